This is an optimization exercise on Yosys and OpenROAD, whose aim is small area, a short achievable clock period and few clock cycles per item, not a production implementation.
At most, simulation tests tie the RTL to the original design; equivalence was not proved.
Order is by start time. A run may have started before the one above it ended, and the first run may already hold edits.
The series may have gaps, and a smaller design here may also do less where the tests do not look.
No functional check of the RTL was part of runs 7 to 11, 13 and 14.
Power and IR drop assume default switching activity.

## flow/design.v

```verilog
`timescale 1ns/1ps
package pe_pkg;
    typedef struct packed {
        logic [8-1:0]   idx;
        logic [16-1:0] delta;
    } pe_event_t;
    typedef logic [16-1:0] vertex_val_t;
    typedef struct packed {
        logic [16-1:0] addr;
        logic                  write;
        logic [32-1:0] wdata;
    } bus_req_t;
    typedef union packed {
        logic [1:0][15:0]           rowptr;
        logic [3:0][8-1:0]  colidx;
    } edge_word_t;
endpackage
`timescale 1ns/1ps
module bus_arbiter
(
    input  logic                  clk_i,
    input  logic                  rst_i,
    input  pe_pkg::bus_req_t              vu_req_i,
    input  logic                  vu_valid_i,
    output logic                  vu_done_o,
    input  pe_pkg::bus_req_t              ew_req_i,
    input  logic                  ew_valid_i,
    output logic                  ew_done_o,
    output logic [32-1:0] rdata_o,
    output logic [16-1:0] paddr_o,
    output logic                  pwrite_o,
    output logic [32-1:0] pwdata_o,
    output logic                  psel_o,
    output logic                  penable_o,
    input  logic [32-1:0] prdata_i,
    input  logic                  pready_i
);
    typedef enum logic [1:0] {S_IDLE, S_SETUP, S_ACCESS} apb_state_e;
    apb_state_e state_q;
    logic       owner_q;
    logic       done_q;
    logic       grant;
    logic       xfer_end;
    pe_pkg::bus_req_t   cur_q;
    assign grant    = (state_q == S_IDLE) && !done_q && (vu_valid_i || ew_valid_i);
    assign xfer_end = (state_q == S_ACCESS) && pready_i;
    always_ff @(posedge clk_i)
    begin
        if (rst_i)
        begin
            state_q <= S_IDLE;
            owner_q <= 1'b0;
            done_q  <= 1'b0;
        end
        else
        begin
            done_q <= xfer_end;
            case (state_q)
                S_IDLE:
                begin
                    if (grant)
                    begin
                        state_q <= S_SETUP;
                        owner_q <= !vu_valid_i;
                    end
                end
                S_SETUP:  state_q <= S_ACCESS;
                S_ACCESS: if (pready_i) state_q <= S_IDLE;
                default:  state_q <= S_IDLE;
            endcase
        end
    end
    always_ff @(posedge clk_i)
    begin
        if (grant)
            cur_q <= vu_valid_i ? vu_req_i : ew_req_i;
        if (xfer_end)
            rdata_o <= prdata_i;
    end
    assign paddr_o   = cur_q.addr;
    assign pwrite_o  = cur_q.write;
    assign pwdata_o  = cur_q.wdata;
    assign psel_o    = (state_q != S_IDLE);
    assign penable_o = (state_q == S_ACCESS);
    assign vu_done_o = done_q && !owner_q;
    assign ew_done_o = done_q && owner_q;
endmodule
`timescale 1ns/1ps
module vertex_updater
(
    input  logic                  clk_i,
    input  logic                  rst_i,
    input  logic                  start_i,
    input  pe_pkg::pe_event_t             ev_i,
    output pe_pkg::bus_req_t              req_o,
    output logic                  req_valid_o,
    input  logic                  done_i,
    input  logic [32-1:0] rdata_i,
    output logic                  fin_o
);
    typedef enum logic [1:0] {S_IDLE, S_READ, S_WRITE} vu_state_e;
    vu_state_e   state_q;
    pe_pkg::pe_event_t   ev_q;
    pe_pkg::vertex_val_t val_q;
    always_ff @(posedge clk_i)
    begin
        if (rst_i)
            state_q <= S_IDLE;
        else
        begin
            case (state_q)
                S_IDLE:  if (start_i) state_q <= S_READ;
                S_READ:  if (done_i) state_q <= S_WRITE;
                S_WRITE: if (done_i) state_q <= S_IDLE;
                default: state_q <= S_IDLE;
            endcase
        end
    end
    always_ff @(posedge clk_i)
    begin
        if (start_i)
            ev_q <= ev_i;
        if ((state_q == S_READ) && done_i)
            val_q <= rdata_i[16-1:0] + ev_q.delta;
    end
    assign req_valid_o = (state_q != S_IDLE);
    assign req_o.addr  = 16'h0000 + {{(16-8){1'b0}}, ev_q.idx};
    assign req_o.write = (state_q == S_WRITE);
    assign req_o.wdata = {{(32-16){1'b0}}, val_q};
    assign fin_o       = (state_q == S_WRITE) && done_i;
endmodule
`timescale 1ns/1ps
module edge_walker
(
    input  logic                  clk_i,
    input  logic                  rst_i,
    input  logic                  start_i,
    input  pe_pkg::pe_event_t             ev_i,
    output pe_pkg::bus_req_t              req_o,
    output logic                  req_valid_o,
    input  logic                  done_i,
    input  logic [32-1:0] rdata_i,
    output pe_pkg::pe_event_t             pro_o,
    output logic                  pro_valid_o,
    input  logic                  pro_ready_i,
    output logic                  fin_o
);
    typedef enum logic [2:0] {S_IDLE, S_ROW0, S_ROW1, S_DIV, S_COL, S_EMIT} ew_state_e;
    ew_state_e              state_q;
    logic                   fin_q;
    logic                   odd_q;
    logic [16-1:0]  rp_addr_q;
    logic [15:0]            pos_q;
    logic [15:0]            end_q;
    logic [16-1:0] num_q;
    logic [16-1:0] pdelta_q;
    pe_pkg::edge_word_t             col_q;
    pe_pkg::edge_word_t             rp_word;
    logic [16+7:0] damped;
    logic [15:0]            degree;
    logic [15:0]            pos_next;
    assign rp_word  = rdata_i;
    assign damped   = {8'd0, ev_i.delta} * {{16{1'b0}}, 8'd217};
    assign degree   = end_q - pos_q;
    assign pos_next = pos_q + 16'd1;
    always_ff @(posedge clk_i)
    begin
        if (rst_i)
        begin
            state_q <= S_IDLE;
            fin_q   <= 1'b0;
        end
        else
        begin
            fin_q <= 1'b0;
            case (state_q)
                S_IDLE: if (start_i) state_q <= S_ROW0;
                S_ROW0: if (done_i) state_q <= odd_q ? S_ROW1 : S_DIV;
                S_ROW1: if (done_i) state_q <= S_DIV;
                S_DIV:
                begin
                    if (degree == 16'd0)
                    begin
                        state_q <= S_IDLE;
                        fin_q   <= 1'b1;
                    end
                    else
                        state_q <= S_COL;
                end
                S_COL: if (done_i) state_q <= S_EMIT;
                S_EMIT:
                begin
                    if (pro_ready_i)
                    begin
                        if (pos_next == end_q)
                        begin
                            state_q <= S_IDLE;
                            fin_q   <= 1'b1;
                        end
                        else if (pos_next[1:0] == 2'b00)
                            state_q <= S_COL;
                    end
                end
                default: state_q <= S_IDLE;
            endcase
        end
    end
    always_ff @(posedge clk_i)
    begin
        if (start_i)
        begin
            odd_q     <= ev_i.idx[0];
            num_q     <= damped[16+7:8];
            rp_addr_q <= 16'h0100
                         + {{(16-8+1){1'b0}}, ev_i.idx[8-1:1]};
        end
        if ((state_q == S_ROW0) && done_i)
        begin
            if (odd_q)
            begin
                pos_q     <= rp_word.rowptr[1];
                rp_addr_q <= rp_addr_q + 1'b1;
            end
            else
            begin
                pos_q <= rp_word.rowptr[0];
                end_q <= rp_word.rowptr[1];
            end
        end
        if ((state_q == S_ROW1) && done_i)
            end_q <= rp_word.rowptr[0];
        if ((state_q == S_DIV) && (degree != 16'd0))
            pdelta_q <= num_q / degree;
        if ((state_q == S_COL) && done_i)
            col_q <= rdata_i;
        if ((state_q == S_EMIT) && pro_ready_i)
            pos_q <= pos_next;
    end
    assign req_valid_o = (state_q == S_ROW0) || (state_q == S_ROW1) || (state_q == S_COL);
    assign req_o.addr  = (state_q == S_COL) ? 16'h0200 + {2'b00, pos_q[15:2]}
                                            : rp_addr_q;
    assign req_o.write = 1'b0;
    assign req_o.wdata = '0;
    assign pro_valid_o = (state_q == S_EMIT);
    assign pro_o.idx   = col_q.colidx[pos_q[1:0]];
    assign pro_o.delta = pdelta_q;
    assign fin_o       = fin_q;
endmodule
`timescale 1ns/1ps
module event_ctrl
(
    input  logic      clk_i,
    input  logic      rst_i,
    input  pe_pkg::pe_event_t ev_i,
    input  logic      ev_valid_i,
    output logic      ev_ready_o,
    output pe_pkg::pe_event_t ev_o,
    output logic      vu_start_o,
    output logic      ew_start_o,
    input  logic      vu_fin_i,
    input  logic      ew_fin_i
);
    logic      vu_pend_q;
    logic      ew_pend_q;
    logic      accept;
    logic      above;
    pe_pkg::pe_event_t ev_q;
    assign ev_ready_o = !vu_pend_q && !ew_pend_q;
    assign accept     = ev_valid_i && ev_ready_o;
    assign above      = (ev_i.delta > 16'd64);
    always_ff @(posedge clk_i)
    begin
        if (rst_i)
        begin
            vu_pend_q  <= 1'b0;
            ew_pend_q  <= 1'b0;
            vu_start_o <= 1'b0;
            ew_start_o <= 1'b0;
        end
        else
        begin
            vu_start_o <= accept;
            ew_start_o <= accept && above;
            if (accept)
            begin
                vu_pend_q <= 1'b1;
                ew_pend_q <= above;
            end
            else
            begin
                if (vu_fin_i)
                    vu_pend_q <= 1'b0;
                if (ew_fin_i)
                    ew_pend_q <= 1'b0;
            end
        end
    end
    always_ff @(posedge clk_i)
    begin
        if (accept)
            ev_q <= ev_i;
    end
    assign ev_o = ev_q;
endmodule
`timescale 1ns/1ps
module pe_top
(
    input  logic                  clk_i,
    input  logic                  rst_i,
    input  logic [8+16-1:0] ev_i,
    input  logic                  ev_valid_i,
    output logic                  ev_ready_o,
    output logic [8+16-1:0] pro_o,
    output logic                  pro_valid_o,
    input  logic                  pro_ready_i,
    output logic [16-1:0] paddr_o,
    output logic                  pwrite_o,
    output logic [32-1:0] pwdata_o,
    output logic                  psel_o,
    output logic                  penable_o,
    input  logic [32-1:0] prdata_i,
    input  logic                  pready_i
);
    pe_pkg::pe_event_t             ev_cur;
    logic                  vu_start;
    logic                  ew_start;
    logic                  vu_fin;
    logic                  ew_fin;
    pe_pkg::bus_req_t              vu_req;
    pe_pkg::bus_req_t              ew_req;
    logic                  vu_req_valid;
    logic                  ew_req_valid;
    logic                  vu_done;
    logic                  ew_done;
    logic [32-1:0] rdata;
    event_ctrl u_event_ctrl (
        .clk_i      (clk_i),
        .rst_i      (rst_i),
        .ev_i       (ev_i),
        .ev_valid_i (ev_valid_i),
        .ev_ready_o (ev_ready_o),
        .ev_o       (ev_cur),
        .vu_start_o (vu_start),
        .ew_start_o (ew_start),
        .vu_fin_i   (vu_fin),
        .ew_fin_i   (ew_fin)
    );
    vertex_updater u_vertex_updater (
        .clk_i       (clk_i),
        .rst_i       (rst_i),
        .start_i     (vu_start),
        .ev_i        (ev_cur),
        .req_o       (vu_req),
        .req_valid_o (vu_req_valid),
        .done_i      (vu_done),
        .rdata_i     (rdata),
        .fin_o       (vu_fin)
    );
    edge_walker u_edge_walker (
        .clk_i       (clk_i),
        .rst_i       (rst_i),
        .start_i     (ew_start),
        .ev_i        (ev_cur),
        .req_o       (ew_req),
        .req_valid_o (ew_req_valid),
        .done_i      (ew_done),
        .rdata_i     (rdata),
        .pro_o       (pro_o),
        .pro_valid_o (pro_valid_o),
        .pro_ready_i (pro_ready_i),
        .fin_o       (ew_fin)
    );
    bus_arbiter u_bus_arbiter (
        .clk_i      (clk_i),
        .rst_i      (rst_i),
        .vu_req_i   (vu_req),
        .vu_valid_i (vu_req_valid),
        .vu_done_o  (vu_done),
        .ew_req_i   (ew_req),
        .ew_valid_i (ew_req_valid),
        .ew_done_o  (ew_done),
        .rdata_o    (rdata),
        .paddr_o    (paddr_o),
        .pwrite_o   (pwrite_o),
        .pwdata_o   (pwdata_o),
        .psel_o     (psel_o),
        .penable_o  (penable_o),
        .prdata_i   (prdata_i),
        .pready_i   (pready_i)
    );
endmodule
```

## flow/run.sh

```bash
#!/bin/bash
# synth_recipe.tcl (not shown) runs the flow's synth.tcl, then flattens the netlist and writes it again
# the make line also repeats each setting of config.mk as NAME=value (left out here)
make -C /OpenROAD-flow-scripts/flow DESIGN_CONFIG=/design/flow/config.mk WORK_HOME=/design/flow/orfs CLKGATE_MAP_FILE= SYNTH_SCRIPT=/design/flow/synth_recipe.tcl finish
```

## flow/config.mk

```make
export PLATFORM = sky130hd
export DESIGN_NAME = pe_top
export DESIGN_NICKNAME = pe_top
export VERILOG_FILES = /design/flow/design.v
export SDC_FILE = /design/flow/constraint.sdc
export NUM_CORES = 4
export LEC_CHECK = 0
export CAP_MARGIN = 20
export CORE_MARGIN = 2
export CORE_UTILIZATION = 40
export SLEW_MARGIN = 20
```

## flow/constraint.sdc

```tcl
create_clock -name core_clock -period 36.0 [get_ports {clk_i}]
set_input_delay 7.2000 -clock core_clock [delete_from_list [all_inputs] [get_ports {clk_i}]]
set_output_delay 7.2000 -clock core_clock [all_outputs]
set_load 0.01 [all_outputs]
```

==> results of run 1 <==
[sequential cells by signal, indices dropped and copies added, names as in the netlist]
signal	cells
u_vertex_updater.ev_q	24
u_edge_walker.state_q	3
u_bus_arbiter.cur_q	33
u_event_ctrl.vu_pend_q	1
u_edge_walker.pos_q	16
u_bus_arbiter.owner_q	1
u_event_ctrl.ev_q	24
u_bus_arbiter.state_q	2
u_vertex_updater.state_q	2
u_edge_walker.fin_q	1
u_edge_walker.pdelta_q	16
u_event_ctrl.vu_start_o	1
u_edge_walker.rp_addr_q	16
u_bus_arbiter.rdata_o	32
u_bus_arbiter.done_q	1
u_edge_walker.end_q	16
u_edge_walker.odd_q	1
u_event_ctrl.ew_start_o	1
u_vertex_updater.val_q	16
u_edge_walker.col_q	32
u_edge_walker.num_q	16
u_event_ctrl.ew_pend_q	1
[stage by stage]
stage | hold slack, ns | cell area, um^2
detailed placement | 0.4400 | 22520
CTS | 0.4567 | 23490
global placement | 0.4299 | 22520
global route | 0.4708 | 23770
finish | 0.4602 | 23780
floorplan | 0.4205 | 20690
[what timing repair did]
item | 4_1_cts | 5_1_grt
setup buffers | 0 | 13
setup endpoints to repair | 0 | 2
gates resized for setup | 0 | 44
hold buffers | 0 | 0
[report_power, final]
part,leakage [nW],internal [W],switching (W)
Sequential,2.30,0.000368,0.0000269
Clock,0.475,0.000171,0.000131
Combinational,6.80,0.000278,0.000342
[metal layers]
layer | up-vias | routed length [um]
li1 | 7987 | -
met1 | 7995 | 27740
met2 | 550 | 26550
met3 | 135 | 3478
met4 | 0 | 2370
met5 | - | 0
[placed cells by master, fill, tap and decap left out, types with 31 or more instances in the layout]
| cell | netlist | routed |
|---|---|---|
| nor2b_1 | 35 | 35 |
| nand3_1 | 61 | 59 |
| fa_1 | 38 | 38 |
| nand2_1 | 152 | 152 |
| a21oi_1 | 104 | 104 |
| buf_4 | 22 | 39 |
| nor3_1 | 83 | 79 |
| mux2_2 | 52 | 52 |
| edfxtp_1 | 226 | 226 |
| a31oi_1 | 34 | 31 |
| o21ai_0 | 92 | 87 |
| a21o_1 | 34 | 34 |
| nor2_1 | 200 | 196 |
| ha_1 | 232 | 231 |
| xor2_1 | 46 | 46 |
| inv_1 | 137 | 136 |
| o21a_1 | 44 | 44 |
| xnor2_1 | 72 | 72 |
| clkdlybuf4s50_1 | 0 | 121 |
[area by class of cell]
type	instances	area, um^2	area share, %
clock inverter	20	196.4	0.8262
clock buffer	34	774.5	3.257
sequential	256	7388	31.07
antenna	1	2.502	0.01052
inverter	145	560.5	2.358
multi-input combinational	1650	12500	52.57
timing repair buffer	160	1504	6.325
tap	680	850.8	3.578
[how the worst max path moves through the flow]
stage,slack [ns],endpoint,cells after the start
floorplan,4.12,u_edge_walker.pdelta_q[0],162
global placement,1.55,u_edge_walker.pdelta_q[0],154
detailed placement,0.45,u_edge_walker.pdelta_q[0],155
CTS,0.26,u_edge_walker.pdelta_q[0],156
global route,-0.19,u_edge_walker.pdelta_q[0],165
finish,2.37,u_edge_walker.pdelta_q[0],164
[cells by family after synthesis]
| kind of cell | Yosys count |
|---|---|
| AOI/OAI and AO/OA | 468 |
| adders and majority gates | 270 |
| buffers and inverters | 227 |
| muxes | 75 |
| and+or+nand+nor | 702 |
| xor gates and xnor gates | 119 |
| DFF | 256 |
| other | 1 |
[worst min-delay path, stage by stage, from the launching register on]
cell	delay, ns
dfxtp_1	0.31
nand2_1	0.05
a21oi_1	0.05
==> results.py, run 1 <==
metrics = {
    "status": {
        "status": "finished clean",
    },
    "worst_setup_path": {
        "path_class": "reg -> reg",
        "critPathBufInv": 11,
        "cp_max_fo": 20,
        "r2r_slack_ns": 2.37,
        "arrival_ns": 33.96,
        "cp_slowest_cell": "nor3_1",
        "crit_family": "compound AO/OA/AOI/OAI gates",
        "rr_endpoint": "u_edge_walker.pdelta_q[0]",
        "crit_top_cell": "a21oi_1",
        "startpoint": "u_edge_walker.pos_q[5]",
        "start_kind": "register",
        "crit-reg2reg-launch": "u_edge_walker.pos_q[5]",
        "cpPeakStageDelay_ns": 0.52,
        "endpoint_kind": "register",
        "crit_required_ns": 36.33,
        "reg2reg_depth": 164,
    },
    "logic_synthesis": {
        "yosysSeqAreaShare_pct": 35.80,
        "syn_inst": 2118,
        "yosys-top-cells-count": "ha_1 (232), edfxtp_1 (226), nor2_1 (200)",
        "ys_types": 105,
        "synth_xor_area_share_pct": 5.088,
        "synthSimpleGateAreaFrac_pct": 16.73,
        "synth_comb_area_leader": "adder cells",
        "synth_compound_area_share_pct": 15.45,
        "synthAdderAreaFrac_pct": 17.76,
        "synth_area_leaders": "edfxtp_1 (33%), ha_1 (14%), fa_1 (3.7%), nor2_1 (3.6%), xnor2_1 (3.1%)",
        "yosysMostFrequentCell": "ha_1",
        "synth_mux_area_share_pct": 4.445,
        "ys.flop_type": "edfxtp_1",
        "synth_top_area_cell": "edfxtp_1",
        "synth_top_area_share_pct": 32.89,
        "syn_avg_cell_area_um2": 9.741,
        "netlist_area_um2": 20630,
        "async_flop_share_pct": 0,
        "ys_seq_elements": 256,
        "ys_warn_count": 4,
        "synth_edf_count": 226,
    },
    "global_routing": {
        "grt_max_degree": 34,
        "busiest_layer": "met2",
        "grt_usage_pct": 22.33,
        "met2_usage_pct": 35.37,
        "grt_pass1_wl_um": 93160,
        "antenna_found_initial": 0,
        "overflow": 0,
        "grt_pass1_vias": 16380,
        "use_met1_pct": 31.20,
        "grt_util_met3_pct": 2.707,
    },
    "power": {
        "p_leak_nw": 9.571,
        "p_per_area_nw_per_um2": 55.31,
        "fin_total_pwr_w": 0.001315,
        "ir_drop_mv": 0.04264,
    },
    "finish": {
        "fin_nets": 2573,
        "final_cells": 2946,
        "fin_util_pct": 46.44,
        "n_fill_cell": 4894,
        "areaGrowthSynthToFinish_pct": 15.24,
        "drive_gt1_share_pct": 10.95,
    },
    "floorplanning": {
        "ioPinCount": 138,
        "core-area_um2": 51200,
        "rows": 83,
        "initial_core_util_pct": 40.30,
        "die_x_um": 231.1,
        "dieHeight_um": 231.1,
        "die-area_um2": 53410,
    },
    "detailed_routing": {
        "via_per_inst": 5.658,
        "initialDrtViolationCount": 1419,
        "ant_nets": 0,
        "avgRoutedWirePerCell_um": 20.41,
        "drt-total-wl_um": 60140,
        "drc": 0,
        "dr_total_vias": 16670,
        "first_pass_iters": 5,
    },
    "sta": {
        "skew_ns": 0.03256,
        "worst_pin_slew_ns": 1.070,
        "hold_viol_final": 0,
        "max_slew_margin_pct": 28.61,
        "period_minus_slack_ns": 33.63,
        "setup_slack_ns": 2.367,
        "fin_tns_setup_ns": 0,
        "setup_viol": 0,
        "max_freq_mhz": 29.73,
        "final_max_slew_viol_count": 0,
        "post-route-period-util_pct": 93.43,
    },
    "clocking": {
        "htree_levels": 1,
        "clock_sinks": 256,
        "root_buffer": "clkbuf_16",
        "cts.clk_slew.worst_paths_ns": 0.06,
        "clockBufferDepth": 3,
        "numCtsBuffers": 29,
        "clkLatencyLatePin_ns": 0.60,
        "cts_tree": "done",
    },
    "worst_hold_path": {
        "min_path_type": "reg -> reg",
        "hold_path_depth": 2,
        "min_from": "u_event_ctrl.vu_pend_q",
        "min_to": "u_event_ctrl.vu_pend_q",
    },
    "placement": {
        "dp.cells": 2878,
        "finalWeightedCongestion": 0.9709,
        "dpl_worst_slack_ns": 0.4500,
        "port_buffers": 121,
        "hpwl_um": 46750,
    },
    "job": {
        "maxCapViolations": 0,
    },
}
Testbench counts, summed over its fixed seeds: cycles 30,650, items 1,200.
==> run 2, diff against run 1 <==
==> flow/design.v (replaced) <==
`timescale 1ns/1ps
package pe_pkg;
    typedef struct packed {
        logic [8-1:0]   idx;
        logic [16-1:0] delta;
    } pe_event_t;
    typedef logic [16-1:0] vertex_val_t;
    typedef struct packed {
        logic [16-1:0] addr;
        logic                  write;
        logic [32-1:0] wdata;
    } bus_req_t;
    typedef union packed {
        logic [1:0][15:0]           rowptr;
        logic [3:0][8-1:0]  colidx;
    } edge_word_t;
endpackage
`timescale 1ns/1ps
module pe_top
(
    input  logic                  clk_i,
    input  logic                  rst_i,
    input  logic [8+16-1:0] ev_i,
    input  logic                  ev_valid_i,
    output logic                  ev_ready_o,
    output logic [8+16-1:0] pro_o,
    output logic                  pro_valid_o,
    input  logic                  pro_ready_i,
    output logic [16-1:0] paddr_o,
    output logic                  pwrite_o,
    output logic [32-1:0] pwdata_o,
    output logic                  psel_o,
    output logic                  penable_o,
    input  logic [32-1:0] prdata_i,
    input  logic                  pready_i
);
    localparam int DS = 2;
    localparam int DN = 16 / DS;
    localparam logic [2:0] K_RP0 = 3'd0;
    localparam logic [2:0] K_RP1 = 3'd1;
    localparam logic [2:0] K_VR  = 3'd2;
    localparam logic [2:0] K_VW  = 3'd3;
    localparam logic [2:0] K_COL = 3'd4;
    localparam logic [2:0] PH_IDLE = 3'd0;
    localparam logic [2:0] PH_RP0  = 3'd1;
    localparam logic [2:0] PH_RP1  = 3'd2;
    localparam logic [2:0] PH_VR   = 3'd3;
    localparam logic [2:0] PH_POST = 3'd4;
    logic        eb_free_q;
    logic [7:0]  eb_idx_q;
    logic [15:0] eb_delta_q;
    logic        accept;
    logic        eb_release;
    logic        above;
    assign ev_ready_o = eb_free_q;
    assign accept     = ev_valid_i && eb_free_q;
    assign above      = (eb_delta_q > 16'd64);
    logic [2:0]  ph_q;
    logic        vw_done_q;
    logic        col_pend_q;
    logic        col_first_q;
    logic        ptr_wait_q;
    logic        ptr_eval_q;
    logic        div_need_q;
    logic [1:0]  vr_stage_q;
    logic [15:0] ps_q;
    logic [15:0] pe_q;
    logic        psel_q;
    logic        pen_q;
    logic [15:0] paddr_q;
    logic        pwrite_q;
    logic [15:0] pwdata_q;
    logic [2:0]  kind_q;
    logic        tf_first_q;
    logic [1:0]  tf_eoff_q;
    logic        div_busy_q;
    logic        div_full_q;
    logic [3:0] div_cnt_q;
    logic [15:0] div_d_q;
    logic [15:0] div_r_q;
    logic [15:0] div_q_q;
    logic [1:0]       cb_v_q;
    logic [1:0][31:0] cb_data_q;
    logic [1:0][1:0]  cb_pos_q;
    logic [1:0][1:0]  cb_eoff_q;
    logic [1:0]       cb_first_q;
    logic             cb_rd_q;
    logic             cb_wr_q;
    logic        pro_valid_q;
    logic [7:0]  pro_idx_q;
    logic [15:0] pro_delta_q;
    logic        bus_free;
    logic        xfer_end;
    logic        inflight_col;
    logic        slot_ok;
    logic        col_can;
    logic        vw_can;
    logic        issue;
    logic [2:0]  issue_kind;
    logic [15:0] issue_addr;
    logic [13:0] ps_w_inc;
    logic        col_last;
    logic        div_free;
    assign xfer_end     = pen_q && pready_i;
    assign bus_free     = !psel_q || xfer_end;
    assign inflight_col = psel_q && (kind_q == K_COL);
    assign slot_ok      = ({1'b0, cb_v_q[0]} + {1'b0, cb_v_q[1]} + {1'b0, inflight_col}) < 2'd2;
    assign col_can      = (ph_q == PH_POST) && col_pend_q && !div_need_q && slot_ok;
    assign vw_can       = (ph_q == PH_POST) && !vw_done_q && !ptr_wait_q && !div_need_q
                          && (vr_stage_q != 2'd0);
    assign ps_w_inc     = ps_q[15:2] + 14'd1;
    assign col_last     = ({1'b0, ps_w_inc, 2'b00} >= {1'b0, pe_q});
    assign div_free     = !div_busy_q && !div_full_q;
    always_comb
    begin
        issue      = 1'b0;
        issue_kind = K_VR;
        issue_addr = {8'h00, eb_idx_q};
        case (ph_q)
            PH_IDLE:
            begin
                issue = !eb_free_q;
                if (above)
                begin
                    issue_kind = K_RP0;
                    issue_addr = {8'h01, 1'b0, eb_idx_q[7:1]};
                end
            end
            PH_RP0:
            begin
                issue      = 1'b1;
                issue_kind = K_RP0;
                issue_addr = {8'h01, 1'b0, eb_idx_q[7:1]};
            end
            PH_RP1:
            begin
                issue      = 1'b1;
                issue_kind = K_RP1;
                issue_addr = {8'h01, {1'b0, eb_idx_q[7:1]} + 8'd1};
            end
            PH_VR:
                issue = 1'b1;
            PH_POST:
            begin
                if (col_can)
                begin
                    issue      = 1'b1;
                    issue_kind = K_COL;
                    issue_addr = {2'b00, ps_q[15:2]} + 16'h0200;
                end
                else if (vw_can)
                begin
                    issue      = 1'b1;
                    issue_kind = K_VW;
                end
            end
            default: ;
        endcase
    end
    logic do_issue;
    assign do_issue   = bus_free && issue;
    assign eb_release = do_issue && (issue_kind == K_VW);
    always_ff @(posedge clk_i)
    begin
        if (rst_i)
        begin
            eb_free_q   <= 1'b1;
            ph_q        <= PH_IDLE;
            psel_q      <= 1'b0;
            pen_q       <= 1'b0;
            vw_done_q   <= 1'b0;
            col_pend_q  <= 1'b0;
            ptr_wait_q  <= 1'b0;
            ptr_eval_q  <= 1'b0;
            div_need_q  <= 1'b0;
            vr_stage_q  <= 2'd0;
        end
        else
        begin
            if (accept)
                eb_free_q <= 1'b0;
            else if (eb_release)
                eb_free_q <= 1'b1;
            if (do_issue)
            begin
                psel_q <= 1'b1;
                pen_q  <= 1'b0;
            end
            else if (psel_q && !pen_q)
                pen_q <= 1'b1;
            else if (xfer_end)
            begin
                psel_q <= 1'b0;
                pen_q  <= 1'b0;
            end
            if (do_issue)
            begin
                case (ph_q)
                    PH_IDLE:
                    begin
                        vw_done_q  <= 1'b0;
                        vr_stage_q <= 2'd0;
                        ptr_wait_q <= above;
                        if (above)
                            ph_q <= eb_idx_q[0] ? PH_RP1 : PH_VR;
                        else
                            ph_q <= PH_POST;
                    end
                    PH_RP0:  ph_q <= eb_idx_q[0] ? PH_RP1 : PH_VR;
                    PH_RP1:  ph_q <= PH_VR;
                    PH_VR:   ph_q <= PH_POST;
                    PH_POST:
                    begin
                        if (issue_kind == K_VW)
                        begin
                            vw_done_q <= 1'b1;
                            if (!col_pend_q)
                                ph_q <= PH_IDLE;
                        end
                        else
                        begin
                            col_pend_q <= !col_last;
                            if (col_last && vw_done_q)
                                ph_q <= PH_IDLE;
                        end
                    end
                    default: ph_q <= PH_IDLE;
                endcase
            end
            ptr_eval_q <= 1'b0;
            if (xfer_end && ((kind_q == K_RP1) || ((kind_q == K_RP0) && !eb_idx_q[0])))
                ptr_eval_q <= 1'b1;
            if (ptr_eval_q)
            begin
                ptr_wait_q <= 1'b0;
                col_pend_q <= (pe_q != ps_q);
                div_need_q <= (pe_q != ps_q);
            end
            if (div_need_q && div_free)
                div_need_q <= 1'b0;
            if (xfer_end && (kind_q == K_VR))
                vr_stage_q <= 2'd1;
            else if (vr_stage_q == 2'd1)
                vr_stage_q <= 2'd2;
        end
    end
    always_ff @(posedge clk_i)
    begin
        if (do_issue)
        begin
            paddr_q  <= issue_addr;
            pwrite_q <= (issue_kind == K_VW);
            kind_q   <= issue_kind;
        end
        if (do_issue && (issue_kind == K_COL))
        begin
            ps_q[15:2] <= ps_w_inc;
            tf_first_q <= col_first_q;
            tf_eoff_q  <= col_last ? (pe_q[1:0] - 2'd1) : 2'd3;
            col_first_q <= 1'b0;
        end
        if (ptr_eval_q)
            col_first_q <= 1'b1;
        if (xfer_end)
        begin
            case (kind_q)
                K_RP0:
                begin
                    if (eb_idx_q[0])
                        ps_q <= prdata_i[31:16];
                    else
                    begin
                        ps_q <= prdata_i[15:0];
                        pe_q <= prdata_i[31:16];
                    end
                end
                K_RP1: pe_q <= prdata_i[15:0];
                K_VR:  pwdata_q <= prdata_i[15:0];
                default: ;
            endcase
        end
        if (vr_stage_q == 2'd1)
            pwdata_q <= pwdata_q + eb_delta_q;
        if (accept)
        begin
            eb_idx_q   <= ev_i[23:16];
            eb_delta_q <= ev_i[15:0];
        end
    end
    assign paddr_o   = paddr_q;
    assign pwrite_o  = pwrite_q;
    assign pwdata_o  = {16'h0000, pwdata_q};
    assign psel_o    = psel_q;
    assign penable_o = pen_q;
    logic [23:0] damped;
    logic        div_load;
    logic        share_take;
    logic [15:0] st_r [0:DS];
    logic [15:0] st_q [0:DS];
    logic [16:0] st_t [0:DS-1];
    logic [16:0] st_s [0:DS-1];
    assign damped   = {8'd0, eb_delta_q} * 24'd217;
    assign div_load = div_need_q && div_free;
    always_comb
    begin
        st_r[0] = div_r_q;
        st_q[0] = div_q_q;
        for (int i = 0; i < DS; i++)
        begin
            st_t[i] = {st_r[i], st_q[i][15]};
            st_s[i] = st_t[i] - {1'b0, div_d_q};
            if (!st_s[i][16])
            begin
                st_r[i+1] = st_s[i][15:0];
                st_q[i+1] = {st_q[i][14:0], 1'b1};
            end
            else
            begin
                st_r[i+1] = st_t[i][15:0];
                st_q[i+1] = {st_q[i][14:0], 1'b0};
            end
        end
    end
    always_ff @(posedge clk_i)
    begin
        if (rst_i)
        begin
            div_busy_q <= 1'b0;
            div_full_q <= 1'b0;
        end
        else
        begin
            if (div_load)
                div_busy_q <= 1'b1;
            else if (div_busy_q && (div_cnt_q == 4'(DN - 1)))
            begin
                div_busy_q <= 1'b0;
                div_full_q <= 1'b1;
            end
            if (share_take)
                div_full_q <= 1'b0;
        end
    end
    always_ff @(posedge clk_i)
    begin
        if (div_load)
        begin
            div_d_q   <= pe_q - ps_q;
            div_r_q   <= 16'd0;
            div_q_q   <= damped[23:8];
            div_cnt_q <= '0;
        end
        else if (div_busy_q)
        begin
            div_r_q   <= st_r[DS];
            div_q_q   <= st_q[DS];
            div_cnt_q <= div_cnt_q + 1'b1;
        end
    end
    logic       h_v;
    logic [31:0] h_data;
    logic [1:0] h_pos;
    logic [1:0] h_eoff;
    logic       h_first;
    logic       load;
    logic       cap;
    logic [7:0] h_byte;
    assign h_v     = cb_v_q[cb_rd_q];
    assign h_data  = cb_data_q[cb_rd_q];
    assign h_pos   = cb_pos_q[cb_rd_q];
    assign h_eoff  = cb_eoff_q[cb_rd_q];
    assign h_first = cb_first_q[cb_rd_q];
    assign h_byte  = h_data[8*h_pos +: 8];
    assign load    = h_v && (!pro_valid_q || pro_ready_i) && (!h_first || div_full_q);
    assign share_take = load && h_first;
    assign cap     = xfer_end && (kind_q == K_COL);
    always_ff @(posedge clk_i)
    begin
        if (rst_i)
        begin
            cb_v_q      <= 2'b00;
            cb_rd_q     <= 1'b0;
            cb_wr_q     <= 1'b0;
            pro_valid_q <= 1'b0;
        end
        else
        begin
            if (load && (h_pos == h_eoff))
            begin
                cb_v_q[cb_rd_q] <= 1'b0;
                cb_rd_q         <= !cb_rd_q;
            end
            if (cap)
            begin
                cb_v_q[cb_wr_q] <= 1'b1;
                cb_wr_q         <= !cb_wr_q;
            end
            if (load)
                pro_valid_q <= 1'b1;
            else if (pro_ready_i)
                pro_valid_q <= 1'b0;
        end
    end
    always_ff @(posedge clk_i)
    begin
        if (load)
        begin
            cb_pos_q[cb_rd_q]   <= h_pos + 2'd1;
            cb_first_q[cb_rd_q] <= 1'b0;
            pro_idx_q           <= h_byte;
            if (h_first)
                pro_delta_q <= div_q_q;
        end
        if (cap)
        begin
            cb_data_q[cb_wr_q]  <= prdata_i;
            cb_pos_q[cb_wr_q]   <= tf_first_q ? ps_q[1:0] : 2'd0;
            cb_eoff_q[cb_wr_q]  <= tf_eoff_q;
            cb_first_q[cb_wr_q] <= tf_first_q;
        end
    end
    assign pro_o       = {pro_idx_q, pro_delta_q};
    assign pro_valid_o = pro_valid_q;
endmodule
==> run 2 against run 1 <==
Compared with the run above:
- hold slack got worse by 0.014 ns
- critical path depth decreased by 157
- critical path type is now in -> reg
- largest power group unchanged
- final cell count decreased by 24%
- largest cell class unchanged
- first-iteration DRC count fell by 55%
- critical endpoint is now ph_q[0]
- design area fell by 19%
- worst setup slack gained 25 ns
==> results.py, run 2 <==
metrics = {
    "status": {
        "status": "finished clean",
    },
    "power": {
        "switchingPower_w": 0.0005861,
        "ir_drop_mv": 0.04539,
        "p_per_area_nw_per_um2": 76.45,
        "pwr-share-comb_pct": 51.3,
        "p_leak_nw": 7.982,
        "sw_frac_of_total_pct": 39.74,
        "sequentialPowerShare_pct": 28.8,
        "clkPwrFrac_pct": 20.0,
        "p_int_w": 0.0008887,
    },
    "detailed_routing": {
        "first_pass_iters": 5,
        "drt-total-wl_um": 41040,
        "initialDrtViolationCount": 636,
        "dr_total_vias": 11730,
        "drc": 0,
        "ant_nets": 0,
        "avgRoutedWirePerCell_um": 18.22,
        "via_per_inst": 5.208,
    },
    "logic_synthesis": {
        "synth_top_area_cell": "edfxtp_1",
        "yosys-top-cells-count": "edfxtp_1 (204), inv_1 (203), ha_1 (154)",
        "netlist_area_um2": 16590,
        "synth_edf_count": 204,
        "ys_seq_elements": 265,
        "synth_area_leaders": "edfxtp_1 (37%), ha_1 (12%), dfxtp_1 (7.4%), fa_1 (4.8%), inv_1 (4.6%)",
        "yosysSeqAreaShare_pct": 44.29,
        "ys.flop_type": "edfxtp_1",
        "syn_avg_cell_area_um2": 10.56,
        "ys_types": 76,
        "synth_top_area_share_pct": 36.93,
        "syn_inst": 1571,
        "yosysMostFrequentCell": "edfxtp_1",
        "ys_warn_count": 5,
        "async_flop_share_pct": 0,
    },
    "sta": {
        "setup_slack_ns": 27.06,
        "max_slew_margin_pct": 32.38,
        "setup_viol": 0,
        "skew_ns": 0.05631,
        "period_minus_slack_ns": 8.944,
        "rsz0062_at_grt": "false",
        "max_freq_mhz": 111.8,
        "worst_pin_slew_ns": 1.005,
        "fin_tns_setup_ns": 0,
        "hold_viol_final": 0,
        "post-route-period-util_pct": 24.85,
        "final_max_slew_viol_count": 0,
    },
    "clocking": {
        "cts.clk_slew.worst_paths_ns": 0.06,
        "cts_tree": "done",
        "postCtsSetupBuffers": 0,
        "clockBufferDepth": 3,
        "clkLatencyLatePin_ns": 0.61,
        "numCtsBuffers": 30,
        "post_cts_resized": 0,
        "holdBufCountCts": 0,
        "htree_levels": 1,
        "clock_sinks": 265,
        "root_buffer": "clkbuf_16",
    },
    "floorplanning": {
        "dieHeight_um": 207.6,
        "initial_core_util_pct": 40.53,
        "die_x_um": 207.6,
        "die-area_um2": 43110,
        "rows": 74,
        "core-area_um2": 40920,
        "ioPinCount": 138,
    },
    "global_routing": {
        "overflow": 0,
        "grt_usage_pct": 18.98,
        "grt_pass1_vias": 11910,
        "antenna_found_initial": 0,
        "grt_max_degree": 41,
        "grt_pass1_wl_um": 64830,
    },
    "placement": {
        "hpwl_um": 31980,
        "port_buffers": 120,
        "dpl_worst_slack_ns": 26.46,
        "dp.cells": 2196,
        "dpl_cell_area_um2": 18310,
        "finalWeightedCongestion": 0.8778,
    },
    "finish": {
        "multiInputGateArea_um2": 8257,
        "areaGrowthSynthToFinish_pct": 16.29,
        "fin_nets": 1952,
        "drive_gt1_share_pct": 6.566,
        "n_fill_cell": 3823,
        "layout_commonest_cell": "edfxtp_1",
        "final_cells": 2253,
        "final_cell_mix": "edfxtp_1 (204), inv_1 (202), ha_1 (154)",
        "postLayoutCellArea_um2": 19290,
        "diodes": 0,
        "ff_latch_area_um2": 7347,
    },
    "worst_setup_path": {
        "cp_max_fo": 21,
        "critPathBufInv": 2,
        "cp_slowest_cell": "inv_1",
        "arrival_ns": 9.46,
        "crit_required_ns": 36.51,
        "crit_family": "buffers and inverters",
        "endpoint_kind": "register",
        "start_kind": "primary input",
        "cpPeakStageDelay_ns": 0.62,
        "worstPathCellList": "clkdlybuf4s50_1 -> nand2_1 -> nand2_1 -> o31ai_1 -> inv_1 -> or3_1 -> o31ai_1",
        "path_class": "in -> reg",
    },
    "job": {
        "maxCapViolations": 0,
    },
    "worst_hold_path": {
        "min_path_type": "reg -> reg",
    },
}
[run 2: worst paths after layout]
path,startpoint,end,slack (ns),cells past startpoint
worst min register to register,col_first_q,tf_first_q,0.45,0
worst max-delay path,pready_i,ph_q[0],27.06,7
worst max register to register,div_q_q[15],div_q_q[0],29.90,20
worst min-delay path,col_first_q,tf_first_q,0.45,0
[run 2: through the flow]
| step | hold WS [ns] | util, % | total power [W] |
|---|---|---|---|
| after global placement | 0.4145 | 44.74 | 0.001173 |
| after floorplan | 0.4090 | - | 0.001020 |
| after CTS | 0.4388 | 47.06 | 0.001485 |
| after global routing | 0.4589 | 47.14 | 0.001592 |
| after detailed placement | 0.4208 | 44.74 | 0.001186 |
| final | 0.4461 | 47.14 | 0.001475 |
[run 2: layer usage]
layer  vias to the layer above  wire length, um  global-route usage (%)
met5                         -                0                       0
met4                         0              752                   4.378
met3                        49             2310                   2.814
met2                       300            19740                   32.75
met1                      5608            18240                   25.22
li1                       5777                -                       -
[run 2: cell families (layout without fill, tap and decap cells)]
| group | Yosys count | count (layout) | share of synthesized area, % |
|---|---|---|---|
| AO/OA/AOI/OAI | 329 | 329 | 12.62 |
| XOR/XNOR | 96 | 96 | 5.182 |
| adder cells (fa/ha/maj) | 194 | 194 | 16.44 |
| buffers and inverters | 259 | 393 | 6.517 |
| flip-flops | 265 | 265 | 44.29 |
| multiplexers | 78 | 78 | 4.911 |
| other | 1 | 17 | 0.02261 |
| AND/OR/NAND/NOR | 349 | 349 | 10.01 |
[run 2: area by class of cell]
type	count	area share, %
clock buffer	39	4.171
clock inverter	17	0.7394
inverter	205	3.989
multi-input combinational	1063	42.80
sequential	265	38.09
tap	532	3.451
timing repair buffer	132	6.759
[run 2: power groups by stage]
stage | Sequential, W | Combinational [W] | Clock [W]
floorplan | 0.000416 | 0.000605 | 0
detailed placement | 0.000430 | 0.000755 | 0
global placement | 0.000431 | 0.000742 | 0
global route | 0.000430 | 0.000850 | 0.000312
finish | 0.000424 | 0.000756 | 0.000294
CTS | 0.000424 | 0.000761 | 0.000300
Testbench counts for the RTL of run 2, summed over its fixed seeds: cycles 13,447, items 1,200.
==> run 3, diff against run 2 <==
--- a/flow/design.v
+++ b/flow/design.v
@@ -34,7 +34,7 @@
     input  logic [32-1:0] prdata_i,
     input  logic                  pready_i
 );
-    localparam int DS = 2;
+    localparam int DS = 4;
     localparam int DN = 16 / DS;
     localparam logic [2:0] K_RP0 = 3'd0;
     localparam logic [2:0] K_RP1 = 3'd1;
==> run 3 against run 2 <==
Compared with the run above:
- worst setup slack worse by 4.3 ns
- register-to-register slack got worse by 7.2 ns
- non-clock buffer count rose by 5
- critical path depth rose by 39
- via count increased by 19%
- global-route usage increased by 1.7 points
- largest cell class unchanged
==> results.py, run 3 <==
metrics = {
    "status": {
        "status": "finished clean",
    },
    "job": {
        "maxCapViolations": 0,
    },
    "worst_setup_path": {
        "startpoint": "div_d_q[1]",
        "path_class": "reg -> reg",
        "endpoint_kind": "register",
        "reg2reg_depth": 46,
        "r2r_slack_ns": 22.75,
        "cpPeakStageDelay_ns": 0.76,
        "crit_required_ns": 36.43,
        "crit-reg2reg-launch": "div_d_q[1]",
        "arrival_ns": 13.68,
        "rr_endpoint": "div_r_q[7]",
        "start_kind": "register",
        "cp_slowest_cell": "xnor2_1",
        "cp_max_fo": 21,
    },
    "detailed_routing": {
        "ant_nets": 0,
        "avgRoutedWirePerCell_um": 19.39,
        "dr_total_vias": 13930,
        "via_per_inst": 5.464,
        "first_pass_iters": 5,
        "drc": 0,
        "initialDrtViolationCount": 941,
        "drt-total-wl_um": 49440,
    },
    "finish": {
        "final_cell_mix": "edfxtp_1 (204), ha_1 (187), inv_1 (170)",
        "final_cells": 2549,
        "fin_nets": 2214,
        "drive_gt1_share_pct": 6.927,
        "areaGrowthSynthToFinish_pct": 15.97,
        "diodes": 0,
        "layout_commonest_cell": "edfxtp_1",
    },
    "floorplanning": {
        "rows": 78,
        "die-area_um2": 47620,
        "core-area_um2": 45380,
        "initial_core_util_pct": 40.45,
        "ioPinCount": 138,
        "die_x_um": 218.2,
        "dieHeight_um": 218.2,
    },
    "global_routing": {
        "grt_max_degree": 40,
        "antenna_found_initial": 0,
        "grt_pass1_wl_um": 76800,
        "grt_pass1_vias": 13410,
        "overflow": 0,
        "grt_usage_pct": 20.68,
    },
    "clocking": {
        "post_cts_resized": 0,
        "clockBufferDepth": 3,
        "cts_tree": "done",
        "holdBufCountCts": 0,
        "htree_levels": 1,
        "clkLatencyLatePin_ns": 0.59,
        "clock_sinks": 265,
        "root_buffer": "clkbuf_16",
        "numCtsBuffers": 31,
        "cts.clk_slew.worst_paths_ns": 0.06,
        "postCtsSetupBuffers": 0,
    },
    "logic_synthesis": {
        "syn_avg_cell_area_um2": 10.18,
        "ys_warn_count": 5,
        "synth_top_area_cell": "edfxtp_1",
        "ys.flop_type": "edfxtp_1",
        "yosysMostFrequentCell": "edfxtp_1",
        "ys_types": 81,
        "synth_top_area_share_pct": 33.37,
        "yosys-top-cells-count": "edfxtp_1 (204), ha_1 (187), inv_1 (171)",
        "syn_inst": 1803,
        "synth_area_leaders": "edfxtp_1 (33%), ha_1 (13%), dfxtp_1 (6.7%), fa_1 (4.6%), xnor2_1 (3.9%)",
        "yosysSeqAreaShare_pct": 40.02,
        "ys_seq_elements": 265,
        "synth_edf_count": 204,
        "async_flop_share_pct": 0,
        "netlist_area_um2": 18360,
    },
    "sta": {
        "worst_pin_slew_ns": 1.047,
        "post-route-period-util_pct": 36.82,
        "setup_slack_ns": 22.75,
        "setup_viol": 0,
        "final_max_slew_viol_count": 0,
        "max_freq_mhz": 75.45,
        "period_minus_slack_ns": 13.25,
        "rsz0062_at_grt": "false",
        "max_slew_margin_pct": 29.74,
        "hold_viol_final": 0,
        "fin_tns_setup_ns": 0,
        "skew_ns": 0.02849,
    },
    "placement": {
        "dp.cells": 2491,
        "dpl_worst_slack_ns": 22.99,
        "hpwl_um": 38720,
        "port_buffers": 120,
        "finalWeightedCongestion": 0.9145,
    },
    "worst_hold_path": {
        "min_path_type": "reg -> reg",
        "min_from": "col_first_q",
        "hold_path_depth": 0,
        "min_to": "tf_first_q",
    },
}
## run 3: logic make-up after synthesis
logic type | count (synthesis) | share of synthesized area, %
XOR/XNOR | 131 | 6.414
multiplexers | 57 | 3.333
adder cells (fa/ha/maj) | 229 | 17.33
other | 1 | 0.02043
flip-flops | 265 | 40.02
buffers and inverters | 240 | 5.296
AND/OR/NAND/NOR | 434 | 11.41
AO/OA/AOI/OAI | 446 | 16.17
## run 3: through the flow
step                cell area (um^2)  hold slack [ns]  util, %
floorplan                      18420           0.4090        -
CTS                            21290           0.4383    46.91
global route                   21290           0.4588    46.91
detailed placement             20240           0.4231    44.60
global placement               20210           0.4168    44.54
finish                         21290           0.4354    46.91
## run 3: worst max-delay path by stage
stage | slack (ns) | depth (start not counted) | end
after floorplan | 24.79 | 49 | div_r_q[7]
after global placement | 23.36 | 47 | div_r_q[7]
after global routing | 21.78 | 46 | div_r_q[7]
final | 22.75 | 46 | div_r_q[7]
after detailed placement | 22.99 | 46 | div_r_q[7]
after CTS | 22.91 | 46 | div_r_q[7]
## run 3: critical path, delay by kind of cell, from the launching register on
kind            cells  cell delay, ns
compound gates     24            6.19
simple gates        9            2.38
fa+ha+maj           4            1.65
buf+inv             6            1.19
xor+xnor            3            1.16
flops               1            0.49
## run 3: final cells by class
| cell class | instances | area (um^2) |
|---|---|---|
| tap | 600 | 750.7 |
| timing repair buffer | 137 | 1341 |
| clock inverter | 10 | 107.6 |
| inverter | 175 | 656.9 |
| clock buffer | 48 | 940.9 |
| sequential | 265 | 7347 |
| multi-input combinational | 1314 | 10140 |
| fill | 4253 | 24090 |
## run 3: routing by layer
layer | global-route usage (%) | routed length, um | vias up
met5 | 0 | 0 | -
met4 | 5.147 | 1057 | 0
met3 | 2.255 | 2375 | 68
met2 | 34.83 | 23590 | 360
met1 | 28.38 | 22410 | 6739
li1 | - | - | 6761
Testbench counts for the RTL of run 3, summed over its fixed seeds: cycles 12,599, items 1,200.
Power of run 3 is left out: the tool's default activity adds up to more than one toggle a clock period on the data nets, which glitch-free logic cannot reach.
==> run 4, diff against run 3 <==
--- a/flow/design.v
+++ b/flow/design.v
@@ -34,7 +34,7 @@
     input  logic [32-1:0] prdata_i,
     input  logic                  pready_i
 );
-    localparam int DS = 4;
+    localparam int DS = 2;
     localparam int DN = 16 / DS;
     localparam logic [2:0] K_RP0 = 3'd0;
     localparam logic [2:0] K_RP1 = 3'd1;
@@ -234,9 +234,10 @@
             begin
                 ptr_wait_q <= 1'b0;
                 col_pend_q <= (pe_q != ps_q);
-                div_need_q <= (pe_q != ps_q);
             end
-            if (div_need_q && div_free)
+            if (ptr_eval_q && (pe_q != ps_q) && !div_free)
+                div_need_q <= 1'b1;
+            else if (div_free)
                 div_need_q <= 1'b0;
             if (xfer_end && (kind_q == K_VR))
                 vr_stage_q <= 2'd1;
@@ -299,8 +300,16 @@
     logic [15:0] st_q [0:DS];
     logic [16:0] st_t [0:DS-1];
     logic [16:0] st_s [0:DS-1];
+    logic [15:0] num;
+    logic [15:0] deg;
+    logic        skip8;
+    logic        skip4;
     assign damped   = {8'd0, eb_delta_q} * 24'd217;
-    assign div_load = div_need_q && div_free;
+    assign num      = damped[23:8];
+    assign deg      = pe_q - ps_q;
+    assign skip8    = ({8'd0, num[15:8]} < deg);
+    assign skip4    = ({12'd0, num[15:12]} < deg);
+    assign div_load = (div_need_q || (ptr_eval_q && (pe_q != ps_q))) && div_free;
     always_comb
     begin
         st_r[0] = div_r_q;
@@ -345,10 +354,25 @@
     begin
         if (div_load)
         begin
-            div_d_q   <= pe_q - ps_q;
-            div_r_q   <= 16'd0;
-            div_q_q   <= damped[23:8];
-            div_cnt_q <= '0;
+            div_d_q   <= deg;
+            if (skip8)
+            begin
+                div_r_q   <= {8'd0, num[15:8]};
+                div_q_q   <= {num[7:0], 8'd0};
+                div_cnt_q <= 4'(8 / DS);
+            end
+            else if (skip4)
+            begin
+                div_r_q   <= {12'd0, num[15:12]};
+                div_q_q   <= {num[11:0], 4'd0};
+                div_cnt_q <= 4'(4 / DS);
+            end
+            else
+            begin
+                div_r_q   <= 16'd0;
+                div_q_q   <= num;
+                div_cnt_q <= '0;
+            end
         end
         else if (div_busy_q)
         begin
==> run 4 against run 3 <==
Compared with the run above:
- still clean on timing, DRC and antenna
- hold slack improved by 0.0095 ns
- core utilization hardly changed
- sequential cell count stayed put
- highest routed layer unchanged
==> results.py, run 4 <==
metrics = {
    "worst_setup_path": {
        "reg2reg_depth": 26,
        "cpPeakStageDelay_ns": 0.60,
        "start_kind": "register",
        "cp_slowest_cell": "clkdlybuf4s50_1",
        "critPathBufInv": 1,
        "arrival_ns": 1.65,
        "worstPathCellList": "clkdlybuf4s50_1",
        "crit_required_ns": 28.80,
        "cp.depth": 1,
        "crit_family": "buffers and inverters",
        "path_class": "reg -> out",
        "cp_max_fo": 4,
        "endpoint_kind": "primary output",
    },
    "clocking": {
        "numCtsBuffers": 29,
        "root_buffer": "clkbuf_16",
        "clock_sinks": 265,
        "holdBufCountCts": 0,
        "cts_tree": "done",
        "cts.clk_slew.worst_paths_ns": 0.06,
        "postCtsSetupBuffers": 0,
        "clockBufferDepth": 3,
        "htree_levels": 1,
        "post_cts_resized": 0,
        "clkLatencyLatePin_ns": 0.58,
    },
    "logic_synthesis": {
        "yosysSeqAreaShare_pct": 43.25,
        "ys.flop_type": "edfxtp_1",
        "synth_edf_count": 224,
        "synth_top_area_share_pct": 38.54,
        "synth_top_area_cell": "edfxtp_1",
        "ys_seq_elements": 265,
        "yosys-top-cells-count": "edfxtp_1 (224), ha_1 (171), inv_1 (157)",
        "async_flop_share_pct": 0,
        "netlist_area_um2": 17450,
        "syn_inst": 1632,
        "synth_area_leaders": "edfxtp_1 (39%), ha_1 (12%), dfxtp_1 (4.7%), fa_1 (3.8%), xnor2_1 (3.4%)",
        "ys_warn_count": 5,
        "ys_types": 83,
        "yosysMostFrequentCell": "edfxtp_1",
        "syn_avg_cell_area_um2": 10.69,
    },
    "placement": {
        "dpl_cell_area_um2": 19240,
        "port_buffers": 120,
        "hpwl_um": 34480,
        "dp.cells": 2304,
        "finalWeightedCongestion": 0.9012,
    },
    "job": {
        "maxCapViolations": 0,
    },
    "global_routing": {
        "met2_usage_pct": 32.42,
        "overflow": 0,
        "grt_pass1_wl_um": 69450,
        "grt_util_met3_pct": 2.721,
        "antenna_found_initial": 0,
        "grt_pass1_vias": 12390,
        "busiest_layer": "met2",
        "grt_max_degree": 41,
        "grt_usage_pct": 19.69,
        "use_met1_pct": 27.46,
    },
    "detailed_routing": {
        "avgRoutedWirePerCell_um": 18.83,
        "via_per_inst": 5.369,
        "drt-total-wl_um": 44420,
        "ant_nets": 0,
        "drc": 0,
        "dr_total_vias": 12670,
        "initialDrtViolationCount": 867,
        "first_pass_iters": 6,
    },
    "power": {
        "p_leak_nw": 8.216,
        "p_per_area_nw_per_um2": 65.55,
        "ir_drop_mv": 0.03663,
    },
    "sta": {
        "skew_ns": 0.02429,
        "hold_viol_final": 0,
        "setup_viol": 0,
        "period_minus_slack_ns": 8.848,
        "rsz0062_at_grt": "false",
        "post-route-period-util_pct": 24.58,
        "final_max_slew_viol_count": 0,
        "max_freq_mhz": 113.0,
        "fin_tns_setup_ns": 0,
        "worst_pin_slew_ns": 0.9616,
        "max_slew_margin_pct": 34.06,
    },
    "worst_hold_path": {
        "hold_path_depth": 0,
        "min_path_type": "reg -> reg",
    },
    "floorplanning": {
        "dieHeight_um": 212.9,
        "ioPinCount": 138,
        "core-area_um2": 43080,
        "die-area_um2": 45320,
        "initial_core_util_pct": 40.51,
        "rows": 76,
        "die_x_um": 212.9,
    },
    "finish": {
        "diodes": 0,
        "final_cell_mix": "edfxtp_1 (224), ha_1 (171), inv_1 (157)",
        "fin_nets": 2016,
        "fin_util_pct": 46.93,
        "n_fill_cell": 3965,
        "areaGrowthSynthToFinish_pct": 15.84,
        "layout_commonest_cell": "edfxtp_1",
        "final_cells": 2359,
        "postLayoutCellArea_um2": 20220,
        "drive_gt1_share_pct": 6.821,
    },
    "status": {
        "status": "finished clean",
    },
}
[run 4: final timing paths]
check,start,to,slack (ns)
worst max register to register,eb_delta_q[3],div_r_q[3],28.35
worst min-delay path,col_first_q,tf_first_q,0.44
worst min register to register,col_first_q,tf_first_q,0.44
worst max-delay path,eb_free_q,ev_ready_o,27.15
[run 4: final cells by class]
class                           count  area (um^2)  area share (%)
Multi-Input combinational cell   1161         9077           44.90
Sequential cell                   265         7547           37.33
Timing Repair Buffer              134         1326           6.560
Clock buffer                       46        830.8           4.109
Tap cell                          585        732.0           3.620
Inverter                          160        600.6           2.971
Clock inverter                      8        102.6          0.5075
[run 4: kinds of logic after synthesis]
logic type | share of synthesized area (%)
adders and majority gates | 16.05
buffers and inverters | 5.313
xor gates and xnor gates | 5.714
other | 0.02149
and+or+nand+nor | 10.51
DFF | 43.25
AOI/OAI and AO/OA | 14.16
muxes | 4.990
[run 4: routing by layer]
layer	wire, um	part of all wire (%)
met3	2476	5.6
met1	20360	46
met2	20630	46
met4	954	2.1
met5	0	0
[run 4: report_power, final]
group	internal, W	switching [W]	leakage (nW)	total (W)
Clock	0.000173	0.000122	0.454	0.000295
Sequential	0.000382	0.0000338	2.38	0.000416
Combinational	0.000250	0.000365	5.38	0.000615
[run 4: metrics by stage]
| stage | worst slack (ns) | total power (W) | hold slack [ns] |
|---|---|---|---|
| 2_1_floorplan | 25.50 | 0.0008531 | 0.4090 |
| 3_3_place_gp | 26.68 | 0.001017 | 0.4336 |
| 3_5_place_dp | 26.62 | 0.001030 | 0.4257 |
| 4_1_cts | 27.14 | 0.001329 | 0.4425 |
| 5_1_grt | 27.04 | 0.001420 | 0.4537 |
| 6_report | 27.15 | 0.001325 | 0.4449 |
Testbench counts for the RTL of run 4, summed over its fixed seeds: cycles 11,999, items 1,200.
==> run 5, diff against run 4 <==
==> flow/flow/run.sh (new file) <==
#!/bin/bash
set -euo pipefail
export SETUP_SLACK_MARGIN=28
bash standard.sh > std_flow.log 2>&1
==> flow/standard.sh (new file) <==
#!/bin/bash
# synth_recipe.tcl (not shown) runs the flow's synth.tcl, then flattens the netlist and writes it again
# the make line also repeats each setting of config.mk as NAME=value (left out here)
make -C /OpenROAD-flow-scripts/flow DESIGN_CONFIG=/design/flow/config.mk WORK_HOME=/design/flow/orfs CLKGATE_MAP_FILE= SYNTH_SCRIPT=/design/flow/synth_recipe.tcl "${@:-finish}"
removed: flow/run.sh
==> run 5 against run 4 <==
Compared with the run above:
- still clean on timing, DRC and antenna
- maximum frequency is 5.4% higher
- via count is 1.9% higher
- core utilization is 0.75 points higher
- first-iteration DRC count is 2.8% lower
- synthesized area stayed put
- non-clock buffer count is 36 higher
- routed wire length is 3.5% higher
- clock-buffer cell count is 14 lower
- die area stayed put
- highest routed layer unchanged
==> results.py, run 5 <==
metrics = {
    "sta": {
        "hold_slack_ns": 0.4426,
        "worst_pin_slew_ns": 1.010,
        "max_slew_margin_pct": 30.75,
        "post-route-period-util_pct": 23.32,
        "rsz0062_at_grt": "true",
        "max_freq_mhz": 119.1,
        "skew_ns": 0.02483,
        "setup_viol": 0,
        "fin_tns_setup_ns": 0,
        "period_minus_slack_ns": 8.396,
        "hold_viol_final": 0,
        "setup_slack_ns": 27.60,
        "final_max_slew_viol_count": 0,
    },
    "clocking": {
        "cts.clk_slew.worst_paths_ns": 0.06,
        "numCtsBuffers": 29,
        "cts_tree": "done",
        "root_buffer": "clkbuf_16",
        "clkLatencyLatePin_ns": 0.58,
        "clock_sinks": 265,
        "htree_levels": 1,
        "clockBufferDepth": 3,
        "holdBufCountCts": 0,
    },
    "worst_setup_path": {
        "start_kind": "register",
        "crit_family": "flip-flops",
        "cp_slowest_cell": "edfxtp_1",
        "cpPeakStageDelay_ns": 0.44,
        "crit_required_ns": 28.80,
        "worstPathCellList": "buf_2",
        "endpoint_kind": "primary output",
        "arrival_ns": 1.20,
        "path_class": "reg -> out",
        "critPathBufInv": 1,
        "cp_max_fo": 2,
    },
    "placement": {
        "dpl_cell_area_um2": 19400,
        "hpwl_um": 34920,
        "dpl_worst_slack_ns": 26.57,
        "port_buffers": 120,
        "finalWeightedCongestion": 0.8810,
    },
    "detailed_routing": {
        "ant_nets": 0,
        "drc": 0,
        "first_pass_iters": 5,
        "wl_met1_um": 21050,
        "avgRoutedWirePerCell_um": 19.16,
        "dr_total_vias": 12900,
        "wl_met3_um": 2534,
        "via_per_inst": 5.375,
        "initialDrtViolationCount": 843,
        "top_layer": "met4",
        "dr_wl_met2_um": 21440,
        "drt-total-wl_um": 45990,
    },
    "global_routing": {
        "overflow": 0,
        "grt_pass1_vias": 12580,
        "grt_pass1_wl_um": 71440,
        "grt_usage_pct": 20.33,
        "grt_max_degree": 37,
        "antenna_found_initial": 1,
    },
    "finish": {
        "diodes": 0,
        "drive_gt1_share_pct": 14.16,
        "final_cell_mix": "edfxtp_1 (224), ha_1 (171), inv_1 (153)",
        "postLayoutCellArea_um2": 20540,
        "layout_commonest_cell": "edfxtp_1",
        "fin_nets": 2057,
        "fin_util_pct": 47.69,
        "areaGrowthSynthToFinish_pct": 17.70,
    },
    "worst_hold_path": {
        "min_path_type": "reg -> reg",
    },
    "logic_synthesis": {
        "synth_top_area_share_pct": 38.54,
        "syn_avg_cell_area_um2": 10.69,
        "synthSimpleGateAreaFrac_pct": 10.51,
        "synth_area_leaders": "edfxtp_1 (39%), ha_1 (12%), dfxtp_1 (4.7%), fa_1 (3.8%), xnor2_1 (3.4%)",
        "synth_mux_area_share_pct": 4.990,
        "ys.flop_type": "edfxtp_1",
        "async_flop_share_pct": 0,
        "synthAdderAreaFrac_pct": 16.05,
        "yosys-top-cells-count": "edfxtp_1 (224), ha_1 (171), inv_1 (157)",
        "netlist_area_um2": 17450,
        "ys_warn_count": 5,
        "synth_comb_area_leader": "adder cells",
        "ys_types": 83,
        "synth_xor_area_share_pct": 5.714,
        "ys_seq_elements": 265,
        "synth_top_area_cell": "edfxtp_1",
        "synth_compound_area_share_pct": 14.16,
        "yosysMostFrequentCell": "edfxtp_1",
        "synth_edf_count": 224,
        "yosysSeqAreaShare_pct": 43.25,
        "syn_inst": 1632,
    },
    "floorplanning": {
        "die-area_um2": 45320,
        "initial_core_util_pct": 40.51,
        "die_x_um": 212.9,
        "ioPinCount": 138,
        "core-area_um2": 43080,
        "rows": 76,
        "dieHeight_um": 212.9,
    },
    "power": {
        "ir_drop_mv": 0.03872,
        "p_leak_nw": 8.475,
        "p_per_area_nw_per_um2": 65.73,
    },
    "status": {
        "status": "finished clean",
    },
    "job": {
        "maxCapViolations": 0,
    },
}
run 5: logic make-up after synthesis:
| kind of cell | count (synthesis) |
|---|---|
| AO/OA/AOI/OAI | 371 |
| XOR/XNOR | 113 |
| adder cells (fa/ha/maj) | 204 |
| buffers and inverters | 222 |
| flip-flops | 265 |
| multiplexers | 83 |
| other | 1 |
| AND/OR/NAND/NOR | 373 |
run 5: final cells by class:
cell class	instances	area [um^2]
timing repair buffer	170	1389
inverter	160	610.6
multi-input combinational	1163	9264
clock buffer	32	737.0
tap	585	732.0
sequential	265	7560
fill	3974	22540
timing repair inverter	3	22.52
clock inverter	22	226.5
run 5: worst paths after layout:
kind | start | slack [ns] | endpoint | cells past startpoint
worst max-delay path | pwdata_q[11] | 27.60 | pwdata_o[11] | 1
worst min-delay path | col_first_q | 0.44 | tf_first_q | 0
worst max register to register | eb_delta_q[4] | 28.52 | div_r_q[2] | 24
worst min register to register | col_first_q | 0.44 | tf_first_q | 0
run 5: what timing repair did:
action / CTS / global route
setup buffers: 30 / 7
pin swaps: 6 / 1
resized for setup: 271 / 6
setup endpoints to repair: 264 / 70
cloned: 5 / 0
run 5: worst reg2reg max path, cell delays in order, from the launching register on:
cell	delay, ns
edfxtp_1	0.56
ha_1	0.41
xor2_1	0.18
ha_1	0.32
fa_1	0.53
inv_1	0.06
fa_1	0.53
inv_1	0.05
ha_1	0.33
o21ai_0	0.10
o21ai_1	0.26
a41oi_2	0.21
a211o_1	0.38
a21oi_1	0.23
a41o_1	0.23
a21oi_1	0.08
xnor2_1	0.46
inv_1	0.18
ha_1	0.34
nand4_1	0.10
o31ai_1	0.49
nand4_1	0.49
nor2_4	0.45
a22oi_1	0.19
o211ai_1	0.15
run 5: per-layer routing:
metal	up-vias	GRT usage, %
met2	357	32.99
met1	6268	28.76
met3	52	2.589
met4	0	5.209
met5	-	0
li1	6224	-
run 5: per-stage QoR:
| stage | total power (W) | instances |
|---|---|---|
| floorplan | 0.0008614 | 1648 |
| global placement | 0.001028 | 2303 |
| detailed placement | 0.001043 | 2304 |
| CTS | 0.001351 | 2393 |
| global route | 0.001445 | 2400 |
| finish | 0.001350 | 2400 |
run 5: power by group:
| part | internal [W] | switching, W |
|---|---|---|
| registers | 0.000382 | 0.0000352 |
| logic | 0.000252 | 0.000376 |
| clock network | 0.000177 | 0.000127 |
==> run 6, diff against run 5 <==
--- a/flow/design.v
+++ b/flow/design.v
@@ -62,7 +62,7 @@
     logic        ptr_wait_q;
     logic        ptr_eval_q;
     logic        div_need_q;
-    logic [1:0]  vr_stage_q;
+    logic        vr_done_q;
     logic [15:0] ps_q;
     logic [15:0] pe_q;
     logic        psel_q;
@@ -107,7 +107,7 @@
     assign slot_ok      = ({1'b0, cb_v_q[0]} + {1'b0, cb_v_q[1]} + {1'b0, inflight_col}) < 2'd2;
     assign col_can      = (ph_q == PH_POST) && col_pend_q && !div_need_q && slot_ok;
     assign vw_can       = (ph_q == PH_POST) && !vw_done_q && !ptr_wait_q && !div_need_q
-                          && (vr_stage_q != 2'd0);
+                          && (vr_done_q || (xfer_end && (kind_q == K_VR)));
     assign ps_w_inc     = ps_q[15:2] + 14'd1;
     assign col_last     = ({1'b0, ps_w_inc, 2'b00} >= {1'b0, pe_q});
     assign div_free     = !div_busy_q && !div_full_q;
@@ -173,7 +173,7 @@
             ptr_wait_q  <= 1'b0;
             ptr_eval_q  <= 1'b0;
             div_need_q  <= 1'b0;
-            vr_stage_q  <= 2'd0;
+            vr_done_q   <= 1'b0;
         end
         else
         begin
@@ -199,7 +199,7 @@
                     PH_IDLE:
                     begin
                         vw_done_q  <= 1'b0;
-                        vr_stage_q <= 2'd0;
+                        vr_done_q  <= 1'b0;
                         ptr_wait_q <= above;
                         if (above)
                             ph_q <= eb_idx_q[0] ? PH_RP1 : PH_VR;
@@ -240,9 +240,7 @@
             else if (div_free)
                 div_need_q <= 1'b0;
             if (xfer_end && (kind_q == K_VR))
-                vr_stage_q <= 2'd1;
-            else if (vr_stage_q == 2'd1)
-                vr_stage_q <= 2'd2;
+                vr_done_q <= 1'b1;
         end
     end
     always_ff @(posedge clk_i)
@@ -276,12 +274,10 @@
                     end
                 end
                 K_RP1: pe_q <= prdata_i[15:0];
-                K_VR:  pwdata_q <= prdata_i[15:0];
+                K_VR:  pwdata_q <= prdata_i[15:0] + eb_delta_q;
                 default: ;
             endcase
         end
-        if (vr_stage_q == 2'd1)
-            pwdata_q <= pwdata_q + eb_delta_q;
         if (accept)
         begin
             eb_idx_q   <= ev_i[23:16];
@@ -304,7 +300,9 @@
     logic [15:0] deg;
     logic        skip8;
     logic        skip4;
-    assign damped   = {8'd0, eb_delta_q} * 24'd217;
+    logic [20:0] d31;
+    assign d31      = {eb_delta_q, 5'd0} - {5'd0, eb_delta_q};
+    assign damped   = {d31, 3'd0} - {3'd0, d31};
     assign num      = damped[23:8];
     assign deg      = pe_q - ps_q;
     assign skip8    = ({8'd0, num[15:8]} < deg);
==> run 6 against run 5 <==
Compared with the run above:
- still clean
- non-clock buffer count rose by 24
- synthesized area fell by 6.1%
- synthesized cell count fell by 3.9%
- core utilization rose by 1.2 points
- sequential share of layout area rose by 1.2 points
- routed wire length fell by 6.8%
- critical path depth rose by 14
- via count fell by 4.0%
- combinational power fell by 23%
- register-to-register slack improved by 0.15 ns
- clock skew fell by 0.017 ns
- final cell count fell by 4.0%
- critical path type is now in -> reg
- largest cell class unchanged
- largest power group unchanged
- highest routed layer unchanged
==> results.py, run 6 <==
metrics = {
    "detailed_routing": {
        "top_layer": "met4",
        "ant_nets": 0,
        "dr_total_vias": 12380,
        "wl_met1_um": 19330,
        "dr_wl_met2_um": 20750,
        "wl_met3_um": 1703,
        "first_pass_iters": 5,
        "avgRoutedWirePerCell_um": 18.60,
        "drc": 0,
        "initialDrtViolationCount": 826,
        "via_per_inst": 5.370,
        "drt-total-wl_um": 42870,
    },
    "logic_synthesis": {
        "synth_edf_count": 224,
        "synth_top_area_cell": "edfxtp_1",
        "syn_avg_cell_area_um2": 10.45,
        "yosys-top-cells-count": "edfxtp_1 (224), inv_1 (138), ha_1 (122)",
        "synth_area_leaders": "edfxtp_1 (41%), ha_1 (9.3%), dfxtp_1 (4.9%), xnor2_1 (4.8%), mux2i_1 (3.2%)",
        "yosysMostFrequentCell": "edfxtp_1",
        "netlist_area_um2": 16390,
        "async_flop_share_pct": 0,
        "ys_seq_elements": 264,
        "syn_inst": 1568,
        "synth_top_area_share_pct": 41.05,
        "ys_types": 78,
        "ys_warn_count": 5,
        "yosysSeqAreaShare_pct": 45.94,
        "ys.flop_type": "edfxtp_1",
    },
    "sta": {
        "skew_ns": 0.008009,
        "max_slew_margin_pct": 30.31,
        "final_max_slew_viol_count": 0,
        "worst_pin_slew_ns": 1.043,
        "setup_viol": 0,
        "post-route-period-util_pct": 25.02,
        "hold_viol_final": 0,
        "rsz0062_at_grt": "true",
        "max_freq_mhz": 111.0,
        "period_minus_slack_ns": 9.009,
        "fin_tns_setup_ns": 0,
        "hold_slack_ns": 0.4365,
    },
    "worst_setup_path": {
        "r2r_slack_ns": 28.67,
        "startpoint": "prdata_i[0]",
        "cp_max_fo": 3,
        "arrival_ns": 9.30,
        "endpoint_kind": "register",
        "crit-reg2reg-launch": "eb_delta_q[2]",
        "path_class": "in -> reg",
        "crit_end": "pwdata_q[14]",
        "reg2reg_depth": 24,
        "crit_required_ns": 36.29,
        "start_kind": "primary input",
        "rr_endpoint": "div_q_q[12]",
    },
    "placement": {
        "dp.cells": 2187,
        "hpwl_um": 31070,
        "finalWeightedCongestion": 0.8614,
        "port_buffers": 120,
    },
    "floorplanning": {
        "die_x_um": 206.4,
        "rows": 74,
        "core-area_um2": 40650,
        "die-area_um2": 42600,
        "initial_core_util_pct": 40.31,
        "dieHeight_um": 206.4,
        "ioPinCount": 138,
    },
    "status": {
        "status": "finished clean",
    },
    "global_routing": {
        "grt_pass1_wl_um": 67230,
        "grt_pass1_vias": 12430,
        "overflow": 0,
        "grt_max_degree": 42,
        "grt_usage_pct": 20.22,
        "antenna_found_initial": 0,
    },
    "power": {
        "ir_drop_mv": 0.03244,
        "fin_total_pwr_w": 0.001189,
        "p_per_area_nw_per_um2": 59.86,
        "p_leak_nw": 7.932,
    },
    "finish": {
        "layout_commonest_cell": "edfxtp_1",
        "n_fill_cell": 3661,
        "fin_nets": 1938,
        "final_cell_mix": "edfxtp_1 (224), inv_1 (134), ha_1 (116)",
        "final_cells": 2305,
        "drive_gt1_share_pct": 16.92,
        "areaGrowthSynthToFinish_pct": 21.20,
        "diodes": 0,
    },
    "clocking": {
        "htree_levels": 1,
        "root_buffer": "clkbuf_16",
        "clkLatencyLatePin_ns": 0.55,
        "clockBufferDepth": 3,
        "cts_tree": "done",
        "numCtsBuffers": 29,
        "clock_sinks": 264,
        "cts.clk_slew.worst_paths_ns": 0.06,
        "holdBufCountCts": 0,
    },
    "job": {
        "maxCapViolations": 0,
    },
    "worst_hold_path": {
        "min_path_type": "reg -> reg",
    },
}
-- run 6: cell count changes after synthesis, sizes merged, moves of 11 or more --
| cell | delta |
|---|---|
| a211oi | +12 |
| a21oi | +12 |
| fa | -29 |
| ha | -49 |
| inv | -20 |
| o21ai | -12 |
| xnor2 | +21 |
| xor2 | -11 |
-- run 6: layout make-up --
type                    instances  area [um^2]  area share [%]
repair buffers                194         1642           8.266
flip-flops and latches        264         7540           37.96
inverters                     139        533.0           2.684
multi-input cells            1122         8527           42.93
clock inverters                21        209.0           1.052
well taps                     532        665.6           3.352
repair inverters                1        7.507         0.03780
clock buffers                  32        737.0           3.711
-- run 6: logic make-up (layout without fill, tap and decap cells) --
| family | count (synthesis) | count (layout) | synth area share (%) |
|---|---|---|---|
| compound gates | 389 | 390 | 15.71 |
| fa+ha+maj | 126 | 126 | 9.805 |
| mux | 81 | 81 | 5.170 |
| xor+xnor | 123 | 123 | 6.575 |
| buf+inv | 199 | 387 | 5.040 |
| simple gates | 385 | 385 | 11.74 |
| flops | 264 | 264 | 45.94 |
| other cells | 1 | 17 | 0.02289 |
-- run 6: worst min path at each step --
| stage | start | to | depth (start not counted) | slack [ns] |
|---|---|---|---|---|
| final | col_first_q | tf_first_q | 0 | 0.44 |
| after global routing | col_first_q | tf_first_q | 0 | 0.44 |
| after CTS | col_first_q | tf_first_q | 0 | 0.44 |
| after detailed placement | col_first_q | tf_first_q | 0 | 0.42 |
| after global placement | col_first_q | tf_first_q | 0 | 0.42 |
| after floorplan | col_first_q | tf_first_q | 0 | 0.41 |
-- run 6: timing repair --
| item | in CTS | in global routing |
|---|---|---|
| pin swaps | 32 | 15 |
| resized for setup | 320 | 40 |
| setup buffers | 47 | 15 |
| hold endpoints to repair | 0 | 0 |
| gates cloned | 3 | 0 |
| endpoints found under the setup margin | 294 | 184 |
-- run 6: critical path: stages --
cell	delay [ns]
buf_8	0.08
ha_4	0.13
inv_2	0.04
fa_2	0.39
nor2b_2	0.17
o21ai_2	0.09
a21boi_2	0.19
o21ai_2	0.10
a21boi_2	0.16
o21ai_1	0.09
nand2b_1	0.10
a21o_1	0.11
a21o_1	0.18
a311o_1	0.18
o211ai_1	0.08
-- run 6: layer usage --
| metal | GRT usage, % | up-vias |
|---|---|---|
| met1 | 26.67 | 5949 |
| met2 | 34.89 | 259 |
| li1 | - | 6111 |
| met4 | 5.434 | 0 |
| met5 | 0 | - |
| met3 | 2.586 | 60 |
-- run 6: power breakdown --
group / switching [W] / leakage, nW / internal (W) / total (W)
Sequential: 0.0000291 / 2.38 / 0.000376 / 0.000405
Combinational: 0.000276 / 5.10 / 0.000211 / 0.000487
Clock: 0.000122 / 0.461 / 0.000176 / 0.000297
-- run 6: per-stage QoR --
step                      instance area, um^2  utilization, %  setup slack, ns
after detailed placement                18280           44.98            25.75
after floorplan                         16630               -            26.42
after global routing                    19860           48.86            26.88
after global placement                  18280           44.98            25.78
final                                   19860           48.86            26.99
after CTS                               19550           48.10            27.08
Testbench counts for the RTL of run 6, summed over its fixed seeds: cycles 11,587, items 1,200.
==> run 7, diff against run 6 <==
--- a/flow/design.v
+++ b/flow/design.v
@@ -243,6 +243,25 @@
                 vr_done_q <= 1'b1;
         end
     end
+    logic [4:0]  vs_lo;
+    logic [3:0]  vs_g0 [1:3];
+    logic [3:0]  vs_g1 [1:3];
+    logic [3:0]  vs_c;
+    logic [15:0] vsum;
+    always_comb
+    begin
+        vs_lo   = {1'b0, prdata_i[3:0]} + {1'b0, eb_delta_q[3:0]};
+        vs_c[0] = vs_lo[4];
+        vsum[3:0] = vs_lo[3:0];
+        for (int g = 1; g < 4; g++)
+        begin
+            vs_g0[g] = prdata_i[4*g +: 4] + eb_delta_q[4*g +: 4];
+            vs_g1[g] = prdata_i[4*g +: 4] + eb_delta_q[4*g +: 4] + 4'd1;
+            vsum[4*g +: 4] = vs_c[g-1] ? vs_g1[g] : vs_g0[g];
+            vs_c[g] = vs_c[g-1] ? ({1'b0, prdata_i[4*g +: 4]} + {1'b0, eb_delta_q[4*g +: 4]} + 5'd1) >> 4 != 5'd0
+                                : ({1'b0, prdata_i[4*g +: 4]} + {1'b0, eb_delta_q[4*g +: 4]}) >> 4 != 5'd0;
+        end
+    end
     always_ff @(posedge clk_i)
     begin
         if (do_issue)
@@ -274,7 +293,7 @@
                     end
                 end
                 K_RP1: pe_q <= prdata_i[15:0];
-                K_VR:  pwdata_q <= prdata_i[15:0] + eb_delta_q;
+                K_VR:  pwdata_q <= vsum;
                 default: ;
             endcase
         end
==> run 7 against run 6 <==
Compared with the run above:
- critical path depth is 6 lower
- via count is 1.3% lower
- largest power group unchanged
- routed wire length is 3.5% higher
- maximum frequency is 1.1% higher
- hold slack better by 0.0070 ns
- clock power is 9.8% higher
==> results.py, run 7 <==
metrics = {
    "floorplanning": {
        "die_x_um": 206.9,
        "die-area_um2": 42790,
        "ioPinCount": 138,
        "initial_core_util_pct": 40.40,
        "rows": 74,
        "dieHeight_um": 206.9,
        "core-area_um2": 40740,
    },
    "sta": {
        "max_freq_mhz": 112.3,
        "post-route-period-util_pct": 24.75,
        "setup_viol": 0,
        "fin_tns_setup_ns": 0,
        "skew_ns": 0.03067,
        "period_minus_slack_ns": 8.908,
        "max_slew_margin_pct": 34.46,
        "worst_pin_slew_ns": 0.9799,
        "hold_viol_final": 0,
        "final_max_slew_viol_count": 0,
        "rsz0062_at_grt": "true",
    },
    "finish": {
        "layout_commonest_cell": "edfxtp_1",
        "areaGrowthSynthToFinish_pct": 20.47,
        "n_fill_cell": 3749,
        "final_cell_mix": "edfxtp_1 (224), ha_1 (117), inv_1 (112)",
        "postLayoutCellArea_um2": 19830,
        "final_cells": 2248,
        "drive_gt1_share_pct": 18.02,
        "fin_nets": 1884,
    },
    "logic_synthesis": {
        "syn_avg_cell_area_um2": 10.74,
        "syn_inst": 1533,
        "synth_top_area_share_pct": 40.87,
        "synthSimpleGateAreaFrac_pct": 10.96,
        "synth_edf_count": 224,
        "synth_area_leaders": "edfxtp_1 (41%), ha_1 (9.5%), dfxtp_1 (4.9%), xnor2_1 (4.4%), a21oi_1 (2.9%)",
        "async_flop_share_pct": 0,
        "yosys-top-cells-count": "edfxtp_1 (224), ha_1 (125), inv_1 (119)",
        "synthAdderAreaFrac_pct": 10.35,
        "synth_mux_area_share_pct": 4.417,
        "ys_seq_elements": 264,
        "ys_types": 89,
        "synth_xor_area_share_pct": 7.434,
        "ys.flop_type": "edfxtp_1",
        "yosysSeqAreaShare_pct": 45.73,
        "synth_compound_area_share_pct": 16.47,
        "yosysMostFrequentCell": "edfxtp_1",
        "netlist_area_um2": 16460,
        "synth_comb_area_leader": "compound AO/OA/AOI/OAI gates",
        "synth_top_area_cell": "edfxtp_1",
        "ys_warn_count": 7,
    },
    "placement": {
        "finalWeightedCongestion": 0.8293,
        "hpwl_um": 32550,
        "port_buffers": 120,
        "dp.cells": 2154,
        "dpl_cell_area_um2": 18460,
    },
    "worst_setup_path": {
        "endpoint_kind": "register",
        "crit_required_ns": 36.34,
        "crit_family": "adder cells",
        "path_class": "in -> reg",
        "arrival_ns": 9.25,
        "cp_slowest_cell": "fa_2",
        "start_kind": "primary input",
        "cp_max_fo": 4,
        "cpPeakStageDelay_ns": 0.56,
        "worstPathCellList": "buf_8 -> ha_4 -> fa_2 -> ha_4 -> nand4_1 -> xor2_2 -> nand4_1 -> xor2_2 -> mux2_4",
        "critPathBufInv": 1,
    },
    "job": {
        "maxCapViolations": 0,
    },
    "clocking": {
        "holdBufCountCts": 0,
        "clock_sinks": 264,
        "clkLatencyLatePin_ns": 0.59,
        "root_buffer": "clkbuf_16",
        "htree_levels": 1,
        "clockBufferDepth": 3,
        "cts.clk_slew.worst_paths_ns": 0.07,
        "cts_tree": "done",
        "numCtsBuffers": 30,
    },
    "detailed_routing": {
        "first_pass_iters": 5,
        "drc": 0,
        "initialDrtViolationCount": 991,
        "drt-total-wl_um": 44370,
        "avgRoutedWirePerCell_um": 19.74,
        "dr_total_vias": 12220,
        "via_per_inst": 5.436,
        "ant_nets": 0,
    },
    "status": {
        "status": "finished clean",
    },
    "worst_hold_path": {
        "min_path_type": "reg -> reg",
    },
    "global_routing": {
        "grt_pass1_wl_um": 69090,
        "grt_usage_pct": 20.91,
        "grt_pass1_vias": 12210,
        "antenna_found_initial": 1,
        "overflow": 0,
        "grt_max_degree": 42,
    },
    "power": {
        "fin_total_pwr_w": 0.001256,
        "ir_drop_mv": 0.04347,
        "p_per_area_nw_per_um2": 63.32,
        "p_leak_nw": 7.798,
    },
}
## run 7: changes by cell type after synthesis, sizes merged, moves of 12 or more
cell	delta
nand2	-15
inv	-17
mux2i	-12
and2	+15
xor2	+13
## run 7: layout make-up
class	count	area (um^2)	area share (%)
Timing Repair Buffer	166	1348	6.796
Clock inverter	20	269.0	1.357
Clock buffer	36	793.3	4.001
Multi-Input combinational cell	1105	8706	43.90
Antenna cell	1	2.502	0.01262
Inverter	122	484.2	2.442
Tap cell	532	665.6	3.357
Timing Repair inverter	2	18.77	0.09465
Sequential cell	264	7542	38.04
## run 7: cells by family after synthesis
logic type,Yosys count
compound gates,396
xor+xnor,131
fa+ha+maj,132
buf+inv,180
flops,264
mux,69
other cells,1
simple gates,360
## run 7: where the power goes
group	leakage [nW]	internal [W]	total (W)	switching (W)
registers	2.38	0.000380	0.000415	0.0000344
logic	4.91	0.000216	0.000515	0.000299
clock network	0.518	0.000195	0.000326	0.000131
## run 7: path summary, 6_finish.rpt
check                startpoint            to  slack, ns  cells after the start
setup / recovery    prdata_i[4]  pwdata_q[13]      27.09                      9
hold / removal     tf_eoff_q[0]      register       0.44                      0
setup reg to reg  eb_delta_q[5]    div_r_q[3]      28.76                     27
hold reg to reg    tf_eoff_q[0]      register       0.44                      0
## run 7: what timing repair did
action                                  in CTS  in global routing
setup buffers                               27                  8
pin swaps                                   20                 16
endpoints found under the setup margin     285                 83
resized for setup                          334                 19
endpoints found under the hold margin        0                  0
gates cloned                                 2                  0
## run 7: through the flow
step                utilization, %  setup slack, ns  hold slack (ns)
floorplan                        -            26.58           0.4090
global route                 48.67            27.05           0.4583
CTS                          48.30            27.05           0.4406
global placement             45.30            25.74           0.4224
detailed placement           45.31            25.68           0.4310
finish                       48.67            27.09           0.4435
## run 7: worst reg2reg max path, cell delays in order (launching register included)
cell and delay [ns]:
edfxtp_1 0.59, inv_1 0.09, ha_1 0.37, and3_1 0.21, a221oi_2 0.46, o21ai_1 0.15, o21ai_0 0.18, o2bb2ai_1 0.22
inv_1 0.08, ha_1 0.33, nor2_1 0.09, a211oi_4 0.24, and2_2 0.17, a31o_2 0.12, or4b_4 0.48, a31oi_4 0.21
o2111ai_4 0.18, a21oi_2 0.20, xor2_2 0.35, ha_1 0.31, a21o_1 0.16, a21o_1 0.17, a21oi_1 0.21, nand2_1 0.10
o311ai_1 0.38, or2_2 0.39, nor2b_2 0.15, a221o_1 0.37
## run 7: metal layers
layer  vias up  share of wire, %  GRT usage [%]  routed length, um
met3        63               5.6          3.265               2479
met2       304                46          34.11              20620
met4         0               2.7          5.927               1187
met5         -                 0              0                  0
met1      5907                45          28.86              20080
li1       5946                 -              -                  -
==> run 8, diff against run 7 <==
--- a/flow/config.mk
+++ b/flow/config.mk
@@ -8,4 +8,6 @@
 export CAP_MARGIN = 20
 export CORE_MARGIN = 2
 export CORE_UTILIZATION = 40
+export CTS_CLUSTER_DIAMETER = 80
+export CTS_CLUSTER_SIZE = 35
 export SLEW_MARGIN = 20
==> run 8 against run 7 <==
Compared with the run above:
- still clean
- combinational power is essentially flat
- worst setup slack gained 0.013 ns
- die area unchanged
- routed wire length shrank 0.85%
- via count fell by 0.79%
- sequential power barely moved
- synthesized cell count unchanged
- design area down 0.99%
- clock-buffer cell count decreased by 16
- critical endpoint unchanged
- highest routed layer unchanged
==> results.py, run 8 <==
metrics = {
    "status": {
        "status": "finished clean",
    },
    "finish": {
        "final_cells": 2230,
        "final_cell_mix": "edfxtp_1 (224), ha_1 (116), inv_1 (112)",
        "fin_nets": 1879,
        "fin_util_pct": 48.19,
        "diodes": 0,
        "drive_gt1_share_pct": 17.43,
        "layout_commonest_cell": "edfxtp_1",
        "n_fill_cell": 3776,
        "areaGrowthSynthToFinish_pct": 19.28,
    },
    "clocking": {
        "numCtsBuffers": 19,
        "cts.clk_slew.worst_paths_ns": 0.12,
        "root_buffer": "clkbuf_16",
        "htree_levels": 1,
        "clockBufferDepth": 3,
        "holdBufCountCts": 0,
        "clkLatencyLatePin_ns": 0.56,
        "clock_sinks": 264,
        "cts_tree": "done",
    },
    "floorplanning": {
        "die_x_um": 206.9,
        "die-area_um2": 42790,
        "dieHeight_um": 206.9,
        "rows": 74,
        "ioPinCount": 138,
        "initial_core_util_pct": 40.40,
        "core-area_um2": 40740,
    },
    "power": {
        "p_per_area_nw_per_um2": 60.71,
        "p_leak_nw": 7.689,
        "ir_drop_mv": 0.04741,
        "fin_total_pwr_w": 0.001192,
    },
    "detailed_routing": {
        "ant_nets": 0,
        "dr_total_vias": 12120,
        "avgRoutedWirePerCell_um": 19.73,
        "initialDrtViolationCount": 910,
        "drt-total-wl_um": 43990,
        "via_per_inst": 5.436,
        "drc": 0,
        "first_pass_iters": 5,
    },
    "sta": {
        "final_max_slew_viol_count": 0,
        "period_minus_slack_ns": 8.895,
        "worst_pin_slew_ns": 0.9923,
        "rsz0062_at_grt": "true",
        "max_freq_mhz": 112.4,
        "max_slew_margin_pct": 33.63,
        "setup_viol": 0,
        "hold_viol_final": 0,
        "fin_tns_setup_ns": 0,
        "skew_ns": 0.05222,
        "hold_slack_ns": 0.4557,
        "post-route-period-util_pct": 24.71,
    },
    "worst_setup_path": {
        "cp_slowest_cell": "mux2_4",
        "crit_family": "XOR/XNOR gates",
        "worstPathCellList": "clkbuf_4 -> ha_4 -> a21o_1 -> a21oi_2 -> xnor2_2 -> nand4_1 -> xor2_2 -> nand4_1 -> xor2_2 -> mux2_4",
        "cp_max_fo": 6,
        "cpPeakStageDelay_ns": 0.33,
        "arrival_ns": 9.22,
        "crit_required_ns": 36.33,
        "critPathBufInv": 1,
        "path_class": "in -> reg",
        "start_kind": "primary input",
        "endpoint_kind": "register",
    },
    "logic_synthesis": {
        "synth_area_leaders": "edfxtp_1 (41%), ha_1 (9.5%), dfxtp_1 (4.9%), xnor2_1 (4.4%), a21oi_1 (2.9%)",
        "netlist_area_um2": 16460,
        "synth_edf_count": 224,
        "yosysMostFrequentCell": "edfxtp_1",
        "yosysSeqAreaShare_pct": 45.73,
        "yosys-top-cells-count": "edfxtp_1 (224), ha_1 (125), inv_1 (119)",
        "syn_inst": 1533,
        "ys.flop_type": "edfxtp_1",
        "async_flop_share_pct": 0,
        "synth_top_area_cell": "edfxtp_1",
        "synth_top_area_share_pct": 40.87,
        "ys_warn_count": 7,
        "ys_seq_elements": 264,
        "syn_avg_cell_area_um2": 10.74,
        "ys_types": 89,
    },
    "global_routing": {
        "met2_usage_pct": 33.96,
        "grt_pass1_wl_um": 68390,
        "grt_max_degree": 42,
        "antenna_found_initial": 0,
        "use_met1_pct": 28.70,
        "grt_usage_pct": 20.70,
        "grt_pass1_vias": 12070,
        "overflow": 0,
        "busiest_layer": "met2",
        "grt_util_met3_pct": 3.077,
    },
    "worst_hold_path": {
        "min_path_type": "reg -> reg",
    },
    "placement": {
        "dp.cells": 2154,
        "finalWeightedCongestion": 0.8293,
        "hpwl_um": 32550,
        "port_buffers": 120,
    },
    "job": {
        "maxCapViolations": 0,
    },
}
[run 8: final timing paths]
check / from / to / slack, ns / depth (start not counted)
min: tf_eoff_q[0] / register / 0.46 / 0
min reg2reg: tf_eoff_q[0] / register / 0.46 / 0
max: prdata_i[5] / pwdata_q[13] / 27.10 / 10
max reg2reg: eb_delta_q[2] / div_r_q[3] / 28.76 / 26
[run 8: report_power, final]
group          internal (W)  total (W)  switching (W)  leakage (nW)
combinational      0.000217   0.000516       0.000299          4.95
sequential         0.000380   0.000414      0.0000345          2.38
clock              0.000128   0.000261       0.000133         0.369
[run 8: layer usage]
layer	vias to the layer above	share of wire (%)	wire (um)
met3	48	5.2	2273
met4	0	2.5	1121
met2	297	46	20400
met1	5854	46	20200
li1	5924	-	-
met5	-	0	0
[run 8: through the flow]
| step | instance area (um^2) | worst slack (ns) |
|---|---|---|
| finish | 19630 | 27.10 |
| global route | 19630 | 27.08 |
| CTS | 19420 | 27.02 |
| detailed placement | 18460 | 25.68 |
| global placement | 18460 | 25.74 |
| floorplan | 16810 | 26.58 |
[run 8: area by class of cell]
cell class / instances / area, um^2 / area share, %
Multi-Input combinational cell: 1105 / 8715 / 44.39
Sequential cell: 264 / 7542 / 38.42
Timing Repair Buffer: 172 / 1413 / 7.195
Tap cell: 532 / 665.6 / 3.390
Clock buffer: 20 / 500.5 / 2.549
Inverter: 122 / 493.0 / 2.511
Clock inverter: 13 / 285.3 / 1.453
Timing Repair inverter: 2 / 18.77 / 0.09560
[run 8: what timing repair did]
action                                  CTS  global route
resized for setup                       335            23
pin swaps                                21            14
setup buffers                            28            13
gates cloned                              2             0
endpoints found under the setup margin  285           119
[run 8: cell families (layout without fill, tap and decap cells)]
family,count (synthesis),count (layout),share of synthesized area [%]
AOI/OAI and AO/OA,396,396,16.47
and+or+nand+nor,360,360,10.96
DFF,264,264,45.73
buffers and inverters,180,329,4.607
adders and majority gates,132,132,10.35
xor gates and xnor gates,131,131,7.434
muxes,69,69,4.417
other,1,17,0.02278
==> run 9, diff against run 8 <==
--- a/flow/design.v
+++ b/flow/design.v
@@ -16,6 +16,15 @@
     } edge_word_t;
 endpackage
 `timescale 1ns/1ps
+module vertex_add
+(
+    input  logic [15:0] a_i,
+    input  logic [15:0] b_i,
+    output logic [15:0] y_o
+);
+    assign y_o = a_i + b_i;
+endmodule
+`timescale 1ns/1ps
 module pe_top
 (
     input  logic                  clk_i,
@@ -243,25 +252,12 @@
                 vr_done_q <= 1'b1;
         end
     end
-    logic [4:0]  vs_lo;
-    logic [3:0]  vs_g0 [1:3];
-    logic [3:0]  vs_g1 [1:3];
-    logic [3:0]  vs_c;
     logic [15:0] vsum;
-    always_comb
-    begin
-        vs_lo   = {1'b0, prdata_i[3:0]} + {1'b0, eb_delta_q[3:0]};
-        vs_c[0] = vs_lo[4];
-        vsum[3:0] = vs_lo[3:0];
-        for (int g = 1; g < 4; g++)
-        begin
-            vs_g0[g] = prdata_i[4*g +: 4] + eb_delta_q[4*g +: 4];
-            vs_g1[g] = prdata_i[4*g +: 4] + eb_delta_q[4*g +: 4] + 4'd1;
-            vsum[4*g +: 4] = vs_c[g-1] ? vs_g1[g] : vs_g0[g];
-            vs_c[g] = vs_c[g-1] ? ({1'b0, prdata_i[4*g +: 4]} + {1'b0, eb_delta_q[4*g +: 4]} + 5'd1) >> 4 != 5'd0
-                                : ({1'b0, prdata_i[4*g +: 4]} + {1'b0, eb_delta_q[4*g +: 4]}) >> 4 != 5'd0;
-        end
-    end
+    vertex_add u_vertex_add (
+        .a_i (prdata_i[15:0]),
+        .b_i (eb_delta_q),
+        .y_o (vsum)
+    );
     always_ff @(posedge clk_i)
     begin
         if (do_issue)
--- a/flow/config.mk
+++ b/flow/config.mk
@@ -8,6 +8,5 @@
 export CAP_MARGIN = 20
 export CORE_MARGIN = 2
 export CORE_UTILIZATION = 40
-export CTS_CLUSTER_DIAMETER = 80
-export CTS_CLUSTER_SIZE = 35
 export SLEW_MARGIN = 20
+export SYNTH_HIERARCHICAL = 1
==> run 9 against run 8 <==
Compared with the run above:
- still clean on timing, DRC and antenna
- global-route usage down 0.64 points
- design area up 5.6%
- clock power rose by 17%
- maximum frequency up 3.2%
- sequential power decreased by 1%
- register-to-register slack got worse by 0.25 ns
- synthesized area is 2.5% higher
- sequential cell count stayed put
- combinational power up 2%
- critical path type unchanged
- critical endpoint is now pwdata_q[12]
==> results.py, run 9 <==
metrics = {
    "status": {
        "status": "finished clean",
    },
    "logic_synthesis": {
        "yosys-top-cells-count": "edfxtp_1 (224), ha_1 (121), a21oi_1 (116)",
        "ys_seq_elements": 264,
        "yosysMostFrequentCell": "edfxtp_1",
        "yosysSeqAreaShare_pct": 44.61,
        "syn_avg_cell_area_um2": 10.36,
        "synth_area_leaders": "edfxtp_1 (40%), ha_1 (9.0%), dfxtp_1 (4.7%), xnor2_1 (4.2%), a21oi_1 (3.4%)",
        "netlist_area_um2": 16870,
        "async_flop_share_pct": 0,
        "synth_top_area_share_pct": 39.87,
        "ys_warn_count": 11,
        "synth_top_area_cell": "edfxtp_1",
        "ys_types": 98,
        "syn_inst": 1628,
        "synth_edf_count": 224,
        "ys.flop_type": "edfxtp_1",
    },
    "detailed_routing": {
        "drc": 0,
        "ant_nets": 0,
        "via_per_inst": 5.568,
        "drt-total-wl_um": 45400,
        "avgRoutedWirePerCell_um": 19.11,
        "first_pass_iters": 5,
        "dr_total_vias": 13230,
        "initialDrtViolationCount": 759,
    },
    "placement": {
        "dpl_worst_slack_ns": 25.53,
        "hpwl_um": 32260,
        "finalWeightedCongestion": 0.8430,
        "dpl_cell_area_um2": 18970,
        "port_buffers": 120,
    },
    "sta": {
        "max_slew_margin_pct": 41.45,
        "period_minus_slack_ns": 8.622,
        "hold_viol_final": 0,
        "max_freq_mhz": 116.0,
        "skew_ns": 0.01151,
        "fin_tns_setup_ns": 0,
        "setup_slack_ns": 27.38,
        "rsz0062_at_grt": "true",
        "final_max_slew_viol_count": 0,
        "post-route-period-util_pct": 23.95,
        "worst_pin_slew_ns": 0.8768,
        "setup_viol": 0,
    },
    "global_routing": {
        "overflow": 0,
        "grt_usage_pct": 20.06,
        "grt_max_degree": 41,
        "grt_pass1_vias": 12760,
        "grt_pass1_wl_um": 70400,
        "antenna_found_initial": 1,
    },
    "power": {
        "ir_drop_mv": 0.04059,
        "fin_total_pwr_w": 0.001237,
        "p_leak_nw": 8.021,
        "p_per_area_nw_per_um2": 59.67,
    },
    "finish": {
        "postLayoutCellArea_um2": 20740,
        "diodes": 0,
        "fin_nets": 1999,
        "n_fill_cell": 3781,
        "layout_commonest_cell": "edfxtp_1",
        "fin_util_pct": 49.66,
        "drive_gt1_share_pct": 20.36,
        "final_cell_mix": "edfxtp_1 (224), inv_1 (112), ha_1 (106)",
        "areaGrowthSynthToFinish_pct": 22.90,
    },
    "worst_setup_path": {
        "cpPeakStageDelay_ns": 0.40,
        "critPathBufInv": 1,
        "path_class": "in -> reg",
        "crit_family": "compound AO/OA/AOI/OAI gates",
        "crit_required_ns": 36.31,
        "start_kind": "primary input",
        "worstPathCellList": "buf_12 -> ha_4 -> fa_2 -> a21o_4 -> a311oi_4 -> nor3_2 -> o41ai_2 -> xnor2_1",
        "endpoint_kind": "register",
        "arrival_ns": 8.93,
        "cp_max_fo": 3,
        "cp_slowest_cell": "a311oi_4",
    },
    "clocking": {
        "cts.clk_slew.worst_paths_ns": 0.06,
        "clock_sinks": 264,
        "clkLatencyLatePin_ns": 0.57,
        "cts_tree": "done",
        "root_buffer": "clkbuf_16",
        "holdBufCountCts": 0,
        "htree_levels": 1,
        "clockBufferDepth": 3,
        "numCtsBuffers": 30,
    },
    "floorplanning": {
        "ioPinCount": 138,
        "dieHeight_um": 209.4,
        "die_x_um": 209.4,
        "die-area_um2": 43840,
        "rows": 75,
        "core-area_um2": 41760,
        "initial_core_util_pct": 40.40,
    },
    "worst_hold_path": {
        "min_path_type": "reg -> reg",
    },
    "job": {
        "maxCapViolations": 0,
    },
}
-- run 9: logic make-up (layout without fill, tap and decap cells) --
| group | count (synthesis) | count (layout) | synth area share, % |
|---|---|---|---|
| AND/OR/NAND/NOR | 422 | 424 | 12.58 |
| multiplexers | 76 | 76 | 4.753 |
| AO/OA/AOI/OAI | 435 | 436 | 17.48 |
| buffers and inverters | 183 | 373 | 4.598 |
| XOR/XNOR | 122 | 122 | 6.504 |
| other | 1 | 17 | 0.02223 |
| adder cells (fa/ha/maj) | 125 | 125 | 9.448 |
| flip-flops | 264 | 264 | 44.61 |
-- run 9: metrics by stage --
step	hold slack (ns)	instances
after floorplan	0.4090	1644
after global placement	0.4188	2253
after detailed placement	0.4302	2253
after CTS	0.4433	2349
after global routing	0.4523	2376
final	0.4500	2376
-- run 9: worst paths after layout --
kind	start	endpoint	slack [ns]	depth (start not counted)
setup / recovery	prdata_i[0]	pwdata_q[12]	27.38	8
hold / removal	col_first_q	tf_first_q	0.45	0
setup reg to reg	eb_delta_q[1]	div_q_q[13]	28.51	28
hold reg to reg	col_first_q	tf_first_q	0.45	0
-- run 9: worst reg2reg max path: cells and delay by family, from the launching register on --
family,cells,cell delay [ns]
DFF,1,0.59
AOI/OAI and AO/OA,14,2.84
adders and majority gates,3,1.15
and+or+nand+nor,7,1.59
buffers and inverters,2,0.26
xor gates and xnor gates,2,0.82
-- run 9: where the power goes --
group | leakage (nW) | internal (W) | total, W | switching, W
Clock | 0.477 | 0.000176 | 0.000305 | 0.000128
Combinational | 5.17 | 0.000225 | 0.000525 | 0.000300
Sequential | 2.38 | 0.000376 | 0.000408 | 0.0000314
Total | 8.02 | 0.000778 | 0.00124 | 0.000459
-- run 9: what timing repair did --
action,4_1_cts,5_1_grt
endpoints found under the setup margin,285,160
pin swaps,28,37
setup buffers,36,22
resized for setup,375,81
gates cloned,4,4
endpoints found under the hold margin,0,0
-- run 9: final cells by class --
cell class | count | area (um^2) | share of cell area, %
inverters | 120 | 466.7 | 2.251
multi-input cells | 1200 | 9376 | 45.22
flip-flops and latches | 264 | 7542 | 36.37
clock buffers | 40 | 829.5 | 4.000
clock inverters | 16 | 143.9 | 0.6939
repair buffers | 195 | 1688 | 8.140
well taps | 539 | 674.4 | 3.252
repair inverters | 2 | 15.01 | 0.07241
-- run 9: per-module statistics from Yosys, one instance, submodules excluded --
| module | cells | cell area [um^2] | flip-flops and latches |
|---|---|---|---|
| pe_top | 1527 | 16130 | 264 |
| vertex_add | 101 | 745.7 | 0 |
-- run 9: per-layer routing --
| metal | up-vias | GRT usage, % | share of wire, % | wire, um |
|---|---|---|---|---|
| met5 | - | 0 | 0 | 0 |
| met4 | 0 | 5.862 | 2.6 | 1177 |
| met3 | 65 | 1.915 | 4.0 | 1812 |
| met2 | 309 | 33.94 | 48 | 21770 |
| met1 | 6456 | 27.39 | 45 | 20640 |
| li1 | 6400 | - | - | - |
==> run 10, diff against run 9 <==
==> flow/flow/run.sh (replaced) <==
#!/bin/bash
set -euo pipefail
export SETUP_SLACK_MARGIN=27.7
bash standard.sh > std_flow.log 2>&1
--- a/flow/config.mk
+++ b/flow/config.mk
@@ -7,6 +7,6 @@
 export LEC_CHECK = 0
 export CAP_MARGIN = 20
 export CORE_MARGIN = 2
-export CORE_UTILIZATION = 40
+export CORE_UTILIZATION = 60
 export SLEW_MARGIN = 20
 export SYNTH_HIERARCHICAL = 1
==> run 10 against run 9 <==
Compared with the run above:
- still clean on timing, DRC and antenna
- synthesized cell count unchanged
- global-route usage up 8.7 points
- sequential cell count unchanged
- total power down 3.4%
- sequential share of layout area up 1.9 points
- hold slack better by 0.0014 ns
- sequential power about the same
- clock-buffer cell count down 5
- core utilization up 22 points
- worst setup slack worse by 0.0014 ns
- final cell count down 8.4%
- synthesized area unchanged
- critical path type unchanged
==> results.py, run 10 <==
metrics = {
    "status": {
        "status": "finished clean",
    },
    "detailed_routing": {
        "first_pass_iters": 5,
        "initialDrtViolationCount": 1086,
        "ant_nets": 0,
        "drc": 0,
        "dr_total_vias": 13100,
        "via_per_inst": 6.017,
        "drt-total-wl_um": 42100,
        "avgRoutedWirePerCell_um": 19.34,
    },
    "floorplanning": {
        "die-area_um2": 29480,
        "core-area_um2": 27710,
        "ioPinCount": 138,
        "dieHeight_um": 171.7,
        "die_x_um": 171.7,
        "rows": 61,
        "initial_core_util_pct": 60.90,
    },
    "sta": {
        "worst_pin_slew_ns": 1.131,
        "hold_viol_final": 0,
        "max_freq_mhz": 116.0,
        "post-route-period-util_pct": 23.95,
        "max_slew_margin_pct": 22.43,
        "fin_tns_setup_ns": 0,
        "setup_viol": 0,
        "final_max_slew_viol_count": 0,
        "skew_ns": 0.04517,
        "period_minus_slack_ns": 8.624,
        "rsz0062_at_grt": "true",
    },
    "placement": {
        "port_buffers": 120,
        "finalWeightedCongestion": 0.8595,
        "hpwl_um": 30830,
    },
    "clocking": {
        "htree_levels": 1,
        "numCtsBuffers": 28,
        "cts_tree": "done",
        "clkLatencyLatePin_ns": 0.59,
        "root_buffer": "clkbuf_16",
        "clock_sinks": 264,
        "clockBufferDepth": 3,
        "cts.clk_slew.worst_paths_ns": 0.06,
    },
    "global_routing": {
        "grt_pass1_wl_um": 66210,
        "grt_max_degree": 42,
        "grt_pass1_vias": 12560,
        "overflow": 0,
        "antenna_found_initial": 0,
        "grt_usage_pct": 28.72,
    },
    "worst_setup_path": {
        "endpoint_kind": "register",
        "cp_slowest_cell": "a311oi_4",
        "start_kind": "primary input",
        "crit_required_ns": 36.34,
        "crit_family": "compound AO/OA/AOI/OAI gates",
        "path_class": "in -> reg",
        "cp_max_fo": 3,
        "critPathBufInv": 2,
        "r2r_slack_ns": 28.48,
        "arrival_ns": 8.96,
        "worstPathCellList": "buf_12 -> ha_4 -> fa_2 -> a21o_4 -> a311oi_4 -> buf_4 -> nor2_1 -> a211oi_2 -> xnor2_1",
        "cpPeakStageDelay_ns": 0.36,
    },
    "finish": {
        "areaGrowthSynthToFinish_pct": 16.86,
        "diodes": 0,
        "fin_util_pct": 71.16,
        "final_cell_mix": "edfxtp_1 (224), inv_1 (112), ha_1 (108)",
        "drive_gt1_share_pct": 16.51,
        "fin_nets": 1963,
        "layout_commonest_cell": "edfxtp_1",
    },
    "logic_synthesis": {
        "synth_edf_count": 224,
        "synth_top_area_cell": "edfxtp_1",
        "ys_seq_elements": 264,
        "synth_area_leaders": "edfxtp_1 (40%), ha_1 (9.0%), dfxtp_1 (4.7%), xnor2_1 (4.2%), a21oi_1 (3.4%)",
        "yosysMostFrequentCell": "edfxtp_1",
        "ys.flop_type": "edfxtp_1",
        "yosys-top-cells-count": "edfxtp_1 (224), ha_1 (121), a21oi_1 (116)",
        "yosysSeqAreaShare_pct": 44.61,
        "netlist_area_um2": 16870,
        "async_flop_share_pct": 0,
        "ys_types": 98,
        "syn_avg_cell_area_um2": 10.36,
        "synth_top_area_share_pct": 39.87,
        "syn_inst": 1628,
        "ys_warn_count": 11,
    },
    "power": {
        "p_per_area_nw_per_um2": 60.65,
        "ir_drop_mv": 0.04966,
        "fin_total_pwr_w": 0.001196,
        "p_leak_nw": 7.677,
    },
    "job": {
        "maxCapViolations": 0,
    },
    "worst_hold_path": {
        "min_path_type": "reg -> reg",
    },
}
run 10: cell counts after synthesis:
Identical to the previous run, type by type.
run 10: through the flow:
stage | cells | hold slack [ns] | setup slack [ns] | cell area [um^2]
floorplan | 1644 | 0.4090 | 26.29 | 17280
global placement | 2093 | 0.4214 | 25.91 | 18730
detailed placement | 2093 | 0.4398 | 25.84 | 18730
CTS | 2165 | 0.4370 | 27.41 | 19580
global route | 2177 | 0.4425 | 27.29 | 19720
finish | 2177 | 0.4514 | 27.38 | 19720
run 10: worst register-to-register path, delay by kind of cell (launching register included):
kind | cells | cell delay [ns]
AOI/OAI and AO/OA | 14 | 2.84
and+or+nand+nor | 7 | 1.63
adders and majority gates | 3 | 1.13
xor gates and xnor gates | 2 | 0.82
DFF | 1 | 0.56
buffers and inverters | 2 | 0.24
run 10: path summary, 6_finish.rpt:
check / start / end / cells after the start
setup / recovery: prdata_i[0] / pwdata_q[14] / 9
setup reg to reg: eb_delta_q[1] / div_q_q[13] / 28
hold / removal: tf_eoff_q[1] / register / 0
hold reg to reg: tf_eoff_q[1] / register / 0
run 10: final cells by class:
class,instances,area (um^2)
fillers,2063,7989
repair buffers,162,1212
flip-flops and latches,264,7537
clock buffers,35,747.0
clock inverters,17,196.4
multi-input cells,1199,9077
inverters,120,457.9
well taps,378,473.0
repair inverters,2,15.01
run 10: timing repair:
| item | 4_1_cts | 5_1_grt |
|---|---|---|
| resized for setup | 302 | 21 |
| setup buffers | 16 | 10 |
| pin swaps | 13 | 8 |
| cloned | 4 | 0 |
| hold buffers | 0 | 0 |
| setup endpoints to repair | 230 | 110 |
run 10: cells by family after synthesis:
group / share of synthesized area (%)
AOI/OAI and AO/OA: 17.48
buffers and inverters: 4.598
other: 0.02223
xor gates and xnor gates: 6.504
and+or+nand+nor: 12.58
muxes: 4.753
DFF: 44.61
adders and majority gates: 9.448
run 10: routing by layer:
layer / up-vias / track usage [%] / part of all wire [%]
met5: - / 0 / 0
met4: 0 / 9.027 / 3.2
met3: 82 / 3.543 / 6.4
met2: 438 / 47.72 / 47
met1: 6257 / 39.36 / 43
li1: 6323 / - / -
run 10: power by group:
group,total (W),switching (W),leakage [nW],internal (W)
clock network,0.000296,0.000126,0.454,0.000170
registers,0.000406,0.0000297,2.38,0.000376
logic,0.000494,0.000287,4.85,0.000207
run 10: modules after synthesis, one instance, submodules excluded:
module | copies in the design | area [um^2] | flip-flops and latches
pe_top | 1 | 16130 | 264
vertex_add | 1 | 745.7 | 0
==> run 11, diff against run 10 <==
--- a/flow/design.v
+++ b/flow/design.v
@@ -16,15 +16,6 @@
     } edge_word_t;
 endpackage
 `timescale 1ns/1ps
-module vertex_add
-(
-    input  logic [15:0] a_i,
-    input  logic [15:0] b_i,
-    output logic [15:0] y_o
-);
-    assign y_o = a_i + b_i;
-endmodule
-`timescale 1ns/1ps
 module pe_top
 (
     input  logic                  clk_i,
@@ -71,7 +62,7 @@
     logic        ptr_wait_q;
     logic        ptr_eval_q;
     logic        div_need_q;
-    logic        vr_done_q;
+    logic [1:0]  vr_stage_q;
     logic [15:0] ps_q;
     logic [15:0] pe_q;
     logic        psel_q;
@@ -116,9 +107,9 @@
     assign slot_ok      = ({1'b0, cb_v_q[0]} + {1'b0, cb_v_q[1]} + {1'b0, inflight_col}) < 2'd2;
     assign col_can      = (ph_q == PH_POST) && col_pend_q && !div_need_q && slot_ok;
     assign vw_can       = (ph_q == PH_POST) && !vw_done_q && !ptr_wait_q && !div_need_q
-                          && (vr_done_q || (xfer_end && (kind_q == K_VR)));
+                          && (vr_stage_q != 2'd0);
     assign ps_w_inc     = ps_q[15:2] + 14'd1;
-    assign col_last     = ({1'b0, ps_w_inc, 2'b00} >= {1'b0, pe_q});
+    assign col_last     = (pe_q[1:0] == 2'd0) ? (ps_w_inc == pe_q[15:2]) : (ps_q[15:2] == pe_q[15:2]);
     assign div_free     = !div_busy_q && !div_full_q;
     always_comb
     begin
@@ -182,7 +173,7 @@
             ptr_wait_q  <= 1'b0;
             ptr_eval_q  <= 1'b0;
             div_need_q  <= 1'b0;
-            vr_done_q   <= 1'b0;
+            vr_stage_q  <= 2'd0;
         end
         else
         begin
@@ -208,7 +199,7 @@
                     PH_IDLE:
                     begin
                         vw_done_q  <= 1'b0;
-                        vr_done_q  <= 1'b0;
+                        vr_stage_q <= 2'd0;
                         ptr_wait_q <= above;
                         if (above)
                             ph_q <= eb_idx_q[0] ? PH_RP1 : PH_VR;
@@ -249,15 +240,11 @@
             else if (div_free)
                 div_need_q <= 1'b0;
             if (xfer_end && (kind_q == K_VR))
-                vr_done_q <= 1'b1;
+                vr_stage_q <= 2'd1;
+            else if (vr_stage_q == 2'd1)
+                vr_stage_q <= 2'd2;
         end
     end
-    logic [15:0] vsum;
-    vertex_add u_vertex_add (
-        .a_i (prdata_i[15:0]),
-        .b_i (eb_delta_q),
-        .y_o (vsum)
-    );
     always_ff @(posedge clk_i)
     begin
         if (do_issue)
@@ -289,10 +276,12 @@
                     end
                 end
                 K_RP1: pe_q <= prdata_i[15:0];
-                K_VR:  pwdata_q <= vsum;
+                K_VR:  pwdata_q <= prdata_i[15:0];
                 default: ;
             endcase
         end
+        if (vr_stage_q == 2'd1)
+            pwdata_q <= pwdata_q + eb_delta_q;
         if (accept)
         begin
             eb_idx_q   <= ev_i[23:16];
@@ -387,11 +376,12 @@
                 div_cnt_q <= '0;
             end
         end
-        else if (div_busy_q)
+        else
         begin
             div_r_q   <= st_r[DS];
-            div_q_q   <= st_q[DS];
             div_cnt_q <= div_cnt_q + 1'b1;
+            if (div_busy_q)
+                div_q_q <= st_q[DS];
         end
     end
     logic       h_v;
--- a/flow/config.mk
+++ b/flow/config.mk
@@ -9,4 +9,3 @@
 export CORE_MARGIN = 2
 export CORE_UTILIZATION = 60
 export SLEW_MARGIN = 20
-export SYNTH_HIERARCHICAL = 1
==> run 11 against run 10 <==
Compared with the run above:
- die area barely moved
- non-clock buffer count up 1
- sequential cell count grew 1
- highest routed layer is now met5
- maximum frequency is 2.7% higher
- synthesized area barely moved
- sequential share of layout area fell by 0.36 points
- clock skew down 0.025 ns
- hold slack got worse by 0.0016 ns
- still clean
- combinational power up 67%
- critical path type is now reg -> out
==> results.py, run 11 <==
metrics = {
    "detailed_routing": {
        "ant_nets": 0,
        "drc": 0,
        "via_per_inst": 6.020,
        "dr_total_vias": 13520,
        "drt-total-wl_um": 43570,
        "avgRoutedWirePerCell_um": 19.41,
        "first_pass_iters": 5,
        "initialDrtViolationCount": 971,
    },
    "finish": {
        "fin_nets": 2015,
        "postLayoutCellArea_um2": 19440,
        "fin_util_pct": 69.96,
        "drive_gt1_share_pct": 14.30,
        "n_fill_cell": 2192,
        "layout_commonest_cell": "edfxtp_1",
        "areaGrowthSynthToFinish_pct": 15.11,
        "final_cell_mix": "edfxtp_1 (204), nand2_1 (175), inv_1 (114)",
        "diodes": 0,
    },
    "clocking": {
        "clockBufferDepth": 3,
        "clkLatencyLatePin_ns": 0.56,
        "root_buffer": "clkbuf_16",
        "htree_levels": 1,
        "cts.clk_slew.worst_paths_ns": 0.06,
        "clock_sinks": 265,
        "numCtsBuffers": 29,
        "holdBufCountCts": 0,
        "cts_tree": "done",
    },
    "status": {
        "status": "finished clean",
    },
    "logic_synthesis": {
        "ys_warn_count": 5,
        "ys.flop_type": "edfxtp_1",
        "synth_top_area_share_pct": 36.28,
        "synth_mux_area_share_pct": 5.053,
        "yosysSeqAreaShare_pct": 43.51,
        "ys_seq_elements": 265,
        "yosys-top-cells-count": "edfxtp_1 (204), nand2_1 (178), inv_1 (117)",
        "synth_xor_area_share_pct": 5.987,
        "synth_edf_count": 204,
        "synthAdderAreaFrac_pct": 8.454,
        "syn_inst": 1698,
        "syn_avg_cell_area_um2": 9.945,
        "async_flop_share_pct": 0,
        "synthSimpleGateAreaFrac_pct": 15.69,
        "synth_compound_area_share_pct": 16.55,
        "yosysMostFrequentCell": "edfxtp_1",
        "netlist_area_um2": 16890,
        "synth_top_area_cell": "edfxtp_1",
        "ys_types": 104,
        "synth_area_leaders": "edfxtp_1 (36%), ha_1 (7.9%), dfxtp_1 (7.2%), xnor2_1 (4.3%), nand2_1 (4.0%)",
        "synth_comb_area_leader": "compound AO/OA/AOI/OAI gates",
    },
    "power": {
        "fin_total_pwr_w": 0.001541,
        "clkPwrFrac_pct": 18.5,
        "pwr-share-comb_pct": 53.7,
        "p_per_area_nw_per_um2": 79.28,
        "switchingPower_w": 0.0006320,
        "p_int_w": 0.0009090,
        "p_leak_nw": 7.883,
        "sw_frac_of_total_pct": 41.01,
        "ir_drop_mv": 0.07271,
        "sequentialPowerShare_pct": 27.8,
    },
    "placement": {
        "port_buffers": 120,
        "dpl_cell_area_um2": 18410,
        "hpwl_um": 32210,
        "finalWeightedCongestion": 0.9174,
    },
    "job": {
        "maxCapViolations": 0,
    },
    "floorplanning": {
        "rows": 61,
        "dieHeight_um": 171.8,
        "initial_core_util_pct": 60.78,
        "die_x_um": 171.8,
        "die-area_um2": 29500,
        "core-area_um2": 27780,
        "ioPinCount": 138,
    },
    "worst_setup_path": {
        "arrival_ns": 1.20,
        "worstPathCellList": "buf_2",
        "start_kind": "register",
        "endpoint_kind": "primary output",
        "crit_required_ns": 28.80,
        "cpPeakStageDelay_ns": 0.46,
        "critPathBufInv": 1,
        "startpoint": "pwdata_q[14]",
        "cp_max_fo": 2,
        "crit_family": "flip-flops",
        "cp_slowest_cell": "edfxtp_1",
        "path_class": "reg -> out",
        "crit-reg2reg-launch": "eb_delta_q[1]",
    },
    "sta": {
        "hold_viol_final": 0,
        "fin_tns_setup_ns": 0,
        "worst_pin_slew_ns": 1.071,
        "post-route-period-util_pct": 23.32,
        "max_slew_margin_pct": 28.10,
        "max_freq_mhz": 119.1,
        "final_max_slew_viol_count": 0,
        "hold_slack_ns": 0.4498,
        "skew_ns": 0.02061,
        "setup_viol": 0,
        "rsz0062_at_grt": "true",
        "period_minus_slack_ns": 8.396,
    },
    "worst_hold_path": {
        "min_path_type": "reg -> reg",
        "min_from": "div_q_q[1]",
    },
    "global_routing": {
        "grt_usage_pct": 29.80,
        "grt_max_degree": 44,
        "grt_pass1_vias": 13070,
        "antenna_found_initial": 5,
        "overflow": 0,
        "grt_pass1_wl_um": 68480,
    },
}
-- run 11: cell count changes after synthesis, moves of 12 or more --
cell,before,now
a21oi_1,116,90
mux2i_1,43,31
o21a_1,11,24
edfxtp_1,224,204
dfxtp_1,40,61
ha_1,121,106
nand2_1,95,178
o21ai_0,77,100
-- run 11: final cells by class --
type | count | area [um^2] | area share, %
tap | 378 | 473.0 | 2.433
timing repair buffer | 163 | 1287 | 6.624
multi-input combinational | 1265 | 8942 | 46.01
sequential | 265 | 7361 | 37.87
inverter | 119 | 450.4 | 2.317
clock inverter | 17 | 130.1 | 0.6695
clock buffer | 37 | 785.8 | 4.042
timing repair inverter | 1 | 7.507 | 0.03862
-- run 11: cells by family after synthesis --
group | after synthesis
flops | 265
buf+inv | 185
simple gates | 536
compound gates | 415
fa+ha+maj | 112
mux | 71
xor+xnor | 113
other cells | 1
-- run 11: repair_timing --
action | 4_1_cts | 5_1_grt
setup endpoints to repair | 243 | 102
cloned | 2 | 0
gates resized for setup | 258 | 12
setup buffers | 25 | 9
pin swaps | 4 | 1
endpoints found under the hold margin | 0 | 0
-- run 11: metrics by stage --
| step | setup WS [ns] | std cells |
|---|---|---|
| 2_1_floorplan | 27.54 | 1714 |
| 3_3_place_gp | 26.51 | 2155 |
| 3_5_place_dp | 26.47 | 2155 |
| 4_1_cts | 27.53 | 2236 |
| 5_1_grt | 27.58 | 2245 |
| 6_report | 27.60 | 2245 |
-- run 11: power by group through the flow --
stage          Clock (W)  Sequential [W]  Combinational (W)
5_1_grt         0.000301        0.000434           0.000918
3_5_place_dp           0        0.000434           0.000818
4_1_cts         0.000289        0.000428           0.000818
6_report        0.000285        0.000429           0.000827
3_3_place_gp           0        0.000433           0.000798
2_1_floorplan          0        0.000421           0.000632
-- run 11: worst reg2reg max path: stages, from the launching register on --
cell and delay, ns:
edfxtp_1 0.47, inv_1 0.20, ha_1 0.25, or4b_1 0.51, o211ai_1 0.29, a21oi_1 0.13
xnor2_1 0.32, inv_1 0.15, ha_1 0.38, and3_2 0.24, a211o_1 0.29, maj3_1 0.40
a311oi_2 0.53, nor2_1 0.10, o41ai_1 0.37, xor2_1 0.54, inv_1 0.14, ha_1 0.34
o21a_1 0.14, o21a_1 0.12, o21ai_0 0.07, nor4_1 0.31, nor3b_2 0.40, o211a_1 0.42
mux2_2 0.38, o21ai_1 0.11
-- run 11: metal layers --
metal | GRT usage (%) | wire [um] | up-vias
li1 | - | - | 6524
met1 | 39.55 | 18370 | 6434
met2 | 49.71 | 20330 | 465
met3 | 5.223 | 3313 | 91
met4 | 9.828 | 1548 | 2
met5 | 0 | 12 | -
-- run 11: worst paths after layout --
kind              cells after the start  slack (ns)        endpoint
setup / recovery                      1       27.60    pwdata_o[14]
hold reg to reg                       0        0.45  pro_delta_q[1]
hold / removal                        0        0.45  pro_delta_q[1]
setup reg to reg                     25       28.26      div_q_q[7]
==> run 12, diff against run 11 <==
--- a/flow/design.v
+++ b/flow/design.v
@@ -16,6 +16,15 @@
     } edge_word_t;
 endpackage
 `timescale 1ns/1ps
+module vertex_add
+(
+    input  logic [15:0] a_i,
+    input  logic [15:0] b_i,
+    output logic [15:0] y_o
+);
+    assign y_o = a_i + b_i;
+endmodule
+`timescale 1ns/1ps
 module pe_top
 (
     input  logic                  clk_i,
@@ -62,7 +71,7 @@
     logic        ptr_wait_q;
     logic        ptr_eval_q;
     logic        div_need_q;
-    logic [1:0]  vr_stage_q;
+    logic        vr_done_q;
     logic [15:0] ps_q;
     logic [15:0] pe_q;
     logic        psel_q;
@@ -107,7 +116,7 @@
     assign slot_ok      = ({1'b0, cb_v_q[0]} + {1'b0, cb_v_q[1]} + {1'b0, inflight_col}) < 2'd2;
     assign col_can      = (ph_q == PH_POST) && col_pend_q && !div_need_q && slot_ok;
     assign vw_can       = (ph_q == PH_POST) && !vw_done_q && !ptr_wait_q && !div_need_q
-                          && (vr_stage_q != 2'd0);
+                          && (vr_done_q || (xfer_end && (kind_q == K_VR)));
     assign ps_w_inc     = ps_q[15:2] + 14'd1;
     assign col_last     = (pe_q[1:0] == 2'd0) ? (ps_w_inc == pe_q[15:2]) : (ps_q[15:2] == pe_q[15:2]);
     assign div_free     = !div_busy_q && !div_full_q;
@@ -173,7 +182,7 @@
             ptr_wait_q  <= 1'b0;
             ptr_eval_q  <= 1'b0;
             div_need_q  <= 1'b0;
-            vr_stage_q  <= 2'd0;
+            vr_done_q   <= 1'b0;
         end
         else
         begin
@@ -199,7 +208,7 @@
                     PH_IDLE:
                     begin
                         vw_done_q  <= 1'b0;
-                        vr_stage_q <= 2'd0;
+                        vr_done_q  <= 1'b0;
                         ptr_wait_q <= above;
                         if (above)
                             ph_q <= eb_idx_q[0] ? PH_RP1 : PH_VR;
@@ -240,11 +249,15 @@
             else if (div_free)
                 div_need_q <= 1'b0;
             if (xfer_end && (kind_q == K_VR))
-                vr_stage_q <= 2'd1;
-            else if (vr_stage_q == 2'd1)
-                vr_stage_q <= 2'd2;
+                vr_done_q <= 1'b1;
         end
     end
+    logic [15:0] vsum;
+    vertex_add u_vertex_add (
+        .a_i (prdata_i[15:0]),
+        .b_i (eb_delta_q),
+        .y_o (vsum)
+    );
     always_ff @(posedge clk_i)
     begin
         if (do_issue)
@@ -276,12 +289,10 @@
                     end
                 end
                 K_RP1: pe_q <= prdata_i[15:0];
-                K_VR:  pwdata_q <= prdata_i[15:0];
+                K_VR:  pwdata_q <= vsum;
                 default: ;
             endcase
         end
-        if (vr_stage_q == 2'd1)
-            pwdata_q <= pwdata_q + eb_delta_q;
         if (accept)
         begin
             eb_idx_q   <= ev_i[23:16];
--- a/flow/config.mk
+++ b/flow/config.mk
@@ -9,3 +9,4 @@
 export CORE_MARGIN = 2
 export CORE_UTILIZATION = 60
 export SLEW_MARGIN = 20
+export SYNTH_HIERARCHICAL = 1
==> run 12 against run 11 <==
Compared with the run above:
- critical path type is now in -> reg
- core utilization is 2.6 points higher
- design area rose by 0.59%
- maximum frequency is 1.4% lower
- sequential power shrank 2%
- total power is 0.93% lower
- highest routed layer is now met4
- clock skew down 0.010 ns
- synthesized cell count decreased by 4.5%
- combinational power shrank 2%
- synthesized area down 2.5%
==> results.py, run 12 <==
metrics = {
    "logic_synthesis": {
        "ys_types": 97,
        "syn_avg_cell_area_um2": 10.16,
        "netlist_area_um2": 16470,
        "synth_mux_area_share_pct": 6.138,
        "synth_compound_area_share_pct": 16.08,
        "yosysMostFrequentCell": "edfxtp_1",
        "synth_comb_area_leader": "compound AO/OA/AOI/OAI gates",
        "async_flop_share_pct": 0,
        "synth_top_area_cell": "edfxtp_1",
        "ys_seq_elements": 264,
        "ys.flop_type": "edfxtp_1",
        "synthSimpleGateAreaFrac_pct": 13.63,
        "synth_edf_count": 204,
        "synthAdderAreaFrac_pct": 8.524,
        "synth_area_leaders": "edfxtp_1 (37%), ha_1 (8.0%), dfxtp_1 (7.3%), xnor2_1 (4.6%), a21oi_1 (3.3%)",
        "yosysSeqAreaShare_pct": 44.49,
        "synth_xor_area_share_pct": 6.382,
        "synth_top_area_share_pct": 37.20,
        "yosys-top-cells-count": "edfxtp_1 (204), nand2_1 (133), inv_1 (124)",
        "syn_inst": 1621,
        "ys_warn_count": 11,
    },
    "placement": {
        "hpwl_um": 30640,
        "finalWeightedCongestion": 0.9205,
        "port_buffers": 120,
    },
    "sta": {
        "fin_tns_setup_ns": 0,
        "max_freq_mhz": 117.4,
        "worst_pin_slew_ns": 0.9840,
        "rsz0062_at_grt": "true",
        "max_slew_margin_pct": 34.19,
        "post-route-period-util_pct": 23.65,
        "setup_viol": 0,
        "skew_ns": 0.01038,
        "period_minus_slack_ns": 8.516,
        "hold_viol_final": 0,
        "final_max_slew_viol_count": 0,
        "hold_slack_ns": 0.4452,
    },
    "finish": {
        "n_fill_cell": 1994,
        "layout_commonest_cell": "edfxtp_1",
        "fin_nets": 1950,
        "areaGrowthSynthToFinish_pct": 18.71,
        "final_cell_mix": "edfxtp_1 (204), nand2_1 (129), inv_1 (118)",
        "drive_gt1_share_pct": 18.04,
        "diodes": 0,
    },
    "global_routing": {
        "overflow": 0,
        "grt_pass1_wl_um": 66620,
        "grt_max_degree": 44,
        "antenna_found_initial": 0,
        "grt_pass1_vias": 12640,
        "grt_usage_pct": 29.24,
    },
    "detailed_routing": {
        "drc": 0,
        "first_pass_iters": 6,
        "ant_nets": 0,
        "dr_total_vias": 13090,
        "drt-total-wl_um": 42150,
        "avgRoutedWirePerCell_um": 19.67,
        "via_per_inst": 6.106,
        "initialDrtViolationCount": 1103,
    },
    "clocking": {
        "htree_levels": 1,
        "clkLatencyLatePin_ns": 0.54,
        "root_buffer": "clkbuf_16",
        "clockBufferDepth": 3,
        "clock_sinks": 264,
        "numCtsBuffers": 28,
        "cts_tree": "done",
        "cts.clk_slew.worst_paths_ns": 0.06,
    },
    "worst_hold_path": {
        "min_path_type": "reg -> reg",
        "hold_path_depth": 0,
    },
    "worst_setup_path": {
        "cp_max_fo": 3,
        "reg2reg_depth": 23,
        "endpoint_kind": "register",
        "start_kind": "primary input",
        "crit_required_ns": 36.29,
        "path_class": "in -> reg",
        "cpPeakStageDelay_ns": 0.35,
        "cp.depth": 8,
        "worstPathCellList": "buf_8 -> ha_4 -> fa_2 -> a21o_4 -> a311oi_4 -> nor3_2 -> o41ai_2 -> xnor2_1",
        "crit_family": "compound AO/OA/AOI/OAI gates",
        "critPathBufInv": 1,
        "cp_slowest_cell": "fa_2",
        "arrival_ns": 8.80,
    },
    "power": {
        "p_per_area_nw_per_um2": 78.09,
        "ir_drop_mv": 0.05551,
        "p_leak_nw": 7.500,
    },
    "floorplanning": {
        "dieHeight_um": 169.7,
        "die_x_um": 169.7,
        "initial_core_util_pct": 61.11,
        "rows": 60,
        "ioPinCount": 138,
        "core-area_um2": 26950,
        "die-area_um2": 28790,
    },
    "job": {
        "maxCapViolations": 0,
    },
    "status": {
        "status": "finished clean",
    },
}
==> run 12: cell count changes in the layout (fill, tap and decap cells not counted), sizes merged, moves of 8 or more <==
cell,delta
nand3,-12
nand2,-45
clkdlybuf4s50,-15
o21a,-12
buf,+10
a21oi,+20
nor2,-9
mux2,+9
o211a,-8
a21o,-13
==> run 12: kinds of logic after synthesis <==
group,after synthesis
adders and majority gates,110
DFF,264
AOI/OAI and AO/OA,403
and+or+nand+nor,449
other,1
xor gates and xnor gates,120
buffers and inverters,188
muxes,86
==> run 12: per-module statistics from Yosys (local to each module, per instance) <==
module,area [um^2],cells,flip-flops and latches,times used
vertex_add,745.7,101,0,1
pe_top,15720,1520,264,1
==> run 12: what timing repair did <==
action	CTS	global route
hold buffers	0	0
pin swaps	14	15
setup endpoints to repair	225	79
gates cloned	6	1
resized for setup	321	25
setup buffers	28	7
==> run 12: report_power, final <==
part | switching, W | internal, W | leakage [nW] | total, W
registers | 0.0000374 | 0.000385 | 2.34 | 0.000422
clock network | 0.000122 | 0.000173 | 0.470 | 0.000295
logic | 0.000452 | 0.000358 | 4.69 | 0.000809
==> run 12: metal layers <==
layer	vias up	routed length, um	track usage [%]
met3	70	2846	3.755
met5	-	0	0
li1	6275	-	-
met1	6253	18270	40.12
met2	487	19800	48.55
met4	0	1226	9.290
==> run 12: per-stage QoR <==
stage | util, % | total power, W | area, um^2 | worst slack [ns] | std cells
after floorplan | - | 0.001023 | 16870 | 26.73 | 1637
after global placement | 67.80 | 0.001184 | 18270 | 26.17 | 2048
after detailed placement | 67.86 | 0.001203 | 18290 | 26.11 | 2049
after CTS | 72.01 | 0.001510 | 19410 | 27.43 | 2135
after global routing | 72.54 | 0.001636 | 19550 | 27.44 | 2143
final | 72.54 | 0.001527 | 19550 | 27.48 | 2143
==> run 12: worst paths after layout <==
check,startpoint,endpoint,slack [ns]
worst max-delay path,prdata_i[0],pwdata_q[12],27.48
worst min-delay path,div_q_q[12],pro_delta_q[12],0.45
worst max register to register,eb_delta_q[2],div_q_q[12],28.38
worst min register to register,div_q_q[12],pro_delta_q[12],0.45
==> run 12: cell type report <==
cell class | count | area [um^2] | area share (%)
well taps | 341 | 426.7 | 2.182
multi-input cells | 1188 | 8947 | 45.76
repair inverters | 1 | 7.507 | 0.03840
flip-flops and latches | 264 | 7336 | 37.52
inverters | 127 | 490.5 | 2.509
clock inverters | 17 | 170.2 | 0.8703
clock buffers | 35 | 768.2 | 3.929
repair buffers | 170 | 1405 | 7.187
Testbench counts for the RTL of run 12, summed over its fixed seeds: cycles 11,587, items 1,200.
==> run 13, diff against run 12 <==
==> flow/design.v: back to that of run 11 <==
--- a/flow/config.mk
+++ b/flow/config.mk
@@ -7,6 +7,5 @@
 export LEC_CHECK = 0
 export CAP_MARGIN = 20
 export CORE_MARGIN = 2
-export CORE_UTILIZATION = 60
+export CORE_UTILIZATION = 75
 export SLEW_MARGIN = 20
-export SYNTH_HIERARCHICAL = 1
==> run 13 against run 12 <==
Compared with the run above:
- via count rose by 14%
- worst setup slack better by 0.056 ns
- sequential cell count rose by 1
- hold slack better by 0.0022 ns
- design area down 1.1%
- combinational power grew 4.4%
- largest power group unchanged
==> results.py, run 13 <==
metrics = {
    "status": {
        "status": "finished clean",
    },
    "clocking": {
        "numCtsBuffers": 27,
        "clockBufferDepth": 3,
        "root_buffer": "clkbuf_16",
        "cts_tree": "done",
        "clkLatencyLatePin_ns": 0.58,
        "cts.clk_slew.worst_paths_ns": 0.07,
        "clock_sinks": 265,
        "holdBufCountCts": 0,
        "htree_levels": 1,
    },
    "detailed_routing": {
        "dr_total_vias": 14910,
        "ant_nets": 0,
        "via_per_inst": 6.946,
        "drc": 0,
        "avgRoutedWirePerCell_um": 23.93,
        "drt-total-wl_um": 51380,
        "first_pass_iters": 6,
        "initialDrtViolationCount": 2098,
    },
    "floorplanning": {
        "dieHeight_um": 154.1,
        "initial_core_util_pct": 76.90,
        "rows": 54,
        "core-area_um2": 21960,
        "die_x_um": 154.1,
        "ioPinCount": 138,
        "die-area_um2": 23730,
    },
    "global_routing": {
        "grt_pass1_vias": 14750,
        "grt_usage_pct": 42.54,
        "grt_max_degree": 44,
        "grt_pass1_wl_um": 78870,
        "antenna_found_initial": 1,
        "overflow": 0,
    },
    "power": {
        "pwr-share-comb_pct": 54.1,
        "sw_frac_of_total_pct": 41.99,
        "p_leak_nw": 7.914,
        "p_int_w": 0.0009063,
        "sequentialPowerShare_pct": 27.5,
        "clkPwrFrac_pct": 18.4,
        "ir_drop_mv": 0.06220,
        "p_per_area_nw_per_um2": 80.76,
        "switchingPower_w": 0.0006560,
        "fin_total_pwr_w": 0.001562,
    },
    "worst_setup_path": {
        "endpoint_kind": "primary output",
        "critPathBufInv": 1,
        "path_class": "reg -> out",
        "cp_max_fo": 2,
        "arrival_ns": 1.26,
        "cp_slowest_cell": "edfxtp_1",
        "cpPeakStageDelay_ns": 0.50,
        "worstPathCellList": "buf_2",
        "crit_family": "flip-flops",
        "start_kind": "register",
        "crit_required_ns": 28.80,
    },
    "logic_synthesis": {
        "synth_comb_area_leader": "compound AO/OA/AOI/OAI gates",
        "synth_top_area_share_pct": 36.28,
        "syn_avg_cell_area_um2": 9.945,
        "synth_mux_area_share_pct": 5.053,
        "netlist_area_um2": 16890,
        "synthAdderAreaFrac_pct": 8.454,
        "async_flop_share_pct": 0,
        "ys_seq_elements": 265,
        "ys_types": 104,
        "synth_edf_count": 204,
        "synth_xor_area_share_pct": 5.987,
        "synth_compound_area_share_pct": 16.55,
        "synthSimpleGateAreaFrac_pct": 15.69,
        "syn_inst": 1698,
        "synth_area_leaders": "edfxtp_1 (36%), ha_1 (7.9%), dfxtp_1 (7.2%), xnor2_1 (4.3%), nand2_1 (4.0%)",
        "synth_top_area_cell": "edfxtp_1",
        "yosysSeqAreaShare_pct": 43.51,
        "yosys-top-cells-count": "edfxtp_1 (204), nand2_1 (178), inv_1 (117)",
        "yosysMostFrequentCell": "edfxtp_1",
        "ys_warn_count": 5,
        "ys.flop_type": "edfxtp_1",
    },
    "finish": {
        "final_cell_mix": "edfxtp_1 (204), nand2_1 (175), inv_1 (114)",
        "drive_gt1_share_pct": 14.36,
        "layout_commonest_cell": "edfxtp_1",
        "fin_util_pct": 88.09,
        "final_cells": 2147,
        "fin_nets": 2017,
        "areaGrowthSynthToFinish_pct": 14.55,
    },
    "sta": {
        "setup_viol": 0,
        "post-route-period-util_pct": 23.50,
        "worst_pin_slew_ns": 1.111,
        "setup_slack_ns": 27.54,
        "final_max_slew_viol_count": 0,
        "fin_tns_setup_ns": 0,
        "rsz0062_at_grt": "true",
        "max_freq_mhz": 118.2,
        "max_slew_margin_pct": 25.81,
        "period_minus_slack_ns": 8.460,
        "skew_ns": 0.02514,
        "hold_viol_final": 0,
    },
    "placement": {
        "hpwl_um": 32800,
        "finalWeightedCongestion": 0.9272,
        "dp.cells": 2056,
        "dpl_worst_slack_ns": 26.38,
        "port_buffers": 120,
    },
    "job": {
        "maxCapViolations": 0,
    },
    "worst_hold_path": {
        "min_path_type": "reg -> reg",
    },
}
[run 13: logic make-up after synthesis]
family,count (synthesis)
AND/OR/NAND/NOR,536
AO/OA/AOI/OAI,415
flip-flops,265
buffers and inverters,185
XOR/XNOR,113
adder cells (fa/ha/maj),112
multiplexers,71
other,1
[run 13: routing by layer]
layer  wire length (um)  GRT usage [%]  share of wire (%)  vias to the layer above
met1              17470          50.78                 34                     6889
met3               6287          9.526                 12                      327
met5                  0              0                  0                        -
met4               3746          24.03                7.3                        0
met2              23880          71.56                 46                     1168
li1                   -              -                  -                     6529
[run 13: worst paths after layout]
kind | start | to | slack (ns) | depth (start not counted)
setup / recovery | pwdata_q[14] | pwdata_o[14] | 27.54 | 1
hold / removal | col_first_q | tf_first_q | 0.45 | 0
setup reg to reg | eb_delta_q[1] | div_q_q[7] | 28.21 | 25
hold reg to reg | col_first_q | tf_first_q | 0.45 | 0
[run 13: area by class of cell]
class / instances / area, um^2
Fill cell: 1008 / 2615
Clock inverter: 18 / 170.2
Clock buffer: 31 / 710.7
Timing Repair inverter: 1 / 7.507
Tap cell: 280 / 350.3
Timing Repair Buffer: 165 / 1335
Antenna cell: 1 / 2.502
Inverter: 119 / 450.4
Multi-Input combinational cell: 1267 / 8957
Sequential cell: 265 / 7360
[run 13: what timing repair did]
item / in CTS / in global routing
gates resized for setup: 259 / 11
setup endpoints to repair: 260 / 63
gates cloned: 4 / 0
pin swaps: 6 / 0
setup buffers: 32 / 5
[run 13: through the flow]
step | hold slack [ns] | instance area [um^2]
finish | 0.4474 | 19340
global route | 0.4529 | 19340
CTS | 0.4434 | 19250
detailed placement | 0.4262 | 18280
global placement | 0.4220 | 18280
floorplan | 0.4013 | 17010
[run 13: power by group through the flow]
| stage | Sequential (W) | Clock [W] | Combinational, W |
|---|---|---|---|
| floorplan | 0.000421 | 0 | 0.000632 |
| detailed placement | 0.000433 | 0 | 0.000813 |
| global placement | 0.000431 | 0 | 0.000782 |
| CTS | 0.000428 | 0.000283 | 0.000823 |
| global route | 0.000433 | 0.000293 | 0.000927 |
| finish | 0.000430 | 0.000287 | 0.000845 |
==> run 14, diff against run 13 <==
--- a/flow/design.v
+++ b/flow/design.v
@@ -62,6 +62,8 @@
     logic        ptr_wait_q;
     logic        ptr_eval_q;
     logic        div_need_q;
+    logic        pvw_q;
+    logic        pvw_issue;
     logic [1:0]  vr_stage_q;
     logic [15:0] ps_q;
     logic [15:0] pe_q;
@@ -79,13 +81,12 @@
     logic [15:0] div_d_q;
     logic [15:0] div_r_q;
     logic [15:0] div_q_q;
-    logic [1:0]       cb_v_q;
-    logic [1:0][31:0] cb_data_q;
-    logic [1:0][1:0]  cb_pos_q;
-    logic [1:0][1:0]  cb_eoff_q;
-    logic [1:0]       cb_first_q;
-    logic             cb_rd_q;
-    logic             cb_wr_q;
+    logic        cb_v_q;
+    logic [31:0] cb_data_q;
+    logic [1:0]  cb_pos_q;
+    logic [1:0]  cb_eoff_q;
+    logic        cb_first_q;
+    logic        retry_q;
     logic        pro_valid_q;
     logic [7:0]  pro_idx_q;
     logic [15:0] pro_delta_q;
@@ -104,18 +105,43 @@
     assign xfer_end     = pen_q && pready_i;
     assign bus_free     = !psel_q || xfer_end;
     assign inflight_col = psel_q && (kind_q == K_COL);
-    assign slot_ok      = ({1'b0, cb_v_q[0]} + {1'b0, cb_v_q[1]} + {1'b0, inflight_col}) < 2'd2;
+    assign slot_ok      = !inflight_col
+                          && (!cb_v_q || (!((cb_pos_q == 2'd0) && (cb_eoff_q == 2'd3))
+                                          && (!cb_first_q || div_full_q)));
     assign col_can      = (ph_q == PH_POST) && col_pend_q && !div_need_q && slot_ok;
     assign vw_can       = (ph_q == PH_POST) && !vw_done_q && !ptr_wait_q && !div_need_q
                           && (vr_stage_q != 2'd0);
     assign ps_w_inc     = ps_q[15:2] + 14'd1;
     assign col_last     = (pe_q[1:0] == 2'd0) ? (ps_w_inc == pe_q[15:2]) : (ps_q[15:2] == pe_q[15:2]);
     assign div_free     = !div_busy_q && !div_full_q;
+    assign pvw_issue = pvw_q && (vr_stage_q != 2'd0);
     always_comb
     begin
         issue      = 1'b0;
         issue_kind = K_VR;
         issue_addr = {8'h00, eb_idx_q};
+        if (retry_q)
+        begin
+            issue      = slot_ok;
+            issue_kind = K_COL;
+            issue_addr = paddr_q;
+        end
+        else if (pvw_issue)
+        begin
+            issue      = 1'b1;
+            issue_kind = K_VW;
+            issue_addr = {8'h00, pe_q[7:0]};
+        end
+        else if (pvw_q)
+        begin
+            if ((ph_q == PH_IDLE) && above)
+            begin
+                issue      = !eb_free_q;
+                issue_kind = K_RP0;
+                issue_addr = {8'h01, 1'b0, eb_idx_q[7:1]};
+            end
+        end
+        else
         case (ph_q)
             PH_IDLE:
             begin
@@ -158,8 +184,12 @@
         endcase
     end
     logic do_issue;
-    assign do_issue   = bus_free && issue;
-    assign eb_release = do_issue && (issue_kind == K_VW);
+    logic load;
+    logic cap;
+    logic cap_ok;
+    assign do_issue   = bus_free && issue && !(cap && !cap_ok);
+    assign eb_release = do_issue && !pvw_issue && !retry_q
+                        && ((issue_kind == K_VW) || ((ph_q == PH_IDLE) && !above));
     always_ff @(posedge clk_i)
     begin
         if (rst_i)
@@ -172,6 +202,7 @@
             col_pend_q  <= 1'b0;
             ptr_wait_q  <= 1'b0;
             ptr_eval_q  <= 1'b0;
+            pvw_q       <= 1'b0;
             div_need_q  <= 1'b0;
             vr_stage_q  <= 2'd0;
         end
@@ -193,18 +224,19 @@
                 psel_q <= 1'b0;
                 pen_q  <= 1'b0;
             end
-            if (do_issue)
+            if (do_issue && pvw_issue)
+                pvw_q <= 1'b0;
+            if (do_issue && !pvw_issue && !retry_q)
             begin
                 case (ph_q)
                     PH_IDLE:
                     begin
                         vw_done_q  <= 1'b0;
-                        vr_stage_q <= 2'd0;
                         ptr_wait_q <= above;
                         if (above)
                             ph_q <= eb_idx_q[0] ? PH_RP1 : PH_VR;
                         else
-                            ph_q <= PH_POST;
+                            pvw_q <= 1'b1;
                     end
                     PH_RP0:  ph_q <= eb_idx_q[0] ? PH_RP1 : PH_VR;
                     PH_RP1:  ph_q <= PH_VR;
@@ -239,7 +271,9 @@
                 div_need_q <= 1'b1;
             else if (div_free)
                 div_need_q <= 1'b0;
-            if (xfer_end && (kind_q == K_VR))
+            if (do_issue && (issue_kind == K_VW))
+                vr_stage_q <= 2'd0;
+            else if (xfer_end && (kind_q == K_VR))
                 vr_stage_q <= 2'd1;
             else if (vr_stage_q == 2'd1)
                 vr_stage_q <= 2'd2;
@@ -253,7 +287,7 @@
             pwrite_q <= (issue_kind == K_VW);
             kind_q   <= issue_kind;
         end
-        if (do_issue && (issue_kind == K_COL))
+        if (do_issue && (issue_kind == K_COL) && !retry_q)
         begin
             ps_q[15:2] <= ps_w_inc;
             tf_first_q <= col_first_q;
@@ -281,7 +315,12 @@
             endcase
         end
         if (vr_stage_q == 2'd1)
-            pwdata_q <= pwdata_q + eb_delta_q;
+            pwdata_q <= pwdata_q + (pvw_q ? ps_q : eb_delta_q);
+        if (do_issue && !pvw_q && !retry_q && (ph_q == PH_IDLE) && !above)
+        begin
+            pe_q[7:0] <= eb_idx_q;
+            ps_q      <= eb_delta_q;
+        end
         if (accept)
         begin
             eb_idx_q   <= ev_i[23:16];
@@ -384,44 +423,28 @@
                 div_q_q <= st_q[DS];
         end
     end
-    logic       h_v;
-    logic [31:0] h_data;
-    logic [1:0] h_pos;
-    logic [1:0] h_eoff;
-    logic       h_first;
-    logic       load;
-    logic       cap;
-    logic [7:0] h_byte;
-    assign h_v     = cb_v_q[cb_rd_q];
-    assign h_data  = cb_data_q[cb_rd_q];
-    assign h_pos   = cb_pos_q[cb_rd_q];
-    assign h_eoff  = cb_eoff_q[cb_rd_q];
-    assign h_first = cb_first_q[cb_rd_q];
-    assign h_byte  = h_data[8*h_pos +: 8];
-    assign load    = h_v && (!pro_valid_q || pro_ready_i) && (!h_first || div_full_q);
-    assign share_take = load && h_first;
+    logic       h_last;
+    assign h_last  = (cb_pos_q == cb_eoff_q);
+    assign load    = cb_v_q && (!pro_valid_q || pro_ready_i) && (!cb_first_q || div_full_q);
+    assign share_take = load && cb_first_q;
     assign cap     = xfer_end && (kind_q == K_COL);
+    assign cap_ok  = !cb_v_q || (load && h_last);
     always_ff @(posedge clk_i)
     begin
         if (rst_i)
         begin
-            cb_v_q      <= 2'b00;
-            cb_rd_q     <= 1'b0;
-            cb_wr_q     <= 1'b0;
+            cb_v_q      <= 1'b0;
+            retry_q     <= 1'b0;
             pro_valid_q <= 1'b0;
         end
         else
         begin
-            if (load && (h_pos == h_eoff))
-            begin
-                cb_v_q[cb_rd_q] <= 1'b0;
-                cb_rd_q         <= !cb_rd_q;
-            end
+            if (cap && cap_ok)
+                cb_v_q <= 1'b1;
+            else if (load && h_last)
+                cb_v_q <= 1'b0;
             if (cap)
-            begin
-                cb_v_q[cb_wr_q] <= 1'b1;
-                cb_wr_q         <= !cb_wr_q;
-            end
+                retry_q <= !cap_ok;
             if (load)
                 pro_valid_q <= 1'b1;
             else if (pro_ready_i)
@@ -432,18 +455,18 @@
     begin
         if (load)
         begin
-            cb_pos_q[cb_rd_q]   <= h_pos + 2'd1;
-            cb_first_q[cb_rd_q] <= 1'b0;
-            pro_idx_q           <= h_byte;
-            if (h_first)
+            cb_pos_q    <= cb_pos_q + 2'd1;
+            cb_first_q  <= 1'b0;
+            pro_idx_q   <= cb_data_q[8*cb_pos_q +: 8];
+            if (cb_first_q)
                 pro_delta_q <= div_q_q;
         end
-        if (cap)
+        if (cap && cap_ok)
         begin
-            cb_data_q[cb_wr_q]  <= prdata_i;
-            cb_pos_q[cb_wr_q]   <= tf_first_q ? ps_q[1:0] : 2'd0;
-            cb_eoff_q[cb_wr_q]  <= tf_eoff_q;
-            cb_first_q[cb_wr_q] <= tf_first_q;
+            cb_data_q  <= prdata_i;
+            cb_pos_q   <= tf_first_q ? ps_q[1:0] : 2'd0;
+            cb_eoff_q  <= tf_eoff_q;
+            cb_first_q <= tf_first_q;
         end
     end
     assign pro_o       = {pro_idx_q, pro_delta_q};
--- a/flow/config.mk
+++ b/flow/config.mk
@@ -7,5 +7,5 @@
 export LEC_CHECK = 0
 export CAP_MARGIN = 20
 export CORE_MARGIN = 2
-export CORE_UTILIZATION = 75
+export CORE_UTILIZATION = 60
 export SLEW_MARGIN = 20
==> run 14 against run 13 <==
Compared with the run above:
- non-clock buffer count rose by 29
- clock-buffer cell count rose by 2
- global-route usage fell by 10 points
- via count fell by 8.1%
- design area fell by 2.4%
- routed wire length fell by 9.7%
- sequential power fell by 9.1%
- hold slack got worse by 0.012 ns
- sequential share of layout area fell by 4.8 points
- register-to-register slack improved by 0.12 ns
- critical endpoint is now ps_q[14]
==> results.py, run 14 <==
metrics = {
    "global_routing": {
        "grt_pass1_wl_um": 71310,
        "grt_pass1_vias": 13030,
        "grt_usage_pct": 32.25,
        "grt_max_degree": 45,
        "antenna_found_initial": 3,
        "overflow": 0,
    },
    "clocking": {
        "clock_sinks": 227,
        "clkLatencyLatePin_ns": 0.54,
        "cts_tree": "done",
        "clockBufferDepth": 3,
        "holdBufCountCts": 0,
        "root_buffer": "clkbuf_16",
        "cts.clk_slew.worst_paths_ns": 0.07,
        "htree_levels": 1,
        "numCtsBuffers": 26,
    },
    "sta": {
        "final_max_slew_viol_count": 0,
        "fin_tns_setup_ns": 0,
        "rsz0062_at_grt": "true",
        "max_slew_margin_pct": 27.88,
        "skew_ns": 0.02658,
        "hold_viol_final": 0,
        "worst_pin_slew_ns": 1.072,
        "setup_viol": 0,
        "hold_slack_ns": 0.4353,
        "post-route-period-util_pct": 24.95,
        "setup_slack_ns": 27.02,
        "period_minus_slack_ns": 8.981,
        "max_freq_mhz": 111.4,
    },
    "power": {
        "clkPwrFrac_pct": 18.6,
        "sequentialPowerShare_pct": 26.8,
        "p_per_area_nw_per_um2": 77.41,
        "pwr-share-comb_pct": 54.6,
        "p_int_w": 0.0008504,
        "sw_frac_of_total_pct": 41.80,
        "ir_drop_mv": 0.09576,
        "p_leak_nw": 7.621,
        "switchingPower_w": 0.0006107,
    },
    "placement": {
        "dpl_cell_area_um2": 17290,
        "port_buffers": 120,
        "hpwl_um": 33430,
        "dpl_worst_slack_ns": 25.88,
        "finalWeightedCongestion": 0.9816,
    },
    "logic_synthesis": {
        "synth_edf_count": 173,
        "synth_area_leaders": "edfxtp_1 (33%), ha_1 (8.3%), dfxtp_1 (6.8%), xnor2_1 (4.1%), o21ai_0 (3.9%)",
        "ys_seq_elements": 227,
        "syn_inst": 1650,
        "async_flop_share_pct": 0,
        "ys_warn_count": 5,
        "yosysSeqAreaShare_pct": 39.62,
        "synth_top_area_share_pct": 32.80,
        "ys.flop_type": "edfxtp_1",
        "syn_avg_cell_area_um2": 9.600,
        "netlist_area_um2": 15840,
        "synth_top_area_cell": "edfxtp_1",
        "ys_types": 94,
        "yosysMostFrequentCell": "edfxtp_1",
        "yosys-top-cells-count": "edfxtp_1 (173), nand2_1 (139), o21ai_0 (122)",
    },
    "detailed_routing": {
        "drc": 0,
        "drt-total-wl_um": 46400,
        "initialDrtViolationCount": 1560,
        "ant_nets": 0,
        "avgRoutedWirePerCell_um": 21.41,
        "via_per_inst": 6.327,
        "first_pass_iters": 6,
        "dr_total_vias": 13710,
    },
    "finish": {
        "final_cell_mix": "edfxtp_1 (173), nand2_1 (124), inv_1 (119)",
        "areaGrowthSynthToFinish_pct": 19.16,
        "drive_gt1_share_pct": 16.99,
        "layout_commonest_cell": "edfxtp_1",
        "fin_nets": 1981,
        "postLayoutCellArea_um2": 18870,
        "largest_reg_flops": 32,
        "regMostFlops": "cb_data_q",
    },
    "worst_setup_path": {
        "endpoint_kind": "register",
        "start_kind": "primary input",
        "path_class": "in -> reg",
        "cp_max_fo": 4,
        "arrival_ns": 9.43,
        "crit_required_ns": 36.44,
    },
    "floorplanning": {
        "die-area_um2": 27720,
        "die_x_um": 166.5,
        "initial_core_util_pct": 60.96,
        "ioPinCount": 138,
        "dieHeight_um": 166.5,
        "rows": 59,
        "core-area_um2": 25980,
    },
    "status": {
        "status": "finished clean",
    },
    "job": {
        "maxCapViolations": 0,
    },
    "worst_hold_path": {
        "min_path_type": "reg -> reg",
    },
}
[run 14: cell count changes after synthesis, sizes merged, moves of 9 or more]
cell / delta
edfxtp: -31
mux2i: +18
nand2: -39
nand3: -32
o21ai: +14
o221ai: +9
xor2: +9
[run 14: per-stage QoR]
stage | utilization (%) | std cells | power [W]
after floorplan | - | 1666 | 0.0009590
after global placement | 66.54 | 2051 | 0.001124
after detailed placement | 66.54 | 2051 | 0.001140
after CTS | 71.17 | 2141 | 0.001429
after global routing | 72.64 | 2167 | 0.001557
final | 72.64 | 2167 | 0.001461
[run 14: worst paths after layout]
kind / from / to / slack, ns / cells after the start
worst min register to register: tf_eoff_q[1] / cb_eoff_q[1] / 0.44 / 0
worst max register to register: eb_delta_q[2] / div_q_q[8] / 28.33 / 25
worst min-delay path: tf_eoff_q[1] / cb_eoff_q[1] / 0.44 / 0
worst max-delay path: pro_ready_i / ps_q[14] / 27.02 / 14
[run 14: critical path, stage by stage]
cell and delay [ns]:
buf_6 0.06, nand2b_4 0.12, nand3_4 0.09, o31ai_4 0.20
nand2b_4 0.17, nand3_2 0.07, or2_4 0.29, or3_4 0.38
buf_12 0.15, buf_4 0.14, nor2_2 0.11, xnor2_1 0.12
nor2_1 0.07, a211oi_1 0.23
[run 14: cells by family (layout without fill, tap and decap cells)]
logic type	Yosys count	in the layout	share of synthesized area, %
AO/OA/AOI/OAI	430	430	18.40
XOR/XNOR	113	113	6.343
adder cells (fa/ha/maj)	109	109	8.799
buffers and inverters	201	366	5.276
flip-flops	227	227	39.62
multiplexers	86	86	6.287
other	1	18	0.02367
AND/OR/NAND/NOR	483	483	15.24
[run 14: routing by layer]
layer	vias up	wire, um	GRT usage (%)
met5	-	13	0
met4	2	1502	9.558
met3	119	4386	4.800
met2	708	20330	50.00
met1	6502	20160	47.20
li1	6379	-	-
[run 14: power by group through the flow]
stage / registers, W / logic [W] / clock network (W)
3_3_place_gp: 0.000392 / 0.000732 / 0
2_1_floorplan: 0.000366 / 0.000593 / 0
3_5_place_dp: 0.000392 / 0.000748 / 0
5_1_grt: 0.000394 / 0.000878 / 0.000286
6_report: 0.000391 / 0.000798 / 0.000272
4_1_cts: 0.000387 / 0.000767 / 0.000275
[run 14: layout make-up]
| class | count | area (um^2) |
|---|---|---|
| repair inverters | 2 | 18.77 |
| inverters | 122 | 478.0 |
| fillers | 1934 | 7111 |
| diodes | 1 | 2.502 |
| multi-input cells | 1238 | 9075 |
| flip-flops and latches | 227 | 6284 |
| clock buffers | 33 | 708.2 |
| clock inverters | 15 | 171.4 |
| repair buffers | 194 | 1718 |
| well taps | 335 | 419.2 |
[run 14: timing repair]
| item | in CTS | in global routing |
|---|---|---|
| setup endpoints to repair | 196 | 142 |
| pin swaps | 18 | 29 |
| cloned | 5 | 2 |
| setup buffers | 37 | 23 |
| resized for setup | 296 | 56 |
==> run 15, diff against run 14 <==
--- a/flow/design.v
+++ b/flow/design.v
@@ -81,12 +81,13 @@
     logic [15:0] div_d_q;
     logic [15:0] div_r_q;
     logic [15:0] div_q_q;
-    logic        cb_v_q;
-    logic [31:0] cb_data_q;
-    logic [1:0]  cb_pos_q;
-    logic [1:0]  cb_eoff_q;
-    logic        cb_first_q;
-    logic        retry_q;
+    logic [1:0]       cb_v_q;
+    logic [1:0][31:0] cb_data_q;
+    logic [1:0][1:0]  cb_pos_q;
+    logic [1:0][1:0]  cb_eoff_q;
+    logic [1:0]       cb_first_q;
+    logic             cb_rd_q;
+    logic             cb_wr_q;
     logic        pro_valid_q;
     logic [7:0]  pro_idx_q;
     logic [15:0] pro_delta_q;
@@ -105,9 +106,7 @@
     assign xfer_end     = pen_q && pready_i;
     assign bus_free     = !psel_q || xfer_end;
     assign inflight_col = psel_q && (kind_q == K_COL);
-    assign slot_ok      = !inflight_col
-                          && (!cb_v_q || (!((cb_pos_q == 2'd0) && (cb_eoff_q == 2'd3))
-                                          && (!cb_first_q || div_full_q)));
+    assign slot_ok      = ({1'b0, cb_v_q[0]} + {1'b0, cb_v_q[1]} + {1'b0, inflight_col}) < 2'd2;
     assign col_can      = (ph_q == PH_POST) && col_pend_q && !div_need_q && slot_ok;
     assign vw_can       = (ph_q == PH_POST) && !vw_done_q && !ptr_wait_q && !div_need_q
                           && (vr_stage_q != 2'd0);
@@ -120,13 +119,7 @@
         issue      = 1'b0;
         issue_kind = K_VR;
         issue_addr = {8'h00, eb_idx_q};
-        if (retry_q)
-        begin
-            issue      = slot_ok;
-            issue_kind = K_COL;
-            issue_addr = paddr_q;
-        end
-        else if (pvw_issue)
+        if (pvw_issue)
         begin
             issue      = 1'b1;
             issue_kind = K_VW;
@@ -184,11 +177,8 @@
         endcase
     end
     logic do_issue;
-    logic load;
-    logic cap;
-    logic cap_ok;
-    assign do_issue   = bus_free && issue && !(cap && !cap_ok);
-    assign eb_release = do_issue && !pvw_issue && !retry_q
+    assign do_issue   = bus_free && issue;
+    assign eb_release = do_issue && !pvw_issue
                         && ((issue_kind == K_VW) || ((ph_q == PH_IDLE) && !above));
     always_ff @(posedge clk_i)
     begin
@@ -226,7 +216,7 @@
             end
             if (do_issue && pvw_issue)
                 pvw_q <= 1'b0;
-            if (do_issue && !pvw_issue && !retry_q)
+            if (do_issue && !pvw_issue)
             begin
                 case (ph_q)
                     PH_IDLE:
@@ -287,7 +277,7 @@
             pwrite_q <= (issue_kind == K_VW);
             kind_q   <= issue_kind;
         end
-        if (do_issue && (issue_kind == K_COL) && !retry_q)
+        if (do_issue && (issue_kind == K_COL))
         begin
             ps_q[15:2] <= ps_w_inc;
             tf_first_q <= col_first_q;
@@ -316,7 +306,7 @@
         end
         if (vr_stage_q == 2'd1)
             pwdata_q <= pwdata_q + (pvw_q ? ps_q : eb_delta_q);
-        if (do_issue && !pvw_q && !retry_q && (ph_q == PH_IDLE) && !above)
+        if (do_issue && !pvw_q && (ph_q == PH_IDLE) && !above)
         begin
             pe_q[7:0] <= eb_idx_q;
             ps_q      <= eb_delta_q;
@@ -423,28 +413,44 @@
                 div_q_q <= st_q[DS];
         end
     end
-    logic       h_last;
-    assign h_last  = (cb_pos_q == cb_eoff_q);
-    assign load    = cb_v_q && (!pro_valid_q || pro_ready_i) && (!cb_first_q || div_full_q);
-    assign share_take = load && cb_first_q;
+    logic       h_v;
+    logic [31:0] h_data;
+    logic [1:0] h_pos;
+    logic [1:0] h_eoff;
+    logic       h_first;
+    logic       load;
+    logic       cap;
+    logic [7:0] h_byte;
+    assign h_v     = cb_v_q[cb_rd_q];
+    assign h_data  = cb_data_q[cb_rd_q];
+    assign h_pos   = cb_pos_q[cb_rd_q];
+    assign h_eoff  = cb_eoff_q[cb_rd_q];
+    assign h_first = cb_first_q[cb_rd_q];
+    assign h_byte  = h_data[8*h_pos +: 8];
+    assign load    = h_v && (!pro_valid_q || pro_ready_i) && (!h_first || div_full_q);
+    assign share_take = load && h_first;
     assign cap     = xfer_end && (kind_q == K_COL);
-    assign cap_ok  = !cb_v_q || (load && h_last);
     always_ff @(posedge clk_i)
     begin
         if (rst_i)
         begin
-            cb_v_q      <= 1'b0;
-            retry_q     <= 1'b0;
+            cb_v_q      <= 2'b00;
+            cb_rd_q     <= 1'b0;
+            cb_wr_q     <= 1'b0;
             pro_valid_q <= 1'b0;
         end
         else
         begin
-            if (cap && cap_ok)
-                cb_v_q <= 1'b1;
-            else if (load && h_last)
-                cb_v_q <= 1'b0;
+            if (load && (h_pos == h_eoff))
+            begin
+                cb_v_q[cb_rd_q] <= 1'b0;
+                cb_rd_q         <= !cb_rd_q;
+            end
             if (cap)
-                retry_q <= !cap_ok;
+            begin
+                cb_v_q[cb_wr_q] <= 1'b1;
+                cb_wr_q         <= !cb_wr_q;
+            end
             if (load)
                 pro_valid_q <= 1'b1;
             else if (pro_ready_i)
@@ -455,18 +461,18 @@
     begin
         if (load)
         begin
-            cb_pos_q    <= cb_pos_q + 2'd1;
-            cb_first_q  <= 1'b0;
-            pro_idx_q   <= cb_data_q[8*cb_pos_q +: 8];
-            if (cb_first_q)
+            cb_pos_q[cb_rd_q]   <= h_pos + 2'd1;
+            cb_first_q[cb_rd_q] <= 1'b0;
+            pro_idx_q           <= h_byte;
+            if (h_first)
                 pro_delta_q <= div_q_q;
         end
-        if (cap && cap_ok)
+        if (cap)
         begin
-            cb_data_q  <= prdata_i;
-            cb_pos_q   <= tf_first_q ? ps_q[1:0] : 2'd0;
-            cb_eoff_q  <= tf_eoff_q;
-            cb_first_q <= tf_first_q;
+            cb_data_q[cb_wr_q]  <= prdata_i;
+            cb_pos_q[cb_wr_q]   <= tf_first_q ? ps_q[1:0] : 2'd0;
+            cb_eoff_q[cb_wr_q]  <= tf_eoff_q;
+            cb_first_q[cb_wr_q] <= tf_first_q;
         end
     end
     assign pro_o       = {pro_idx_q, pro_delta_q};
==> run 15 against run 14 <==
Compared with the run above:
- largest power group unchanged
- die area is 7.1% higher
- clock-buffer cell count up 2
- maximum frequency grew 7.6%
==> results.py, run 15 <==
metrics = {
    "status": {
        "status": "finished clean",
    },
    "job": {
        "maxCapViolations": 0,
    },
    "global_routing": {
        "antenna_found_initial": 0,
        "grt_pass1_wl_um": 69620,
        "grt_max_degree": 47,
        "grt_usage_pct": 30.80,
        "overflow": 0,
        "grt_pass1_vias": 12860,
    },
    "logic_synthesis": {
        "syn_avg_cell_area_um2": 9.931,
        "synth_top_area_share_pct": 36.05,
        "ys.flop_type": "edfxtp_1",
        "synth_area_leaders": "edfxtp_1 (36%), ha_1 (7.8%), dfxtp_1 (7.3%), xnor2_1 (4.4%), o21ai_0 (3.5%)",
        "async_flop_share_pct": 0,
        "yosys-top-cells-count": "edfxtp_1 (204), nand2_1 (147), nor2_1 (136)",
        "yosysMostFrequentCell": "edfxtp_1",
        "syn_inst": 1711,
        "synth_edf_count": 204,
        "yosysSeqAreaShare_pct": 43.36,
        "netlist_area_um2": 16990,
        "ys_seq_elements": 266,
        "ys_types": 89,
        "ys_warn_count": 5,
        "synth_top_area_cell": "edfxtp_1",
    },
    "clocking": {
        "clkLatencyLatePin_ns": 0.56,
        "htree_levels": 1,
        "root_buffer": "clkbuf_16",
        "clockBufferDepth": 3,
        "clock_sinks": 266,
        "numCtsBuffers": 28,
        "cts.clk_slew.worst_paths_ns": 0.06,
        "cts_tree": "done",
    },
    "finish": {
        "final_cell_mix": "edfxtp_1 (204), nand2_1 (142), nor2_1 (134)",
        "diodes": 0,
        "fin_nets": 2017,
        "areaGrowthSynthToFinish_pct": 15.36,
        "layout_commonest_cell": "edfxtp_1",
        "drive_gt1_share_pct": 13.70,
        "final_cells": 2246,
    },
    "placement": {
        "hpwl_um": 34330,
        "dp.cells": 2159,
        "dpl_worst_slack_ns": 25.65,
        "port_buffers": 120,
        "finalWeightedCongestion": 0.9470,
    },
    "sta": {
        "skew_ns": 0.02469,
        "setup_slack_ns": 27.65,
        "max_freq_mhz": 119.8,
        "fin_tns_setup_ns": 0,
        "period_minus_slack_ns": 8.347,
        "max_slew_margin_pct": 18.55,
        "rsz0062_at_grt": "true",
        "setup_viol": 0,
        "worst_pin_slew_ns": 1.205,
        "hold_slack_ns": 0.4412,
        "hold_viol_final": 0,
        "final_max_slew_viol_count": 0,
        "post-route-period-util_pct": 23.19,
    },
    "detailed_routing": {
        "drt-total-wl_um": 46260,
        "dr_total_vias": 13800,
        "ant_nets": 0,
        "via_per_inst": 6.145,
        "initialDrtViolationCount": 1311,
        "first_pass_iters": 7,
        "avgRoutedWirePerCell_um": 20.59,
        "drc": 0,
    },
    "worst_hold_path": {
        "min_from": "div_q_q[11]",
        "min_to": "pro_delta_q[11]",
        "min_path_type": "reg -> reg",
        "hold_path_depth": 0,
    },
    "power": {
        "p_per_area_nw_per_um2": 79.58,
        "ir_drop_mv": 0.07911,
        "p_leak_nw": 7.657,
        "fin_total_pwr_w": 0.001560,
    },
    "worst_setup_path": {
        "crit_family": "flip-flops",
        "critPathBufInv": 1,
        "start_kind": "register",
        "cp_max_fo": 2,
        "worstPathCellList": "buf_2",
        "path_class": "reg -> out",
        "rr_endpoint": "div_q_q[11]",
        "r2r_slack_ns": 28.34,
        "crit_required_ns": 28.80,
        "arrival_ns": 1.15,
        "crit-reg2reg-launch": "eb_delta_q[0]",
        "cp_slowest_cell": "edfxtp_1",
        "cpPeakStageDelay_ns": 0.43,
        "endpoint_kind": "primary output",
        "reg2reg_depth": 30,
        "cp.depth": 1,
    },
    "floorplanning": {
        "dieHeight_um": 172.3,
        "ioPinCount": 138,
        "die_x_um": 172.3,
        "die-area_um2": 29680,
        "core-area_um2": 27860,
        "rows": 61,
        "initial_core_util_pct": 60.99,
    },
}
-- run 15: layout make-up --
type / instances / area (um^2)
sequential: 266 / 7378
clock inverter: 17 / 207.7
fill: 2183 / 8257
timing repair inverter: 1 / 7.507
timing repair buffer: 164 / 1279
inverter: 125 / 483.0
clock buffer: 35 / 767.0
multi-input combinational: 1260 / 9006
tap: 378 / 473.0
-- run 15: cell families (layout without fill, tap and decap cells) --
kind of cell | after synthesis | in the layout | share of synthesized area (%)
buf+inv | 203 | 342 | 4.970
xor+xnor | 121 | 121 | 6.281
mux | 92 | 92 | 6.797
flops | 266 | 266 | 43.36
compound gates | 432 | 433 | 16.73
simple gates | 484 | 485 | 13.44
fa+ha+maj | 112 | 112 | 8.402
other cells | 1 | 17 | 0.02207
-- run 15: worst max-delay path by stage --
| stage | to | start | slack (ns) |
|---|---|---|---|
| final | pwdata_o[14] | pwdata_q[14] | 27.65 |
| after global routing | pwdata_o[14] | pwdata_q[14] | 27.63 |
| after CTS | pwrite_o | pwrite_q | 27.65 |
| after detailed placement | ps_q[0] | pready_i | 25.65 |
| after global placement | ps_q[0] | pready_i | 25.72 |
| after floorplan | ps_q[14] | pready_i | 27.13 |
-- run 15: power breakdown --
part / leakage (nW) / internal, W / switching (W)
Sequential: 2.36 / 0.000386 / 0.0000534
Combinational: 4.83 / 0.000363 / 0.000456
Clock: 0.470 / 0.000180 / 0.000122
-- run 15: repair_timing --
| item | in CTS | in global routing |
|---|---|---|
| hold buffers | 0 | 0 |
| pin swaps | 2 | 2 |
| setup buffers | 22 | 9 |
| setup endpoints to repair | 253 | 62 |
| gates cloned | 3 | 0 |
| gates resized for setup | 261 | 12 |
-- run 15: per-layer routing --
layer  global-route usage, %  vias up  share of wire (%)
li1                        -     6540                  -
met1                   42.09     6564                 42
met2                   48.91      597                 45
met3                   6.226      100                8.9
met4                   11.14        0                3.6
met5                       0        -                  0
-- run 15: through the flow --
step | util [%] | cell area (um^2)
CTS | 69.81 | 19450
floorplan | - | 17120
detailed placement | 66.53 | 18530
global route | 70.36 | 19600
global placement | 66.53 | 18530
finish | 70.36 | 19600
Testbench counts for the RTL of run 15, summed over its fixed seeds: cycles 11,728, items 1,200.
==> run 16, diff against run 15 <==
==> flow/flow/run.sh (replaced) <==
#!/bin/bash
set -euo pipefail
export SETUP_SLACK_MARGIN=27.6
bash standard.sh > std_flow.log 2>&1
--- a/flow/config.mk
+++ b/flow/config.mk
@@ -5,7 +5,7 @@
 export SDC_FILE = /design/flow/constraint.sdc
 export NUM_CORES = 4
 export LEC_CHECK = 0
-export CAP_MARGIN = 20
+export CAP_MARGIN = 0
 export CORE_MARGIN = 2
 export CORE_UTILIZATION = 60
-export SLEW_MARGIN = 20
+export SLEW_MARGIN = 0
==> run 16 against run 15 <==
Compared with the run above:
- sequential share of layout area up 0.13 points
- clock power down 5%
- register-to-register slack worse by 0.12 ns
- total power down 0.39%
- maximum frequency down 0.37%
- the layout now fails its checks (capacitance limit, slew limit)
- sequential cell count unchanged
- first-iteration DRC count up 3.2%
- global-route usage up 0.14 points
- synthesized cell count unchanged
- design area down 0.34%
==> results.py, run 16 <==
metrics = {
    "worst_hold_path": {
        "min_path_type": "reg -> reg",
        "min_to": "pro_delta_q[13]",
        "min_from": "div_q_q[13]",
        "hold_path_depth": 0,
    },
    "detailed_routing": {
        "initialDrtViolationCount": 1353,
        "avgRoutedWirePerCell_um": 20.75,
        "dr_total_vias": 13810,
        "via_per_inst": 6.159,
        "ant_nets": 0,
        "drc": 0,
        "drt-total-wl_um": 46530,
        "first_pass_iters": 6,
    },
    "clocking": {
        "htree_levels": 1,
        "holdBufCountCts": 0,
        "root_buffer": "clkbuf_16",
        "clockBufferDepth": 3,
        "numCtsBuffers": 29,
        "cts.clk_slew.worst_paths_ns": 0.06,
        "cts_tree": "done",
        "clkLatencyLatePin_ns": 0.57,
        "clock_sinks": 266,
    },
    "global_routing": {
        "grt_max_degree": 42,
        "grt_pass1_vias": 12810,
        "grt_usage_pct": 30.94,
        "overflow": 0,
        "antenna_found_initial": 0,
        "grt_pass1_wl_um": 70140,
    },
    "worst_setup_path": {
        "reg2reg_depth": 27,
        "r2r_slack_ns": 28.22,
        "crit_required_ns": 28.80,
        "path_class": "reg -> out",
        "endpoint_kind": "primary output",
        "cp_slowest_cell": "edfxtp_1",
        "cp_max_fo": 2,
        "cpPeakStageDelay_ns": 0.44,
        "worstPathCellList": "buf_2",
        "arrival_ns": 1.18,
        "crit-reg2reg-launch": "eb_delta_q[0]",
        "rr_endpoint": "div_q_q[10]",
        "critPathBufInv": 1,
        "start_kind": "register",
        "crit_family": "flip-flops",
    },
    "logic_synthesis": {
        "async_flop_share_pct": 0,
        "ys.flop_type": "edfxtp_1",
        "ys_warn_count": 5,
        "netlist_area_um2": 16990,
        "synth_edf_count": 204,
        "ys_seq_elements": 266,
        "synth_top_area_share_pct": 36.05,
        "yosys-top-cells-count": "edfxtp_1 (204), nand2_1 (147), nor2_1 (136)",
        "yosysSeqAreaShare_pct": 43.36,
        "synth_area_leaders": "edfxtp_1 (36%), ha_1 (7.8%), dfxtp_1 (7.3%), xnor2_1 (4.4%), o21ai_0 (3.5%)",
        "yosysMostFrequentCell": "edfxtp_1",
        "synth_top_area_cell": "edfxtp_1",
        "syn_inst": 1711,
        "syn_avg_cell_area_um2": 9.931,
        "ys_types": 89,
    },
    "finish": {
        "diodes": 0,
        "layout_commonest_cell": "edfxtp_1",
        "postLayoutCellArea_um2": 19530,
        "drive_gt1_share_pct": 12.02,
        "final_cell_mix": "edfxtp_1 (204), nand2_1 (142), nor2_1 (134)",
        "fin_nets": 2012,
        "areaGrowthSynthToFinish_pct": 14.96,
    },
    "power": {
        "p_leak_nw": 7.599,
        "p_per_area_nw_per_um2": 79.54,
        "ir_drop_mv": 0.07515,
    },
    "sta": {
        "rsz0062_at_grt": "true",
        "post-route-period-util_pct": 23.27,
        "hold_viol_final": 0,
        "worst_pin_slew_ns": 1.479,
        "setup_slack_ns": 27.62,
        "setup_viol": 0,
        "skew_ns": 0.01980,
        "max_freq_mhz": 119.4,
        "fin_tns_setup_ns": 0,
        "final_max_slew_viol_count": 1,
        "max_slew_margin_pct": -1.144,
        "period_minus_slack_ns": 8.378,
    },
    "floorplanning": {
        "die-area_um2": 29680,
        "ioPinCount": 138,
        "die_x_um": 172.3,
        "rows": 61,
        "initial_core_util_pct": 60.99,
        "core-area_um2": 27860,
        "dieHeight_um": 172.3,
    },
    "placement": {
        "hpwl_um": 34450,
        "port_buffers": 120,
        "dpl_worst_slack_ns": 25.70,
        "finalWeightedCongestion": 0.9603,
        "dpl_cell_area_um2": 18520,
    },
    "status": {
        "check.faults": "capacitance limit, slew limit",
        "status": "failed layout checks",
    },
    "job": {
        "maxCapViolations": 1,
    },
}
run 16: stage by stage:
| stage | util [%] | hold slack, ns | cells | power, W |
|---|---|---|---|---|
| after global routing | 70.12 | 0.4658 | 2242 | 0.001651 |
| after CTS | 70.26 | 0.4554 | 2240 | 0.001540 |
| after global placement | 66.49 | 0.4293 | 2159 | 0.001227 |
| after floorplan | - | 0.3987 | 1727 | 0.001051 |
| final | 70.12 | 0.4571 | 2242 | 0.001554 |
| after detailed placement | 66.49 | 0.4356 | 2159 | 0.001247 |
run 16: logic make-up (layout without fill, tap and decap cells):
kind of cell | Yosys count | count (layout) | share of synthesized area (%)
other | 1 | 17 | 0.02207
adders and majority gates | 112 | 112 | 8.402
buffers and inverters | 203 | 338 | 4.970
AOI/OAI and AO/OA | 432 | 433 | 16.73
DFF | 266 | 266 | 43.36
and+or+nand+nor | 484 | 485 | 13.44
xor gates and xnor gates | 121 | 121 | 6.281
muxes | 92 | 92 | 6.797
run 16: cell type report:
type                    instances  area [um^2]
clock buffers                  45        825.8
clock inverters                 9        92.59
fillers                      2166         8324
inverters                     125        478.0
multi-input cells            1260         8981
flip-flops and latches        266         7378
well taps                     378        473.0
repair buffers                158         1297
repair inverters                1        7.507
run 16: how the worst max path moves through the flow:
stage	from	endpoint	slack (ns)	cells past startpoint
floorplan	pready_i	ps_q[14]	27.13	9
global placement	pready_i	ps_q[0]	25.72	5
detailed placement	pready_i	pe_q[2]	25.70	5
CTS	eb_delta_q[0]	div_q_q[2]	27.58	31
global route	pwdata_q[14]	pwdata_o[14]	27.58	1
finish	pwdata_q[14]	pwdata_o[14]	27.62	1
run 16: repair_timing:
action | CTS | global route
endpoints found under the hold margin | 0 | 0
cloned | 2 | 1
gates resized for setup | 190 | 28
setup buffers | 25 | 1
endpoints found under the setup margin | 199 | 73
pin swaps | 2 | 2
run 16: report_power, final:
group,switching (W),internal [W]
Clock,0.000122,0.000165
Combinational,0.000463,0.000363
Sequential,0.0000549,0.000386
run 16: metal layers:
metal	vias to the layer above	routed length (um)	part of all wire [%]	GRT usage [%]
met4	0	1380	3.0	9.901
met5	-	0	0	0
met1	6547	20220	43	44.83
met2	637	21140	45	48.87
li1	6531	-	-	-
met3	94	3786	8.1	3.548
==> run 17, diff against run 16 <==
==> flow/flow/run.sh (replaced) <==
#!/bin/bash
set -euo pipefail
export SETUP_SLACK_MARGIN=27.7
bash standard.sh > std_flow.log 2>&1
--- a/flow/config.mk
+++ b/flow/config.mk
@@ -5,7 +5,8 @@
 export SDC_FILE = /design/flow/constraint.sdc
 export NUM_CORES = 4
 export LEC_CHECK = 0
-export CAP_MARGIN = 0
+export CAP_MARGIN = 20
 export CORE_MARGIN = 2
 export CORE_UTILIZATION = 60
-export SLEW_MARGIN = 0
+export CTS_BUF_LIST = sky130_fd_sc_hd__clkbuf_8
+export SLEW_MARGIN = 20
==> run 17 against run 16 <==
Compared with the run above:
- the run now finishes clean
- critical path type unchanged
- routed wire length is 0.93% lower
- design area is 0.49% lower
- register-to-register slack better by 0.08 ns
- synthesized cell count stayed put
==> results.py, run 17 <==
metrics = {
    "worst_setup_path": {
        "cpPeakStageDelay_ns": 0.43,
        "crit_required_ns": 28.80,
        "start_kind": "register",
        "cp_max_fo": 2,
        "crit_family": "flip-flops",
        "path_class": "reg -> out",
        "r2r_slack_ns": 28.30,
        "arrival_ns": 1.18,
        "worstPathCellList": "buf_2",
        "endpoint_kind": "primary output",
        "critPathBufInv": 1,
        "cp_slowest_cell": "edfxtp_1",
    },
    "logic_synthesis": {
        "synth_area_leaders": "edfxtp_1 (36%), ha_1 (7.8%), dfxtp_1 (7.3%), xnor2_1 (4.4%), o21ai_0 (3.5%)",
        "ys.flop_type": "edfxtp_1",
        "yosys-top-cells-count": "edfxtp_1 (204), nand2_1 (147), nor2_1 (136)",
        "yosysSeqAreaShare_pct": 43.36,
        "async_flop_share_pct": 0,
        "synth_top_area_cell": "edfxtp_1",
        "syn_avg_cell_area_um2": 9.931,
        "ys_types": 89,
        "yosysMostFrequentCell": "edfxtp_1",
        "ys_warn_count": 5,
        "synth_edf_count": 204,
        "syn_inst": 1711,
        "ys_seq_elements": 266,
        "netlist_area_um2": 16990,
        "synth_top_area_share_pct": 36.05,
    },
    "status": {
        "status": "finished clean",
    },
    "global_routing": {
        "use_met1_pct": 41.58,
        "antenna_found_initial": 0,
        "busiest_layer": "met2",
        "grt_pass1_wl_um": 69280,
        "grt_usage_pct": 30.73,
        "grt_max_degree": 47,
        "grt_util_met3_pct": 6.958,
        "met2_usage_pct": 48.28,
        "overflow": 0,
        "grt_pass1_vias": 12990,
    },
    "placement": {
        "finalWeightedCongestion": 0.9470,
        "hpwl_um": 34330,
        "port_buffers": 120,
        "dp.cells": 2159,
    },
    "floorplanning": {
        "rows": 61,
        "die-area_um2": 29680,
        "ioPinCount": 138,
        "core-area_um2": 27860,
        "initial_core_util_pct": 60.99,
        "die_x_um": 172.3,
        "dieHeight_um": 172.3,
    },
    "finish": {
        "drive_gt1_share_pct": 14.06,
        "fin_nets": 2034,
        "n_fill_cell": 2230,
        "diodes": 0,
        "final_cell_mix": "edfxtp_1 (204), inv_1 (143), nand2_1 (142)",
        "fin_util_pct": 69.78,
        "layout_commonest_cell": "edfxtp_1",
        "areaGrowthSynthToFinish_pct": 14.40,
        "multiInputGateArea_um2": 9012,
        "ff_latch_area_um2": 7378,
        "final_cells": 2277,
    },
    "job": {
        "maxCapViolations": 0,
    },
    "sta": {
        "final_max_slew_viol_count": 0,
        "hold_viol_final": 0,
        "setup_viol": 0,
        "skew_ns": 0.02325,
        "rsz0062_at_grt": "true",
        "max_slew_margin_pct": 12.60,
        "period_minus_slack_ns": 8.381,
        "max_freq_mhz": 119.3,
        "fin_tns_setup_ns": 0,
        "worst_pin_slew_ns": 1.278,
        "post-route-period-util_pct": 23.28,
    },
    "clocking": {
        "clockBufferDepth": 3,
        "clkLatencyLatePin_ns": 0.58,
        "clock_sinks": 266,
        "cts_tree": "done",
        "numCtsBuffers": 44,
        "cts.clk_slew.worst_paths_ns": 0.07,
        "root_buffer": "clkbuf_8",
        "htree_levels": 2,
        "holdBufCountCts": 0,
    },
    "power": {
        "p_per_area_nw_per_um2": 77.09,
        "ir_drop_mv": 0.06006,
        "p_leak_nw": 7.690,
    },
    "worst_hold_path": {
        "min_path_type": "reg -> reg",
    },
    "detailed_routing": {
        "drc": 0,
        "initialDrtViolationCount": 1372,
        "first_pass_iters": 8,
        "drt-total-wl_um": 46100,
        "ant_nets": 0,
        "dr_total_vias": 13820,
        "avgRoutedWirePerCell_um": 20.24,
        "via_per_inst": 6.070,
    },
}
run 17: cell counts after synthesis:
Identical to the previous run, type by type.
run 17: cell families (layout without fill, tap and decap cells):
logic type | count (synthesis) | in the layout | share of synthesized area (%)
buffers and inverters | 203 | 374 | 4.970
other | 1 | 17 | 0.02207
AOI/OAI and AO/OA | 432 | 433 | 16.73
DFF | 266 | 266 | 43.36
and+or+nand+nor | 484 | 484 | 13.44
muxes | 92 | 92 | 6.797
xor gates and xnor gates | 121 | 121 | 6.281
adders and majority gates | 112 | 112 | 8.402
run 17: metal layers:
layer,wire length (um),vias to the layer above
li1,-,6580
met1,19620,6547
met2,20680,599
met3,4148,95
met4,1643,0
met5,0,-
run 17: path summary, 6_finish.rpt:
| kind | from | to | depth (start not counted) |
|---|---|---|---|
| worst max register to register | eb_delta_q[0] | div_q_q[11] | 32 |
| worst min register to register | div_q_q[11] | pro_delta_q[11] | 0 |
| worst max-delay path | pwdata_q[14] | pwdata_o[14] | 1 |
| worst min-delay path | div_q_q[11] | pro_delta_q[11] | 0 |
run 17: area by class of cell:
type,count,area share [%]
clock inverter,35,0.8432
multi-input combinational,1259,46.36
tap,378,2.433
sequential,266,37.96
clock buffer,47,3.328
timing repair buffer,166,6.553
timing repair inverter,1,0.03862
inverter,125,2.485
run 17: what timing repair did:
item | in CTS | in global routing
pin swaps | 2 | 2
endpoints found under the setup margin | 253 | 71
setup buffers | 23 | 10
gates cloned | 2 | 0
resized for setup | 261 | 12
run 17: through the flow:
stage               hold WS [ns]  worst slack (ns)  area [um^2]  total power (W)
floorplan                 0.3987             27.13        17120         0.001051
global placement          0.4275             25.72        18530         0.001223
detailed placement        0.4381             25.65        18530         0.001241
CTS                       0.4463             27.62        19280         0.001488
global route              0.4649             27.60        19440         0.001605
finish                    0.4489             27.62        19440         0.001499
run 17: report_power, final:
part / internal (W) / total, W / switching (W)
sequential: 0.000386 / 0.000439 / 0.0000534
clock: 0.000122 / 0.000245 / 0.000123
combinational: 0.000363 / 0.000815 / 0.000452
==> run 18, diff against run 17 <==
--- a/flow/config.mk
+++ b/flow/config.mk
@@ -8,5 +8,6 @@
 export CAP_MARGIN = 20
 export CORE_MARGIN = 2
 export CORE_UTILIZATION = 60
-export CTS_BUF_LIST = sky130_fd_sc_hd__clkbuf_8
+export CTS_CLUSTER_DIAMETER = 70
+export CTS_CLUSTER_SIZE = 25
 export SLEW_MARGIN = 20
==> run 18 against run 17 <==
Compared with the run above:
- clock-buffer cell count fell by 27
- non-clock buffer count rose by 3
- routed wire length fell by 0.36%
- critical path depth did not move
- die area did not move
- sequential power barely moved
- register-to-register slack got worse by 0.06 ns
- sequential cell count did not move
- critical endpoint unchanged
==> results.py, run 18 <==
metrics = {
    "placement": {
        "dpl_cell_area_um2": 18530,
        "finalWeightedCongestion": 0.9470,
        "port_buffers": 120,
        "hpwl_um": 34330,
        "dpl_worst_slack_ns": 25.65,
    },
    "sta": {
        "setup_viol": 0,
        "rsz0062_at_grt": "true",
        "max_slew_margin_pct": 11.42,
        "max_freq_mhz": 119.8,
        "post-route-period-util_pct": 23.19,
        "worst_pin_slew_ns": 1.295,
        "setup_slack_ns": 27.65,
        "fin_tns_setup_ns": 0,
        "skew_ns": 0.02474,
        "hold_viol_final": 0,
        "period_minus_slack_ns": 8.350,
        "final_max_slew_viol_count": 0,
    },
    "power": {
        "ir_drop_mv": 0.06098,
        "p_per_area_nw_per_um2": 76.73,
        "p_leak_nw": 7.526,
    },
    "clocking": {
        "clockBufferDepth": 3,
        "clkLatencyLatePin_ns": 0.54,
        "cts.clk_slew.worst_paths_ns": 0.09,
        "clock_sinks": 266,
        "root_buffer": "clkbuf_16",
        "htree_levels": 1,
        "cts_tree": "done",
        "numCtsBuffers": 19,
    },
    "detailed_routing": {
        "wl_met3_um": 3775,
        "via_per_inst": 6.188,
        "first_pass_iters": 6,
        "wl_met1_um": 19910,
        "avgRoutedWirePerCell_um": 20.58,
        "top_layer": "met4",
        "drc": 0,
        "drt-total-wl_um": 45930,
        "ant_nets": 0,
        "dr_wl_met2_um": 20470,
        "initialDrtViolationCount": 1322,
        "dr_total_vias": 13810,
    },
    "worst_setup_path": {
        "crit_family": "flip-flops",
        "endpoint_kind": "primary output",
        "worstPathCellList": "buf_2",
        "cpPeakStageDelay_ns": 0.44,
        "critPathBufInv": 1,
        "path_class": "reg -> out",
        "crit_end": "pwdata_o[14]",
        "arrival_ns": 1.15,
        "crit_required_ns": 28.80,
        "cp_slowest_cell": "edfxtp_1",
        "start_kind": "register",
        "startpoint": "pwdata_q[14]",
        "crit-reg2reg-launch": "eb_delta_q[0]",
        "cp_max_fo": 2,
        "rr_endpoint": "div_q_q[11]",
        "reg2reg_depth": 31,
        "r2r_slack_ns": 28.24,
        "cp.depth": 1,
    },
    "logic_synthesis": {
        "ys_types": 89,
        "async_flop_share_pct": 0,
        "ys.flop_type": "edfxtp_1",
        "ys_warn_count": 5,
        "syn_avg_cell_area_um2": 9.931,
        "synth_edf_count": 204,
        "synth_top_area_cell": "edfxtp_1",
        "yosys-top-cells-count": "edfxtp_1 (204), nand2_1 (147), nor2_1 (136)",
        "syn_inst": 1711,
        "synth_top_area_share_pct": 36.05,
        "synth_area_leaders": "edfxtp_1 (36%), ha_1 (7.8%), dfxtp_1 (7.3%), xnor2_1 (4.4%), o21ai_0 (3.5%)",
        "netlist_area_um2": 16990,
        "yosysMostFrequentCell": "edfxtp_1",
        "yosysSeqAreaShare_pct": 43.36,
        "ys_seq_elements": 266,
    },
    "finish": {
        "ff_latch_area_um2": 7378,
        "diodes": 0,
        "areaGrowthSynthToFinish_pct": 13.69,
        "fin_util_pct": 69.34,
        "fin_nets": 2012,
        "postLayoutCellArea_um2": 19320,
        "n_fill_cell": 2218,
        "layout_commonest_cell": "edfxtp_1",
        "final_cell_mix": "edfxtp_1 (204), nand2_1 (142), nor2_1 (134)",
        "drive_gt1_share_pct": 13.38,
        "multiInputGateArea_um2": 9022,
    },
    "global_routing": {
        "grt_pass1_vias": 12760,
        "antenna_found_initial": 0,
        "grt_max_degree": 47,
        "overflow": 0,
        "grt_pass1_wl_um": 69060,
        "grt_usage_pct": 30.56,
    },
    "floorplanning": {
        "die-area_um2": 29680,
        "rows": 61,
        "dieHeight_um": 172.3,
        "initial_core_util_pct": 60.99,
        "die_x_um": 172.3,
        "ioPinCount": 138,
        "core-area_um2": 27860,
    },
    "job": {
        "maxCapViolations": 0,
    },
    "worst_hold_path": {
        "min_path_type": "reg -> reg",
    },
    "status": {
        "status": "finished clean",
    },
}
-- run 18: cell counts after synthesis --
Identical to the previous run, type by type.
-- run 18: metal layers --
metal / vias up / GRT usage [%]
met5: - / 0
met4: 0 / 10.92
met3: 105 / 5.379
met2: 588 / 48.30
met1: 6587 / 42.53
li1: 6532 / -
-- run 18: layout make-up --
class | count | area share, %
Timing Repair inverter | 1 | 0.03886
Clock buffer | 20 | 2.481
Tap cell | 378 | 2.448
Clock inverter | 14 | 0.8226
Multi-Input combinational cell | 1259 | 46.71
Inverter | 125 | 2.500
Timing Repair Buffer | 169 | 6.807
Sequential cell | 266 | 38.20
-- run 18: kinds of logic after synthesis --
| group | count (synthesis) | share of synthesized area (%) |
|---|---|---|
| buffers and inverters | 203 | 4.970 |
| adders and majority gates | 112 | 8.402 |
| muxes | 92 | 6.797 |
| DFF | 266 | 43.36 |
| xor gates and xnor gates | 121 | 6.281 |
| and+or+nand+nor | 484 | 13.44 |
| AOI/OAI and AO/OA | 432 | 16.73 |
| other | 1 | 0.02207 |
-- run 18: report_power, final --
group	internal, W	total (W)	switching [W]	leakage (nW)
combinational	0.000364	0.000816	0.000453	4.86
clock	0.000105	0.000228	0.000122	0.312
sequential	0.000385	0.000438	0.0000531	2.36
-- run 18: through the flow --
stage          cells  total power [W]  hold slack, ns
2_1_floorplan   1727         0.001051          0.3987
3_3_place_gp    2159         0.001223          0.4275
3_5_place_dp    2159         0.001241          0.4381
4_1_cts         2218         0.001471          0.4547
5_1_grt         2232         0.001583          0.4669
6_report        2232         0.001482          0.4538
-- run 18: timing repair --
| action | in CTS | in global routing |
|---|---|---|
| endpoints found under the setup margin | 271 | 96 |
| setup buffers | 23 | 13 |
| hold buffers | 0 | 0 |
| resized for setup | 260 | 17 |
| pin swaps | 2 | 6 |
| gates cloned | 2 | 0 |
-- run 18: worst min-delay path by stage --
stage | from | to | slack (ns) | depth (start not counted)
final | ptr_eval_q | ptr_wait_q | 0.45 | 1
after global routing | div_q_q[4] | pro_delta_q[4] | 0.47 | 0
after CTS | div_q_q[4] | pro_delta_q[4] | 0.45 | 0
after detailed placement | div_q_q[2] | pro_delta_q[2] | 0.44 | 0
after global placement | div_cnt_q[0] | div_cnt_q[0] | 0.43 | 1
after floorplan | ptr_eval_q | ptr_wait_q | 0.40 | 1
==> run 19, diff against run 18 <==
==> flow/flow/run.sh (replaced) <==
#!/bin/bash
set -euo pipefail
export SETUP_SLACK_MARGIN=27.7
export BUFFER_PORTS_ARGS="-inputs -outputs -buffer_cell sky130_fd_sc_hd__buf_2"
bash standard.sh > std_flow.log 2>&1
--- a/flow/config.mk
+++ b/flow/config.mk
@@ -8,6 +8,4 @@
 export CAP_MARGIN = 20
 export CORE_MARGIN = 2
 export CORE_UTILIZATION = 60
-export CTS_CLUSTER_DIAMETER = 70
-export CTS_CLUSTER_SIZE = 25
 export SLEW_MARGIN = 20
==> run 19 against run 18 <==
Compared with the run above:
- routed wire length rose by 0.42%
- via count shrank 0.50%
- combinational power grew 1%
- design area shrank 0.27%
- core utilization down 0.18 points
- final cell count increased by 0.63%
- total power up 5.1%
- clock power is 31% higher
- worst setup slack got worse by 0.011 ns
- critical path depth unchanged
==> results.py, run 19 <==
metrics = {
    "status": {
        "status": "finished clean",
    },
    "floorplanning": {
        "rows": 61,
        "dieHeight_um": 172.3,
        "core-area_um2": 27860,
        "die_x_um": 172.3,
        "ioPinCount": 138,
        "initial_core_util_pct": 60.99,
        "die-area_um2": 29680,
    },
    "placement": {
        "port_buffers": 120,
        "hpwl_um": 34110,
        "finalWeightedCongestion": 0.9590,
        "dpl_cell_area_um2": 17950,
    },
    "detailed_routing": {
        "drc": 0,
        "dr_total_vias": 13740,
        "first_pass_iters": 8,
        "avgRoutedWirePerCell_um": 20.53,
        "via_per_inst": 6.119,
        "ant_nets": 0,
        "drt-total-wl_um": 46120,
        "initialDrtViolationCount": 1271,
    },
    "global_routing": {
        "overflow": 0,
        "grt_pass1_wl_um": 70010,
        "grt_usage_pct": 30.92,
        "grt_pass1_vias": 12980,
        "grt_max_degree": 42,
        "antenna_found_initial": 0,
    },
    "logic_synthesis": {
        "synthAdderAreaFrac_pct": 8.402,
        "synth_area_leaders": "edfxtp_1 (36%), ha_1 (7.8%), dfxtp_1 (7.3%), xnor2_1 (4.4%), o21ai_0 (3.5%)",
        "yosysMostFrequentCell": "edfxtp_1",
        "yosysSeqAreaShare_pct": 43.36,
        "synth_compound_area_share_pct": 16.73,
        "synth_mux_area_share_pct": 6.797,
        "syn_avg_cell_area_um2": 9.931,
        "ys_types": 89,
        "syn_inst": 1711,
        "synth_top_area_cell": "edfxtp_1",
        "ys_warn_count": 5,
        "yosys-top-cells-count": "edfxtp_1 (204), nand2_1 (147), nor2_1 (136)",
        "netlist_area_um2": 16990,
        "ys_seq_elements": 266,
        "ys.flop_type": "edfxtp_1",
        "synth_edf_count": 204,
        "synth_xor_area_share_pct": 6.281,
        "async_flop_share_pct": 0,
        "synthSimpleGateAreaFrac_pct": 13.44,
        "synth_top_area_share_pct": 36.05,
        "synth_comb_area_leader": "compound AO/OA/AOI/OAI gates",
    },
    "power": {
        "p_per_area_nw_per_um2": 80.89,
        "ir_drop_mv": 0.07189,
        "p_leak_nw": 7.646,
        "fin_total_pwr_w": 0.001558,
    },
    "sta": {
        "period_minus_slack_ns": 8.361,
        "rsz0062_at_grt": "true",
        "max_freq_mhz": 119.6,
        "max_slew_margin_pct": 33.27,
        "final_max_slew_viol_count": 0,
        "skew_ns": 0.01204,
        "fin_tns_setup_ns": 0,
        "post-route-period-util_pct": 23.22,
        "hold_viol_final": 0,
        "hold_slack_ns": 0.4381,
        "setup_viol": 0,
        "worst_pin_slew_ns": 0.9918,
    },
    "clocking": {
        "htree_levels": 1,
        "cts_tree": "done",
        "numCtsBuffers": 29,
        "cts.clk_slew.worst_paths_ns": 0.06,
        "clkLatencyLatePin_ns": 0.57,
        "clock_sinks": 266,
        "clockBufferDepth": 3,
        "holdBufCountCts": 0,
        "root_buffer": "clkbuf_16",
    },
    "finish": {
        "drive_gt1_share_pct": 16.76,
        "multiInputGateArea_um2": 9021,
        "diodes": 0,
        "fin_nets": 2016,
        "areaGrowthSynthToFinish_pct": 13.39,
        "layout_commonest_cell": "edfxtp_1",
        "ff_latch_area_um2": 7378,
        "n_fill_cell": 2162,
        "postLayoutCellArea_um2": 19270,
        "final_cell_mix": "edfxtp_1 (204), nand2_1 (142), nor2_1 (134)",
    },
    "worst_setup_path": {
        "crit_required_ns": 28.80,
        "worstPathCellList": "buf_2",
        "critPathBufInv": 1,
        "path_class": "reg -> out",
        "endpoint_kind": "primary output",
        "cp_slowest_cell": "edfxtp_1",
        "start_kind": "register",
        "arrival_ns": 1.16,
        "cp_max_fo": 2,
        "crit_family": "flip-flops",
        "cpPeakStageDelay_ns": 0.43,
    },
    "worst_hold_path": {
        "min_path_type": "reg -> reg",
    },
    "job": {
        "maxCapViolations": 0,
    },
}
==> run 19: per-stage QoR <==
stage	setup WS (ns)	utilization [%]	std cells
after floorplan	27.13	-	1727
after global placement	26.25	64.45	2162
after detailed placement	26.14	64.45	2162
after CTS	27.62	68.65	2238
after global routing	27.62	69.16	2246
final	27.64	69.16	2246
==> run 19: per-layer routing <==
layer  wire length [um]  up-vias  GRT usage, %
li1                   -     6533             -
met1              19890     6525         42.78
met2              20380      576         48.44
met3               3930      109         5.425
met4               1925        0         12.61
met5                  0        -             0
==> run 19: final timing paths <==
path / from / endpoint / slack (ns) / cells past startpoint
min: ptr_eval_q / ptr_wait_q / 0.44 / 1
max reg2reg: eb_delta_q[0] / div_q_q[10] / 28.23 / 26
max: pwdata_q[14] / pwdata_o[14] / 27.64 / 1
min reg2reg: ptr_eval_q / ptr_wait_q / 0.44 / 1
==> run 19: worst register-to-register path: cells and delay by family (launching register included) <==
kind                     cells  cell delay (ns)
buffers and inverters        3             0.56
flip-flops                   1             0.55
XOR/XNOR                     2             0.85
AND/OR/NAND/NOR              7             1.99
AO/OA/AOI/OAI               10             2.28
adder cells (fa/ha/maj)      4             1.30
==> run 19: where the power goes <==
part | switching, W | total, W | leakage, nW | internal (W)
sequential | 0.0000500 | 0.000436 | 2.36 | 0.000386
clock | 0.000124 | 0.000299 | 0.462 | 0.000175
combinational | 0.000463 | 0.000824 | 4.83 | 0.000361
total | 0.000636 | 0.00156 | 7.65 | 0.000922
==> run 19: cell type report <==
cell class,count,share of cell area (%)
multi-input cells,1259,46.82
repair inverters,1,0.03897
flip-flops and latches,266,38.30
clock buffers,40,4.085
inverters,125,2.481
repair buffers,163,4.955
clock inverters,14,0.8637
well taps,378,2.455
==> run 19: cells by family after synthesis <==
group,Yosys count
adder cells (fa/ha/maj),112
AO/OA/AOI/OAI,432
multiplexers,92
flip-flops,266
buffers and inverters,203
XOR/XNOR,121
other,1
AND/OR/NAND/NOR,484
==> run 19: timing repair <==
item	in CTS	in global routing
cloned	2	0
gates resized for setup	17	14
hold endpoints to repair	0	0
setup buffers	20	8
pin swaps	1	3
endpoints found under the setup margin	121	71
==> run 20, diff against run 19 <==
--- a/flow/config.mk
+++ b/flow/config.mk
@@ -8,4 +8,6 @@
 export CAP_MARGIN = 20
 export CORE_MARGIN = 2
 export CORE_UTILIZATION = 60
+export CTS_CLUSTER_DIAMETER = 70
+export CTS_CLUSTER_SIZE = 25
 export SLEW_MARGIN = 20
==> run 20 against run 19 <==
Compared with the run above:
- still clean on timing, DRC and antenna
- routed wire length shrank 1.1%
- hold slack gained 0.0035 ns
- critical path depth is the same
- sequential cell count is the same
- critical path type unchanged
- highest routed layer is now met5
==> results.py, run 20 <==
metrics = {
    "status": {
        "status": "finished clean",
    },
    "placement": {
        "port_buffers": 120,
        "dpl_worst_slack_ns": 26.14,
        "finalWeightedCongestion": 0.9590,
        "dpl_cell_area_um2": 17950,
        "hpwl_um": 34110,
    },
    "floorplanning": {
        "initial_core_util_pct": 60.99,
        "ioPinCount": 138,
        "die-area_um2": 29680,
        "core-area_um2": 27860,
        "rows": 61,
        "die_x_um": 172.3,
        "dieHeight_um": 172.3,
    },
    "worst_setup_path": {
        "start_kind": "register",
        "cp_slowest_cell": "edfxtp_1",
        "cpPeakStageDelay_ns": 0.44,
        "endpoint_kind": "primary output",
        "critPathBufInv": 1,
        "crit_required_ns": 28.80,
        "path_class": "reg -> out",
        "cp_max_fo": 2,
        "worstPathCellList": "buf_2",
        "crit_family": "flip-flops",
        "arrival_ns": 1.12,
    },
    "finish": {
        "postLayoutCellArea_um2": 18940,
        "fin_util_pct": 67.99,
        "final_cell_mix": "edfxtp_1 (204), nand2_1 (141), nor2_1 (134)",
        "drive_gt1_share_pct": 15.92,
        "diodes": 0,
        "areaGrowthSynthToFinish_pct": 11.48,
        "layout_commonest_cell": "edfxtp_1",
        "fin_nets": 1999,
    },
    "global_routing": {
        "use_met1_pct": 43.20,
        "grt_usage_pct": 30.64,
        "grt_util_met3_pct": 4.532,
        "grt_max_degree": 42,
        "overflow": 0,
        "busiest_layer": "met2",
        "grt_pass1_vias": 12740,
        "grt_pass1_wl_um": 69640,
        "antenna_found_initial": 1,
        "met2_usage_pct": 48.68,
    },
    "power": {
        "p_per_area_nw_per_um2": 78.98,
        "p_int_w": 0.0008694,
        "clkPwrFrac_pct": 16.1,
        "p_leak_nw": 7.478,
        "switchingPower_w": 0.0006267,
        "pwr-share-comb_pct": 54.8,
        "sw_frac_of_total_pct": 41.89,
        "sequentialPowerShare_pct": 29.1,
        "ir_drop_mv": 0.07121,
    },
    "sta": {
        "max_slew_margin_pct": 31.90,
        "setup_viol": 0,
        "worst_pin_slew_ns": 1.019,
        "final_max_slew_viol_count": 0,
        "skew_ns": 0.02891,
        "setup_slack_ns": 27.68,
        "period_minus_slack_ns": 8.325,
        "hold_viol_final": 0,
        "fin_tns_setup_ns": 0,
        "max_freq_mhz": 120.1,
        "post-route-period-util_pct": 23.12,
        "rsz0062_at_grt": "true",
    },
    "logic_synthesis": {
        "syn_inst": 1711,
        "yosysMostFrequentCell": "edfxtp_1",
        "synthSimpleGateAreaFrac_pct": 13.44,
        "ys_warn_count": 5,
        "synth_top_area_share_pct": 36.05,
        "ys.flop_type": "edfxtp_1",
        "syn_avg_cell_area_um2": 9.931,
        "synth_area_leaders": "edfxtp_1 (36%), ha_1 (7.8%), dfxtp_1 (7.3%), xnor2_1 (4.4%), o21ai_0 (3.5%)",
        "synthAdderAreaFrac_pct": 8.402,
        "yosys-top-cells-count": "edfxtp_1 (204), nand2_1 (147), nor2_1 (136)",
        "synth_compound_area_share_pct": 16.73,
        "synth_mux_area_share_pct": 6.797,
        "ys_seq_elements": 266,
        "synth_xor_area_share_pct": 6.281,
        "netlist_area_um2": 16990,
        "async_flop_share_pct": 0,
        "yosysSeqAreaShare_pct": 43.36,
        "synth_edf_count": 204,
        "synth_comb_area_leader": "compound AO/OA/AOI/OAI gates",
        "synth_top_area_cell": "edfxtp_1",
        "ys_types": 89,
    },
    "clocking": {
        "cts_tree": "done",
        "numCtsBuffers": 18,
        "clkLatencyLatePin_ns": 0.52,
        "clockBufferDepth": 3,
        "cts.clk_slew.worst_paths_ns": 0.09,
        "root_buffer": "clkbuf_16",
        "clock_sinks": 266,
        "htree_levels": 1,
    },
    "detailed_routing": {
        "initialDrtViolationCount": 1248,
        "via_per_inst": 6.163,
        "ant_nets": 0,
        "first_pass_iters": 8,
        "drc": 0,
        "drt-total-wl_um": 45640,
        "avgRoutedWirePerCell_um": 20.57,
        "dr_total_vias": 13670,
    },
    "job": {
        "maxCapViolations": 0,
    },
    "worst_hold_path": {
        "min_path_type": "reg -> reg",
    },
}
==> run 20: changes by cell type in the layout (fill, tap and decap cells not counted), moves of 2 or more <==
cell / delta
clkbuf_16: -9
clkinvlp_4: -2
clkinv_1: -2
buf_6: -2
clkinv_2: -4
clkinv_8: +2
buf_4: -5
clkbuf_1: -7
==> run 20: layout make-up <==
cell class | count | area [um^2]
clock buffer | 23 | 521.8
clock inverter | 9 | 165.2
fill | 2227 | 8916
inverter | 125 | 478.0
multi-input combinational | 1259 | 9011
sequential | 266 | 7376
tap | 378 | 473.0
timing repair buffer | 157 | 909.6
timing repair inverter | 1 | 7.507
==> run 20: kinds of logic (layout without fill, tap and decap cells) <==
logic type	after synthesis	in the layout
XOR/XNOR	121	121
multiplexers	92	92
buffers and inverters	203	315
adder cells (fa/ha/maj)	112	112
AND/OR/NAND/NOR	484	484
AO/OA/AOI/OAI	432	433
other	1	17
flip-flops	266	266
==> run 20: timing repair <==
action	4_1_cts	5_1_grt
gates cloned	2	0
setup buffers	13	9
endpoints found under the setup margin	108	65
resized for setup	16	15
hold buffers	0	0
pin swaps	1	6
==> run 20: final timing paths <==
path / from / end / slack, ns / cells past startpoint
setup / recovery: pwdata_q[0] / pwdata_o[0] / 27.68 / 1
hold / removal: ptr_eval_q / ptr_wait_q / 0.44 / 1
setup reg to reg: eb_delta_q[1] / div_q_q[11] / 28.24 / 26
hold reg to reg: ptr_eval_q / ptr_wait_q / 0.44 / 1
==> run 20: power by group through the flow <==
stage          registers [W]  logic, W  clock network (W)
6_report            0.000435  0.000821           0.000240
5_1_grt             0.000438  0.000908           0.000253
4_1_cts             0.000433  0.000807           0.000244
3_5_place_dp        0.000439  0.000796                  0
3_3_place_gp        0.000439  0.000780                  0
2_1_floorplan       0.000413  0.000639                  0
==> run 20: metal layers <==
layer,up-vias,part of all wire (%)
li1,6490,-
met1,6554,44
met2,538,45
met3,85,7.6
met4,2,3.4
met5,-,0.039
==> run 20: stage by stage <==
| stage | power, W | hold WS (ns) | cells |
|---|---|---|---|
| 2_1_floorplan | 0.001051 | 0.3987 | 1727 |
| 3_3_place_gp | 0.001219 | 0.4252 | 2162 |
| 3_5_place_dp | 0.001235 | 0.4288 | 2162 |
| 4_1_cts | 0.001484 | 0.4454 | 2209 |
| 5_1_grt | 0.001599 | 0.4535 | 2218 |
| 6_report | 0.001496 | 0.4416 | 2218 |
==> run 21, diff against run 20 <==
==> flow/flow/run.sh (replaced) <==
#!/bin/bash
set -euo pipefail
export SETUP_SLACK_MARGIN=27.85
export BUFFER_PORTS_ARGS="-inputs -outputs -buffer_cell sky130_fd_sc_hd__buf_2"
bash standard.sh > std_flow.log 2>&1
==> run 21 against run 20 <==
Compared with the run above:
- still clean on timing, DRC and antenna
- non-clock buffer count rose by 9
- clock skew fell by 0.0045 ns
- clock-buffer cell count fell by 3
- worst setup slack got worse by 0.0054 ns
- hold slack improved by 0.012 ns
- first-iteration DRC count rose by 15%
- combinational power fell by 0.5%
- design area rose by 0.94%
- synthesized cell count did not move
- global-route usage rose by 0.29 points
- maximum frequency barely moved
- clock power barely moved
- critical path type unchanged
- critical endpoint is now pwdata_o[14]
- largest cell class unchanged
==> results.py, run 21 <==
metrics = {
    "sta": {
        "max_freq_mhz": 120.0,
        "period_minus_slack_ns": 8.330,
        "skew_ns": 0.02437,
        "max_slew_margin_pct": 14.32,
        "final_max_slew_viol_count": 0,
        "fin_tns_setup_ns": 0,
        "hold_viol_final": 0,
        "rsz0062_at_grt": "true",
        "hold_slack_ns": 0.4535,
        "worst_pin_slew_ns": 1.253,
        "post-route-period-util_pct": 23.14,
        "setup_viol": 0,
    },
    "placement": {
        "port_buffers": 120,
        "finalWeightedCongestion": 0.9493,
        "hpwl_um": 34180,
    },
    "clocking": {
        "cts_tree": "done",
        "cts.clk_slew.worst_paths_ns": 0.09,
        "clockBufferDepth": 3,
        "numCtsBuffers": 19,
        "clkLatencyLatePin_ns": 0.52,
        "root_buffer": "clkbuf_16",
        "htree_levels": 1,
        "clock_sinks": 266,
    },
    "logic_synthesis": {
        "ys_warn_count": 5,
        "async_flop_share_pct": 0,
        "ys_types": 89,
        "syn_inst": 1711,
        "ys_seq_elements": 266,
        "ys.flop_type": "edfxtp_1",
        "syn_avg_cell_area_um2": 9.931,
        "synth_area_leaders": "edfxtp_1 (36%), ha_1 (7.8%), dfxtp_1 (7.3%), xnor2_1 (4.4%), o21ai_0 (3.5%)",
        "netlist_area_um2": 16990,
        "synth_edf_count": 204,
        "synth_top_area_cell": "edfxtp_1",
        "yosys-top-cells-count": "edfxtp_1 (204), nand2_1 (147), nor2_1 (136)",
        "synth_top_area_share_pct": 36.05,
        "yosysMostFrequentCell": "edfxtp_1",
        "yosysSeqAreaShare_pct": 43.36,
    },
    "finish": {
        "areaGrowthSynthToFinish_pct": 12.53,
        "drive_gt1_share_pct": 16.86,
        "diodes": 0,
        "multiInputGateArea_um2": 9067,
        "n_fill_cell": 2215,
        "layout_commonest_cell": "edfxtp_1",
        "ff_latch_area_um2": 7380,
        "final_cell_mix": "edfxtp_1 (204), nand2_1 (141), nor2_1 (134)",
        "fin_nets": 2009,
    },
    "floorplanning": {
        "dieHeight_um": 172.3,
        "initial_core_util_pct": 60.99,
        "core-area_um2": 27860,
        "die_x_um": 172.3,
        "die-area_um2": 29680,
        "rows": 61,
        "ioPinCount": 138,
    },
    "global_routing": {
        "grt_pass1_wl_um": 70450,
        "grt_pass1_vias": 12720,
        "grt_usage_pct": 30.93,
        "grt_max_degree": 44,
        "overflow": 0,
        "antenna_found_initial": 1,
    },
    "detailed_routing": {
        "avgRoutedWirePerCell_um": 20.76,
        "initialDrtViolationCount": 1433,
        "first_pass_iters": 7,
        "ant_nets": 0,
        "drt-total-wl_um": 46250,
        "via_per_inst": 6.143,
        "drc": 0,
        "dr_total_vias": 13690,
    },
    "power": {
        "clkPwrFrac_pct": 15.9,
        "switchingPower_w": 0.0006296,
        "p_int_w": 0.0008601,
        "sequentialPowerShare_pct": 29.3,
        "p_per_area_nw_per_um2": 77.91,
        "pwr-share-comb_pct": 54.8,
        "p_leak_nw": 7.548,
        "sw_frac_of_total_pct": 42.26,
        "ir_drop_mv": 0.06020,
    },
    "worst_setup_path": {
        "cp_slowest_cell": "edfxtp_1",
        "crit_family": "flip-flops",
        "arrival_ns": 1.13,
        "cpPeakStageDelay_ns": 0.44,
        "cp_max_fo": 2,
        "critPathBufInv": 1,
        "r2r_slack_ns": 28.29,
        "rr_endpoint": "div_q_q[10]",
        "reg2reg_depth": 29,
        "cp.depth": 1,
        "crit_required_ns": 28.80,
        "crit-reg2reg-launch": "eb_delta_q[2]",
        "worstPathCellList": "buf_2",
        "path_class": "reg -> out",
        "start_kind": "register",
        "endpoint_kind": "primary output",
    },
    "status": {
        "status": "finished clean",
    },
    "worst_hold_path": {
        "min_from": "div_q_q[2]",
        "min_to": "pro_delta_q[2]",
        "min_path_type": "reg -> reg",
        "hold_path_depth": 0,
    },
    "job": {
        "maxCapViolations": 0,
    },
}
run 21: cell counts after synthesis:
Identical to the previous run, type by type.
run 21: through the flow:
step,instances,util [%],instance area [um^2],power (W),setup slack [ns]
after floorplan,1727,-,17130,0.001051,27.13
after global placement,2159,64.41,17940,0.001214,26.26
after detailed placement,2159,64.41,17940,0.001230,26.20
after CTS,2216,67.90,18920,0.001477,27.67
after global routing,2228,68.64,19120,0.001592,27.64
final,2228,68.64,19120,0.001490,27.67
run 21: timing repair:
action                     CTS  global route
hold buffers                 0             0
setup buffers               22            11
pin swaps                    5             7
cloned                       2             0
hold endpoints to repair     0             0
resized for setup           30            16
setup endpoints to repair  153           101
run 21: power groups by stage:
stage | Combinational (W) | Clock [W] | Sequential [W]
6_report | 0.000817 | 0.000237 | 0.000436
5_1_grt | 0.000904 | 0.000249 | 0.000440
4_1_cts | 0.000804 | 0.000239 | 0.000434
3_5_place_dp | 0.000788 | 0 | 0.000441
3_3_place_gp | 0.000773 | 0 | 0.000441
2_1_floorplan | 0.000639 | 0 | 0.000413
run 21: how the worst max path moves through the flow:
stage / start / end / slack, ns
final: pwdata_q[14] / pwdata_o[14] / 27.67
after CTS: pwdata_q[14] / pwdata_o[14] / 27.67
after global routing: pwdata_q[14] / pwdata_o[14] / 27.64
after floorplan: pready_i / ps_q[14] / 27.13
after global placement: pready_i / ps_q[0] / 26.26
after detailed placement: pready_i / ps_q[0] / 26.20
run 21: layout make-up:
type                    count  share of cell area, %
inverters                 125                  2.500
multi-input cells        1259                  47.42
clock inverters            13                  1.034
clock buffers              20                  2.506
flip-flops and latches    266                  38.59
repair buffers            166                  5.431
well taps                 378                  2.474
repair inverters            1                0.03926
run 21: kinds of logic after synthesis:
kind of cell | synth area share (%)
muxes | 6.797
buffers and inverters | 4.970
and+or+nand+nor | 13.44
other | 0.02207
DFF | 43.36
xor gates and xnor gates | 6.281
adders and majority gates | 8.402
AOI/OAI and AO/OA | 16.73
run 21: routing by layer:
metal  track usage [%]  share of wire [%]  up-vias
met1             44.79                 44     6563
li1                  -                  -     6508
met3             3.410                7.2       82
met5                 0                  0        -
met4             10.08                3.4        0
met2             48.82                 45      534
==> run 22, diff against run 21 <==
==> flow/flow/run.sh (replaced) <==
#!/bin/bash
set -euo pipefail
export SETUP_SLACK_MARGIN=27.7
export BUFFER_PORTS_ARGS="-inputs -outputs -buffer_cell sky130_fd_sc_hd__buf_2"
bash standard.sh > std_flow.log 2>&1
--- a/flow/config.mk
+++ b/flow/config.mk
@@ -7,7 +7,7 @@
 export LEC_CHECK = 0
 export CAP_MARGIN = 20
 export CORE_MARGIN = 2
-export CORE_UTILIZATION = 60
+export CORE_UTILIZATION = 50
 export CTS_CLUSTER_DIAMETER = 70
 export CTS_CLUSTER_SIZE = 25
 export SLEW_MARGIN = 20
==> run 22 against run 21 <==
Compared with the run above:
- routed wire length increased by 1.8%
- final cell count is 3.3% higher
- largest cell class unchanged
- via count fell by 0.99%
- clock power up 5%
- hold slack better by 0.0023 ns
- synthesized area is the same
==> results.py, run 22 <==
metrics = {
    "power": {
        "sequentialPowerShare_pct": 28.9,
        "pwr-share-comb_pct": 54.7,
        "p_int_w": 0.0008677,
        "clkPwrFrac_pct": 16.4,
        "switchingPower_w": 0.0006446,
        "p_leak_nw": 7.563,
        "sw_frac_of_total_pct": 42.63,
        "ir_drop_mv": 0.08107,
        "p_per_area_nw_per_um2": 78.89,
    },
    "worst_setup_path": {
        "worstPathCellList": "buf_2",
        "r2r_slack_ns": 28.16,
        "start_kind": "register",
        "critPathBufInv": 1,
        "cp_max_fo": 2,
        "startpoint": "pwdata_q[4]",
        "crit_family": "flip-flops",
        "arrival_ns": 1.16,
        "crit-reg2reg-launch": "eb_delta_q[1]",
        "cpPeakStageDelay_ns": 0.45,
        "path_class": "reg -> out",
        "crit_required_ns": 28.80,
        "cp_slowest_cell": "edfxtp_1",
        "endpoint_kind": "primary output",
    },
    "finish": {
        "areaGrowthSynthToFinish_pct": 12.82,
        "postLayoutCellArea_um2": 19170,
        "final_cells": 2301,
        "n_fill_cell": 2957,
        "fin_util_pct": 57.17,
        "ff_latch_area_um2": 7378,
        "fin_nets": 2009,
        "final_cell_mix": "edfxtp_1 (204), nand2_1 (141), nor2_1 (134)",
        "drive_gt1_share_pct": 16.63,
        "layout_commonest_cell": "edfxtp_1",
        "multiInputGateArea_um2": 9017,
    },
    "clocking": {
        "htree_levels": 1,
        "cts_tree": "done",
        "numCtsBuffers": 20,
        "root_buffer": "clkbuf_16",
        "clkLatencyLatePin_ns": 0.54,
        "clock_sinks": 266,
        "cts.clk_slew.worst_paths_ns": 0.10,
        "holdBufCountCts": 0,
        "clockBufferDepth": 3,
    },
    "logic_synthesis": {
        "ys_warn_count": 5,
        "syn_inst": 1711,
        "syn_avg_cell_area_um2": 9.931,
        "yosys-top-cells-count": "edfxtp_1 (204), nand2_1 (147), nor2_1 (136)",
        "synth_top_area_cell": "edfxtp_1",
        "yosysSeqAreaShare_pct": 43.36,
        "netlist_area_um2": 16990,
        "synth_edf_count": 204,
        "ys.flop_type": "edfxtp_1",
        "ys_seq_elements": 266,
        "synth_area_leaders": "edfxtp_1 (36%), ha_1 (7.8%), dfxtp_1 (7.3%), xnor2_1 (4.4%), o21ai_0 (3.5%)",
        "synth_top_area_share_pct": 36.05,
        "ys_types": 89,
        "async_flop_share_pct": 0,
        "yosysMostFrequentCell": "edfxtp_1",
    },
    "sta": {
        "period_minus_slack_ns": 8.362,
        "final_max_slew_viol_count": 0,
        "max_slew_margin_pct": 29.85,
        "hold_slack_ns": 0.4558,
        "worst_pin_slew_ns": 1.052,
        "hold_viol_final": 0,
        "skew_ns": 0.02744,
        "max_freq_mhz": 119.6,
        "fin_tns_setup_ns": 0,
        "post-route-period-util_pct": 23.23,
        "setup_viol": 0,
        "rsz0062_at_grt": "true",
    },
    "detailed_routing": {
        "drt-total-wl_um": 47060,
        "drc": 0,
        "dr_total_vias": 13550,
        "first_pass_iters": 5,
        "ant_nets": 0,
        "via_per_inst": 5.890,
        "avgRoutedWirePerCell_um": 20.45,
        "initialDrtViolationCount": 1197,
    },
    "floorplanning": {
        "ioPinCount": 138,
        "die_x_um": 188.3,
        "initial_core_util_pct": 50.67,
        "dieHeight_um": 188.3,
        "core-area_um2": 33530,
        "rows": 67,
        "die-area_um2": 35470,
    },
    "global_routing": {
        "overflow": 0,
        "grt_pass1_vias": 12610,
        "busiest_layer": "met2",
        "use_met1_pct": 37.64,
        "met2_usage_pct": 40.89,
        "grt_util_met3_pct": 2.924,
        "grt_max_degree": 47,
        "antenna_found_initial": 1,
        "grt_pass1_wl_um": 72010,
        "grt_usage_pct": 26.14,
    },
    "placement": {
        "hpwl_um": 35140,
        "port_buffers": 120,
        "dp.cells": 2235,
        "finalWeightedCongestion": 0.9215,
        "dpl_cell_area_um2": 18080,
    },
    "status": {
        "status": "finished clean",
    },
    "worst_hold_path": {
        "min_path_type": "reg -> reg",
        "min_from": "ptr_eval_q",
    },
    "job": {
        "maxCapViolations": 0,
    },
}
[run 22: cell types whose count changed in the layout (fill, tap and decap cells not counted), sizes merged]
cell and delta:
a21oi -1, buf -2, bufbuf +1, bufinv -1, clkbuf +3, clkinv -1
clkinvlp -1, diode +1, inv +4
[run 22: path summary, 6_finish.rpt]
| path | to | depth (start not counted) |
|---|---|---|
| worst max register to register | div_q_q[3] | 30 |
| worst min-delay path | ptr_wait_q | 1 |
| worst min register to register | ptr_wait_q | 1 |
| worst max-delay path | pwdata_o[4] | 1 |
[run 22: routing by layer]
layer,vias to the layer above,wire (um)
met5,-,0
met4,0,1824
met3,79,2547
met2,437,21190
met1,6514,21500
li1,6522,-
[run 22: kinds of logic (layout without fill, tap and decap cells)]
logic type      count (synthesis)  in the layout  synth area share, %
mux                            92             92                6.797
buf+inv                       203            328                4.970
xor+xnor                      121            121                6.281
flops                         266            266                43.36
compound gates                432            432                16.73
fa+ha+maj                     112            112                8.402
other cells                     1             18              0.02207
simple gates                  484            484                13.44
[run 22: layout make-up]
type,instances,area share [%]
multi-input cells,1258,47.04
flip-flops and latches,266,38.49
repair buffers,166,5.280
well taps,448,2.924
clock buffers,22,2.761
inverters,125,2.493
clock inverters,14,0.9595
repair inverters,1,0.03916
diodes,1,0.01305
[run 22: timing repair]
item / in CTS / in global routing
resized for setup: 11 / 19
pin swaps: 1 / 5
gates cloned: 2 / 0
setup buffers: 20 / 7
setup endpoints to repair: 85 / 72
[run 22: power by group through the flow]
| stage | clock network, W | registers, W | logic [W] |
|---|---|---|---|
| after global routing | 0.000264 | 0.000441 | 0.000923 |
| after global placement | 0 | 0.000442 | 0.000792 |
| after detailed placement | 0 | 0.000442 | 0.000804 |
| after floorplan | 0 | 0.000413 | 0.000639 |
| final | 0.000248 | 0.000437 | 0.000826 |
| after CTS | 0.000254 | 0.000436 | 0.000822 |
[run 22: through the flow]
| step | setup WS [ns] | power (W) |
|---|---|---|
| after floorplan | 27.13 | 0.001051 |
| after global placement | 26.72 | 0.001234 |
| after detailed placement | 26.69 | 0.001246 |
| after CTS | 27.64 | 0.001511 |
| after global routing | 27.61 | 0.001629 |
| final | 27.64 | 0.001512 |
==> run 23, diff against run 22 <==
==> flow/run.sh (new file) <==
#!/bin/bash
# synth_recipe.tcl (not shown) runs the flow's synth.tcl, then flattens the netlist and writes it again
# the make line also repeats each setting of config.mk as NAME=value (left out here)
make -C /OpenROAD-flow-scripts/flow DESIGN_CONFIG=/design/flow/config.mk WORK_HOME=/design/flow/orfs CLKGATE_MAP_FILE= SYNTH_SCRIPT=/design/flow/synth_recipe.tcl finish
--- a/flow/config.mk
+++ b/flow/config.mk
@@ -7,7 +7,8 @@
 export LEC_CHECK = 0
 export CAP_MARGIN = 20
 export CORE_MARGIN = 2
-export CORE_UTILIZATION = 50
+export CORE_UTILIZATION = 60
 export CTS_CLUSTER_DIAMETER = 70
 export CTS_CLUSTER_SIZE = 25
+export SETUP_SLACK_MARGIN = 5
 export SLEW_MARGIN = 20
removed: flow/flow/run.sh
removed: flow/standard.sh
==> run 23 against run 22 <==
Compared with the run above:
- still clean
- synthesized area is the same
- routed wire length shrank 3.5%
- via count grew 0.28%
- global-route usage grew 4.3 points
- clock skew grew 0.011 ns
- synthesized cell count is the same
- hold slack lost 0.027 ns
- first-iteration DRC count grew 3.3%
- critical path depth grew 10
- critical path type is now in -> reg
- largest power group unchanged
- highest routed layer unchanged
==> results.py, run 23 <==
metrics = {
    "status": {
        "status": "finished clean",
    },
    "floorplanning": {
        "core-area_um2": 27860,
        "ioPinCount": 138,
        "dieHeight_um": 172.3,
        "die_x_um": 172.3,
        "die-area_um2": 29680,
        "initial_core_util_pct": 60.99,
        "rows": 61,
    },
    "logic_synthesis": {
        "syn_inst": 1711,
        "yosysMostFrequentCell": "edfxtp_1",
        "async_flop_share_pct": 0,
        "ys.flop_type": "edfxtp_1",
        "ys_types": 89,
        "ys_seq_elements": 266,
        "yosys-top-cells-count": "edfxtp_1 (204), nand2_1 (147), nor2_1 (136)",
        "yosysSeqAreaShare_pct": 43.36,
        "ys_warn_count": 5,
        "netlist_area_um2": 16990,
        "synth_edf_count": 204,
        "synth_top_area_cell": "edfxtp_1",
        "syn_avg_cell_area_um2": 9.931,
        "synth_top_area_share_pct": 36.05,
        "synth_area_leaders": "edfxtp_1 (36%), ha_1 (7.8%), dfxtp_1 (7.3%), xnor2_1 (4.4%), o21ai_0 (3.5%)",
    },
    "finish": {
        "fin_util_pct": 68.85,
        "final_cell_mix": "edfxtp_1 (204), nand2_1 (147), nor2_1 (136)",
        "layout_commonest_cell": "edfxtp_1",
        "final_cells": 2197,
        "drive_gt1_share_pct": 7.202,
        "fin_nets": 1977,
        "areaGrowthSynthToFinish_pct": 12.89,
        "n_fill_cell": 2214,
        "diodes": 0,
    },
    "worst_setup_path": {
        "endpoint_kind": "register",
        "path_class": "in -> reg",
        "crit_required_ns": 36.45,
        "start_kind": "primary input",
        "arrival_ns": 10.34,
        "cp_max_fo": 17,
    },
    "clocking": {
        "clock_sinks": 266,
        "htree_levels": 1,
        "postCtsSetupBuffers": 0,
        "numCtsBuffers": 19,
        "root_buffer": "clkbuf_16",
        "clkLatencyLatePin_ns": 0.54,
        "post_cts_resized": 0,
        "clockBufferDepth": 3,
        "cts.clk_slew.worst_paths_ns": 0.09,
        "holdBufCountCts": 0,
        "cts_tree": "done",
    },
    "sta": {
        "skew_ns": 0.03856,
        "period_minus_slack_ns": 9.889,
        "worst_pin_slew_ns": 0.9943,
        "rsz0062_at_grt": "false",
        "setup_viol": 0,
        "fin_tns_setup_ns": 0,
        "max_slew_margin_pct": 32.00,
        "post-route-period-util_pct": 27.47,
        "hold_viol_final": 0,
        "final_max_slew_viol_count": 0,
        "max_freq_mhz": 101.1,
    },
    "power": {
        "sequentialPowerShare_pct": 29.7,
        "p_int_w": 0.0008659,
        "switchingPower_w": 0.0006145,
        "sw_frac_of_total_pct": 41.51,
        "clkPwrFrac_pct": 15.7,
        "p_leak_nw": 7.339,
        "pwr-share-comb_pct": 54.6,
        "ir_drop_mv": 0.07660,
        "fin_total_pwr_w": 0.001480,
        "p_per_area_nw_per_um2": 77.18,
    },
    "detailed_routing": {
        "initialDrtViolationCount": 1236,
        "first_pass_iters": 5,
        "via_per_inst": 6.186,
        "avgRoutedWirePerCell_um": 20.68,
        "drt-total-wl_um": 45430,
        "ant_nets": 0,
        "dr_total_vias": 13590,
        "drc": 0,
    },
    "global_routing": {
        "overflow": 0,
        "grt_max_degree": 47,
        "antenna_found_initial": 0,
        "grt_usage_pct": 30.45,
        "grt_pass1_vias": 12530,
        "grt_pass1_wl_um": 69130,
    },
    "placement": {
        "hpwl_um": 34490,
        "finalWeightedCongestion": 0.9759,
        "dp.cells": 2162,
        "port_buffers": 120,
    },
    "worst_hold_path": {
        "min_path_type": "reg -> reg",
    },
    "job": {
        "maxCapViolations": 0,
    },
}
-- run 23: cell counts after synthesis --
Identical to the previous run, type by type.
-- run 23: final timing paths --
kind	startpoint	endpoint	slack, ns	cells past startpoint
worst max-delay path	pready_i	ps_q[14]	26.11	11
worst min-delay path	ptr_eval_q	ptr_wait_q	0.43	1
worst max register to register	eb_delta_q[0]	div_q_q[15]	27.14	31
worst min register to register	ptr_eval_q	ptr_wait_q	0.43	1
-- run 23: cells by family (layout without fill, tap and decap cells) --
| logic type | count (synthesis) | after routing | synth area share, % |
|---|---|---|---|
| AOI/OAI and AO/OA | 432 | 432 | 16.73 |
| xor gates and xnor gates | 121 | 121 | 6.281 |
| adders and majority gates | 112 | 112 | 8.402 |
| buffers and inverters | 203 | 295 | 4.970 |
| DFF | 266 | 266 | 43.36 |
| muxes | 92 | 92 | 6.797 |
| other | 1 | 17 | 0.02207 |
| and+or+nand+nor | 484 | 484 | 13.44 |
-- run 23: worst max-delay path, stage by stage --
cell,delay [ns]
clkdlybuf4s50_1,0.47
nand2_1,0.22
a21oi_2,0.57
buf_4,0.38
nand2_1,0.16
inv_1,0.35
nand2_1,0.15
or3_1,0.40
xnor2_1,0.15
nor2_1,0.07
a211oi_1,0.20
-- run 23: through the flow --
step | hold slack (ns) | setup WS (ns) | cell area [um^2]
2_1_floorplan | 0.3987 | 25.41 | 17050
3_3_place_gp | 0.4180 | 25.72 | 18500
3_5_place_dp | 0.4225 | 25.59 | 18500
5_1_grt | 0.4536 | 25.92 | 19180
4_1_cts | 0.4335 | 26.13 | 19170
6_report | 0.4284 | 26.11 | 19180
-- run 23: area by class of cell --
cell class | count | area, um^2 | area share [%]
Clock buffer | 21 | 483.0 | 2.518
Clock inverter | 13 | 185.2 | 0.9654
Timing Repair Buffer | 136 | 1324 | 6.902
Tap cell | 378 | 473.0 | 2.466
Sequential cell | 266 | 7367 | 38.41
Multi-Input combinational cell | 1258 | 8880 | 46.29
Inverter | 125 | 469.2 | 2.446
-- run 23: power groups by stage --
stage                     logic [W]  clock network (W)  registers, W
after floorplan            0.000637                  0      0.000413
final                      0.000809           0.000232      0.000439
after global routing       0.000894           0.000245      0.000442
after detailed placement   0.000795                  0      0.000443
after global placement     0.000779                  0      0.000443
after CTS                  0.000803           0.000235      0.000437
-- run 23: metal layers --
layer	track usage (%)	vias to the layer above	part of all wire [%]
li1	-	6450	-
met1	43.62	6482	44
met2	48.23	557	45
met3	4.143	101	7.8
met4	9.536	0	3.5
met5	0	-	0

separate check: timing with driven ports:
No port has a modelled driver above. Below, the same layouts with a new extraction and two added sets of constraints. Step 1 assumes that a clkbuf_16 drives the clock port and a buf_2 every other input. Step 2 also shifts input and output timing later by t, the mid clock arrival at the registers, as if the neighbouring blocks saw the same clock. Three values: no drivers, after step 1, after step 2; two values: the first two.
run	t (ns)	setup WS [ns]	clock arrival spread, ns
run 1	0.638	2.367 / 2.367 / 2.367	0.033 / 0.032
run 2	0.629	27.056 / 27.037 / 26.454	0.057 / 0.056
run 3	0.633	22.746 / 22.746 / 22.746	0.029 / 0.029
run 4	0.613	27.152 / 27.103 / 26.602	0.025 / 0.025
run 5	0.617	27.604 / 27.551 / 27.437	0.027 / 0.027
run 6	0.601	26.991 / 26.990 / 26.389	0.008 / 0.008
run 7	0.633	27.092 / 27.107 / 26.474	0.030 / 0.031
run 8	0.591	27.105 / 27.127 / 26.535	0.053 / 0.053
run 9	0.619	27.378 / 27.385 / 26.767	0.012 / 0.013
run 10	0.617	27.376 / 27.373 / 26.756	0.046 / 0.046
run 11	0.602	27.604 / 27.551 / 27.129	0.023 / 0.024
run 12	0.588	27.484 / 27.497 / 26.909	0.011 / 0.010
run 13	0.615	27.540 / 27.491 / 27.193	0.026 / 0.025
run 14	0.579	27.019 / 27.029 / 26.450	0.026 / 0.027
run 15	0.595	27.653 / 27.602 / 27.157	0.025 / 0.025
run 16	0.609	27.622 / 27.573 / 27.122	0.021 / 0.021
run 17	0.610	27.619 / 27.572 / 27.100	0.024 / 0.024
run 18	0.575	27.650 / 27.598 / 27.150	0.025 / 0.025
run 19	0.611	27.639 / 27.589 / 27.153	0.015 / 0.015
run 20	0.557	27.675 / 27.626 / 27.261	0.029 / 0.029
run 21	0.564	27.670 / 27.618 / 27.237	0.025 / 0.024
run 22	0.581	27.638 / 27.584 / 27.204	0.032 / 0.032
run 23	0.572	26.111 / 26.139 / 25.568	0.039 / 0.039
For run 10, which loses most, drivers alone change the setup slack by -0.003 ns; drivers and shift together by -0.620 ns.
